Background: an optimization exercise with open tools, aiming at small area, a short achievable clock period and few clock cycles per item. Do not read the settings as production practice.
At most, simulation tests tie the RTL to the original design; equivalence was not proved.
Runs are listed by start time; runs that overlapped did not see each other's results, and the first one shown may already differ from the original design.
Not every run is shown, and edits may drop behaviour that the tests do not exercise.
For runs 24 and 28 to 30, only the layout was checked, not whether the RTL still works.

**config.mk**
```make
export PLATFORM = sky130hd
export DESIGN_NAME = instr_exec_seq
export DESIGN_NICKNAME = instr_exec_seq
export VERILOG_FILES = /design/flow/design.v
export SDC_FILE = /design/flow/constraint.sdc
export NUM_CORES = 8
export LEC_CHECK = 0
export CAP_MARGIN = 20
export CORE_MARGIN = 2
export CORE_UTILIZATION = 25
export PLACE_DENSITY = 0.4
export SLEW_MARGIN = 20
```
**constraint.sdc**
```tcl
create_clock -name core_clock -period 240.0 [get_ports {clk}]
set_input_delay 48.0000 -clock core_clock [delete_from_list [all_inputs] [get_ports {clk}]]
set_output_delay 48.0000 -clock core_clock [all_outputs]
set_load 0.01 [all_outputs]
```
**design.v**
```verilog
package instr_register_pkg;
  typedef enum logic [2:0] {
    ZERO  = 3'd0,
    PASSA = 3'd1,
    PASSB = 3'd2,
    ADD   = 3'd3,
    SUB   = 3'd4,
    MULT  = 3'd5,
    DIV   = 3'd6,
    MOD   = 3'd7
  } opcode_t;
  typedef logic signed [31:0] operand_t;
  typedef logic [4:0]         address_t;
  typedef logic signed [63:0] result_t;
  typedef struct packed {
    opcode_t  opc;
    operand_t op_a;
    operand_t op_b;
    result_t  res;
  } instruction_t;
  typedef enum logic [2:0] {
    ST_IDLE = 3'd0,
    ST_READ = 3'd1,
    ST_EXEC = 3'd2,
    ST_OUT  = 3'd3,
    ST_FIN  = 3'd4
  } exec_state_t;
  function automatic result_t sext_operand(input operand_t op);
    sext_operand = {{32{op[31]}}, op};
  endfunction
endpackage
module instr_add32 (
  input  logic [31:0] x,
  input  logic [31:0] y,
  input  logic        ci,
  output logic [31:0] s,
  output logic        co
);
  logic [32:0] c;
  assign c[0] = ci;
  genvar i;
  generate
    for (i = 0; i < 32; i = i + 1) begin : g_bit
      assign s[i]   = x[i] ^ y[i] ^ c[i];
      assign c[i+1] = (x[i] & y[i]) | (x[i] & c[i]) | (y[i] & c[i]);
    end
  endgenerate
  assign co = c[32];
endmodule
module instr_step (
  input  logic        mul,
  input  logic [31:0] x,
  input  logic [31:0] y,
  input  logic        ci,
  input  logic        dbit,
  output logic [31:0] xo,
  output logic        pb,
  output logic        q
);
  logic [31:0] t;
  logic        co;
  logic        t32;
  instr_add32 u_add (.x(x), .y(y), .ci(ci), .s(t), .co(co));
  assign t32 = x[31] ^ y[31] ^ co;
  assign q   = co;
  assign pb  = t[0];
  assign xo  = mul ? {t32, t[31:1]} : {(co ? t[30:0] : x[30:0]), dbit};
endmodule
module instr_exec_seq
#(
  parameter int DIV_EN = 1
) (
  input  logic         clk,
  input  logic         reset_n,
  input  logic         start,
  input  instr_register_pkg::address_t     start_addr,
  input  logic [5:0]   count,
  output instr_register_pkg::address_t     read_pointer,
  input  instr_register_pkg::instruction_t instruction_word,
  output logic         busy,
  output logic         done,
  output logic         res_valid,
  input  logic         res_ready,
  output instr_register_pkg::address_t     res_addr,
  output instr_register_pkg::opcode_t      res_opcode,
  output instr_register_pkg::result_t      res_value,
  output logic         res_err
);
  localparam logic [3:0] LAST_IT = 4'd10;   
  logic [2:0]  cap_opc;
  logic [31:0] cap_a;
  logic [31:0] cap_b;
  logic        cap_ok;      
  logic        adv;         
  logic [5:0]  to_issue;    
  logic        it;          
  logic        post;        
  logic [3:0]  cnt;
  logic        ext;         
  logic [63:0] w;
  logic [4:0]  rp;
  logic unused_res;
  assign unused_res = ^instruction_word.res;
  assign read_pointer = rp;
  assign res_value    = w;
  logic c_pa, c_pb, c_add, c_sub, c_mul, c_dm, c_isdiv;
  logic bz, sa, sb;
  assign c_pa    = (cap_opc == 3'd1);
  assign c_pb    = (cap_opc == 3'd2);
  assign c_add   = (cap_opc == 3'd3);
  assign c_sub   = (cap_opc == 3'd4);
  assign c_mul   = (cap_opc == 3'd5);
  assign c_dm    = cap_opc[2] & cap_opc[1];
  assign c_isdiv = ~cap_opc[0];
  assign bz      = (cap_b == 32'd0) || (DIV_EN == 0);
  assign sa      = cap_a[31];
  assign sb      = cap_b[31];
  logic f_iter;   
  assign f_iter = instruction_word.opc[2] & (instruction_word.opc[1] | instruction_word.opc[0]);
  logic [31:0] sx, sy, ss;
  logic        sci, sco, s32;
  assign sx  = (c_pa | c_add | c_sub | c_mul) ? cap_a : 32'd0;
  assign sy  = ((c_add | c_sub | c_pb) ? cap_b : 32'd0) | ((c_dm & ~bz) ? cap_a : 32'd0);
  assign sci = c_sub | (c_dm & ~bz & sa);
  instr_add32 u_sadd (.x(sx), .y(sy ^ {32{sci}}), .ci(sci), .s(ss), .co(sco));
  assign s32 = sx[31] ^ sy[31] ^ sci ^ sco;
  logic [31:0] bd;
  logic        last;
  assign bd   = cap_b ^ {32{~sb}};
  assign last = (cnt == LAST_IT);
  logic [31:0] x0, x1, x2, x3, y0, y1, y2;
  logic        ci0, ci1, ci2, p0, p1, p2, q0, q1, q2, s2;
  assign x0  = c_mul ? {ext, w[63:33]} : {w[63:33], w[32]};
  assign s2  = c_mul & last & w[2];
  assign y0  = c_mul ? (cap_b & {32{w[0]}}) : bd;
  assign y1  = c_mul ? (cap_b & {32{w[1]}}) : bd;
  assign y2  = c_mul ? ((cap_b & {32{w[2]}}) ^ {32{s2}}) : bd;
  assign ci0 = c_mul ? 1'b0 : ~sb;
  assign ci1 = c_mul ? 1'b0 : ~sb;
  assign ci2 = c_mul ? s2 : ~sb;
  instr_step u_st0 (.mul(c_mul), .x(x0), .y(y0), .ci(ci0), .dbit(w[31]), .xo(x1), .pb(p0), .q(q0));
  instr_step u_st1 (.mul(c_mul), .x(x1), .y(y1), .ci(ci1), .dbit(w[30]), .xo(x2), .pb(p1), .q(q1));
  instr_step u_st2 (.mul(c_mul), .x(x2), .y(y2), .ci(ci2), .dbit(1'b0),  .xo(x3), .pb(p2), .q(q2));
  logic [64:0] chain;
  assign chain = c_mul ? {x3, p2, p1, p0, w[32:3]}
                       : {1'b0, x3[31:1], w[29:0], q0, q1, q2};
  logic [31:0] pv, pn;
  logic        pneg;
  assign pv   = c_isdiv ? w[31:0] : {1'b0, w[63:33]};
  assign pneg = c_isdiv ? (sa ^ sb) : sa;
  genvar gi;
  generate
    for (gi = 0; gi < 32; gi = gi + 1) begin : g_neg
      if (gi == 0) begin : g0
        assign pn[gi] = pv[gi];
      end else begin : gn
        assign pn[gi] = pv[gi] ^ (pneg & (|pv[gi-1:0]));
      end
    end
  endgenerate
  logic p32;
  assign p32 = pneg & (|pv);
  logic wfree, pending, issue_s, issue_i, issue, finish, consumed, xfer, lastbeat;
  assign wfree    = ~res_valid | res_ready;
  assign pending  = busy & cap_ok & (to_issue != 6'd0) & ~it & ~post;
  assign issue_s  = pending & wfree & ~(c_mul | (c_dm & ~bz));
  assign issue_i  = pending & wfree &  (c_mul | (c_dm & ~bz));
  assign issue    = issue_s | issue_i;
  assign finish   = (it & last & c_mul) | post;
  assign consumed = issue_s | finish;
  assign xfer     = res_valid & res_ready;
  assign lastbeat = xfer & (to_issue == 6'd0);
  logic penult;
  assign penult = c_mul ? (it & (cnt == LAST_IT - 4'd1)) : (it & last);
  always_ff @(posedge clk or negedge reset_n) begin
    if (!reset_n) begin
      busy      <= 1'b0;
      done      <= 1'b0;
      res_valid <= 1'b0;
      it        <= 1'b0;
      post      <= 1'b0;
      cap_ok    <= 1'b0;
    end else begin
      done <= 1'b0;
      if (!busy) begin
        it     <= 1'b0;
        post   <= 1'b0;
        cap_ok <= 1'b0;
        if (start && !done) begin
          if (count != 6'd0) busy <= 1'b1;
          else               done <= 1'b1;
        end
      end else begin
        if (!cap_ok)                 cap_ok <= 1'b1;
        else if (consumed && !adv)   cap_ok <= 1'b0;
        else if (!consumed && adv)   cap_ok <= 1'b0;
        if (issue_i) it <= 1'b1;
        else if (it && last) it <= 1'b0;
        post <= it & last & ~c_mul;
        if (issue_s || finish) res_valid <= 1'b1;
        else if (xfer)         res_valid <= 1'b0;
        if (lastbeat) begin
          busy <= 1'b0;
          done <= 1'b1;
        end
      end
    end
  end
  always_ff @(posedge clk) begin
    cap_opc <= instruction_word.opc;
    cap_a   <= instruction_word.op_a;
    cap_b   <= instruction_word.op_b;
    if (!busy) begin
      rp       <= start_addr;
      to_issue <= count;
    end else begin
      if (!cap_ok || (consumed && adv)) begin
        rp  <= rp + {4'd0, ~f_iter};
        adv <= ~f_iter;
      end else if (consumed) begin
        rp  <= rp + 5'd1;
      end else if (adv) begin
        rp  <= rp - 5'd1;
      end else if (penult) begin
        rp  <= rp + 5'd1;
        adv <= 1'b1;
      end
      if (issue) to_issue <= to_issue - 6'd1;
    end
    if (issue) begin
      res_addr   <= adv ? rp - 5'd1 : rp;
      res_opcode <= instr_register_pkg::opcode_t'(cap_opc);
      res_err    <= c_dm & bz;
    end
    if (issue_i) cnt <= 4'd0;
    else if (it) cnt <= cnt + 4'd1;
    if (it) begin
      {ext, w} <= chain;
    end else if (post) begin
      w <= {{31{p32}}, p32, pn};
    end else if (res_valid && !res_ready) begin
      w <= w;
    end else if (issue_s) begin
      w <= {{31{s32}}, s32, ss};
    end else begin
      ext <= 1'b0;
      w   <= {31'd0, s32, ss};
    end
  end
endmodule
```
**run.sh**
```bash
#!/bin/bash
# synth_recipe.tcl (not shown) runs the flow's synth.tcl, then flattens the netlist and writes it again
# the make line also repeats each setting of config.mk as NAME=value (left out here)
make -C /OpenROAD-flow-scripts/flow DESIGN_CONFIG=/design/flow/config.mk WORK_HOME=/design/flow/orfs CLKGATE_MAP_FILE= SYNTH_SCRIPT=/design/flow/synth_recipe.tcl finish
```
==> results of run 1 <==
-- sequential cells by signal, summed over array words and instances, names as in the netlist --
| name | count |
|---|---|
| it | 1 |
| cap_ok | 1 |
| cap_a | 32 |
| res_opcode | 3 |
| done | 1 |
| post | 1 |
| cap_opc | 3 |
| res_addr | 5 |
| ext | 1 |
| res_err | 1 |
| cnt | 4 |
| w | 64 |
| to_issue | 6 |
| rp | 5 |
| busy | 1 |
| cap_b | 32 |
| res_valid | 1 |
| adv | 1 |
-- metal layers --
metal / up-vias / routed length (µm)
met3: 40 / 2450
li1: 6069 / -
met4: 0 / 746
met2: 359 / 26000
met1: 6314 / 26000
met5: - / 0
-- logic make-up after synthesis --
family / share of synthesized area [%]
AND/OR/NAND/NOR: 17.8
AO/OA/AOI/OAI: 20.5
buffers and inverters: 5.59
flip-flops: 28.0
adder cells (fa/ha/maj): 18.5
multiplexers: 5.57
XOR/XNOR: 4.10
-- cells in the final DEF, fill, tap and decap left out, types with 28 or more instances in the layout --
cell type and count:
a21o_1 31, a21oi_1 128, a21oi_2 32, a22oi_1 32, clkdlybuf4s50_1 162, dfxtp_1 70
edfxtp_1 86, fa_1 125, inv_1 52, mux2i_1 68, nand2_1 312, nor2_1 127
nor2b_1 29, o211ai_1 32, o21a_1 28, o21ai_0 77, xor2_1 45
-- metrics by stage --
step                      util (%)  cell area [µm²]  std cells  hold slack [ns]  setup WS, ns
after global placement        29.0            17100       2522            0.481        188.88
after global routing          30.1            17800       2554            0.518        189.10
after CTS                     30.1            17700       2554            0.495        189.34
after detailed placement      29.0            17100       2522            0.485        188.81
final                         30.1            17800       2554            0.490        189.29
after floorplan                  -            14900       1691            0.406        189.79
-- cell type report --
class                           instances  area (µm²)
Fill cell                            6209       41200
Multi-Input combinational cell       1343        9960
Sequential cell                       163        4160
Timing Repair Buffer                  188        1830
Tap cell                              773         967
Clock buffer                           22         529
Inverter                               55         206
Clock inverter                         10        98.8
-- final timing paths --
| path | from | endpoint | slack, ns | cells after the start |
|---|---|---|---|---|
| min reg2reg | cap_ok$_DFF_PN0_ | cap_ok$_DFF_PN0_ | 0.49 | 1 |
| min | cap_ok$_DFF_PN0_ | cap_ok$_DFF_PN0_ | 0.49 | 1 |
| max | res_ready | rp[3]$_DFFE_PP_ | 189.29 | 12 |
| min in group asynchronous | reset_n | done$_DFF_PN0_ | 47.73 | 1 |
| max reg2reg | cap_opc[1]$_DFF_P_ | w[52]$_DFFE_PP_ | 191.68 | 113 |
| max in group asynchronous | reset_n | it$_DFFE_PN0P_ | 192.03 | 1 |
==> reports/metrics.yaml, run 1 <==
max_freq_ghz: 0.0197
drive_gt1_share_pct: 7.58
cts_hold_buf: 0
grt.busiest_layer: "met2"
ios: 227
clk_latency_ns: 0.51
route.detailed.drc: 0
antenna_left: 0
cts_sinks: 163
netlist.area_leader.share_pct: 17.4
fin_crit_ns: 50.71
setup_violations: 0
viasPerCell: 5.00
grt_first_pass_wirelength_mm: 83.8
netlist_instances: 1691
die_height_um: 248
via_count: 12800
syn-num-nets: 1980
grt_pass1_vias: 12800
post_cts_buffers: 0
avgSynthCellArea_um2: 8.79
hold_viol: 0
start_util_pct: 25.2
core-area_um2: 58900
yosysSeqAreaShare_pct: 28.0
crit_family: "simple AND/OR/NAND/NOR gates"
antenna_found_initial: 0
drv_cap: 0
crit_type: "in2reg"
use_met2_pct: 30.1
synth_async_sr_flop_share_pct: 3.68
status: "finished clean"
routed_wirelength_mm: 55.2
max-slew-margin-rel_pct: 33.8
cts_buffer_depth: 2
htreeDepth: 4
cp_slowest_cell: "nor2b_1"
yosys_warnings: 1
yosysTopAreaCell: "edfxtp_1"
post-route-period-util_pct: 21.1
post-synth-top-count-cell: "nand2_1"
crit_top_cell: "o21a_1"
die_x_um: 248
grt_max_degree: 140
synth_edf_count: 86
worstMarginPinSlew_ns: 0.967
slowest_delay_ns: 0.49
grt_overflow_total: 0
crit_buf_inv: 2
worstPathRequired_ns: 240.31
synth-seq-cells: 163
tns_ns: 0
synth_area_leaders: "edfxtp_1, fa_1, dfxtp_1"
crit_path_start_kind: "primary input"
ys_types: 83
grt_usage_pct: 18.4
grt_use_met3_pct: 2.67
numCtsBuffers: 17
cts-resized-gates: 0
use_met1_pct: 25.4
nets: 2057
area_delta_synth_final_pct: 19.5
antenna_cells: 0
arrival_ns: 51.02
dieArea_um2: 61400
worstPathCellList: "clkdlybuf4s50_1, nand2b_1, o311ai_4, o21a_1, o21a_1, inv_1, ha_1, nor2b_1, nand3_1, or4_1, and4_1, o31ai_1"
drt_iter0_drc: 970
skew_ns: 0.0172
hpwl_mm: 39.8
synthFlopType: "edfxtp_1"
hold_path_class: "reg2reg"
synth_top_cells_by_count: "nand2_1, a21oi_1, nor2_1"
path_max_fanout: 8
gp_congestion: 0.816
port_buffers: 162
cp-end-kind: "flip-flop"
root_buffer: "clkbuf_16"
wl_per_cell_um: 21.6
clk_pin_slew_worst_paths_ns: 0.07
core.rowCount: 89
rsz0062_at_grt: "false"
dr.pass1.iters: 6
cts_tree: "built"
syn_area_um2: 14900
final-max-slew-violation-count: 0
Testbench counts, summed over its fixed seeds: cycles 34,718, items 6,353.
Power of run 1 is not shown: the default activity estimate is doubtful for this run.
==> run 2, diff against run 1 <==
==> design.v (replaced) <==
package instr_register_pkg;
  typedef enum logic [2:0] {
    ZERO  = 3'd0,
    PASSA = 3'd1,
    PASSB = 3'd2,
    ADD   = 3'd3,
    SUB   = 3'd4,
    MULT  = 3'd5,
    DIV   = 3'd6,
    MOD   = 3'd7
  } opcode_t;
  typedef logic signed [31:0] operand_t;
  typedef logic [4:0]         address_t;
  typedef logic signed [63:0] result_t;
  typedef struct packed {
    opcode_t  opc;
    operand_t op_a;
    operand_t op_b;
    result_t  res;
  } instruction_t;
  typedef enum logic [2:0] {
    ST_IDLE = 3'd0,
    ST_READ = 3'd1,
    ST_EXEC = 3'd2,
    ST_OUT  = 3'd3,
    ST_FIN  = 3'd4
  } exec_state_t;
  function automatic result_t sext_operand(input operand_t op);
    sext_operand = {{32{op[31]}}, op};
  endfunction
endpackage
module instr_add32 (
  input  logic [31:0] x,
  input  logic [31:0] y,
  input  logic        ci,
  output logic [31:0] s,
  output logic        co
);
  logic [32:0] c;
  assign c[0] = ci;
  genvar i;
  generate
    for (i = 0; i < 32; i = i + 1) begin : g_bit
      assign s[i]   = x[i] ^ y[i] ^ c[i];
      assign c[i+1] = (x[i] & y[i]) | (x[i] & c[i]) | (y[i] & c[i]);
    end
  endgenerate
  assign co = c[32];
endmodule
module instr_step (
  input  logic        mul,
  input  logic [31:0] x,
  input  logic [31:0] y,
  input  logic        ci,
  input  logic        dbit,
  output logic [31:0] xo,
  output logic        pb,
  output logic        q
);
  logic [31:0] t;
  logic        co;
  logic        t32;
  instr_add32 u_add (.x(x), .y(y), .ci(ci), .s(t), .co(co));
  assign t32 = x[31] ^ y[31] ^ co;
  assign q   = co;
  assign pb  = t[0];
  assign xo  = mul ? {t32, t[31:1]} : {(co ? t[30:0] : x[30:0]), dbit};
endmodule
module instr_exec_seq
#(
  parameter int DIV_EN = 1
) (
  input  logic         clk,
  input  logic         reset_n,
  input  logic         start,
  input  instr_register_pkg::address_t     start_addr,
  input  logic [5:0]   count,
  output instr_register_pkg::address_t     read_pointer,
  input  instr_register_pkg::instruction_t instruction_word,
  output logic         busy,
  output logic         done,
  output logic         res_valid,
  input  logic         res_ready,
  output instr_register_pkg::address_t     res_addr,
  output instr_register_pkg::opcode_t      res_opcode,
  output instr_register_pkg::result_t      res_value,
  output logic         res_err
);
  localparam logic [3:0] LAST_IT = 4'd10;   
  logic [2:0]  cap_opc;
  logic [31:0] cap_a;
  logic [31:0] cap_b;
  logic        cap_ok;      
  logic        adv;         
  logic [5:0]  to_issue;    
  logic        it;          
  logic        post;        
  logic [3:0]  cnt;
  logic        ext;         
  logic [63:0] w;
  logic [4:0]  rp;
  logic unused_res;
  assign unused_res = ^instruction_word.res;
  assign read_pointer = rp;
  assign res_value    = w;
  logic c_pa, c_pb, c_add, c_sub, c_mul, c_dm, c_isdiv, c_mod;
  logic sa, sb;
  assign c_pa    = (cap_opc == 3'd1);
  assign c_pb    = (cap_opc == 3'd2);
  assign c_add   = (cap_opc == 3'd3);
  assign c_sub   = (cap_opc == 3'd4);
  assign c_mul   = (cap_opc == 3'd5);
  assign c_dm    = cap_opc[2] & cap_opc[1];
  assign c_isdiv = ~cap_opc[0];
  assign c_mod   = c_dm & cap_opc[0];
  assign sa      = cap_a[31];
  assign sb      = cap_b[31];
  logic [31:0] ma, mb;
  logic [32:0] ta, tb;
  assign ma = cap_a ^ {32{sa}};
  assign mb = cap_b ^ {32{sb}};
  assign ta[32] = 1'b0;
  assign tb[32] = 1'b0;
  genvar gi;
  generate
    for (gi = 31; gi >= 0; gi = gi - 1) begin : g_len
      assign ta[gi] = ta[gi+1] | ma[gi];
      assign tb[gi] = tb[gi+1] | mb[gi];
    end
  endgenerate
  logic az, bz, a_lt_b;
  assign az    = ~ta[0] & ~sa;                  
  assign bz    = (~tb[0] & ~sb) || (DIV_EN == 0);  
  assign a_lt_b = |(tb[32:1] & ~ta[31:0]);       
  logic quick;   
  assign quick = c_mul ? (az | bz) : (bz | a_lt_b);
  logic f_iter;   
  assign f_iter = instruction_word.opc[2] & (instruction_word.opc[1] | instruction_word.opc[0]);
  logic [31:0] pv;
  logic        pneg;
  assign pv   = c_isdiv ? w[31:0] : {1'b0, ext, w[63:34]};
  assign pneg = c_isdiv ? (sa ^ sb) : sa;
  logic        xa, yb, ya, sci;
  logic [31:0] sx, sy, ss;
  logic        sco, s32;
  assign xa  = ~post & (c_pa | c_add | c_sub | (c_mul & ~quick) | (c_mod & ~bz & a_lt_b));
  assign yb  = ~post & (c_pb | c_add | c_sub);
  assign ya  = ~post & c_dm & ~quick;
  assign sci = post ? pneg : (c_sub | (ya & sa));
  assign sx  = xa ? cap_a : 32'd0;
  assign sy  = (yb ? cap_b : 32'd0) | (ya ? cap_a : 32'd0) | (post ? pv : 32'd0);
  instr_add32 u_sadd (.x(sx), .y(sy ^ {32{sci}}), .ci(sci), .s(ss), .co(sco));
  assign s32 = sx[31] ^ (sy[31] & ~post) ^ sci ^ sco;   
  logic [31:0] bd;
  logic        last;
  assign bd   = ~mb;           
  assign last = (cnt == LAST_IT);
  logic [31:0] x0, x1, x2, x3, y0, y1, y2;
  logic        ci0, ci1, ci2, p0, p1, p2, q0, q1, q2, s2;
  assign x0  = {ext, w[63:34], c_mul ? w[33] : w[32]};
  assign s2  = c_mul & last & w[2];
  assign y0  = c_mul ? (cap_b & {32{w[0]}}) : bd;
  assign y1  = c_mul ? (cap_b & {32{w[1]}}) : bd;
  assign y2  = c_mul ? ((cap_b & {32{w[2]}}) ^ {32{s2}}) : bd;
  assign ci0 = c_mul ? 1'b0 : ~sb;
  assign ci1 = c_mul ? 1'b0 : ~sb;
  assign ci2 = c_mul ? s2 : ~sb;
  instr_step u_st0 (.mul(c_mul), .x(x0), .y(y0), .ci(ci0), .dbit(w[31]), .xo(x1), .pb(p0), .q(q0));
  instr_step u_st1 (.mul(c_mul), .x(x1), .y(y1), .ci(ci1), .dbit(w[30]), .xo(x2), .pb(p1), .q(q1));
  instr_step u_st2 (.mul(c_mul), .x(x2), .y(y2), .ci(ci2), .dbit(w[29]), .xo(x3), .pb(p2), .q(q2));
  logic [64:0] chain;
  assign chain = c_mul ? {x3, p2, p1, p0, w[32:3]}
                       : {x3, w[29:0], q0, q1, q2};
  logic pending, issue_s, issue_i, issue, finish, consumed, stall;
  logic c_iter;
  assign stall    = res_valid & ~res_ready;           
  assign c_iter   = (c_mul | c_dm) & ~quick;
  assign pending  = busy & cap_ok & (to_issue != 6'd0) & ~it & ~post;
  assign issue_s  = pending & ~c_iter;
  assign issue_i  = pending &  c_iter;
  assign issue    = issue_s | issue_i;
  assign finish   = (it & last & c_mul) | post;
  assign consumed = issue_s | finish;
  logic penult;
  assign penult = c_mul ? (it & (cnt == LAST_IT - 4'd1)) : (it & last);
  logic [4:0] rp_inc, rp_dec, rp_fetch, rp_go, rp_hold;
  logic       adv_go, adv_hold, ok_go, ok_hold, fetch_go;
  assign rp_inc   = rp + 5'd1;
  assign rp_dec   = rp - 5'd1;
  assign rp_fetch = f_iter ? rp : rp_inc;
  assign fetch_go = ~cap_ok | (consumed & adv);
  assign rp_go    = fetch_go ? rp_fetch :
                    consumed ? rp_inc :
                    adv      ? rp_dec :
                    penult   ? rp_inc : rp;
  assign adv_go   = fetch_go ? ~f_iter : (~consumed & ~adv & penult) ? 1'b1 : adv;
  assign ok_go    = ~cap_ok | ~(consumed ^ adv);
  assign rp_hold  = ~cap_ok ? rp_fetch : adv ? rp_dec : rp;
  assign adv_hold = ~cap_ok ? ~f_iter : adv;
  assign ok_hold  = ~cap_ok | ~adv;
  logic lastbeat;
  assign lastbeat = res_valid & (to_issue == 6'd0);   
  always_ff @(posedge clk or negedge reset_n) begin
    if (!reset_n) begin
      busy      <= 1'b0;
      done      <= 1'b0;
      res_valid <= 1'b0;
      it        <= 1'b0;
      post      <= 1'b0;
      cap_ok    <= 1'b0;
    end else begin
      if (!busy) begin
        it        <= 1'b0;
        post      <= 1'b0;
        cap_ok    <= 1'b0;
        res_valid <= 1'b0;
        busy      <= start & ~done & (count != 6'd0);
        done      <= start & ~done & (count == 6'd0);
      end else begin
        cap_ok    <= stall ? ok_hold : ok_go;
        it        <= stall ? it : (issue_i | (it & ~last));
        post      <= it & last & ~c_mul;
        res_valid <= stall | issue_s | finish;
        busy      <= ~(res_ready & lastbeat);
        done      <=   res_ready & lastbeat;
      end
    end
  end
  always_ff @(posedge clk) begin
    cap_opc <= instruction_word.opc;
    cap_a   <= instruction_word.op_a;
    cap_b   <= instruction_word.op_b;
    if (!busy) begin
      rp       <= start_addr;
      to_issue <= count;
    end else begin
      rp       <= stall ? rp_hold : rp_go;
      adv      <= stall ? adv_hold : adv_go;
      if (issue && !stall) to_issue <= to_issue - 6'd1;
    end
    if (issue && !stall) begin
      res_addr   <= adv ? rp_dec : rp;
      res_opcode <= instr_register_pkg::opcode_t'(cap_opc);
      res_err    <= c_dm & bz;
    end
    if (issue_i && !stall) cnt <= 4'd0;
    else if (it)           cnt <= cnt + 4'd1;
    if (it) begin
      {ext, w} <= chain;
    end else if (!stall) begin
      ext <= 1'b0;
      w   <= {(issue_i ? 31'd0 : {31{s32}}), s32, ss};
    end
  end
endmodule
==> reports/metrics.yaml, run 2 <==
netlist.area_leader.share_pct: 18.1
avgSynthCellArea_um2: 9.52
syn-num-nets: 1783
dr.pass1.iters: 5
layout_commonest_cell: "clkdlybuf4s50_1"
synth_async_sr_flop_share_pct: 3.68
viasPerCell: 4.99
numCtsBuffers: 17
top_regs: "w: 64 flops, cap_a: 32 flops, cap_b: 32 flops"
tns_ns: 0
synth_top_cells_by_count: "mux2i_1, nand2_1, nor2_1"
syn_area_um2: 14300
grt_usage_pct: 17.3
cts_tree: "built"
clk_pin_slew_worst_paths_ns: 0.08
synth_area_leaders: "fa_1, edfxtp_1, mux2i_1"
final-max-slew-violation-count: 0
slowest_delay_ns: 0.69
cts_sinks: 163
area_delta_synth_final_pct: 20.0
ys_types: 70
drt_iter0_drc: 852
wl_per_cell_um: 21.6
grt_first_pass_wirelength_mm: 76.0
grt_max_degree: 78
crit_family: "flip-flops"
post_cts_buffers: 0
worstPathCellList: "clkdlybuf4s50_1"
regMostFlops: "w"
ios: 227
cts-resized-gates: 0
setup_violations: 0
yosys_warnings: 1
status: "finished clean"
skew_ns: 0.0226
setup_ws_ns: 190.16
root_buffer: "clkbuf_16"
antenna_left: 0
cts_buffer_depth: 2
hold_viol: 0
netlist_instances: 1497
max_freq_ghz: 0.0201
synth-seq-cells: 163
die_height_um: 243
max-slew-margin-rel_pct: 26.5
via_count: 11600
cp_slowest_cell: "edfxtp_1"
drive_gt1_share_pct: 7.32
crit_buf_inv: 1
ff2ff_path_depth: 111
place_ws_ns: 189.76
rsz0062_at_grt: "false"
path_max_fanout: 6
nets: 1844
fin_crit_ns: 49.85
hold_path_class: "reg2reg"
grt_pass1_vias: 12000
crit_type: "reg2out"
route.detailed.drc: 0
yosysTopAreaCell: "fa_1"
dieArea_um2: 58900
worst_hold_startpoint: "cnt[1]$_SDFFE_PP0P_"
routed_wirelength_mm: 50.4
clk_latency_ns: 0.51
core-area_um2: 56400
crit_path_start_kind: "flip-flop"
port_buffers: 162
hold_path_end: "cnt[1]$_SDFFE_PP0P_"
hpwl_mm: 36.9
htreeDepth: 4
antenna_found_initial: 4
gp_congestion: 0.794
cts_hold_buf: 0
die_x_um: 243
synthFlopType: "edfxtp_1"
hold_path_depth: 2
core.rowCount: 87
post-route-period-util_pct: 20.8
worstMarginPinSlew_ns: 1.10
synth_edf_count: 86
worstPathRequired_ns: 192.00
r2r_start: "cap_opc[2]$_DFF_P_"
reg2reg_slack_ns: 193.22
yosysSeqAreaShare_pct: 29.1
start_util_pct: 25.3
drv_cap: 0
cp-end-kind: "output pin"
arrival_ns: 1.84
grt_overflow_total: 0
largest_reg_flops: 64
rr_endpoint: "w[42]$_DFFE_PP_"
layout_common_cells: "clkdlybuf4s50_1, mux2i_1, nand2_1, nor2_1, fa_1"
post-synth-top-count-cell: "mux2i_1"
[run 2: cell types whose count changed after synthesis, moves of 27 or more]
| cell | change |
|---|---|
| mux2i_1 | +84 |
| nand2_1 | -167 |
| o21ai_1 | +31 |
| a22oi_1 | -32 |
| a21oi_2 | -30 |
| o21a_1 | -27 |
[run 2: cell families (layout without fill, tap and decap cells)]
group | count (synthesis) | in the layout | share of synthesized area [%]
AO/OA/AOI/OAI | 373 | 373 | 16.9
XOR/XNOR | 68 | 68 | 4.18
adder cells (fa/ha/maj) | 140 | 140 | 19.1
buffers and inverters | 169 | 243 | 4.73
flip-flops | 163 | 163 | 29.1
multiplexers | 187 | 187 | 13.4
other | 0 | 1 | 0
AND/OR/NAND/NOR | 397 | 397 | 12.5
[run 2: worst max path at each step]
stage	start	end	slack [ns]	depth (start not counted)
finish	w[2]$_DFFE_PP_	res_value[2]	190.16	1
floorplan	res_ready	ext$_SDFFCE_PN0P_	190.00	2
global route	w[2]$_DFFE_PP_	res_value[2]	190.09	1
global placement	res_ready	w[47]$_DFFE_PP_	189.76	3
CTS	w[2]$_DFFE_PP_	res_value[2]	190.09	1
detailed placement	res_ready	w[49]$_DFFE_PP_	189.76	3
[run 2: worst reg2reg max path: cells and delay by family (launching register included)]
family | cells | cell delay (ns)
adder cells (fa/ha/maj) | 91 | 41.50
buffers and inverters | 7 | 1.74
multiplexers | 3 | 1.02
flip-flops | 1 | 0.58
AND/OR/NAND/NOR | 5 | 1.10
AO/OA/AOI/OAI | 5 | 0.56
[run 2: layer usage]
layer | wire, µm | track usage [%] | vias up
met2 | 24400 | 29.2 | 242
met4 | 800 | 4.96 | 2
li1 | - | - | 5496
met1 | 23100 | 22.6 | 5844
met3 | 2020 | 3.14 | 40
met5 | 12 | 0 | -
[run 2: layout make-up]
| cell class | instances | area [µm²] |
|---|---|---|
| Inverter | 27 | 101 |
| Timing Repair Buffer | 184 | 1810 |
| Clock inverter | 10 | 80.1 |
| Sequential cell | 163 | 4160 |
| Antenna cell | 1 | 2.50 |
| Tap cell | 756 | 946 |
| Clock buffer | 22 | 518 |
| Fill cell | 6059 | 39300 |
| Multi-Input combinational cell | 1165 | 9490 |
[run 2: stage by stage]
| stage | hold slack, ns | utilization (%) | instance area [µm²] | instances |
|---|---|---|---|---|
| after detailed placement | 0.531 | 29.2 | 16500 | 2294 |
| after global placement | 0.520 | 29.2 | 16500 | 2294 |
| after CTS | 0.548 | 30.3 | 17100 | 2326 |
| after floorplan | 0.457 | - | 14300 | 1497 |
| after global routing | 0.569 | 30.3 | 17100 | 2327 |
| final | 0.542 | 30.3 | 17100 | 2328 |
Testbench counts for the RTL of run 2, summed over its fixed seeds: cycles 26,188, items 6,353.
Power of run 2 is not shown: the default activity estimate is doubtful for this run.
==> run 3, diff against run 2 <==
--- a/config.mk
+++ b/config.mk
@@ -7,6 +7,7 @@
 export LEC_CHECK = 0
 export CAP_MARGIN = 20
 export CORE_MARGIN = 2
-export CORE_UTILIZATION = 25
-export PLACE_DENSITY = 0.4
+export CORE_UTILIZATION = 50
+export CTS_BUF_LIST = sky130_fd_sc_hd__clkbuf_4 sky130_fd_sc_hd__clkbuf_8
+export PLACE_DENSITY = 0.65
 export SLEW_MARGIN = 20
==> reports/metrics.yaml, run 3 <==
dr.pass1.iters: 6
area_delta_synth_final_pct: 14.9
hold_path_depth: 2
synth-seq-cells: 163
clk_pin_slew_worst_paths_ns: 0.10
ff2ff_path_depth: 115
cts-resized-gates: 0
crit_type: "in2reg"
grt_pass1_vias: 11600
clk_latency_ns: 0.49
wl_per_cell_um: 21.0
grt_max_degree: 93
place_ws_ns: 189.76
fin_crit_ns: 49.75
final-max-slew-violation-count: 0
synth_top_cells_by_count: "mux2i_1, nand2_1, nor2_1"
gp_congestion: 0.894
largest_reg_flops: 64
start_util_pct: 51.0
netlist_instances: 1497
post-route-period-util_pct: 20.7
die_height_um: 173
tns_ns: 0
cts_buffer_depth: 2
yosys_warnings: 1
cp-end-kind: "flip-flop"
hold_path_class: "reg2reg"
viasPerCell: 6.05
regMostFlops: "w"
antenna_left: 0
grt_overflow_total: 0
synth_area_leaders: "fa_1, edfxtp_1, mux2i_1"
skew_ns: 0.0250
cts_sinks: 163
top_regs: "w: 64 flops, cap_a: 32 flops, cap_b: 32 flops"
max_freq_ghz: 0.0201
synth_edf_count: 86
antenna_found_initial: 0
htreeDepth: 4
hpwl_mm: 29.9
design_area_um2: 16400
setup_violations: 0
holdWs_ns: 0.551
arrival_ns: 50.00
hold_viol: 0
setup_ws_ns: 190.25
yosysTopAreaCell: "fa_1"
layout_common_cells: "clkdlybuf4s50_1, mux2i_1, nand2_1, nor2_1, fa_1"
grt_usage_pct: 27.3
cts_tree: "built"
place_area_um2: 16000
netlist.area_leader.share_pct: 18.1
core.rowCount: 61
yosysSeqAreaShare_pct: 29.1
dieArea_um2: 29900
ios: 227
via_count: 11800
route.detailed.drc: 0
routed_wirelength_mm: 40.9
drive_gt1_share_pct: 7.38
syn_area_um2: 14300
worstMarginPinSlew_ns: 1.11
numCtsBuffers: 17
status: "finished clean"
post-synth-top-count-cell: "mux2i_1"
syn-num-nets: 1783
post_cts_buffers: 0
grt_first_pass_wirelength_mm: 64.7
crit_path_start_kind: "primary input"
max-slew-margin-rel_pct: 26.2
core-area_um2: 27900
port_buffers: 162
cts_hold_buf: 0
drt_iter0_drc: 1131
synth_async_sr_flop_share_pct: 3.68
rsz0062_at_grt: "false"
path_max_fanout: 5
root_buffer: "clkbuf_8"
nets: 1845
drv_cap: 0
worstPathRequired_ns: 240.25
layout_commonest_cell: "clkdlybuf4s50_1"
avgSynthCellArea_um2: 9.52
ys_types: 70
synthFlopType: "edfxtp_1"
die_x_um: 173
-- run 3: final timing paths --
check | slack [ns] | start | to
worst max-delay path | 190.25 | instruction_word[128] | rp[3]$_DFFE_PP_
worst min-delay path | 0.55 | cnt[3]$_SDFFE_PP0P_ | cnt[3]$_SDFFE_PP0P_
worst max register to register | 192.87 | cap_opc[0]$_DFF_P_ | w[34]$_DFFE_PP_
worst min register to register | 0.55 | cnt[3]$_SDFFE_PP0P_ | cnt[3]$_SDFFE_PP0P_
max in group asynchronous | 191.98 | reset_n | it$_DFFE_PN0P_
min in group asynchronous | 47.76 | reset_n | done$_DFF_PN0_
-- run 3: logic make-up (layout without fill, tap and decap cells) --
group,count (synthesis),count (layout),share of synthesized area [%]
buf+inv,169,244,4.73
flops,163,163,29.1
xor+xnor,68,68,4.18
other cells,0,1,0
simple gates,397,397,12.5
compound gates,373,373,16.9
mux,187,187,13.4
fa+ha+maj,140,140,19.1
-- run 3: layout make-up --
cell class	count	area (µm²)
Multi-Input combinational cell	1165	9480
Clock inverter	14	121
Clock buffer	18	241
Sequential cell	163	4160
Tap cell	378	473
Antenna cell	1	2.50
Fill cell	2472	11600
Timing Repair Buffer	185	1790
Inverter	27	101
-- run 3: stage by stage --
step                utilization [%]  cells
floorplan                         -   1497
global placement               57.3   1918
detailed placement             57.3   1918
CTS                            58.6   1950
global route                   58.6   1950
finish                         58.6   1951
-- run 3: critical path: stages --
cell,delay (ns)
clkdlybuf4s50_1,0.44
o21ai_0,0.63
nor2_1,0.20
a311oi_1,0.34
o21ai_0,0.14
a31o_2,0.24
-- run 3: layer usage --
layer	wire length [µm]	vias to the layer above	share of wire (%)	global-route usage, %
li1	-	5510	-	-
met1	18200	5779	44	38.9
met2	19300	474	47	44.2
met3	2770	38	6.8	3.47
met4	662	0	1.6	7.13
met5	0	-	0	0
Power of run 3 is not shown: the default activity estimate is doubtful for this run.
==> run 4, diff against run 3 <==
--- a/design.v
+++ b/design.v
@@ -50,21 +50,26 @@
 module instr_step (
   input  logic        mul,
   input  logic [31:0] x,
-  input  logic [31:0] y,
-  input  logic        ci,
+  input  logic [31:0] b,
+  input  logic        one,
+  input  logic        two,
+  input  logic        neg,
   input  logic        dbit,
   output logic [31:0] xo,
-  output logic        pb,
+  output logic [1:0]  pb,
   output logic        q
 );
-  logic [31:0] t;
-  logic        co;
-  logic        t32;
-  instr_add32 u_add (.x(x), .y(y), .ci(ci), .s(t), .co(co));
-  assign t32 = x[31] ^ y[31] ^ co;
+  logic [31:0] y, t;
+  logic        y32, co, c33, t32, t33;
+  assign y   = (({32{one}} & b) | ({32{two}} & {b[30:0], 1'b0})) ^ {32{neg}};
+  assign y32 = (b[31] & (one | two)) ^ neg;
+  instr_add32 u_add (.x(x), .y(y), .ci(neg), .s(t), .co(co));
+  assign t32 = x[31] ^ y32 ^ co;
+  assign c33 = (x[31] & y32) | (x[31] & co) | (y32 & co);
+  assign t33 = x[31] ^ y32 ^ c33;
   assign q   = co;
-  assign pb  = t[0];
-  assign xo  = mul ? {t32, t[31:1]} : {(co ? t[30:0] : x[30:0]), dbit};
+  assign pb  = t[1:0];
+  assign xo  = mul ? {t33, t32, t[31:2]} : {(co ? t[30:0] : x[30:0]), dbit};
 endmodule
 module instr_exec_seq
 #(
@@ -86,7 +91,8 @@
   output instr_register_pkg::result_t      res_value,
   output logic         res_err
 );
-  localparam logic [3:0] LAST_IT = 4'd10;   
+  localparam logic [3:0] LAST_DIV = 4'd10;   
+  localparam logic [3:0] LAST_MUL = 4'd5;    
   logic [2:0]  cap_opc;
   logic [31:0] cap_a;
   logic [31:0] cap_b;
@@ -96,7 +102,8 @@
   logic        it;          
   logic        post;        
   logic [3:0]  cnt;
-  logic        ext;         
+  logic [3:0]  ext;         
+  logic        bprev;       
   logic [63:0] w;
   logic [4:0]  rp;
   logic unused_res;
@@ -138,7 +145,7 @@
   assign f_iter = instruction_word.opc[2] & (instruction_word.opc[1] | instruction_word.opc[0]);
   logic [31:0] pv;
   logic        pneg;
-  assign pv   = c_isdiv ? w[31:0] : {1'b0, ext, w[63:34]};
+  assign pv   = c_isdiv ? w[35:4] : {1'b0, ext, w[63:37]};
   assign pneg = c_isdiv ? (sa ^ sb) : sa;
   logic        xa, yb, ya, sci;
   logic [31:0] sx, sy, ss;
@@ -151,26 +158,32 @@
   assign sy  = (yb ? cap_b : 32'd0) | (ya ? cap_a : 32'd0) | (post ? pv : 32'd0);
   instr_add32 u_sadd (.x(sx), .y(sy ^ {32{sci}}), .ci(sci), .s(ss), .co(sco));
   assign s32 = sx[31] ^ (sy[31] & ~post) ^ sci ^ sco;   
-  logic [31:0] bd;
   logic        last;
-  assign bd   = ~mb;           
-  assign last = (cnt == LAST_IT);
-  logic [31:0] x0, x1, x2, x3, y0, y1, y2;
-  logic        ci0, ci1, ci2, p0, p1, p2, q0, q1, q2, s2;
-  assign x0  = {ext, w[63:34], c_mul ? w[33] : w[32]};
-  assign s2  = c_mul & last & w[2];
-  assign y0  = c_mul ? (cap_b & {32{w[0]}}) : bd;
-  assign y1  = c_mul ? (cap_b & {32{w[1]}}) : bd;
-  assign y2  = c_mul ? ((cap_b & {32{w[2]}}) ^ {32{s2}}) : bd;
-  assign ci0 = c_mul ? 1'b0 : ~sb;
-  assign ci1 = c_mul ? 1'b0 : ~sb;
-  assign ci2 = c_mul ? s2 : ~sb;
-  instr_step u_st0 (.mul(c_mul), .x(x0), .y(y0), .ci(ci0), .dbit(w[31]), .xo(x1), .pb(p0), .q(q0));
-  instr_step u_st1 (.mul(c_mul), .x(x1), .y(y1), .ci(ci1), .dbit(w[30]), .xo(x2), .pb(p1), .q(q1));
-  instr_step u_st2 (.mul(c_mul), .x(x2), .y(y2), .ci(ci2), .dbit(w[29]), .xo(x3), .pb(p2), .q(q2));
-  logic [64:0] chain;
-  assign chain = c_mul ? {x3, p2, p1, p0, w[32:3]}
-                       : {x3, w[29:0], q0, q1, q2};
+  assign last = (cnt == (c_mul ? LAST_MUL : LAST_DIV));
+  logic [2:0] m0, m1, m2;    
+  assign m0 = {w[1:0], bprev};
+  assign m1 = w[3:1];
+  assign m2 = w[5:3];
+  logic o0, o1, o2, t0, t1, t2, n0, n1, n2;
+  assign o0 = ~c_mul | (m0[1] ^ m0[0]);
+  assign o1 = ~c_mul | (m1[1] ^ m1[0]);
+  assign o2 = ~c_mul | (m2[1] ^ m2[0]);
+  assign t0 = c_mul & (m0[2] ^ m0[1]) & ~(m0[1] ^ m0[0]);
+  assign t1 = c_mul & (m1[2] ^ m1[1]) & ~(m1[1] ^ m1[0]);
+  assign t2 = c_mul & (m2[2] ^ m2[1]) & ~(m2[1] ^ m2[0]);
+  assign n0 = c_mul ? m0[2] : ~sb;
+  assign n1 = c_mul ? m1[2] : ~sb;
+  assign n2 = c_mul ? m2[2] : ~sb;
+  logic [31:0] x0, x1, x2, x3;
+  logic [1:0]  p0, p1, p2;
+  logic        q0, q1, q2;
+  assign x0 = {ext, w[63:36]};
+  instr_step u_st0 (.mul(c_mul), .x(x0), .b(cap_b), .one(o0), .two(t0), .neg(n0), .dbit(w[35]), .xo(x1), .pb(p0), .q(q0));
+  instr_step u_st1 (.mul(c_mul), .x(x1), .b(cap_b), .one(o1), .two(t1), .neg(n1), .dbit(w[34]), .xo(x2), .pb(p1), .q(q1));
+  instr_step u_st2 (.mul(c_mul), .x(x2), .b(cap_b), .one(o2), .two(t2), .neg(n2), .dbit(w[33]), .xo(x3), .pb(p2), .q(q2));
+  logic [67:0] chain;
+  assign chain = c_mul ? {x3, p2, p1, p0, w[35:6]}
+                       : {x3, w[32:4], q0, q1, q2, w[3:0]};
   logic pending, issue_s, issue_i, issue, finish, consumed, stall;
   logic c_iter;
   assign stall    = res_valid & ~res_ready;           
@@ -182,7 +195,7 @@
   assign finish   = (it & last & c_mul) | post;
   assign consumed = issue_s | finish;
   logic penult;
-  assign penult = c_mul ? (it & (cnt == LAST_IT - 4'd1)) : (it & last);
+  assign penult = c_mul ? (it & (cnt == LAST_MUL - 4'd1)) : (it & last);
   logic [4:0] rp_inc, rp_dec, rp_fetch, rp_go, rp_hold;
   logic       adv_go, adv_hold, ok_go, ok_hold, fetch_go;
   assign rp_inc   = rp + 5'd1;
@@ -197,6 +210,17 @@
   assign ok_go    = ~cap_ok | ~(consumed ^ adv);
   assign rp_hold  = ~cap_ok ? rp_fetch : adv ? rp_dec : rp;
   assign adv_hold = ~cap_ok ? ~f_iter : adv;
+  logic       fetch_sel, adv_keep;
+  logic [4:0] rp_keep, rp_f1, rp_f0;
+  logic       adv_f1, adv_f0;
+  assign fetch_sel = stall ? ~cap_ok : fetch_go;
+  assign rp_keep   = stall ? (adv ? rp_dec : rp)
+                           : (consumed ? rp_inc : adv ? rp_dec : penult ? rp_inc : rp);
+  assign adv_keep  = stall ? adv : ((~consumed & ~adv & penult) ? 1'b1 : adv);
+  assign rp_f1     = fetch_sel ? rp     : rp_keep;
+  assign rp_f0     = fetch_sel ? rp_inc : rp_keep;
+  assign adv_f1    = fetch_sel ? 1'b0   : adv_keep;
+  assign adv_f0    = fetch_sel ? 1'b1   : adv_keep;
   assign ok_hold  = ~cap_ok | ~adv;
   logic lastbeat;
   assign lastbeat = res_valid & (to_issue == 6'd0);   
@@ -234,8 +258,8 @@
       rp       <= start_addr;
       to_issue <= count;
     end else begin
-      rp       <= stall ? rp_hold : rp_go;
-      adv      <= stall ? adv_hold : adv_go;
+      rp       <= f_iter ? rp_f1 : rp_f0;
+      adv      <= f_iter ? adv_f1 : adv_f0;
       if (issue && !stall) to_issue <= to_issue - 6'd1;
     end
     if (issue && !stall) begin
@@ -247,9 +271,16 @@
     else if (it)           cnt <= cnt + 4'd1;
     if (it) begin
       {ext, w} <= chain;
+      bprev    <= w[5];
     end else if (!stall) begin
-      ext <= 1'b0;
-      w   <= {(issue_i ? 31'd0 : {31{s32}}), s32, ss};
+      ext   <= 4'd0;
+      bprev <= 1'b0;
+      if (issue_i && c_dm)
+        w <= {27'd0, s32, ss, 4'd0};
+      else if (issue_i)
+        w <= {28'd0, {4{s32}}, ss};
+      else
+        w <= {{31{s32}}, s32, ss};
     end
   end
 endmodule
==> flow/run.sh (new file) <==
#!/bin/bash
set -euo pipefail
bash standard.sh "BUFFER_PORTS_ARGS=-buffer_cell sky130_fd_sc_hd__buf_1" finish > flow_make.log 2>&1
==> standard.sh (new file) <==
#!/bin/bash
# synth_recipe.tcl (not shown) runs the flow's synth.tcl, then flattens the netlist and writes it again
# the make line also repeats each setting of config.mk as NAME=value (left out here)
make -C /OpenROAD-flow-scripts/flow DESIGN_CONFIG=/design/flow/config.mk WORK_HOME=/design/flow/orfs CLKGATE_MAP_FILE= SYNTH_SCRIPT=/design/flow/synth_recipe.tcl "${@:-finish}"
removed: run.sh
==> reports/metrics.yaml, run 4 <==
status: "finished clean"
syn-num-nets: 1989
yosysTopAreaCell: "edfxtp_1"
layout_commonest_cell: "nand2_1"
dr.pass1.iters: 7
holdWs_ns: 0.526
r2r_start: "cap_opc[2]$_DFF_P_"
die_height_um: 181
antenna_left: 0
top_regs: "w: 64 flops, cap_a: 32 flops, cap_b: 32 flops"
synth_area_leaders: "edfxtp_1, fa_1, dfxtp_1"
netlist_instances: 1708
skew_ns: 0.0211
crit_path_start_kind: "primary input"
routed_wirelength_mm: 49.6
cts_tree: "built"
hold_path_class: "reg2reg"
post_cts_buffers: 0
arrival_ns: 50.06
clk_latency_ns: 0.52
grt_max_degree: 86
grt_usage_pct: 30.7
area_delta_synth_final_pct: 7.44
via_count: 13900
rr_endpoint: "w[58]$_DFFE_PP_"
layout_common_cells: "nand2_1, buf_1, fa_1, xor2_1, nor2_1"
tns_ns: 0
ys_types: 73
dp.cells: 2138
regMostFlops: "w"
start_util_pct: 50.9
viasPerCell: 6.39
grt_overflow_total: 0
worstMarginPinSlew_ns: 0.999
synth-seq-cells: 167
setup_violations: 0
cp_slowest_cell: "nor2b_1"
syn_area_um2: 15700
gp_congestion: 0.926
grt_pass1_vias: 13400
root_buffer: "clkbuf_8"
max-slew-margin-rel_pct: 33.4
core.rowCount: 64
max_freq_ghz: 0.0201
worstPathRequired_ns: 240.25
drt_iter0_drc: 1786
rsz0062_at_grt: "false"
worst_hold_startpoint: "cap_opc[1]$_DFF_P_"
hold_viol: 0
ios: 227
yosysSeqAreaShare_pct: 27.3
synthFlopType: "edfxtp_1"
core-area_um2: 30700
nets: 2042
drv_cap: 0
path_max_fanout: 66
cts_sinks: 167
post-synth-top-count-cell: "nand2_1"
ff2ff_path_depth: 110
synth_top_cells_by_count: "nand2_1, fa_1, clkbuf_1"
hpwl_mm: 35.5
cts_buffer_depth: 2
wl_per_cell_um: 22.9
dieArea_um2: 32800
drive_gt1_share_pct: 8.23
crit_type: "in2reg"
worstSetupEndpoint: "w[2]$_DFFE_PP_"
synth_async_sr_flop_share_pct: 3.59
final-max-slew-violation-count: 0
netlist.area_leader.share_pct: 17.3
antenna_found_initial: 0
antenna_cells: 0
numCtsBuffers: 17
port_buffers: 162
cp-end-kind: "flip-flop"
yosys_warnings: 1
worstPathCellList: "buf_1, nor2b_1, nand2b_4, and2_1"
largest_reg_flops: 64
clk_pin_slew_worst_paths_ns: 0.10
fin_crit_ns: 49.80
route.detailed.drc: 0
slowest_delay_ns: 0.77
cts-resized-gates: 0
finalNonFillerCells: 2170
cts_hold_buf: 0
die_x_um: 181
startpoint: "res_ready"
avgSynthCellArea_um2: 9.17
post-route-period-util_pct: 20.8
synth_edf_count: 90
reg2reg_slack_ns: 193.45
htreeDepth: 4
grt_first_pass_wirelength_mm: 78.1
[run 4: cell count changes after synthesis, moves of 27 or more]
| cell | change |
|---|---|
| a21oi_1 | -31 |
| mux2i_1 | -82 |
| o221ai_1 | +31 |
| a22oi_1 | +97 |
| xor2_1 | +64 |
| nand2_1 | +93 |
| xnor2_1 | +34 |
| o211ai_1 | +27 |
[run 4: cell type report]
cell class              count  area, µm²
flip-flops and latches    167       4280
fillers                  2827      13900
well taps                 396        495
clock inverters            15        138
multi-input cells        1343      10700
repair buffers            200        893
inverters                  32        120
clock buffers              17        234
[run 4: how the worst min path moves through the flow]
stage | end | slack [ns] | cells after the start
floorplan | res_opcode[0]$_DFFE_PP_ | 0.44 | 0
global placement | res_opcode[1]$_DFFE_PP_ | 0.51 | 0
detailed placement | res_opcode[1]$_DFFE_PP_ | 0.52 | 0
CTS | res_opcode[1]$_DFFE_PP_ | 0.53 | 0
global route | res_opcode[1]$_DFFE_PP_ | 0.55 | 0
finish | res_opcode[1]$_DFFE_PP_ | 0.53 | 0
[run 4: cell families after synthesis]
logic type                 after synthesis  synth area share (%)
and+or+nand+nor                        513                  15.0
xor gates and xnor gates               166                  9.28
AOI/OAI and AO/OA                      418                  18.9
adders and majority gates              135                  16.9
DFF                                    167                  27.3
buffers and inverters                  198                  5.17
muxes                                  111                  7.51
[run 4: routing by layer]
| layer | wire length [µm] | vias up | track usage (%) |
|---|---|---|---|
| li1 | - | 6238 | - |
| met1 | 20500 | 6722 | 41.0 |
| met2 | 22500 | 781 | 47.7 |
| met3 | 4360 | 119 | 6.59 |
| met4 | 2300 | 0 | 14.4 |
| met5 | 0 | - | 0 |
[run 4: through the flow]
| step | cell area [µm²] | utilization (%) | setup WS [ns] |
|---|---|---|---|
| after floorplan | 15700 | - | 189.56 |
| after global placement | 16500 | 53.5 | 189.63 |
| after detailed placement | 16500 | 53.5 | 189.67 |
| after CTS | 16800 | 54.7 | 190.20 |
| after global routing | 16800 | 54.7 | 190.08 |
| final | 16800 | 54.7 | 190.20 |
[run 4: critical path: cells and delay by family]
kind / cells / cell delay (ns)
buffers and inverters: 1 / 0.09
AND/OR/NAND/NOR: 3 / 1.96
Testbench counts for the RTL of run 4, summed over its fixed seeds: cycles 22,743, items 6,353.
Power of run 4 is not shown: the default activity estimate is doubtful for this run.
==> run 5, diff against run 4 <==
--- a/config.mk
+++ b/config.mk
@@ -7,7 +7,8 @@
 export LEC_CHECK = 0
 export CAP_MARGIN = 20
 export CORE_MARGIN = 2
-export CORE_UTILIZATION = 50
-export CTS_BUF_LIST = sky130_fd_sc_hd__clkbuf_4 sky130_fd_sc_hd__clkbuf_8
-export PLACE_DENSITY = 0.65
+export CORE_UTILIZATION = 65
+export CTS_BUF_LIST = sky130_fd_sc_hd__clkbuf_8
+export CTS_CLUSTER_SIZE = 40
+export PLACE_DENSITY = 0.75
 export SLEW_MARGIN = 20
==> reports/metrics.yaml, run 5 <==
setup_violations: 0
path_max_fanout: 11
syn_area_um2: 15700
netlist.area_leader.share_pct: 17.3
worstPathCellList: "buf_1, nor2b_1, o21ai_0, and2_0, a21oi_1, o31a_1, o211ai_1"
post-route-period-util_pct: 20.7
clk_pin_slew_worst_paths_ns: 0.10
post_cts_buffers: 0
slowest_delay_ns: 0.68
design_area_um2: 16700
status: "finished clean"
synth_top_cells_by_count: "nand2_1, fa_1, clkbuf_1"
gp_congestion: 0.958
worstMarginPinSlew_ns: 1.02
die_x_um: 159
fin_crit_ns: 49.56
cp_slowest_cell: "nor2b_1"
netlist_instances: 1708
grt_max_degree: 88
antenna_cells: 0
routed_wirelength_mm: 47.3
layout_commonest_cell: "nand2_1"
final-max-slew-violation-count: 0
synth_area_leaders: "edfxtp_1, fa_1, dfxtp_1"
grt_pass1_vias: 13300
post-synth-top-count-cell: "nand2_1"
hpwl_mm: 34.1
syn-num-nets: 1989
numCtsBuffers: 17
wl_per_cell_um: 22.7
via_count: 14100
start_util_pct: 66.5
largest_reg_flops: 64
yosys_warnings: 1
drive_gt1_share_pct: 8.02
yosysSeqAreaShare_pct: 27.3
clk_latency_ns: 0.49
core.rowCount: 56
grt_usage_pct: 37.2
cts_buffer_depth: 2
cts_sinks: 167
ios: 227
crit_type: "in2reg"
dr.pass1.iters: 8
route.detailed.drc: 0
htreeDepth: 4
drv_cap: 0
rsz0062_at_grt: "false"
drt_iter0_drc: 2120
nets: 2038
n_fill_cell: 1922
max-slew-margin-rel_pct: 32.2
cp-end-kind: "flip-flop"
grt_overflow_total: 0
antenna_left: 0
tns_ns: 0
ys_types: 73
yosysTopAreaCell: "edfxtp_1"
core-area_um2: 23500
place_area_um2: 16300
port_buffers: 162
cts_hold_buf: 0
crit_path_start_kind: "primary input"
cts_tree: "built"
layout_common_cells: "nand2_1, buf_1, fa_1, xor2_1, nor2_1"
antenna_found_initial: 0
grt_first_pass_wirelength_mm: 74.1
die_height_um: 159
synthFlopType: "edfxtp_1"
synth_edf_count: 90
synth_async_sr_flop_share_pct: 3.59
cts-resized-gates: 0
max_freq_ghz: 0.0202
dieArea_um2: 25400
regMostFlops: "w"
avgSynthCellArea_um2: 9.17
area_delta_synth_final_pct: 6.74
skew_ns: 0.0245
top_regs: "w: 64 flops, cap_a: 32 flops, cap_b: 32 flops"
synth-seq-cells: 167
arrival_ns: 49.79
worstPathRequired_ns: 240.23
viasPerCell: 6.74
hold_viol: 0
root_buffer: "clkbuf_8"
hold_path_class: "reg2reg"
[run 5: path summary, 6_finish.rpt]
path	startpoint	end	slack, ns	cells after the start
max reg2reg	cap_opc[2]$_DFF_P_	ext[2]$_SDFFCE_PN0P_	192.74	108
max	res_ready	rp[2]$_DFFE_PP_	190.44	7
min reg2reg	cap_opc[1]$_DFF_P_	res_opcode[1]$_DFFE_PP_	0.54	0
max in group asynchronous	reset_n	it$_DFFE_PN0P_	192.34	1
min in group asynchronous	reset_n	busy$_DFF_PN0_	47.38	1
min	cap_opc[1]$_DFF_P_	res_opcode[1]$_DFFE_PP_	0.54	0
[run 5: final cells by class]
type / instances / area (µm²) / share of cell area, %
inverters: 32 / 120 / 0.718
repair buffers: 196 / 863 / 5.16
flip-flops and latches: 167 / 4280 / 25.6
well taps: 319 / 399 / 2.39
clock buffers: 17 / 234 / 1.40
multi-input cells: 1343 / 10700 / 63.8
clock inverters: 15 / 155 / 0.928
[run 5: metrics by stage]
stage | util (%) | setup slack [ns] | hold slack [ns] | std cells
after floorplan | - | 189.56 | 0.437 | 1708
after global placement | 69.3 | 190.03 | 0.521 | 2057
after detailed placement | 69.3 | 189.97 | 0.524 | 2057
after CTS | 71.0 | 190.47 | 0.538 | 2089
after global routing | 71.0 | 190.23 | 0.554 | 2089
final | 71.0 | 190.44 | 0.537 | 2089
[run 5: layer usage]
metal / global-route usage (%) / share of wire [%] / vias up
met5: 0 / 0 / -
li1: - / - / 6231
met1: 51.1 / 39 / 6749
met2: 58.3 / 45 / 952
met3: 6.30 / 11 / 156
met4: 16.3 / 5.1 / 0
[run 5: kinds of logic after synthesis]
kind of cell    after synthesis  synth area share (%)
flops                       167                  27.3
mux                         111                  7.51
xor+xnor                    166                  9.28
compound gates              418                  18.9
buf+inv                     198                  5.17
simple gates                513                  15.0
fa+ha+maj                   135                  16.9
[run 5: critical path: cells and delay by family]
| family | cells | cell delay [ns] |
|---|---|---|
| simple gates | 2 | 0.99 |
| compound gates | 4 | 0.70 |
| buf+inv | 1 | 0.10 |
Power of run 5 is not shown: the default activity estimate is doubtful for this run.
==> run 6, diff against run 5 <==
--- a/design.v
+++ b/design.v
@@ -106,6 +106,7 @@
   logic        bprev;       
   logic [63:0] w;
   logic [4:0]  rp;
+  logic        busy_q, rv, rv_lo, rv_hi;
   logic unused_res;
   assign unused_res = ^instruction_word.res;
   assign read_pointer = rp;
@@ -181,14 +182,18 @@
   instr_step u_st0 (.mul(c_mul), .x(x0), .b(cap_b), .one(o0), .two(t0), .neg(n0), .dbit(w[35]), .xo(x1), .pb(p0), .q(q0));
   instr_step u_st1 (.mul(c_mul), .x(x1), .b(cap_b), .one(o1), .two(t1), .neg(n1), .dbit(w[34]), .xo(x2), .pb(p1), .q(q1));
   instr_step u_st2 (.mul(c_mul), .x(x2), .b(cap_b), .one(o2), .two(t2), .neg(n2), .dbit(w[33]), .xo(x3), .pb(p2), .q(q2));
+  logic [30:0] rem;
+  logic        fast;
+  assign rem  = {ext, w[63:37]};
+  assign fast = it & c_dm & (cnt <= 4'd7) & tb[9] & (&(~rem | {9'd0, tb[31:10]}));
   logic [67:0] chain;
   assign chain = c_mul ? {x3, p2, p1, p0, w[35:6]}
                        : {x3, w[32:4], q0, q1, q2, w[3:0]};
   logic pending, issue_s, issue_i, issue, finish, consumed, stall;
   logic c_iter;
-  assign stall    = res_valid & ~res_ready;           
+  assign stall    = rv & ~res_ready;           
   assign c_iter   = (c_mul | c_dm) & ~quick;
-  assign pending  = busy & cap_ok & (to_issue != 6'd0) & ~it & ~post;
+  assign pending  = busy_q & cap_ok & (to_issue != 6'd0) & ~it & ~post;
   assign issue_s  = pending & ~c_iter;
   assign issue_i  = pending &  c_iter;
   assign issue    = issue_s | issue_i;
@@ -223,29 +228,29 @@
   assign adv_f0    = fetch_sel ? 1'b1   : adv_keep;
   assign ok_hold  = ~cap_ok | ~adv;
   logic lastbeat;
-  assign lastbeat = res_valid & (to_issue == 6'd0);   
+  assign lastbeat = rv & (to_issue == 6'd0);   
   always_ff @(posedge clk or negedge reset_n) begin
     if (!reset_n) begin
-      busy      <= 1'b0;
+      busy_q      <= 1'b0;
       done      <= 1'b0;
-      res_valid <= 1'b0;
+      rv <= 1'b0;
       it        <= 1'b0;
       post      <= 1'b0;
       cap_ok    <= 1'b0;
     end else begin
-      if (!busy) begin
+      if (!busy_q) begin
         it        <= 1'b0;
         post      <= 1'b0;
         cap_ok    <= 1'b0;
-        res_valid <= 1'b0;
-        busy      <= start & ~done & (count != 6'd0);
+        rv <= 1'b0;
+        busy_q      <= start & ~done & (count != 6'd0);
         done      <= start & ~done & (count == 6'd0);
       end else begin
         cap_ok    <= stall ? ok_hold : ok_go;
         it        <= stall ? it : (issue_i | (it & ~last));
         post      <= it & last & ~c_mul;
-        res_valid <= stall | issue_s | finish;
-        busy      <= ~(res_ready & lastbeat);
+        rv <= stall | issue_s | finish;
+        busy_q      <= ~(res_ready & lastbeat);
         done      <=   res_ready & lastbeat;
       end
     end
@@ -254,7 +259,7 @@
     cap_opc <= instruction_word.opc;
     cap_a   <= instruction_word.op_a;
     cap_b   <= instruction_word.op_b;
-    if (!busy) begin
+    if (!busy_q) begin
       rp       <= start_addr;
       to_issue <= count;
     end else begin
@@ -268,19 +273,49 @@
       res_err    <= c_dm & bz;
     end
     if (issue_i && !stall) cnt <= 4'd0;
-    else if (it)           cnt <= cnt + 4'd1;
-    if (it) begin
-      {ext, w} <= chain;
-      bprev    <= w[5];
-    end else if (!stall) begin
-      ext   <= 4'd0;
-      bprev <= 1'b0;
+    else if (it)           cnt <= cnt + (fast ? 4'd3 : 4'd1);
+    if (fast) begin
+      {ext, w[63:32]} <= {rem[21:0], w[36:28], w[27:23]};
+    end else if (it) begin
+      {ext, w[63:32]} <= chain[67:32];
+    end else if (!(rv_hi && !res_ready)) begin
+      ext <= 4'd0;
       if (issue_i && c_dm)
-        w <= {27'd0, s32, ss, 4'd0};
+        w[63:32] <= {27'd0, s32, ss[31:28]};
       else if (issue_i)
-        w <= {28'd0, {4{s32}}, ss};
+        w[63:32] <= {28'd0, {4{s32}}};
+      else
+        w[63:32] <= {32{s32}};
+    end
+    if (fast) begin
+      w[31:0] <= {w[22:4], 9'd0, w[3:0]};
+    end else if (it) begin
+      w[31:0] <= chain[31:0];
+      bprev   <= w[5];
+    end else if (!(rv_lo && !res_ready)) begin
+      bprev <= 1'b0;
+      if (issue_i && c_dm)
+        w[31:0] <= {ss[27:0], 4'd0};
       else
-        w <= {{31{s32}}, s32, ss};
+        w[31:0] <= ss;
+    end
+  end
+  always_ff @(posedge clk or negedge reset_n) begin
+    if (!reset_n) begin
+      busy      <= 1'b0;
+      res_valid <= 1'b0;
+      rv_lo     <= 1'b0;
+      rv_hi     <= 1'b0;
+    end else if (!busy_q) begin
+      busy      <= start & ~done & (count != 6'd0);
+      res_valid <= 1'b0;
+      rv_lo     <= 1'b0;
+      rv_hi     <= 1'b0;
+    end else begin
+      busy      <= ~(res_ready & res_valid & (to_issue == 6'd0));
+      res_valid <= (res_valid & ~res_ready) | issue_s | finish;
+      rv_lo     <= (rv_lo & ~res_ready) | issue_s | finish;
+      rv_hi     <= (rv_hi & ~res_ready) | issue_s | finish;
     end
   end
 endmodule
--- a/config.mk
+++ b/config.mk
@@ -7,8 +7,7 @@
 export LEC_CHECK = 0
 export CAP_MARGIN = 20
 export CORE_MARGIN = 2
-export CORE_UTILIZATION = 65
-export CTS_BUF_LIST = sky130_fd_sc_hd__clkbuf_8
-export CTS_CLUSTER_SIZE = 40
-export PLACE_DENSITY = 0.75
+export CORE_UTILIZATION = 50
+export CTS_BUF_LIST = sky130_fd_sc_hd__clkbuf_4 sky130_fd_sc_hd__clkbuf_8
+export PLACE_DENSITY = 0.65
 export SLEW_MARGIN = 20
==> reports/metrics.yaml, run 6 <==
status: "finished clean"
yosysSeqAreaShare_pct: 25.8
synth_top_cells_by_count: "nand2_1, nor2_1, clkbuf_1, xor2_1, fa_1"
drive_gt1_share_pct: 9.21
regMostFlops: "w"
crit_buf_inv: 2
die_height_um: 186
worstPathCellList: "buf_1, nand2b_1, nor2_1, clkinv_1, o22ai_1, nor2_1"
reg2reg_slack_ns: 193.97
netlist.area_leader.share_pct: 15.5
antenna_cells: 0
drt_iter0_drc: 2185
crit_family: "buffers and inverters"
r2r_start: "cap_opc[0]$_DFF_P_"
worstMarginPinSlew_ns: 1.11
grt_usage_pct: 33.2
core.rowCount: 66
final_util_pct: 54.8
cp-end-kind: "flip-flop"
avgSynthCellArea_um2: 9.10
via_count: 15300
syn_area_um2: 16600
grt_first_pass_wirelength_mm: 88.9
setup_violations: 0
place_area_um2: 17500
design_area_um2: 17900
routed_wirelength_mm: 58.2
slowest_delay_ns: 1.10
viasPerCell: 6.57
synthFlopType: "edfxtp_1"
final-max-slew-violation-count: 0
yosysTopAreaCell: "fa_1"
numCtsBuffers: 17
cts_sinks: 171
crit_path_start_kind: "primary input"
post_cts_buffers: 0
gp_congestion: 0.946
start_util_pct: 50.9
arrival_ns: 50.60
layout_common_cells: "nand2_1, buf_1, nor2_1, xor2_1, fa_1"
tns_ns: 0
startpoint: "res_ready"
cts_tree: "built"
path_max_fanout: 29
route.detailed.drc: 0
grt_max_degree: 79
grt_overflow_total: 0
antenna_left: 0
synth_edf_count: 81
htreeDepth: 4
hold_path_class: "reg2reg"
layout_commonest_cell: "nand2_1"
wl_per_cell_um: 25.0
drv_cap: 0
n_fill_cell: 3043
core-area_um2: 32600
crit_type: "in2reg"
hold_viol: 0
area_delta_synth_final_pct: 7.54
rsz0062_at_grt: "false"
yosys_warnings: 1
port_buffers: 162
fin_crit_ns: 50.20
post-route-period-util_pct: 20.9
post-synth-top-count-cell: "nand2_1"
hold_path_depth: 1
top_regs: "w: 64 flops, cap_a: 32 flops, cap_b: 32 flops"
dr.pass1.iters: 6
synth-seq-cells: 171
ys_types: 84
cts-resized-gates: 0
max-slew-margin-rel_pct: 25.3
ff2ff_path_depth: 115
die_x_um: 186
max_freq_ghz: 0.0199
root_buffer: "clkbuf_8"
nets: 2158
synth_area_leaders: "fa_1, edfxtp_1, dfxtp_1"
largest_reg_flops: 64
dieArea_um2: 34700
clk_latency_ns: 0.51
hold_path_end: "done$_DFF_PN0_"
cts_hold_buf: 0
rr_endpoint: "ext[2]$_DFFE_PP_"
grt_pass1_vias: 15000
worstPathRequired_ns: 240.39
skew_ns: 0.0243
syn-num-nets: 2109
crit_top_cell: "nor2_1"
cp_slowest_cell: "clkinv_1"
synth_async_sr_flop_share_pct: 5.85
cts_buffer_depth: 2
worst_hold_startpoint: "done$_DFF_PN0_"
ios: 227
netlist_instances: 1827
antenna_found_initial: 0
clk_pin_slew_worst_paths_ns: 0.11
hpwl_mm: 41.9
-- run 6: changes by cell type after synthesis, sizes merged, moves of 11 or more --
| cell | change |
|---|---|
| nor2b | +11 |
| o211ai | -58 |
| a21oi | +28 |
| xnor2 | -16 |
| mux2 | +14 |
| nand2b | -21 |
| and3 | +11 |
| a211oi | +42 |
| nor2 | +48 |
| nand2 | -62 |
| xor2 | +20 |
| mux2i | +21 |
| a211o | +27 |
-- run 6: cell families after synthesis --
| group | after synthesis | share of synthesized area (%) |
|---|---|---|
| and+or+nand+nor | 516 | 14.2 |
| AOI/OAI and AO/OA | 476 | 20.7 |
| muxes | 146 | 9.19 |
| xor gates and xnor gates | 170 | 8.96 |
| buffers and inverters | 212 | 5.14 |
| adders and majority gates | 136 | 16.1 |
| DFF | 171 | 25.8 |
-- run 6: cell type report --
type | count | area (µm²) | area share [%]
Clock buffer | 20 | 275 | 1.54
Tap cell | 442 | 553 | 3.09
Inverter | 36 | 135 | 0.756
Sequential cell | 171 | 4290 | 24.0
Clock inverter | 12 | 131 | 0.735
Multi-Input combinational cell | 1444 | 11600 | 64.6
Timing Repair Buffer | 206 | 938 | 5.25
-- run 6: stage by stage --
stage,instances,hold WS [ns],worst slack (ns)
after global placement,2299,0.466,189.75
after detailed placement,2299,0.480,189.72
final,2331,0.492,189.80
after global routing,2331,0.520,189.63
after CTS,2331,0.493,190.22
after floorplan,1827,0.403,190.56
-- run 6: worst max-delay path by stage --
stage,end,cells past startpoint
final,w[5]$_SDFFE_PP0P_,6
after detailed placement,rp[2]$_DFFE_PP_,7
after CTS,rp[2]$_DFFE_PP_,7
after global placement,rp[2]$_DFFE_PP_,7
after global routing,w[5]$_SDFFE_PP0P_,6
after floorplan,rp[1]$_DFFE_PP_,7
-- run 6: metal layers --
metal,up-vias,GRT usage (%),part of all wire [%]
met1,7400,44.0,39
met3,190,7.15,12
li1,6717,-,-
met2,1016,51.4,45
met5,-,0,0
met4,0,16.4,5.0
Testbench counts for the RTL of run 6, summed over its fixed seeds: cycles 20,591, items 6,353.
Power of run 6 is not shown: the default activity estimate is doubtful for this run.
==> run 7, diff against run 6 <==
--- a/config.mk
+++ b/config.mk
@@ -5,9 +5,10 @@
 export SDC_FILE = /design/flow/constraint.sdc
 export NUM_CORES = 8
 export LEC_CHECK = 0
-export CAP_MARGIN = 20
+export CAP_MARGIN = 0
 export CORE_MARGIN = 2
 export CORE_UTILIZATION = 50
 export CTS_BUF_LIST = sky130_fd_sc_hd__clkbuf_4 sky130_fd_sc_hd__clkbuf_8
+export GPL_TIMING_DRIVEN = 0
 export PLACE_DENSITY = 0.65
-export SLEW_MARGIN = 20
+export SLEW_MARGIN = 0
==> reports/metrics.yaml, run 7 <==
status: "finished clean"
design_area_um2: 18200
r2r_start: "cap_b[31]$_DFF_P_"
top_regs: "w: 64 flops, cap_a: 32 flops, cap_b: 32 flops"
antenna_left: 0
worstMarginPinSlew_ns: 1.10
route.met3.wl_mm: 7.66
viasPerCell: 6.60
grt_overflow_total: 0
synth_area_leaders: "fa_1, edfxtp_1, dfxtp_1"
yosysTopAreaCell: "fa_1"
crit_family: "flip-flops"
numCtsBuffers: 17
finalNonFillerCells: 2469
netlist_instances: 1827
htreeDepth: 4
cp_slowest_cell: "edfxtp_1"
hold_viol: 0
max_freq_ghz: 0.0202
drive_gt1_share_pct: 6.97
synthFlopType: "edfxtp_1"
clk_latency_ns: 0.53
crit_type: "reg2out"
met1_length_mm: 26.5
setup_violations: 0
highest_layer: "met4"
skew_ns: 0.0222
synth_top_cells_by_count: "nand2_1, nor2_1, clkbuf_1, xor2_1, fa_1"
dr.pass1.iters: 8
dieArea_um2: 34700
ys_types: 84
yosys_warnings: 1
ios: 227
wl_per_cell_um: 28.4
core-area_um2: 32600
antenna_found_initial: 1
worstPathRequired_ns: 192.00
cp-end-kind: "output pin"
post-route-period-util_pct: 20.7
final-max-slew-violation-count: 0
fin_crit_ns: 49.62
tns_ns: 0
hold_path_class: "reg2reg"
layout_common_cells: "buf_1, nand2_1, nor2_1, xor2_1, clkbuf_1"
grt_usage_pct: 40.1
n_fill_cell: 3035
clk_pin_slew_worst_paths_ns: 0.10
max-slew-margin-rel_pct: 25.8
layout_commonest_cell: "buf_1"
synth-seq-cells: 171
startpoint: "w[35]$_DFFE_PP_"
syn_area_um2: 16600
gp_congestion: 1.01
hpwl_mm: 55.3
grt_max_degree: 32
routed_wirelength_mm: 70.1
multiInputGateArea_um2: 11500
cts_sinks: 171
netlist.area_leader.share_pct: 15.5
crit_buf_inv: 2
syn-num-nets: 2109
yosysSeqAreaShare_pct: 25.8
worstPathCellList: "buf_4, buf_1"
area_delta_synth_final_pct: 9.78
regMostFlops: "w"
die_height_um: 186
place_ws_ns: 189.91
post_cts_buffers: 0
cts_tree: "built"
nets: 2291
synth_async_sr_flop_share_pct: 5.85
port_buffers: 162
die_x_um: 186
ff_latch_area_um2: 4280
drt_iter0_drc: 2114
core.rowCount: 66
start_util_pct: 50.9
worst_hold_startpoint: "cap_opc[0]$_DFF_P_"
crit_path_start_kind: "flip-flop"
route.detailed.drc: 0
setup_ws_ns: 190.38
cts_hold_buf: 0
dp.cells: 2432
path_max_fanout: 6
place_area_um2: 17800
rsz0062_at_grt: "false"
post-synth-top-count-cell: "nand2_1"
grt_pass1_vias: 16100
cts-resized-gates: 0
arrival_ns: 1.62
avgSynthCellArea_um2: 9.10
cts_buffer_depth: 2
slowest_delay_ns: 0.74
via_count: 16300
root_buffer: "clkbuf_8"
drv_cap: 0
grt_first_pass_wirelength_mm: 103
synth_edf_count: 81
route.met2.wl_mm: 31.4
largest_reg_flops: 64
[run 7: cell types whose count changed in the layout (fill, tap and decap cells not counted), sizes merged]
cell,delta
clkbuf,+134
diode,+5
clkinv,-3
inv,+2
bufinv,+1
clkinvlp,-1
[run 7: cells by family (layout without fill, tap and decap cells)]
kind of cell / Yosys count / in the layout / synth area share [%]
XOR/XNOR: 170 / 170 / 8.96
multiplexers: 146 / 146 / 9.19
flip-flops: 171 / 171 / 25.8
AND/OR/NAND/NOR: 516 / 516 / 14.2
adder cells (fa/ha/maj): 136 / 136 / 16.1
buffers and inverters: 212 / 407 / 5.14
AO/OA/AOI/OAI: 476 / 476 / 20.7
other: 0 / 5 / 0
[run 7: worst paths after layout]
check / to / slack [ns] / cells after the start
setup / recovery: res_value[35] / 190.38 / 2
hold / removal: res_opcode[0]$_DFFE_PP_ / 0.45 / 0
setup reg to reg: w[57]$_DFFE_PP_ / 191.41 / 119
hold reg to reg: res_opcode[0]$_DFFE_PP_ / 0.45 / 0
max in group asynchronous: cap_ok$_DFF_PN0_ / 192.17 / 1
min in group asynchronous: res_valid$_DFF_PN0_ / 47.44 / 1
[run 7: worst reg2reg max path: cells and delay by family (launching register included)]
family	cells	cell delay, ns
AND/OR/NAND/NOR	5	0.83
buffers and inverters	13	4.31
flip-flops	1	0.47
adder cells (fa/ha/maj)	93	40.89
AO/OA/AOI/OAI	4	1.09
multiplexers	2	0.56
XOR/XNOR	2	0.24
[run 7: routing by layer]
metal	vias up	GRT usage [%]
li1	6998	-
met1	7976	51.2
met2	1057	63.1
met3	253	8.39
met4	0	23.7
met5	-	0
[run 7: final cells by class]
type	count	share of cell area (%)
diodes	5	0.0686
plain buffers	176	3.94
clock buffers	21	1.52
clock inverters	11	0.830
inverters	36	0.741
multi-input cells	1444	62.9
flip-flops and latches	171	23.5
well taps	442	3.03
repair buffers	163	3.44
[run 7: stage by stage]
stage	hold slack [ns]	utilization, %
2_1_floorplan	0.403	-
3_3_place_gp	0.419	54.5
3_5_place_dp	0.415	54.6
4_1_cts	0.452	55.9
5_1_grt	0.480	55.9
6_report	0.453	55.9
Power of run 7 is not shown: the default activity estimate is doubtful for this run.
==> run 8, diff against run 7 <==
--- a/design.v
+++ b/design.v
@@ -106,7 +106,8 @@
   logic        bprev;       
   logic [63:0] w;
   logic [4:0]  rp;
-  logic        busy_q, rv, rv_lo, rv_hi;
+  logic        busy_q, rv;
+  logic [7:0]  rv_g;        
   logic unused_res;
   assign unused_res = ^instruction_word.res;
   assign read_pointer = rp;
@@ -189,6 +190,14 @@
   logic [67:0] chain;
   assign chain = c_mul ? {x3, p2, p1, p0, w[35:6]}
                        : {x3, w[32:4], q0, q1, q2, w[3:0]};
+  logic [67:0] w_nx;
+  always_comb begin
+    if (fast)               w_nx = {rem[21:0], w[36:28], w[27:4], 9'd0, w[3:0]};
+    else if (it)            w_nx = chain;
+    else if (issue_i && c_dm) w_nx = {4'd0, 27'd0, s32, ss, 4'd0};
+    else if (issue_i)       w_nx = {4'd0, 28'd0, {4{s32}}, ss};
+    else                    w_nx = {4'd0, {32{s32}}, ss};
+  end
   logic pending, issue_s, issue_i, issue, finish, consumed, stall;
   logic c_iter;
   assign stall    = rv & ~res_ready;           
@@ -274,48 +283,32 @@
     end
     if (issue_i && !stall) cnt <= 4'd0;
     else if (it)           cnt <= cnt + (fast ? 4'd3 : 4'd1);
-    if (fast) begin
-      {ext, w[63:32]} <= {rem[21:0], w[36:28], w[27:23]};
-    end else if (it) begin
-      {ext, w[63:32]} <= chain[67:32];
-    end else if (!(rv_hi && !res_ready)) begin
-      ext <= 4'd0;
-      if (issue_i && c_dm)
-        w[63:32] <= {27'd0, s32, ss[31:28]};
-      else if (issue_i)
-        w[63:32] <= {28'd0, {4{s32}}};
-      else
-        w[63:32] <= {32{s32}};
-    end
-    if (fast) begin
-      w[31:0] <= {w[22:4], 9'd0, w[3:0]};
-    end else if (it) begin
-      w[31:0] <= chain[31:0];
-      bprev   <= w[5];
-    end else if (!(rv_lo && !res_ready)) begin
-      bprev <= 1'b0;
-      if (issue_i && c_dm)
-        w[31:0] <= {ss[27:0], 4'd0};
-      else
-        w[31:0] <= ss;
-    end
   end
   always_ff @(posedge clk or negedge reset_n) begin
     if (!reset_n) begin
       busy      <= 1'b0;
       res_valid <= 1'b0;
-      rv_lo     <= 1'b0;
-      rv_hi     <= 1'b0;
+      rv_g      <= 8'd0;
     end else if (!busy_q) begin
       busy      <= start & ~done & (count != 6'd0);
       res_valid <= 1'b0;
-      rv_lo     <= 1'b0;
-      rv_hi     <= 1'b0;
+      rv_g      <= 8'd0;
     end else begin
       busy      <= ~(res_ready & res_valid & (to_issue == 6'd0));
       res_valid <= (res_valid & ~res_ready) | issue_s | finish;
-      rv_lo     <= (rv_lo & ~res_ready) | issue_s | finish;
-      rv_hi     <= (rv_hi & ~res_ready) | issue_s | finish;
+      rv_g      <= (rv_g & {8{~res_ready}}) | {8{issue_s | finish}};
+    end
+  end
+  genvar gb;
+  generate
+    for (gb = 0; gb < 8; gb = gb + 1) begin : g_wb
+      always_ff @(posedge clk) begin
+        if (it || !(rv_g[gb] && !res_ready)) w[8*gb+7:8*gb] <= w_nx[8*gb+7:8*gb];
+      end
     end
+  endgenerate
+  always_ff @(posedge clk) begin
+    if (it || !(rv_g[7] && !res_ready)) ext   <= w_nx[67:64];
+    if (it || !(rv_g[0] && !res_ready)) bprev <= it & w[5];
   end
 endmodule
--- a/config.mk
+++ b/config.mk
@@ -5,10 +5,9 @@
 export SDC_FILE = /design/flow/constraint.sdc
 export NUM_CORES = 8
 export LEC_CHECK = 0
-export CAP_MARGIN = 0
+export CAP_MARGIN = 20
 export CORE_MARGIN = 2
 export CORE_UTILIZATION = 50
 export CTS_BUF_LIST = sky130_fd_sc_hd__clkbuf_4 sky130_fd_sc_hd__clkbuf_8
-export GPL_TIMING_DRIVEN = 0
 export PLACE_DENSITY = 0.65
-export SLEW_MARGIN = 0
+export SLEW_MARGIN = 20
==> reports/metrics.yaml, run 8 <==
status: "finished clean"
place_ws_ns: 189.53
clk_latency_ns: 0.52
top_regs: "w: 64 flops, cap_a: 32 flops, cap_b: 32 flops"
arrival_ns: 50.26
ios: 227
grt_usage_pct: 33.7
cts_tree: "built"
regMostFlops: "w"
start_util_pct: 50.6
routed_wirelength_mm: 59.5
hpwl_mm: 44.2
numCtsBuffers: 17
netlist_instances: 1889
gp_congestion: 0.981
yosysSeqAreaShare_pct: 26.7
drt_iter0_drc: 2286
syn_area_um2: 16900
antenna_found_initial: 0
grt_overflow_total: 0
muxShareOfSynthArea_pct: 6.94
viasPerCell: 6.44
synthSimpleGateAreaFrac_pct: 14.0
fin_crit_ns: 50.00
grt_pass1_vias: 14700
drv_cap: 0
cts_sinks: 177
worstPathRequired_ns: 240.26
yosysTopAreaCell: "edfxtp_1"
path_max_fanout: 13
nets: 2223
post-route-period-util_pct: 20.8
die_x_um: 188
crit_path_start_kind: "primary input"
drive_gt1_share_pct: 9.76
synth_async_sr_flop_share_pct: 9.04
syn-num-nets: 2169
hold_viol: 0
largest_reg_flops: 64
cts_buffer_depth: 2
synth_comb_area_leader: "compound AO/OA/AOI/OAI gates"
post-synth-top-count-cell: "nand2_1"
area_delta_synth_final_pct: 7.85
synthFlopType: "edfxtp_1"
die_height_um: 188
tns_ns: 0
final-max-slew-violation-count: 0
layout_commonest_cell: "nand2_1"
rsz0062_at_grt: "false"
synth_area_leaders: "edfxtp_1, fa_1, dfxtp_1"
hold_path_class: "reg2reg"
antenna_left: 0
worstMarginPinSlew_ns: 1.07
yosys_warnings: 1
skew_ns: 0.0240
clk_pin_slew_worst_paths_ns: 0.10
core.rowCount: 67
htreeDepth: 4
post_cts_buffers: 0
cts_hold_buf: 0
synth_edf_count: 90
layout_common_cells: "nand2_1, buf_1, a21oi_1, fa_1, nor2_1"
cp-end-kind: "flip-flop"
synth_fa_ha_area_share_pct: 15.6
setup_ws_ns: 190.00
ys_types: 84
port_buffers: 162
route.detailed.drc: 0
avgSynthCellArea_um2: 8.96
synth_xor_area_share_pct: 8.80
synth_top_cells_by_count: "nand2_1, a21oi_1, fa_1"
core-area_um2: 33400
via_count: 15500
n_fill_cell: 3121
crit_type: "in2reg"
grt_first_pass_wirelength_mm: 89.8
design_area_um2: 18300
max-slew-margin-rel_pct: 28.9
max_freq_ghz: 0.0200
dieArea_um2: 35300
place_area_um2: 17800
synth_compound_gate_area_share_pct: 22.3
root_buffer: "clkbuf_8"
dr.pass1.iters: 9
cts-resized-gates: 0
setup_violations: 0
wl_per_cell_um: 24.7
synth-seq-cells: 177
netlist.area_leader.share_pct: 16.0
grt_max_degree: 84
-- run 8: path summary, 6_finish.rpt --
check,cells after the start,startpoint,end,slack [ns]
max,8,res_ready,rp[2]$_DFFE_PP_,190.00
min,1,res_valid$_DFF_PN0_,busy$_DFF_PN0_,0.49
max reg2reg,113,cap_opc[0]$_DFF_P_,w[63]$_DFFE_PP_,194.37
min reg2reg,1,res_valid$_DFF_PN0_,busy$_DFF_PN0_,0.49
max in group asynchronous,1,reset_n,it$_DFFE_PN0P_,191.73
min in group asynchronous,1,reset_n,res_valid$_DFF_PN0_,47.62
-- run 8: layout make-up --
class,instances,area [µm²],area share (%)
sequential,177,4530,24.8
multi-input combinational,1473,11500,63.2
timing repair buffer,212,983,5.39
clock inverter,12,159,0.871
antenna,1,2.50,0.0137
inverter,62,233,1.28
clock buffer,20,256,1.41
tap,448,561,3.07
-- run 8: metrics by stage --
stage / hold slack [ns] / cells / utilization (%)
final: 0.486 / 2405 / 54.6
after global routing: 0.511 / 2404 / 54.6
after CTS: 0.489 / 2404 / 54.6
after detailed placement: 0.474 / 2372 / 53.3
after global placement: 0.463 / 2372 / 53.3
after floorplan: 0.457 / 1889 / -
-- run 8: per-layer routing --
| layer | global-route usage [%] | routed length, µm | vias up |
|---|---|---|---|
| met5 | 0 | 0 | - |
| met4 | 19.1 | 3710 | 0 |
| li1 | - | - | 6895 |
| met1 | 44.8 | 23200 | 7480 |
| met3 | 6.27 | 6080 | 187 |
| met2 | 51.8 | 26500 | 925 |
-- run 8: cells by family (layout without fill, tap and decap cells) --
family	count (synthesis)	after routing
simple gates	535	535
compound gates	520	520
buf+inv	239	306
flops	177	177
xor+xnor	170	170
fa+ha+maj	135	135
mux	113	113
other cells	0	1
-- run 8: critical path, cell delays in order --
cell,delay [ns]
buf_1,0.24
nor2b_1,0.48
o21ai_0,0.18
and2_1,0.29
or3_1,0.43
a22oi_1,0.27
xnor2_1,0.11
mux2_2,0.27
Testbench counts for the RTL of run 8, summed over its fixed seeds: cycles 20,591, items 6,353.
Power of run 8 is not shown: the default activity estimate is doubtful for this run.
==> run 9, diff against run 8 <==
--- a/config.mk
+++ b/config.mk
@@ -5,6 +5,7 @@
 export SDC_FILE = /design/flow/constraint.sdc
 export NUM_CORES = 8
 export LEC_CHECK = 0
+export ABC_AREA = 1
 export CAP_MARGIN = 20
 export CORE_MARGIN = 2
 export CORE_UTILIZATION = 50
==> reports/metrics.yaml, run 9 <==
skew_ns: 0.0203
via_count: 16700
drive_gt1_share_pct: 5.99
antenna_cells: 0
crit_type: "in2reg"
drv_cap: 0
root_buffer: "clkbuf_8"
clk_latency_ns: 0.52
post-route-period-util_pct: 20.7
route.met2.wl_mm: 28.8
highest_layer: "met4"
ios: 227
yosys_warnings: 1
syn-num-nets: 2440
hold_viol: 0
netlist.area_leader.share_pct: 16.2
post_cts_buffers: 0
die_height_um: 187
hold_path_depth: 0
cp_slowest_cell: "o21ai_0"
cts_sinks: 177
antenna_left: 0
synth_area_leaders: "edfxtp_1, fa_1, dfxtp_1"
worstPathCellList: "buf_1, inv_1, nand2_1, inv_1, o21ai_0"
layout_common_cells: "nand2_1, inv_1, o21ai_0, nor2_1, buf_1"
hold_path_class: "reg2reg"
core-area_um2: 32700
gp_congestion: 0.982
avgSynthCellArea_um2: 7.73
ff2ff_path_depth: 116
core.rowCount: 66
wl_per_cell_um: 23.7
yosysSeqAreaShare_pct: 27.1
worstPathRequired_ns: 240.15
grt_usage_pct: 36.5
grt_first_pass_wirelength_mm: 96.3
final-max-slew-violation-count: 0
route.met3.wl_mm: 6.65
cp-end-kind: "flip-flop"
grt_pass1_vias: 16100
crit_path_start_kind: "primary input"
cts-resized-gates: 0
top_regs: "w: 64 flops, cap_a: 32 flops, cap_b: 32 flops"
synthFlopType: "edfxtp_1"
regMostFlops: "w"
area_delta_synth_final_pct: 7.43
synth_async_sr_flop_share_pct: 9.04
syn_area_um2: 16700
setup_violations: 0
layout_commonest_cell: "nand2_1"
viasPerCell: 6.18
htreeDepth: 4
worstMarginPinSlew_ns: 1.07
status: "finished clean"
yosysTopAreaCell: "edfxtp_1"
slowest_delay_ns: 0.78
synth_edf_count: 90
hpwl_mm: 48.3
cts_buffer_depth: 2
synth_top_cells_by_count: "nand2_1, inv_1, o21ai_0"
max-slew-margin-rel_pct: 28.7
dieArea_um2: 34900
largest_reg_flops: 64
cts_tree: "built"
met1_length_mm: 24.2
die_x_um: 187
arrival_ns: 49.87
clk_pin_slew_worst_paths_ns: 0.11
netlist_instances: 2160
grt_overflow_total: 0
ys_types: 56
dr.pass1.iters: 6
path_max_fanout: 13
post-synth-top-count-cell: "nand2_1"
routed_wirelength_mm: 63.8
drt_iter0_drc: 2025
max_freq_ghz: 0.0201
crit_top_cell: "inv_1"
route.detailed.drc: 0
rsz0062_at_grt: "false"
fin_crit_ns: 49.72
start_util_pct: 51.1
cts_hold_buf: 0
numCtsBuffers: 17
tns_ns: 0
nets: 2521
grt_max_degree: 74
port_buffers: 162
antenna_found_initial: 0
synth-seq-cells: 177
run 9: cell types whose count changed after synthesis, moves of 80 or more:
cell,before,now
a22oi_1,94,14
inv_1,60,226
mux2i_1,87,0
nand2_1,262,372
o21ai_0,69,219
o22ai_1,3,113
run 9: per-stage QoR:
step	hold slack, ns	area, µm²	utilization [%]	std cells	setup slack [ns]
detailed placement	0.453	17600	53.7	2664	189.74
global route	0.497	17900	54.9	2696	190.05
CTS	0.479	17900	54.9	2696	190.29
global placement	0.458	17600	53.7	2664	189.78
floorplan	0.429	16700	-	2160	190.29
finish	0.478	17900	54.9	2696	190.28
run 9: worst paths after layout:
check	startpoint	end	slack (ns)
min in group asynchronous	reset_n	done$_DFF_PN0_	47.59
hold / removal	cap_opc[2]$_DFF_P_	res_opcode[2]$_DFFE_PP_	0.48
hold reg to reg	cap_opc[2]$_DFF_P_	res_opcode[2]$_DFFE_PP_	0.48
setup reg to reg	cap_opc[2]$_DFF_P_	w[43]$_DFFE_PP_	193.88
max in group asynchronous	reset_n	cap_ok$_DFF_PN0_	191.83
setup / recovery	res_ready	to_issue[3]$_DFFE_PP_	190.28
run 9: worst max-delay path, delay by kind of cell:
kind                   cells  cell delay, ns
AND/OR/NAND/NOR            1            0.24
buffers and inverters      3            0.85
AO/OA/AOI/OAI              1            0.78
run 9: area by class of cell:
| class | count | area (µm²) |
|---|---|---|
| multi-input cells | 1607 | 10700 |
| well taps | 442 | 553 |
| inverters | 244 | 916 |
| clock inverters | 15 | 143 |
| repair buffers | 194 | 848 |
| fillers | 3250 | 14800 |
| clock buffers | 17 | 234 |
| flip-flops and latches | 177 | 4530 |
run 9: routing by layer:
layer	GRT usage [%]	vias up
met5	0	-
met4	22.2	0
met3	7.41	188
met2	57.7	1031
met1	46.2	7974
li1	-	7481
run 9: cell families (layout without fill, tap and decap cells):
kind of cell,count (synthesis),in the layout,share of synthesized area (%)
simple gates,711,711,18.0
compound gates,615,615,22.4
buf+inv,376,470,8.91
flops,177,177,27.1
xor+xnor,145,145,7.71
fa+ha+maj,134,134,15.8
mux,2,2,0.135
Power of run 9 is not shown: the default activity estimate is doubtful for this run.
==> run 10, diff against run 9 <==
--- a/config.mk
+++ b/config.mk
@@ -5,10 +5,9 @@
 export SDC_FILE = /design/flow/constraint.sdc
 export NUM_CORES = 8
 export LEC_CHECK = 0
-export ABC_AREA = 1
 export CAP_MARGIN = 20
 export CORE_MARGIN = 2
 export CORE_UTILIZATION = 50
 export CTS_BUF_LIST = sky130_fd_sc_hd__clkbuf_4 sky130_fd_sc_hd__clkbuf_8
 export PLACE_DENSITY = 0.65
-export SLEW_MARGIN = 20
+export SLEW_MARGIN = 60
==> reports/metrics.yaml, run 10 <==
regMostFlops: "w"
die_x_um: 188
antenna_found_initial: 0
nets: 2227
highest_layer: "met4"
route.detailed.drc: 0
cts_buffer_depth: 2
grt_overflow_total: 0
crit_type: "in2reg"
ys_types: 84
r2r_start: "cap_opc[2]$_DFF_P_"
setup_violations: 0
reg2reg_slack_ns: 194.44
dr.pass1.iters: 8
synth-seq-cells: 177
holdWs_ns: 0.489
htreeDepth: 4
yosysTopAreaCell: "edfxtp_1"
route.met2.wl_mm: 26.7
area_delta_synth_final_pct: 8.82
worstMarginPinSlew_ns: 0.576
port_buffers: 162
netlist.area_leader.share_pct: 16.0
drv_cap: 0
core.rowCount: 67
yosysSeqAreaShare_pct: 26.7
cts_tree: "built"
dieArea_um2: 35300
via_count: 15400
avgSynthCellArea_um2: 8.96
final-max-slew-violation-count: 0
rr_endpoint: "w[63]$_DFFE_PP_"
max-slew-margin-rel_pct: 61.5
hpwl_mm: 44.2
place_ws_ns: 189.59
hold_path_class: "reg2reg"
post_cts_buffers: 0
post-route-period-util_pct: 20.8
start_util_pct: 50.6
rsz0062_at_grt: "false"
cts_sinks: 177
synth_async_sr_flop_share_pct: 9.04
clk_pin_slew_worst_paths_ns: 0.10
synth_top_cells_by_count: "nand2_1, a21oi_1, fa_1"
fin_crit_ns: 49.84
skew_ns: 0.0200
worstSetupEndpoint: "rp[2]$_DFFE_PP_"
cp-end-kind: "flip-flop"
grt_first_pass_wirelength_mm: 89.6
cts_hold_buf: 0
numCtsBuffers: 17
ios: 227
status: "finished clean"
antenna_cells: 0
grt_max_degree: 84
drive_gt1_share_pct: 10.5
routed_wirelength_mm: 59.4
hold_viol: 0
layout_common_cells: "nand2_1, buf_1, a21oi_1, fa_1, nor2_1"
post-synth-top-count-cell: "nand2_1"
drt_iter0_drc: 2118
startpoint: "res_ready"
dp.cells: 2372
viasPerCell: 6.40
layout_commonest_cell: "nand2_1"
gp_congestion: 0.981
grt_usage_pct: 33.6
max_freq_ghz: 0.0201
grt_pass1_vias: 14700
wl_per_cell_um: 24.7
antenna_left: 0
root_buffer: "clkbuf_8"
core-area_um2: 33400
setup_ws_ns: 190.16
tns_ns: 0
route.met3.wl_mm: 6.12
top_regs: "w: 64 flops, cap_a: 32 flops, cap_b: 32 flops"
ff2ff_path_depth: 115
synth_edf_count: 90
synthFlopType: "edfxtp_1"
n_fill_cell: 3070
met1_length_mm: 23.1
finalNonFillerCells: 2408
clk_latency_ns: 0.51
worstPathRequired_ns: 240.26
arrival_ns: 50.09
syn_area_um2: 16900
path_max_fanout: 13
synth_area_leaders: "edfxtp_1, fa_1, dfxtp_1"
crit_path_start_kind: "primary input"
die_height_um: 188
syn-num-nets: 2169
netlist_instances: 1889
cts-resized-gates: 0
yosys_warnings: 1
largest_reg_flops: 64
run 10: changes by cell type in the layout (fill, tap and decap cells not counted), moves of 46 or more:
cell	change
a22oi_1	+80
inv_1	-165
mux2i_1	+87
nand2_1	-113
nand3_1	-46
nor2_1	-66
o21ai_0	-150
o22ai_1	-110
run 10: area by class of cell:
class                   count  area (µm²)  area share [%]
clock buffers              20         269            1.46
flip-flops and latches    177        4530            24.6
repair buffers            216        1100            5.95
inverters                  62         234            1.27
well taps                 448         561            3.04
multi-input cells        1473       11600            62.8
clock inverters            12         155           0.843
run 10: per-stage QoR:
stage	instance area (µm²)	util [%]
after floorplan	16900	-
after global placement	17800	53.3
after detailed placement	17900	53.4
after CTS	18300	54.7
after global routing	18400	55.1
final	18400	55.1
run 10: worst max-delay path, stage by stage:
cell and delay (ns):
clkbuf_2 0.20, nor2b_1 0.43, o21ai_0 0.17, and2_1 0.28
or3_1 0.41, a22oi_1 0.24, xnor2_1 0.11, mux2_2 0.27
run 10: per-layer routing:
metal  vias to the layer above  global-route usage [%]
li1                       6906                       -
met1                      7425                    44.1
met2                       928                    51.7
met3                       154                    7.02
met4                         0                    18.9
met5                         -                       0
run 10: worst min path at each step:
| stage | startpoint | end | slack, ns | cells after the start |
|---|---|---|---|---|
| 5_1_grt | res_valid$_DFF_PN0_ | busy$_DFF_PN0_ | 0.51 | 1 |
| 3_5_place_dp | res_valid$_DFF_PN0_ | busy$_DFF_PN0_ | 0.48 | 1 |
| 4_1_cts | res_valid$_DFF_PN0_ | busy$_DFF_PN0_ | 0.49 | 1 |
| 6_report | res_valid$_DFF_PN0_ | busy$_DFF_PN0_ | 0.49 | 1 |
| 3_3_place_gp | done$_DFF_PN0_ | done$_DFF_PN0_ | 0.46 | 1 |
| 2_1_floorplan | rv$_DFF_PN0_ | busy_q$_DFF_PN0_ | 0.46 | 1 |
run 10: cells by family (layout without fill, tap and decap cells):
family	count (synthesis)	count (layout)	share of synthesized area [%]
fa+ha+maj	135	135	15.6
mux	113	113	6.94
simple gates	535	535	14.0
compound gates	520	520	22.3
xor+xnor	170	170	8.80
buf+inv	239	310	5.66
flops	177	177	26.7
Power of run 10 is not shown: the default activity estimate is doubtful for this run.
==> run 11, diff against run 10 <==
--- a/config.mk
+++ b/config.mk
@@ -10,4 +10,4 @@
 export CORE_UTILIZATION = 50
 export CTS_BUF_LIST = sky130_fd_sc_hd__clkbuf_4 sky130_fd_sc_hd__clkbuf_8
 export PLACE_DENSITY = 0.65
-export SLEW_MARGIN = 60
+export SLEW_MARGIN = 85
==> reports/metrics.yaml, run 11 <==
status: "finished clean"
synth-seq-cells: 177
synth_async_sr_flop_share_pct: 9.04
rsz0062_at_grt: "false"
synthFlopType: "edfxtp_1"
hpwl_mm: 51.0
synth_edf_count: 90
nets: 2562
post-synth-top-count-cell: "nand2_1"
htreeDepth: 4
tns_ns: 0
fin_crit_ns: 50.06
cts_buffer_depth: 2
post-route-period-util_pct: 20.9
root_buffer: "clkbuf_8"
antenna_found_initial: 0
routed_wirelength_mm: 68.6
setup_violations: 0
yosysSeqAreaShare_pct: 26.7
clk_pin_slew_worst_paths_ns: 0.10
yosys_warnings: 1
drive_gt1_share_pct: 31.5
arrival_ns: 50.33
core-area_um2: 33400
antenna_cells: 0
synth_area_leaders: "edfxtp_1, fa_1, dfxtp_1"
grt_first_pass_wirelength_mm: 98.2
grt_usage_pct: 36.5
die_height_um: 188
ios: 227
yosysTopAreaCell: "edfxtp_1"
drt_iter0_drc: 2833
route.detailed.drc: 0
layout_common_cells: "nand2_1, buf_1, fa_1, nor2_1, edfxtp_1"
drv_cap: 0
syn-num-nets: 2169
regMostFlops: "w"
cp-end-kind: "flip-flop"
cts_tree: "built"
numCtsBuffers: 17
clk_latency_ns: 0.52
cts-resized-gates: 0
cts_hold_buf: 0
viasPerCell: 6.48
worstMarginPinSlew_ns: 0.389
netlist_instances: 1889
path_max_fanout: 9
die_x_um: 188
area_delta_synth_final_pct: 39.9
grt_max_degree: 34
cp_slowest_cell: "clkdlybuf4s50_1"
start_util_pct: 50.6
crit_path_start_kind: "primary input"
hold_path_class: "reg2reg"
netlist.area_leader.share_pct: 16.0
avgSynthCellArea_um2: 8.96
layout_commonest_cell: "nand2_1"
top_regs: "w: 64 flops, cap_a: 32 flops, cap_b: 32 flops"
grt_pass1_vias: 16900
dr.pass1.iters: 12
ff2ff_path_depth: 118
port_buffers: 162
via_count: 17800
core.rowCount: 67
hold_viol: 0
max-slew-margin-rel_pct: 74.1
post_cts_buffers: 0
synth_top_cells_by_count: "nand2_1, a21oi_1, fa_1"
antenna_left: 0
syn_area_um2: 16900
max_freq_ghz: 0.0200
hold_path_depth: 1
slowest_delay_ns: 0.56
dieArea_um2: 35300
grt_overflow_total: 0
worstPathCellList: "buf_2, nor2b_4, clkbuf_2, o21ai_1, and2_4, or3_1, a22oi_1, clkdlybuf4s50_1, xnor2_1, mux2_2"
crit_type: "in2reg"
largest_reg_flops: 64
cts_sinks: 177
gp_congestion: 0.981
skew_ns: 0.0286
ys_types: 84
worstPathRequired_ns: 240.27
wl_per_cell_um: 25.0
final-max-slew-violation-count: 0
## run 11: cell counts after synthesis
No cell type changed its count.
## run 11: cell type report
cell class | count | area (µm²)
Clock buffer | 20 | 269
Clock inverter | 12 | 145
Fill cell | 2384 | 9780
Inverter | 62 | 248
Multi-Input combinational cell | 1473 | 13800
Sequential cell | 177 | 4610
Tap cell | 448 | 561
Timing Repair Buffer | 551 | 4070
## run 11: per-stage QoR
stage                     hold WS (ns)  worst slack [ns]  utilization, %  cells  area [µm²]
after floorplan                  0.457            190.19               -   1889       16900
after global placement           0.463            189.65            53.3   2372       17800
after detailed placement         0.480            189.55            65.4   2675       21900
after CTS                        0.495            190.09            66.7   2707       22300
after global routing             0.506            189.92            70.8   2743       23700
final                            0.489            189.94            70.8   2743       23700
## run 11: worst max-delay path: cells and delay by family
family                    cells  cell delay, ns
muxes                         1            0.26
buffers and inverters         3            0.91
xor gates and xnor gates      1            0.07
AOI/OAI and AO/OA             2            0.28
and+or+nand+nor               3            0.81
## run 11: logic make-up (layout without fill, tap and decap cells)
family          Yosys count  in the layout  share of synthesized area (%)
flops                   177            177                           26.7
compound gates          520            520                           22.3
xor+xnor                170            170                           8.80
buf+inv                 239            645                           5.66
simple gates            535            535                           14.0
mux                     113            113                           6.94
fa+ha+maj               135            135                           15.6
## run 11: final timing paths
check / from / end / slack, ns
hold / removal: res_valid$_DFF_PN0_ / busy$_DFF_PN0_ / 0.49
min in group asynchronous: reset_n / rv_g[1]$_DFF_PN0_ / 47.30
setup reg to reg: cap_opc[2]$_DFF_P_ / w[61]$_DFFE_PP_ / 194.81
hold reg to reg: res_valid$_DFF_PN0_ / busy$_DFF_PN0_ / 0.49
max in group asynchronous: reset_n / it$_DFFE_PN0P_ / 192.31
setup / recovery: res_ready / rp[2]$_DFFE_PP_ / 189.94
## run 11: layer usage
metal | GRT usage (%) | vias up | part of all wire [%]
met1 | 46.0 | 8575 | 36
li1 | - | 7573 | -
met5 | 0 | - | 0
met4 | 23.3 | 0 | 7.2
met3 | 8.12 | 308 | 11
met2 | 56.9 | 1319 | 46
Power of run 11 is not shown: the default activity estimate is doubtful for this run.
==> run 12, diff against run 11 <==
--- a/design.v
+++ b/design.v
@@ -53,22 +53,28 @@
   input  logic [31:0] b,
   input  logic        one,
   input  logic        two,
+  input  logic [31:0] yo,
+  input  logic        yos,
   input  logic        neg,
   input  logic        dbit,
   output logic [31:0] xo,
   output logic [1:0]  pb,
-  output logic        q
+  output logic        q,
+  output logic [31:0] s,
+  output logic        s32
 );
   logic [31:0] y, t;
   logic        y32, co, c33, t32, t33;
-  assign y   = (({32{one}} & b) | ({32{two}} & {b[30:0], 1'b0})) ^ {32{neg}};
-  assign y32 = (b[31] & (one | two)) ^ neg;
+  assign y   = (({32{one}} & b) | ({32{two}} & {b[30:0], 1'b0}) | yo) ^ {32{neg}};
+  assign y32 = ((b[31] & (one | two)) | yos) ^ neg;
   instr_add32 u_add (.x(x), .y(y), .ci(neg), .s(t), .co(co));
   assign t32 = x[31] ^ y32 ^ co;
   assign c33 = (x[31] & y32) | (x[31] & co) | (y32 & co);
   assign t33 = x[31] ^ y32 ^ c33;
   assign q   = co;
   assign pb  = t[1:0];
+  assign s   = t;
+  assign s32 = t32;
   assign xo  = mul ? {t33, t32, t[31:2]} : {(co ? t[30:0] : x[30:0]), dbit};
 endmodule
 module instr_exec_seq
@@ -106,8 +112,7 @@
   logic        bprev;       
   logic [63:0] w;
   logic [4:0]  rp;
-  logic        busy_q, rv;
-  logic [7:0]  rv_g;        
+  logic        busy_q, rv, rv_lo, rv_hi;
   logic unused_res;
   assign unused_res = ^instruction_word.res;
   assign read_pointer = rp;
@@ -150,16 +155,12 @@
   assign pv   = c_isdiv ? w[35:4] : {1'b0, ext, w[63:37]};
   assign pneg = c_isdiv ? (sa ^ sb) : sa;
   logic        xa, yb, ya, sci;
-  logic [31:0] sx, sy, ss;
-  logic        sco, s32;
+  logic [31:0] ss;
+  logic        s32;
   assign xa  = ~post & (c_pa | c_add | c_sub | (c_mul & ~quick) | (c_mod & ~bz & a_lt_b));
   assign yb  = ~post & (c_pb | c_add | c_sub);
   assign ya  = ~post & c_dm & ~quick;
   assign sci = post ? pneg : (c_sub | (ya & sa));
-  assign sx  = xa ? cap_a : 32'd0;
-  assign sy  = (yb ? cap_b : 32'd0) | (ya ? cap_a : 32'd0) | (post ? pv : 32'd0);
-  instr_add32 u_sadd (.x(sx), .y(sy ^ {32{sci}}), .ci(sci), .s(ss), .co(sco));
-  assign s32 = sx[31] ^ (sy[31] & ~post) ^ sci ^ sco;   
   logic        last;
   assign last = (cnt == (c_mul ? LAST_MUL : LAST_DIV));
   logic [2:0] m0, m1, m2;    
@@ -180,9 +181,19 @@
   logic [1:0]  p0, p1, p2;
   logic        q0, q1, q2;
   assign x0 = {ext, w[63:36]};
-  instr_step u_st0 (.mul(c_mul), .x(x0), .b(cap_b), .one(o0), .two(t0), .neg(n0), .dbit(w[35]), .xo(x1), .pb(p0), .q(q0));
-  instr_step u_st1 (.mul(c_mul), .x(x1), .b(cap_b), .one(o1), .two(t1), .neg(n1), .dbit(w[34]), .xo(x2), .pb(p1), .q(q1));
-  instr_step u_st2 (.mul(c_mul), .x(x2), .b(cap_b), .one(o2), .two(t2), .neg(n2), .dbit(w[33]), .xo(x3), .pb(p2), .q(q2));
+  logic [31:0] sx0, syo;
+  logic        one0, two0, neg0;
+  assign sx0  = it ? x0 : (xa ? cap_a : 32'd0);
+  assign syo  = it ? 32'd0 : ((ya ? cap_a : 32'd0) | (post ? pv : 32'd0));
+  assign one0 = it ? o0 : yb;
+  assign two0 = it & t0;
+  assign neg0 = it ? n0 : sci;
+  instr_step u_st0 (.mul(c_mul), .x(sx0), .b(cap_b), .one(one0), .two(two0), .yo(syo), .yos(~it & ya & sa),
+                    .neg(neg0), .dbit(w[35]), .xo(x1), .pb(p0), .q(q0), .s(ss), .s32(s32));
+  instr_step u_st1 (.mul(c_mul), .x(x1), .b(cap_b), .one(o1), .two(t1), .yo(32'd0), .yos(1'b0),
+                    .neg(n1), .dbit(w[34]), .xo(x2), .pb(p1), .q(q1), .s(), .s32());
+  instr_step u_st2 (.mul(c_mul), .x(x2), .b(cap_b), .one(o2), .two(t2), .yo(32'd0), .yos(1'b0),
+                    .neg(n2), .dbit(w[33]), .xo(x3), .pb(p2), .q(q2), .s(), .s32());
   logic [30:0] rem;
   logic        fast;
   assign rem  = {ext, w[63:37]};
@@ -190,14 +201,6 @@
   logic [67:0] chain;
   assign chain = c_mul ? {x3, p2, p1, p0, w[35:6]}
                        : {x3, w[32:4], q0, q1, q2, w[3:0]};
-  logic [67:0] w_nx;
-  always_comb begin
-    if (fast)               w_nx = {rem[21:0], w[36:28], w[27:4], 9'd0, w[3:0]};
-    else if (it)            w_nx = chain;
-    else if (issue_i && c_dm) w_nx = {4'd0, 27'd0, s32, ss, 4'd0};
-    else if (issue_i)       w_nx = {4'd0, 28'd0, {4{s32}}, ss};
-    else                    w_nx = {4'd0, {32{s32}}, ss};
-  end
   logic pending, issue_s, issue_i, issue, finish, consumed, stall;
   logic c_iter;
   assign stall    = rv & ~res_ready;           
@@ -283,32 +286,48 @@
     end
     if (issue_i && !stall) cnt <= 4'd0;
     else if (it)           cnt <= cnt + (fast ? 4'd3 : 4'd1);
+    if (fast) begin
+      {ext, w[63:32]} <= {rem[21:0], w[36:28], w[27:23]};
+    end else if (it) begin
+      {ext, w[63:32]} <= chain[67:32];
+    end else if (!(rv_hi && !res_ready)) begin
+      ext <= 4'd0;
+      if (issue_i && c_dm)
+        w[63:32] <= {27'd0, s32, ss[31:28]};
+      else if (issue_i)
+        w[63:32] <= {28'd0, {4{s32}}};
+      else
+        w[63:32] <= {32{s32}};
+    end
+    if (fast) begin
+      w[31:0] <= {w[22:4], 9'd0, w[3:0]};
+    end else if (it) begin
+      w[31:0] <= chain[31:0];
+      bprev   <= w[5];
+    end else if (!(rv_lo && !res_ready)) begin
+      bprev <= 1'b0;
+      if (issue_i && c_dm)
+        w[31:0] <= {ss[27:0], 4'd0};
+      else
+        w[31:0] <= ss;
+    end
   end
   always_ff @(posedge clk or negedge reset_n) begin
     if (!reset_n) begin
       busy      <= 1'b0;
       res_valid <= 1'b0;
-      rv_g      <= 8'd0;
+      rv_lo     <= 1'b0;
+      rv_hi     <= 1'b0;
     end else if (!busy_q) begin
       busy      <= start & ~done & (count != 6'd0);
       res_valid <= 1'b0;
-      rv_g      <= 8'd0;
+      rv_lo     <= 1'b0;
+      rv_hi     <= 1'b0;
     end else begin
       busy      <= ~(res_ready & res_valid & (to_issue == 6'd0));
       res_valid <= (res_valid & ~res_ready) | issue_s | finish;
-      rv_g      <= (rv_g & {8{~res_ready}}) | {8{issue_s | finish}};
+      rv_lo     <= (rv_lo & ~res_ready) | issue_s | finish;
+      rv_hi     <= (rv_hi & ~res_ready) | issue_s | finish;
     end
   end
-  genvar gb;
-  generate
-    for (gb = 0; gb < 8; gb = gb + 1) begin : g_wb
-      always_ff @(posedge clk) begin
-        if (it || !(rv_g[gb] && !res_ready)) w[8*gb+7:8*gb] <= w_nx[8*gb+7:8*gb];
-      end
-    end
-  endgenerate
-  always_ff @(posedge clk) begin
-    if (it || !(rv_g[7] && !res_ready)) ext   <= w_nx[67:64];
-    if (it || !(rv_g[0] && !res_ready)) bprev <= it & w[5];
-  end
 endmodule
--- a/config.mk
+++ b/config.mk
@@ -10,4 +10,4 @@
 export CORE_UTILIZATION = 50
 export CTS_BUF_LIST = sky130_fd_sc_hd__clkbuf_4 sky130_fd_sc_hd__clkbuf_8
 export PLACE_DENSITY = 0.65
-export SLEW_MARGIN = 85
+export SLEW_MARGIN = 20
==> reports/metrics.yaml, run 12 <==
path_max_fanout: 27
antenna_cells: 0
gp_congestion: 0.964
dieArea_um2: 33300
cts-resized-gates: 0
cts_sinks: 171
antenna_found_initial: 1
final_util_pct: 54.1
post_cts_buffers: 0
post-synth-top-count-cell: "nand2_1"
regMostFlops: "w"
top_regs: "w: 64 flops, cap_a: 32 flops, cap_b: 32 flops"
max-slew-margin-rel_pct: 26.4
drv_cap: 0
syn_area_um2: 15900
cts_hold_buf: 0
grt_usage_pct: 38.3
ff2ff_path_depth: 125
nets: 2194
root_buffer: "clkbuf_8"
arrival_ns: 50.67
netlist_instances: 1910
synth_top_cells_by_count: "nand2_1, a21oi_1, nor2_1"
max_freq_ghz: 0.0198
skew_ns: 0.0301
dr.pass1.iters: 6
dp.cells: 2326
hpwl_mm: 45.6
setup_violations: 0
status: "finished clean"
area_delta_synth_final_pct: 6.85
synth_edf_count: 81
routed_wirelength_mm: 64.3
clk_latency_ns: 0.54
cp-end-kind: "flip-flop"
grt_first_pass_wirelength_mm: 95.5
viasPerCell: 6.87
core-area_um2: 31500
worstMarginPinSlew_ns: 1.10
synth_area_leaders: "edfxtp_1, fa_1, dfxtp_1"
die_height_um: 183
yosysTopAreaCell: "edfxtp_1"
avgSynthCellArea_um2: 8.34
grt_overflow_total: 0
synth_async_sr_flop_share_pct: 5.85
yosysSeqAreaShare_pct: 26.9
via_count: 16200
layout_commonest_cell: "nand2_1"
wl_per_cell_um: 27.3
highest_layer: "met5"
yosys_warnings: 1
r2r_start: "cap_b[31]$_DFF_P_"
finalNonFillerCells: 2358
crit_type: "in2reg"
cts_buffer_depth: 2
netlist.area_leader.share_pct: 15.3
numCtsBuffers: 17
worstPathRequired_ns: 240.23
core.rowCount: 65
tns_ns: 0
ys_types: 87
ios: 227
largest_reg_flops: 64
syn-num-nets: 2161
final-max-slew-violation-count: 0
grt_pass1_vias: 14900
met1_length_mm: 24.0
hold_viol: 0
worstSetupEndpoint: "w[1]$_DFFE_PP_"
route.detailed.drc: 0
clk_pin_slew_worst_paths_ns: 0.11
start_util_pct: 50.6
drt_iter0_drc: 2269
hold_path_class: "reg2reg"
synthFlopType: "edfxtp_1"
rsz0062_at_grt: "false"
die_x_um: 183
fin_crit_ns: 50.45
route.met3.wl_mm: 8.10
antenna_left: 0
htreeDepth: 4
synth-seq-cells: 171
layout_common_cells: "nand2_1, a21oi_1, buf_1, nor2_1, o21ai_0"
reg2reg_slack_ns: 189.63
route.met2.wl_mm: 28.4
holdWs_ns: 0.498
crit_path_start_kind: "primary input"
grt_max_degree: 79
cts_tree: "built"
port_buffers: 162
rr_endpoint: "ext[2]$_DFFE_PP_"
startpoint: "res_ready"
post-route-period-util_pct: 21.0
drive_gt1_share_pct: 5.93
run 12: changes by cell type in the layout (fill, tap and decap cells not counted), sizes merged, moves of 44 or more:
cell and delta:
clkdlybuf4s50 -85, clkbuf -44, a221oi +58, buf -208
o21ai +53, nand2 -59, mux2i -48
run 12: final cells by class:
type,instances,area (µm²)
clock inverters,12,126
inverters,36,135
well taps,402,503
clock buffers,20,263
fillers,2982,14400
repair buffers,199,886
multi-input cells,1518,10800
flip-flops and latches,171,4290
run 12: layer usage:
layer	track usage, %	vias to the layer above
met1	50.6	7757
met3	9.28	208
met5	0	-
met2	57.8	1203
met4	21.4	2
li1	-	7024
run 12: worst min-delay path by stage:
stage	from	slack, ns	cells past startpoint	endpoint
after floorplan	cap_opc[0]$_DFF_P_	0.46	0	res_opcode[0]$_DFFE_PP_
after global placement	done$_DFF_PN0_	0.46	1	done$_DFF_PN0_
after detailed placement	cap_opc[0]$_DFF_P_	0.47	0	res_opcode[0]$_DFFE_PP_
after CTS	cap_opc[0]$_DFF_P_	0.49	0	res_opcode[0]$_DFFE_PP_
after global routing	cap_opc[0]$_DFF_P_	0.50	0	res_opcode[0]$_DFFE_PP_
final	cap_opc[0]$_DFF_P_	0.50	0	res_opcode[0]$_DFFE_PP_
run 12: kinds of logic (layout without fill, tap and decap cells):
group	Yosys count	after routing	synth area share (%)
and+or+nand+nor	597	597	17.6
xor gates and xnor gates	139	139	7.64
muxes	46	46	3.12
DFF	171	171	26.9
adders and majority gates	105	105	12.9
AOI/OAI and AO/OA	631	631	26.2
buffers and inverters	221	267	5.63
run 12: stage by stage:
step / setup WS [ns] / area [µm²]
after floorplan: 190.20 / 15900
after global placement: 189.09 / 16600
after detailed placement: 189.04 / 16600
after CTS: 189.56 / 17000
after global routing: 187.83 / 17000
final: 189.55 / 17000
run 12: critical path, stage by stage:
cell and delay, ns:
buf_1 0.14, nand2b_1 0.27, nor2_1 0.52, clkinv_1 1.00
nand2_1 0.55, a21oi_1 0.18
Testbench counts for the RTL of run 12, summed over its fixed seeds: cycles 20,591, items 6,353.
Power of run 12 is not shown: default switching activity piles up to over one toggle a cycle in this logic, so the estimate is an artifact.
==> run 13, diff against run 12 <==
--- a/design.v
+++ b/design.v
@@ -29,7 +29,9 @@
     sext_operand = {{32{op[31]}}, op};
   endfunction
 endpackage
-module instr_add32 (
+module instr_add32 #(
+  parameter int FAST = 0
+) (
   input  logic [31:0] x,
   input  logic [31:0] y,
   input  logic        ci,
@@ -37,17 +39,28 @@
   output logic        co
 );
   logic [32:0] c;
+  logic [31:0] p, g;
   assign c[0] = ci;
+  assign p    = x ^ y;
+  assign g    = x & y;
   genvar i;
   generate
-    for (i = 0; i < 32; i = i + 1) begin : g_bit
+    for (i = 0; i < 32 - FAST; i = i + 1) begin : g_rip
       assign s[i]   = x[i] ^ y[i] ^ c[i];
       assign c[i+1] = (x[i] & y[i]) | (x[i] & c[i]) | (y[i] & c[i]);
     end
+    for (i = 32 - FAST; i < 32; i = i + 2) begin : g_cla
+      assign c[i+1] = g[i] | (p[i] & c[i]);
+      assign c[i+2] = g[i+1] | (p[i+1] & g[i]) | (p[i+1] & p[i] & c[i]);
+      assign s[i]   = p[i] ^ c[i];
+      assign s[i+1] = p[i+1] ^ c[i+1];
+    end
   endgenerate
   assign co = c[32];
 endmodule
-module instr_step (
+module instr_step #(
+  parameter int FAST = 0
+) (
   input  logic        mul,
   input  logic [31:0] x,
   input  logic [31:0] b,
@@ -67,7 +80,7 @@
   logic        y32, co, c33, t32, t33;
   assign y   = (({32{one}} & b) | ({32{two}} & {b[30:0], 1'b0}) | yo) ^ {32{neg}};
   assign y32 = ((b[31] & (one | two)) | yos) ^ neg;
-  instr_add32 u_add (.x(x), .y(y), .ci(neg), .s(t), .co(co));
+  instr_add32 #(.FAST(FAST)) u_add (.x(x), .y(y), .ci(neg), .s(t), .co(co));
   assign t32 = x[31] ^ y32 ^ co;
   assign c33 = (x[31] & y32) | (x[31] & co) | (y32 & co);
   assign t33 = x[31] ^ y32 ^ c33;
@@ -192,7 +205,7 @@
                     .neg(neg0), .dbit(w[35]), .xo(x1), .pb(p0), .q(q0), .s(ss), .s32(s32));
   instr_step u_st1 (.mul(c_mul), .x(x1), .b(cap_b), .one(o1), .two(t1), .yo(32'd0), .yos(1'b0),
                     .neg(n1), .dbit(w[34]), .xo(x2), .pb(p1), .q(q1), .s(), .s32());
-  instr_step u_st2 (.mul(c_mul), .x(x2), .b(cap_b), .one(o2), .two(t2), .yo(32'd0), .yos(1'b0),
+  instr_step #(.FAST(8)) u_st2 (.mul(c_mul), .x(x2), .b(cap_b), .one(o2), .two(t2), .yo(32'd0), .yos(1'b0),
                     .neg(n2), .dbit(w[33]), .xo(x3), .pb(p2), .q(q2), .s(), .s32());
   logic [30:0] rem;
   logic        fast;
==> reports/metrics.yaml, run 13 <==
status: "finished clean"
ios: 227
cts-resized-gates: 0
antenna_left: 0
grt_first_pass_wirelength_mm: 102
grt_usage_pct: 41.7
post-synth-top-count-cell: "nand2_1"
wl_per_cell_um: 29.5
dr.pass1.iters: 9
via_count: 16700
max_freq_ghz: 0.0199
hpwl_mm: 50.6
routed_wirelength_mm: 69.8
arrival_ns: 50.59
core.rowCount: 65
skew_ns: 0.0325
final-max-slew-violation-count: 0
htreeDepth: 4
largest_reg_flops: 64
post-route-period-util_pct: 21.0
start_util_pct: 50.8
numCtsBuffers: 17
worstMarginPinSlew_ns: 1.02
synth_edf_count: 81
top_regs: "w: 64 flops, cap_a: 32 flops, cap_b: 32 flops"
yosysSeqAreaShare_pct: 26.7
port_buffers: 162
yosysTopAreaCell: "edfxtp_1"
fin_crit_ns: 50.30
cp-end-kind: "flip-flop"
route.met3.wl_mm: 11.0
setup_violations: 0
grt_max_degree: 64
synth_top_cells_by_count: "nand2_1, nor2_1, a21oi_1"
met1_length_mm: 26.2
cts_tree: "built"
ys_types: 81
reg2reg_slack_ns: 190.54
cts_buffer_depth: 2
dieArea_um2: 33600
highest_layer: "met4"
startpoint: "res_ready"
die_height_um: 183
grt_pass1_vias: 15300
rsz0062_at_grt: "false"
synthFlopType: "edfxtp_1"
clk_latency_ns: 0.56
synth_area_leaders: "edfxtp_1, fa_1, dfxtp_1"
drt_iter0_drc: 2815
cts_hold_buf: 0
die_x_um: 183
r2r_start: "cap_a[31]$_DFF_P_"
tns_ns: 0
avgSynthCellArea_um2: 8.39
antenna_found_initial: 1
viasPerCell: 7.05
synth-seq-cells: 171
synth_async_sr_flop_share_pct: 5.85
path_max_fanout: 28
clk_pin_slew_worst_paths_ns: 0.10
nets: 2203
max-slew-margin-rel_pct: 31.9
crit_path_start_kind: "primary input"
netlist.area_leader.share_pct: 15.1
holdWs_ns: 0.488
drive_gt1_share_pct: 5.81
yosys_warnings: 1
route.met2.wl_mm: 29.0
cts_sinks: 171
syn-num-nets: 2168
gp_congestion: 1.04
hold_path_class: "reg2reg"
area_delta_synth_final_pct: 6.73
post_cts_buffers: 0
layout_commonest_cell: "nand2_1"
drv_cap: 0
root_buffer: "clkbuf_8"
route.detailed.drc: 0
grt_overflow_total: 0
core-area_um2: 31600
worstPathRequired_ns: 240.29
syn_area_um2: 16100
worst_hold_startpoint: "done$_DFF_PN0_"
hold_viol: 0
layout_common_cells: "nand2_1, nor2_1, buf_1, a21oi_1, xor2_1"
crit_type: "in2reg"
netlist_instances: 1914
regMostFlops: "w"
==> run 13: path summary, 6_finish.rpt <==
path	to	cells past startpoint
setup / recovery	w[1]$_DFFE_PP_	7
hold / removal	done$_DFF_PN0_	1
setup reg to reg	w[55]$_DFFE_PP_	120
hold reg to reg	done$_DFF_PN0_	1
max in group asynchronous	it$_DFFE_PN0P_	1
min in group asynchronous	busy_q$_DFF_PN0_	1
==> run 13: final cells by class <==
cell class	count	area, µm²
flip-flops and latches	171	4290
multi-input cells	1516	10900
clock inverters	13	116
inverters	36	140
diodes	1	2.50
repair buffers	207	946
well taps	402	503
clock buffers	19	255
fillers	3010	14500
==> run 13: cell families after synthesis <==
| group | count (synthesis) | synth area share, % |
|---|---|---|
| AOI/OAI and AO/OA | 617 | 26.4 |
| xor gates and xnor gates | 145 | 7.91 |
| DFF | 171 | 26.7 |
| and+or+nand+nor | 586 | 16.6 |
| adders and majority gates | 108 | 12.7 |
| muxes | 60 | 3.75 |
| buffers and inverters | 227 | 6.01 |
==> run 13: stage by stage <==
step	setup WS [ns]	util [%]	cells	instance area [µm²]
after detailed placement	189.20	53.0	2332	16800
after floorplan	189.97	-	1914	16100
after CTS	189.75	54.2	2364	17100
after global placement	189.27	53.0	2332	16800
final	189.70	54.2	2365	17100
after global routing	189.60	54.2	2364	17100
==> run 13: metal layers <==
metal / GRT usage [%] / vias up
li1: - / 7060
met1: 55.3 / 7955
met2: 60.5 / 1417
met3: 15.4 / 235
met4: 19.0 / 0
met5: 0 / -
==> run 13: critical path, cell delays in order <==
cell,delay (ns)
buf_1,0.08
inv_1,0.17
nand2_1,0.15
nor2_1,0.59
clkinv_1,0.96
nand2_1,0.46
nor2_1,0.17
Testbench counts for the RTL of run 13, summed over its fixed seeds: cycles 20,591, items 6,353.
Power of run 13 is left out for the same reason.
==> run 14, diff against run 13 <==
--- a/config.mk
+++ b/config.mk
@@ -8,6 +8,6 @@
 export CAP_MARGIN = 20
 export CORE_MARGIN = 2
 export CORE_UTILIZATION = 50
-export CTS_BUF_LIST = sky130_fd_sc_hd__clkbuf_4 sky130_fd_sc_hd__clkbuf_8
+export CTS_BUF_LIST = sky130_fd_sc_hd__clkbuf_8
 export PLACE_DENSITY = 0.65
 export SLEW_MARGIN = 20
==> reports/metrics.yaml, run 14 <==
numCtsBuffers: 17
avgSynthCellArea_um2: 8.39
multiInputGateArea_um2: 10900
drt_iter0_drc: 2872
cts_tree: "built"
crit_type: "in2reg"
arrival_ns: 50.61
nets: 2203
r2r_start: "cap_a[31]$_DFF_P_"
grt_first_pass_wirelength_mm: 102
core-area_um2: 31600
status: "finished clean"
max-slew-margin-rel_pct: 32.1
ys_types: 81
die_height_um: 183
antenna_found_initial: 1
syn-num-nets: 2168
n_fill_cell: 3010
yosysTopAreaCell: "edfxtp_1"
post-route-period-util_pct: 21.0
synthFlopType: "edfxtp_1"
cts_sinks: 171
fin_crit_ns: 50.32
synth_area_leaders: "edfxtp_1, fa_1, dfxtp_1"
die_x_um: 183
yosysSeqAreaShare_pct: 26.7
worstMarginPinSlew_ns: 1.02
clk_latency_ns: 0.55
cp-end-kind: "flip-flop"
dieArea_um2: 33600
routed_wirelength_mm: 69.8
via_count: 16700
netlist_instances: 1914
top_regs: "w: 64 flops, cap_a: 32 flops, cap_b: 32 flops"
yosys_warnings: 1
tns_ns: 0
start_util_pct: 50.8
route.detailed.drc: 0
drv_cap: 0
grt_usage_pct: 41.6
post-synth-top-count-cell: "nand2_1"
crit_path_start_kind: "primary input"
synth_async_sr_flop_share_pct: 5.85
viasPerCell: 7.05
post_cts_buffers: 0
cts-resized-gates: 0
antenna_left: 0
core.rowCount: 65
htreeDepth: 4
port_buffers: 162
largest_reg_flops: 64
cts_buffer_depth: 2
setup_violations: 0
final-max-slew-violation-count: 0
cts_hold_buf: 0
grt_max_degree: 64
synth_top_cells_by_count: "nand2_1, nor2_1, a21oi_1"
netlist.area_leader.share_pct: 15.1
hold_path_class: "reg2reg"
hold_viol: 0
synth_edf_count: 81
synth-seq-cells: 171
regMostFlops: "w"
wl_per_cell_um: 29.5
gp_congestion: 1.04
worst_hold_startpoint: "done$_DFF_PN0_"
path_max_fanout: 28
ios: 227
grt_pass1_vias: 15300
startpoint: "res_ready"
rsz0062_at_grt: "false"
clk_pin_slew_worst_paths_ns: 0.10
layout_common_cells: "nand2_1, nor2_1, buf_1, a21oi_1, xor2_1"
dr.pass1.iters: 8
hpwl_mm: 50.6
drive_gt1_share_pct: 5.76
root_buffer: "clkbuf_8"
syn_area_um2: 16100
max_freq_ghz: 0.0199
skew_ns: 0.0288
grt_overflow_total: 0
area_delta_synth_final_pct: 6.71
layout_commonest_cell: "nand2_1"
worstPathRequired_ns: 240.29
ff_latch_area_um2: 4290
run 14: path summary, 6_finish.rpt:
kind,slack (ns),cells after the start,to
min in group asynchronous,47.41,1,busy_q$_DFF_PN0_
hold / removal,0.49,1,done$_DFF_PN0_
hold reg to reg,0.49,1,done$_DFF_PN0_
setup / recovery,189.68,7,w[1]$_DFFE_PP_
setup reg to reg,190.55,120,w[55]$_DFFE_PP_
max in group asynchronous,192.19,1,it$_DFFE_PN0P_
run 14: cell families after synthesis:
kind of cell	synth area share [%]
XOR/XNOR	7.91
AO/OA/AOI/OAI	26.4
flip-flops	26.7
adder cells (fa/ha/maj)	12.7
buffers and inverters	6.01
multiplexers	3.75
AND/OR/NAND/NOR	16.6
run 14: layout make-up:
type	instances	share of cell area, %
sequential	171	25.0
timing repair buffer	207	5.52
inverter	36	0.818
clock inverter	14	0.701
antenna	1	0.0146
clock buffer	18	1.45
multi-input combinational	1516	63.6
tap	402	2.93
run 14: routing by layer:
| layer | part of all wire (%) | GRT usage, % | vias up |
|---|---|---|---|
| met4 | 5.3 | 19.0 | 0 |
| met3 | 15 | 15.2 | 258 |
| li1 | - | - | 7065 |
| met5 | 0 | 0 | - |
| met1 | 38 | 55.3 | 8007 |
| met2 | 41 | 60.2 | 1348 |
run 14: worst max-delay path, stage by stage:
cell      delay, ns
buf_1          0.08
inv_1          0.17
nand2_1        0.15
nor2_1         0.60
clkinv_1       0.97
nand2_1        0.47
nor2_1         0.16
run 14: per-stage QoR:
step | util (%) | cell area [µm²] | hold WS (ns) | worst slack [ns] | std cells
floorplan | - | 16100 | 0.406 | 189.97 | 1914
global placement | 53.0 | 16800 | 0.460 | 189.27 | 2332
detailed placement | 53.0 | 16800 | 0.479 | 189.20 | 2332
CTS | 54.2 | 17100 | 0.492 | 189.75 | 2364
global route | 54.2 | 17100 | 0.523 | 189.59 | 2364
finish | 54.2 | 17100 | 0.488 | 189.68 | 2365
Power of run 14 is left out for the same reason.
==> run 15, diff against run 14 <==
--- a/design.v
+++ b/design.v
@@ -90,6 +90,27 @@
   assign s32 = t32;
   assign xo  = mul ? {t33, t32, t[31:2]} : {(co ? t[30:0] : x[30:0]), dbit};
 endmodule
+module instr_sel2 (
+  input  logic         s,
+  input  logic [24:0]  a1,
+  input  logic [24:0]  a0,
+  output logic [24:0]  y
+);
+  assign y = s ? a1 : a0;
+endmodule
+module instr_sel4 (
+  input  logic         s,
+  input  logic [2:0]   opc,
+  input  logic [5:0]   a11,
+  input  logic [5:0]   a10,
+  input  logic [5:0]   a01,
+  input  logic [5:0]   a00,
+  output logic [5:0]   y
+);
+  logic f;
+  assign f = opc[2] & (opc[1] | opc[0]);
+  assign y = s ? (f ? a11 : a10) : (f ? a01 : a00);
+endmodule
 module instr_exec_seq
 #(
   parameter int DIV_EN = 1
@@ -110,8 +131,8 @@
   output instr_register_pkg::result_t      res_value,
   output logic         res_err
 );
-  localparam logic [3:0] LAST_DIV = 4'd10;   
-  localparam logic [3:0] LAST_MUL = 4'd5;    
+  localparam logic [3:0] LAST_DIV = 4'd9;    
+  localparam logic [3:0] LAST_MUL = 4'd4;    
   logic [2:0]  cap_opc;
   logic [31:0] cap_a;
   logic [31:0] cap_b;
@@ -125,7 +146,8 @@
   logic        bprev;       
   logic [63:0] w;
   logic [4:0]  rp;
-  logic        busy_q, rv, rv_lo, rv_hi;
+  logic        busy_q, rv, rv_c;
+  logic [7:0]  rv_g;
   logic unused_res;
   assign unused_res = ^instruction_word.res;
   assign read_pointer = rp;
@@ -161,8 +183,6 @@
   assign a_lt_b = |(tb[32:1] & ~ta[31:0]);       
   logic quick;   
   assign quick = c_mul ? (az | bz) : (bz | a_lt_b);
-  logic f_iter;   
-  assign f_iter = instruction_word.opc[2] & (instruction_word.opc[1] | instruction_word.opc[0]);
   logic [31:0] pv;
   logic        pneg;
   assign pv   = c_isdiv ? w[35:4] : {1'b0, ext, w[63:37]};
@@ -170,16 +190,20 @@
   logic        xa, yb, ya, sci;
   logic [31:0] ss;
   logic        s32;
-  assign xa  = ~post & (c_pa | c_add | c_sub | (c_mul & ~quick) | (c_mod & ~bz & a_lt_b));
+  assign xa  = ~post & (c_pa | c_add | c_sub | (c_mod & ~bz & a_lt_b));
   assign yb  = ~post & (c_pb | c_add | c_sub);
   assign ya  = ~post & c_dm & ~quick;
   assign sci = post ? pneg : (c_sub | (ya & sa));
   logic        last;
   assign last = (cnt == (c_mul ? LAST_MUL : LAST_DIV));
   logic [2:0] m0, m1, m2;    
-  assign m0 = {w[1:0], bprev};
-  assign m1 = w[3:1];
-  assign m2 = w[5:3];
+  logic       mstart;
+  logic [6:0] mb7;
+  assign mstart = ~it & c_mul & ~quick;
+  assign mb7 = it ? {w[5:0], bprev} : {cap_a[5:0], 1'b0};
+  assign m0 = mb7[2:0];
+  assign m1 = mb7[4:2];
+  assign m2 = mb7[6:4];
   logic o0, o1, o2, t0, t1, t2, n0, n1, n2;
   assign o0 = ~c_mul | (m0[1] ^ m0[0]);
   assign o1 = ~c_mul | (m1[1] ^ m1[0]);
@@ -198,25 +222,24 @@
   logic        one0, two0, neg0;
   assign sx0  = it ? x0 : (xa ? cap_a : 32'd0);
   assign syo  = it ? 32'd0 : ((ya ? cap_a : 32'd0) | (post ? pv : 32'd0));
-  assign one0 = it ? o0 : yb;
-  assign two0 = it & t0;
-  assign neg0 = it ? n0 : sci;
+  assign one0 = (it | mstart) ? o0 : yb;
+  assign two0 = (it | mstart) & t0;
+  assign neg0 = (it | mstart) ? n0 : sci;
   instr_step u_st0 (.mul(c_mul), .x(sx0), .b(cap_b), .one(one0), .two(two0), .yo(syo), .yos(~it & ya & sa),
-                    .neg(neg0), .dbit(w[35]), .xo(x1), .pb(p0), .q(q0), .s(ss), .s32(s32));
+                    .neg(neg0), .dbit(it ? w[35] : ss[31]), .xo(x1), .pb(p0), .q(q0), .s(ss), .s32(s32));
   instr_step u_st1 (.mul(c_mul), .x(x1), .b(cap_b), .one(o1), .two(t1), .yo(32'd0), .yos(1'b0),
-                    .neg(n1), .dbit(w[34]), .xo(x2), .pb(p1), .q(q1), .s(), .s32());
+                    .neg(n1), .dbit(it ? w[34] : ss[30]), .xo(x2), .pb(p1), .q(q1), .s(), .s32());
   instr_step #(.FAST(8)) u_st2 (.mul(c_mul), .x(x2), .b(cap_b), .one(o2), .two(t2), .yo(32'd0), .yos(1'b0),
-                    .neg(n2), .dbit(w[33]), .xo(x3), .pb(p2), .q(q2), .s(), .s32());
+                    .neg(n2), .dbit(it ? w[33] : ss[29]), .xo(x3), .pb(p2), .q(q2), .s(), .s32());
   logic [30:0] rem;
   logic        fast;
   assign rem  = {ext, w[63:37]};
-  assign fast = it & c_dm & (cnt <= 4'd7) & tb[9] & (&(~rem | {9'd0, tb[31:10]}));
+  assign fast = it & c_dm & (cnt <= 4'd6) & tb[9] & (&(~rem | {9'd0, tb[31:10]}));
   logic [67:0] chain;
   assign chain = c_mul ? {x3, p2, p1, p0, w[35:6]}
                        : {x3, w[32:4], q0, q1, q2, w[3:0]};
-  logic pending, issue_s, issue_i, issue, finish, consumed, stall;
+  logic pending, issue_s, issue_i, issue, finish, consumed;
   logic c_iter;
-  assign stall    = rv & ~res_ready;           
   assign c_iter   = (c_mul | c_dm) & ~quick;
   assign pending  = busy_q & cap_ok & (to_issue != 6'd0) & ~it & ~post;
   assign issue_s  = pending & ~c_iter;
@@ -226,39 +249,60 @@
   assign consumed = issue_s | finish;
   logic penult;
   assign penult = c_mul ? (it & (cnt == LAST_MUL - 4'd1)) : (it & last);
-  logic [4:0] rp_inc, rp_dec, rp_fetch, rp_go, rp_hold;
-  logic       adv_go, adv_hold, ok_go, ok_hold, fetch_go;
-  assign rp_inc   = rp + 5'd1;
-  assign rp_dec   = rp - 5'd1;
-  assign rp_fetch = f_iter ? rp : rp_inc;
-  assign fetch_go = ~cap_ok | (consumed & adv);
-  assign rp_go    = fetch_go ? rp_fetch :
-                    consumed ? rp_inc :
-                    adv      ? rp_dec :
-                    penult   ? rp_inc : rp;
-  assign adv_go   = fetch_go ? ~f_iter : (~consumed & ~adv & penult) ? 1'b1 : adv;
-  assign ok_go    = ~cap_ok | ~(consumed ^ adv);
-  assign rp_hold  = ~cap_ok ? rp_fetch : adv ? rp_dec : rp;
-  assign adv_hold = ~cap_ok ? ~f_iter : adv;
-  logic       fetch_sel, adv_keep;
-  logic [4:0] rp_keep, rp_f1, rp_f0;
-  logic       adv_f1, adv_f0;
-  assign fetch_sel = stall ? ~cap_ok : fetch_go;
-  assign rp_keep   = stall ? (adv ? rp_dec : rp)
-                           : (consumed ? rp_inc : adv ? rp_dec : penult ? rp_inc : rp);
-  assign adv_keep  = stall ? adv : ((~consumed & ~adv & penult) ? 1'b1 : adv);
-  assign rp_f1     = fetch_sel ? rp     : rp_keep;
-  assign rp_f0     = fetch_sel ? rp_inc : rp_keep;
-  assign adv_f1    = fetch_sel ? 1'b0   : adv_keep;
-  assign adv_f0    = fetch_sel ? 1'b1   : adv_keep;
-  assign ok_hold  = ~cap_ok | ~adv;
+  logic [4:0] rp_inc, rp_dec;
+  assign rp_inc = rp + 5'd1;
+  assign rp_dec = rp - 5'd1;
+  logic [4:0] rp_n   [2][2];    
+  logic       adv_n  [2][2];
+  logic       ok_n   [2];
+  always_comb begin
+    for (int r = 0; r < 2; r++) begin
+      logic st, fsel, akeep;
+      logic [4:0] rkeep;
+      st = rv & (r == 0);
+      if (st) begin
+        fsel  = ~cap_ok;
+        rkeep = adv ? rp_dec : rp;
+        akeep = adv;
+        ok_n[r] = ~cap_ok | ~adv;
+      end else begin
+        fsel  = ~cap_ok | (consumed & adv);
+        rkeep = consumed ? rp_inc : adv ? rp_dec : penult ? rp_inc : rp;
+        akeep = (~consumed & ~adv & penult) | adv;
+        ok_n[r] = ~cap_ok | ~(consumed ^ adv);
+      end
+      rp_n[r][1]  = fsel ? rp     : rkeep;
+      rp_n[r][0]  = fsel ? rp_inc : rkeep;
+      adv_n[r][1] = fsel ? 1'b0   : akeep;
+      adv_n[r][0] = fsel ? 1'b1   : akeep;
+    end
+  end
   logic lastbeat;
   assign lastbeat = rv & (to_issue == 6'd0);   
+  localparam int NL = 25;
+  logic [NL-1:0] late1, late0, late;
+  logic          n_ok, n_it, n_rv, n_busy, n_done, n_rvo, n_busyo, n_rvc, go;
+  logic [7:0]    n_rvg, wde;
+  logic          newres;
+  assign newres = issue_s | finish;
+  assign late1 = {ok_n[1], issue_i | (it & ~last), newres, ~lastbeat, lastbeat,
+                  newres, ~(res_valid & (to_issue == 6'd0)), {8{newres}}, newres,
+                  8'hff, issue};
+  assign late0 = {ok_n[0], (issue_i & ~rv) | (it & ~last), rv | newres, 1'b1, 1'b0,
+                  res_valid | newres, 1'b1, rv_g | {8{newres}}, rv_c | newres,
+                  ~rv_g, issue & ~rv_c};
+  instr_sel2 u_late (.s(res_ready), .a1(late1), .a0(late0), .y(late));
+  assign {n_ok, n_it, n_rv, n_busy, n_done, n_rvo, n_busyo, n_rvg, n_rvc, wde, go} = late;
+  logic [5:0] fetch_n;
+  instr_sel4 u_fetch (.s(res_ready), .opc(instruction_word.opc),
+                               .a11({rp_n[1][1], adv_n[1][1]}), .a10({rp_n[1][0], adv_n[1][0]}),
+                               .a01({rp_n[0][1], adv_n[0][1]}), .a00({rp_n[0][0], adv_n[0][0]}),
+                               .y(fetch_n));
   always_ff @(posedge clk or negedge reset_n) begin
     if (!reset_n) begin
-      busy_q      <= 1'b0;
+      busy_q    <= 1'b0;
       done      <= 1'b0;
-      rv <= 1'b0;
+      rv        <= 1'b0;
       it        <= 1'b0;
       post      <= 1'b0;
       cap_ok    <= 1'b0;
@@ -267,16 +311,16 @@
         it        <= 1'b0;
         post      <= 1'b0;
         cap_ok    <= 1'b0;
-        rv <= 1'b0;
-        busy_q      <= start & ~done & (count != 6'd0);
+        rv        <= 1'b0;
+        busy_q    <= start & ~done & (count != 6'd0);
         done      <= start & ~done & (count == 6'd0);
       end else begin
-        cap_ok    <= stall ? ok_hold : ok_go;
-        it        <= stall ? it : (issue_i | (it & ~last));
+        cap_ok    <= n_ok;
+        it        <= n_it;
         post      <= it & last & ~c_mul;
-        rv <= stall | issue_s | finish;
-        busy_q      <= ~(res_ready & lastbeat);
-        done      <=   res_ready & lastbeat;
+        rv        <= n_rv;
+        busy_q    <= n_busy;
+        done      <= n_done;
       end
     end
   end
@@ -288,59 +332,55 @@
       rp       <= start_addr;
       to_issue <= count;
     end else begin
-      rp       <= f_iter ? rp_f1 : rp_f0;
-      adv      <= f_iter ? adv_f1 : adv_f0;
-      if (issue && !stall) to_issue <= to_issue - 6'd1;
+      {rp, adv} <= fetch_n;
+      if (go) to_issue <= to_issue - 6'd1;
     end
-    if (issue && !stall) begin
+    if (go) begin
       res_addr   <= adv ? rp_dec : rp;
       res_opcode <= instr_register_pkg::opcode_t'(cap_opc);
       res_err    <= c_dm & bz;
     end
-    if (issue_i && !stall) cnt <= 4'd0;
-    else if (it)           cnt <= cnt + (fast ? 4'd3 : 4'd1);
-    if (fast) begin
-      {ext, w[63:32]} <= {rem[21:0], w[36:28], w[27:23]};
-    end else if (it) begin
-      {ext, w[63:32]} <= chain[67:32];
-    end else if (!(rv_hi && !res_ready)) begin
-      ext <= 4'd0;
-      if (issue_i && c_dm)
-        w[63:32] <= {27'd0, s32, ss[31:28]};
-      else if (issue_i)
-        w[63:32] <= {28'd0, {4{s32}}};
-      else
-        w[63:32] <= {32{s32}};
-    end
-    if (fast) begin
-      w[31:0] <= {w[22:4], 9'd0, w[3:0]};
-    end else if (it) begin
-      w[31:0] <= chain[31:0];
-      bprev   <= w[5];
-    end else if (!(rv_lo && !res_ready)) begin
-      bprev <= 1'b0;
-      if (issue_i && c_dm)
-        w[31:0] <= {ss[27:0], 4'd0};
-      else
-        w[31:0] <= ss;
+    if (issue_i && go) cnt <= 4'd0;
+    else if (it)       cnt <= cnt + (fast ? 4'd3 : 4'd1);
+  end
+  logic [67:0] w_nx;
+  logic        bprev_nx;
+  always_comb begin
+    bprev_nx = it ? w[5] : cap_a[5];
+    if (fast)                 w_nx = {rem[21:0], w[36:28], w[27:4], 9'd0, w[3:0]};
+    else if (it)              w_nx = chain;
+    else if (issue_i && c_dm) w_nx = {x3, ss[28:0], 1'b0, q1, q2, 4'd0};
+    else if (issue_i)         w_nx = {x3, p2, p1, p0, {4{cap_a[31]}}, cap_a[31:6]};
+    else                      w_nx = {4'd0, {32{s32}}, ss};
+  end
+  genvar gb;
+  generate
+    for (gb = 0; gb < 8; gb = gb + 1) begin : g_wb
+      always_ff @(posedge clk) begin
+        if (wde[gb]) w[8*gb+7:8*gb] <= w_nx[8*gb+7:8*gb];
+      end
     end
+  endgenerate
+  always_ff @(posedge clk) begin
+    if (wde[7]) ext   <= w_nx[67:64];
+    if (wde[0]) bprev <= bprev_nx;
   end
   always_ff @(posedge clk or negedge reset_n) begin
     if (!reset_n) begin
       busy      <= 1'b0;
       res_valid <= 1'b0;
-      rv_lo     <= 1'b0;
-      rv_hi     <= 1'b0;
+      rv_g      <= 8'd0;
+      rv_c      <= 1'b0;
     end else if (!busy_q) begin
       busy      <= start & ~done & (count != 6'd0);
       res_valid <= 1'b0;
-      rv_lo     <= 1'b0;
-      rv_hi     <= 1'b0;
+      rv_g      <= 8'd0;
+      rv_c      <= 1'b0;
     end else begin
-      busy      <= ~(res_ready & res_valid & (to_issue == 6'd0));
-      res_valid <= (res_valid & ~res_ready) | issue_s | finish;
-      rv_lo     <= (rv_lo & ~res_ready) | issue_s | finish;
-      rv_hi     <= (rv_hi & ~res_ready) | issue_s | finish;
+      busy      <= n_busyo;
+      res_valid <= n_rvo;
+      rv_g      <= n_rvg;
+      rv_c      <= n_rvc;
     end
   end
 endmodule
--- a/config.mk
+++ b/config.mk
@@ -8,6 +8,6 @@
 export CAP_MARGIN = 20
 export CORE_MARGIN = 2
 export CORE_UTILIZATION = 50
-export CTS_BUF_LIST = sky130_fd_sc_hd__clkbuf_8
+export CTS_BUF_LIST = sky130_fd_sc_hd__clkbuf_4 sky130_fd_sc_hd__clkbuf_8
 export PLACE_DENSITY = 0.65
 export SLEW_MARGIN = 20
==> reports/metrics.yaml, run 15 <==
status: "finished clean"
core-area_um2: 33600
via_count: 17200
worstPathRequired_ns: 240.27
viasPerCell: 6.84
ff_latch_area_um2: 4550
top_regs: "w: 64 flops, cap_a: 32 flops, cap_b: 32 flops"
grt_overflow_total: 0
setup_ws_ns: 190.44
layout_commonest_cell: "nand2_1"
place_ws_ns: 189.93
crit_path_start_kind: "primary input"
clk_latency_ns: 0.52
max-slew-margin-rel_pct: 33.4
synth_edf_count: 90
crit_type: "in2reg"
gp_congestion: 1.02
ys_types: 83
layout_common_cells: "nand2_1, buf_1, o21ai_0, a21oi_1, nor2_1"
avgSynthCellArea_um2: 8.48
yosysTopAreaCell: "edfxtp_1"
post-synth-top-count-cell: "nand2_1"
clk_pin_slew_worst_paths_ns: 0.11
grt_max_degree: 71
holdWs_ns: 0.492
numCtsBuffers: 17
n_fill_cell: 3209
setup_violations: 0
cts_sinks: 178
crit_top_cell: "nand2_1"
multiInputGateArea_um2: 11600
yosys_warnings: 4
skew_ns: 0.0246
antenna_left: 0
largest_reg_flops: 64
synth_top_cells_by_count: "nand2_1, clkbuf_1, o21ai_0"
htreeDepth: 4
route.detailed.drc: 0
dr.pass1.iters: 10
synth_async_sr_flop_share_pct: 9.55
port_buffers: 162
cts-resized-gates: 0
synth_area_leaders: "edfxtp_1, fa_1, dfxtp_1"
start_util_pct: 51.0
final-max-slew-violation-count: 0
die_x_um: 189
root_buffer: "clkbuf_8"
tns_ns: 0
worstPathCellList: "buf_1, o21ai_0, nand2_1, a21oi_1, mux2_2, o211ai_1, nor2_1, mux2i_1, nand2_1"
netlist_instances: 2019
synth-seq-cells: 178
core.rowCount: 67
rsz0062_at_grt: "false"
cts_tree: "built"
hold_path_class: "reg2reg"
hold_path_depth: 1
antenna_cells: 0
die_height_um: 189
syn_area_um2: 17100
cts_hold_buf: 0
wl_per_cell_um: 27.5
grt_usage_pct: 38.2
dieArea_um2: 35800
drv_cap: 0
nets: 2303
max_freq_ghz: 0.0202
ios: 227
regMostFlops: "w"
post-route-period-util_pct: 20.6
arrival_ns: 49.83
post_cts_buffers: 0
yosysSeqAreaShare_pct: 26.6
drive_gt1_share_pct: 7.61
syn-num-nets: 2273
worstMarginPinSlew_ns: 0.996
antenna_found_initial: 0
slowest_delay_ns: 0.37
grt_first_pass_wirelength_mm: 102
synthFlopType: "edfxtp_1"
cts_buffer_depth: 2
routed_wirelength_mm: 69.0
area_delta_synth_final_pct: 6.57
final_util_pct: 54.3
fin_crit_ns: 49.56
hpwl_mm: 50.4
ff2ff_path_depth: 124
drt_iter0_drc: 2630
grt_pass1_vias: 16100
cp_slowest_cell: "mux2_2"
cp-end-kind: "flip-flop"
path_max_fanout: 5
hold_viol: 0
netlist.area_leader.share_pct: 15.8
run 15: cell types whose count changed after synthesis, moves of 21 or more:
cell / delta
a221o_1: -27
nor2_1: -72
a22o_1: +28
mux2_2: +53
xor2_1: -65
a221oi_1: -48
o21ai_0: +34
xnor2_1: +57
nand2_1: +32
inv_1: +21
a222oi_1: +25
a21oi_1: -26
run 15: path summary, 6_finish.rpt:
path / from / to / slack [ns]
min in group asynchronous: reset_n / rv_g[5]$_DFF_PN0_ / 47.59
setup / recovery: instruction_word[128] / rp[2]$_DFFE_PP_ / 190.44
max in group asynchronous: reset_n / it$_DFF_PN0_ / 191.73
hold / removal: res_valid$_DFF_PN0_ / busy$_DFF_PN0_ / 0.49
setup reg to reg: cap_b[26]$_DFF_P_ / w[49]$_DFFE_PP_ / 190.82
hold reg to reg: res_valid$_DFF_PN0_ / busy$_DFF_PN0_ / 0.49
run 15: layer usage:
layer	track usage, %	vias to the layer above	share of wire, %
met5	0	-	0
met1	52.1	8152	39
met3	7.38	248	12
met4	21.5	0	6.1
li1	-	7413	-
met2	56.7	1353	43
run 15: cell type report:
type | instances | area share, %
clock inverters | 14 | 0.754
well taps | 448 | 3.07
clock buffers | 18 | 1.32
inverters | 57 | 1.17
multi-input cells | 1593 | 63.8
repair buffers | 202 | 4.98
flip-flops and latches | 178 | 25.0
run 15: per-stage QoR:
stage          area [µm²]  std cells
6_report            18300       2510
2_1_floorplan       17100       2019
4_1_cts             18300       2510
3_3_place_gp        17900       2478
5_1_grt             18300       2510
3_5_place_dp        17900       2478
run 15: worst max-delay path: cells and delay by family:
family,cells,cell delay (ns)
and+or+nand+nor,3,0.33
AOI/OAI and AO/OA,3,0.88
buffers and inverters,1,0.10
muxes,2,0.51
run 15: logic make-up after synthesis:
group | synth area share (%)
compound gates | 24.5
simple gates | 16.7
buf+inv | 5.90
flops | 26.6
xor+xnor | 7.01
mux | 7.41
fa+ha+maj | 12.0
Testbench counts for the RTL of run 15, summed over its fixed seeds: cycles 19,239, items 6,353.
Power of run 15 is left out for the same reason.
==> run 16, diff against run 15 <==
--- a/config.mk
+++ b/config.mk
@@ -8,6 +8,6 @@
 export CAP_MARGIN = 20
 export CORE_MARGIN = 2
 export CORE_UTILIZATION = 50
-export CTS_BUF_LIST = sky130_fd_sc_hd__clkbuf_4 sky130_fd_sc_hd__clkbuf_8
+export CTS_BUF_LIST = sky130_fd_sc_hd__clkbuf_8 sky130_fd_sc_hd__clkbuf_16
 export PLACE_DENSITY = 0.65
 export SLEW_MARGIN = 20
==> reports/metrics.yaml, run 16 <==
cp-end-kind: "flip-flop"
skew_ns: 0.0167
viasPerCell: 6.82
area_delta_synth_final_pct: 7.69
synth_async_sr_flop_share_pct: 9.55
crit_path_start_kind: "primary input"
tns_ns: 0
n_fill_cell: 3188
cts_tree: "built"
rsz0062_at_grt: "false"
routed_wirelength_mm: 68.9
largest_reg_flops: 64
drt_iter0_drc: 2775
synth_top_cells_by_count: "nand2_1, clkbuf_1, o21ai_0"
wl_per_cell_um: 27.4
netlist_instances: 2019
die_x_um: 189
ys_types: 83
drive_gt1_share_pct: 7.57
final-max-slew-violation-count: 0
via_count: 17100
crit_type: "in2reg"
route.detailed.drc: 0
synth_edf_count: 90
post_cts_buffers: 0
antenna_found_initial: 1
setup_violations: 0
cts_hold_buf: 0
grt_first_pass_wirelength_mm: 102
design_area_um2: 18400
synth-seq-cells: 178
status: "finished clean"
cts_sinks: 178
nets: 2303
post-route-period-util_pct: 20.7
ios: 227
synthFlopType: "edfxtp_1"
post-synth-top-count-cell: "nand2_1"
avgSynthCellArea_um2: 8.48
yosysTopAreaCell: "edfxtp_1"
cts_buffer_depth: 2
netlist.area_leader.share_pct: 15.8
place_area_um2: 17900
antenna_left: 0
grt_max_degree: 71
cts-resized-gates: 0
core-area_um2: 33600
grt_overflow_total: 0
layout_commonest_cell: "nand2_1"
clk_pin_slew_worst_paths_ns: 0.07
fin_crit_ns: 49.60
max_freq_ghz: 0.0202
dp.cells: 2478
path_max_fanout: 5
multiInputGateArea_um2: 11600
regMostFlops: "w"
syn_area_um2: 17100
dieArea_um2: 35800
gp_congestion: 1.02
hold_path_class: "reg2reg"
grt_usage_pct: 38.2
drv_cap: 0
root_buffer: "clkbuf_16"
clk_latency_ns: 0.46
dr.pass1.iters: 10
ff_latch_area_um2: 4550
port_buffers: 162
yosys_warnings: 4
die_height_um: 189
max-slew-margin-rel_pct: 35.2
synth_area_leaders: "edfxtp_1, fa_1, dfxtp_1"
top_regs: "w: 64 flops, cap_a: 32 flops, cap_b: 32 flops"
yosysSeqAreaShare_pct: 26.6
start_util_pct: 51.0
numCtsBuffers: 17
layout_common_cells: "nand2_1, buf_1, o21ai_0, a21oi_1, nor2_1"
worstPathRequired_ns: 240.21
grt_pass1_vias: 16100
worstMarginPinSlew_ns: 0.969
hold_viol: 0
core.rowCount: 67
finalNonFillerCells: 2512
syn-num-nets: 2273
htreeDepth: 4
hpwl_mm: 50.4
arrival_ns: 49.81
holdWs_ns: 0.488
run 16: changes by cell type in the layout (fill, tap and decap cells not counted), sizes merged:
cell / change
diode: +2
clkbuf: -1
inv: +1
run 16: kinds of logic after synthesis:
logic type | share of synthesized area, %
AND/OR/NAND/NOR | 16.7
multiplexers | 7.41
AO/OA/AOI/OAI | 24.5
buffers and inverters | 5.90
XOR/XNOR | 7.01
flip-flops | 26.6
adder cells (fa/ha/maj) | 12.0
run 16: worst paths after layout:
path / startpoint / to / slack, ns / cells past startpoint
setup reg to reg: cap_b[26]$_DFF_P_ / w[49]$_DFFE_PP_ / 190.85 / 124
hold reg to reg: res_valid$_DFF_PN0_ / busy$_DFF_PN0_ / 0.49 / 1
hold / removal: res_valid$_DFF_PN0_ / busy$_DFF_PN0_ / 0.49 / 1
min in group asynchronous: reset_n / rv_g[5]$_DFF_PN0_ / 47.66 / 1
max in group asynchronous: reset_n / it$_DFF_PN0_ / 191.64 / 1
setup / recovery: instruction_word[128] / rp[2]$_DFFE_PP_ / 190.40 / 9
run 16: area by class of cell:
class                      instances  share of cell area, %
timing repair buffer             202                   4.92
inverter                          57                   1.16
clock inverter                    15                  0.766
clock buffer                      17                   2.31
sequential                       178                   24.7
antenna                            2                 0.0271
tap                              448                   3.04
multi-input combinational       1593                   63.1
run 16: through the flow:
step / worst slack (ns) / utilization, %
2_1_floorplan: 190.41 / -
3_3_place_gp: 189.94 / 53.2
3_5_place_dp: 189.93 / 53.2
4_1_cts: 190.41 / 54.9
5_1_grt: 189.11 / 54.9
6_report: 190.40 / 54.9
run 16: worst max-delay path: stages:
cell and delay [ns]:
buf_1 0.10, o21ai_0 0.29, nand2_1 0.20, a21oi_1 0.34, mux2_2 0.37, o211ai_1 0.25, nor2_1 0.07, mux2i_1 0.14
nand2_1 0.06
run 16: layer usage:
metal	track usage, %	vias to the layer above	wire [µm]
met2	56.7	1263	29100
li1	-	7420	-
met3	7.82	274	8150
met4	22.2	0	4620
met1	51.5	8176	27000
met5	0	-	0
Power of run 16 is left out for the same reason.
==> run 17, diff against run 16 <==
--- a/config.mk
+++ b/config.mk
@@ -8,6 +8,5 @@
 export CAP_MARGIN = 20
 export CORE_MARGIN = 2
 export CORE_UTILIZATION = 50
-export CTS_BUF_LIST = sky130_fd_sc_hd__clkbuf_8 sky130_fd_sc_hd__clkbuf_16
 export PLACE_DENSITY = 0.65
 export SLEW_MARGIN = 20
==> reports/metrics.yaml, run 17 <==
regMostFlops: "w"
worstSetupEndpoint: "rp[2]$_DFFE_PP_"
ys_types: 83
drive_gt1_share_pct: 7.57
hold_viol: 0
layout_commonest_cell: "nand2_1"
ff2ff_path_depth: 125
dr.pass1.iters: 9
synth_top_cells_by_count: "nand2_1, clkbuf_1, o21ai_0"
worstPathRequired_ns: 240.21
synth_edf_count: 90
yosysTopAreaCell: "edfxtp_1"
hold_path_class: "reg2reg"
grt_usage_pct: 38.2
max_freq_ghz: 0.0202
synth_async_sr_flop_share_pct: 9.55
start_util_pct: 51.0
worst_hold_startpoint: "res_valid$_DFF_PN0_"
final-max-slew-violation-count: 0
cp-end-kind: "flip-flop"
cts_buffer_depth: 2
slowest_delay_ns: 0.37
reg2reg_slack_ns: 190.81
post_cts_buffers: 0
rsz0062_at_grt: "false"
avgSynthCellArea_um2: 8.48
port_buffers: 162
worstMarginPinSlew_ns: 0.954
gp_congestion: 1.02
via_count: 17200
startpoint: "instruction_word[128]"
hpwl_mm: 50.4
core-area_um2: 33600
largest_reg_flops: 64
wl_per_cell_um: 27.4
path_max_fanout: 5
numCtsBuffers: 17
post-route-period-util_pct: 20.7
grt_overflow_total: 0
area_delta_synth_final_pct: 7.68
netlist.area_leader.share_pct: 15.8
die_x_um: 189
htreeDepth: 4
clk_latency_ns: 0.46
yosysSeqAreaShare_pct: 26.6
status: "finished clean"
rr_endpoint: "w[44]$_DFFE_PP_"
ios: 227
grt_first_pass_wirelength_mm: 102
crit_type: "in2reg"
antenna_found_initial: 1
nets: 2303
grt_pass1_vias: 16100
synthFlopType: "edfxtp_1"
cp_num_cells: 9
dieArea_um2: 35800
yosys_warnings: 4
cp_slowest_cell: "mux2_2"
max-slew-margin-rel_pct: 36.2
root_buffer: "clkbuf_16"
cts_tree: "built"
viasPerCell: 6.84
synth-seq-cells: 178
top_regs: "w: 64 flops, cap_a: 32 flops, cap_b: 32 flops"
layout_common_cells: "nand2_1, buf_1, o21ai_0, a21oi_1, nor2_1"
fin_crit_ns: 49.60
routed_wirelength_mm: 68.9
arrival_ns: 49.81
core.rowCount: 67
tns_ns: 0
skew_ns: 0.0167
crit_top_cell: "nand2_1"
post-synth-top-count-cell: "nand2_1"
clk_pin_slew_worst_paths_ns: 0.07
crit_path_start_kind: "primary input"
cts_hold_buf: 0
die_height_um: 189
drv_cap: 0
drt_iter0_drc: 2827
crit_buf_inv: 1
r2r_start: "cap_b[26]$_DFF_P_"
cts_sinks: 178
synth_area_leaders: "edfxtp_1, fa_1, dfxtp_1"
crit_family: "compound AO/OA/AOI/OAI gates"
worstPathCellList: "buf_1, o21ai_0, nand2_1, a21oi_1, mux2_2, o211ai_1, nor2_1, mux2i_1, nand2_1"
netlist_instances: 2019
grt_max_degree: 71
route.detailed.drc: 0
syn-num-nets: 2273
cts-resized-gates: 0
setup_violations: 0
antenna_left: 0
syn_area_um2: 17100
==> run 17: worst min-delay path by stage <==
stage / end / cells past startpoint
3_5_place_dp: busy$_DFF_PN0_ / 1
4_1_cts: busy$_DFF_PN0_ / 1
3_3_place_gp: done$_DFF_PN0_ / 1
2_1_floorplan: res_opcode[0]$_DFFE_PP_ / 0
6_report: busy$_DFF_PN0_ / 1
5_1_grt: busy$_DFF_PN0_ / 1
==> run 17: worst register-to-register path, delay by kind of cell, from the launching register on <==
family | cells | cell delay, ns
flops | 1 | 0.55
buf+inv | 14 | 3.18
mux | 2 | 0.87
simple gates | 12 | 2.87
compound gates | 12 | 1.99
xor+xnor | 1 | 0.20
fa+ha+maj | 84 | 39.26
==> run 17: per-layer routing <==
layer / share of wire [%] / routed length [µm] / global-route usage, % / up-vias
li1: - / - / - / 7424
met1: 39 / 26900 / 51.5 / 8111
met2: 42 / 29100 / 56.7 / 1365
met3: 12 / 8270 / 7.82 / 281
met4: 6.7 / 4640 / 22.2 / 0
met5: 0 / 0 / 0 / -
==> run 17: area by class of cell <==
class | instances | area (µm²)
clock inverters | 14 | 138
fillers | 3188 | 15200
clock buffers | 18 | 429
flip-flops and latches | 178 | 4550
diodes | 1 | 2.50
well taps | 448 | 561
multi-input cells | 1593 | 11600
repair buffers | 202 | 908
inverters | 57 | 214
==> run 17: kinds of logic after synthesis <==
group,Yosys count,synth area share (%)
AND/OR/NAND/NOR,603,16.7
adder cells (fa/ha/maj),108,12.0
flip-flops,178,26.6
XOR/XNOR,137,7.01
multiplexers,120,7.41
AO/OA/AOI/OAI,625,24.5
buffers and inverters,248,5.90
==> run 17: through the flow <==
step | util [%] | hold slack (ns) | std cells | setup WS, ns | cell area [µm²]
after floorplan | - | 0.406 | 2019 | 190.41 | 17100
after global routing | 54.9 | 0.525 | 2510 | 189.11 | 18400
after global placement | 53.2 | 0.470 | 2478 | 189.94 | 17900
final | 54.9 | 0.489 | 2511 | 190.40 | 18400
after detailed placement | 53.2 | 0.485 | 2478 | 189.93 | 17900
after CTS | 54.9 | 0.496 | 2510 | 190.41 | 18400
Power of run 17 is left out for the same reason.
==> run 18, diff against run 17 <==
--- a/design.v
+++ b/design.v
@@ -234,7 +234,7 @@
   logic [30:0] rem;
   logic        fast;
   assign rem  = {ext, w[63:37]};
-  assign fast = it & c_dm & (cnt <= 4'd6) & tb[9] & (&(~rem | {9'd0, tb[31:10]}));
+  assign fast = it & c_dm & (cnt <= 4'd6) & (&(~w[36:28] | tb[9:1])) & (&(~rem | {9'd0, tb[31:10]}));
   logic [67:0] chain;
   assign chain = c_mul ? {x3, p2, p1, p0, w[35:6]}
                        : {x3, w[32:4], q0, q1, q2, w[3:0]};
==> reports/metrics.yaml, run 18 <==
area_delta_synth_final_pct: 8.36
synth_async_sr_flop_share_pct: 9.55
synthFlopType: "edfxtp_1"
skew_ns: 0.0288
clk_latency_ns: 0.49
antenna_found_initial: 4
post_cts_buffers: 0
grt_use_met3_pct: 15.1
die_x_um: 189
cts_sinks: 178
regMostFlops: "w"
final-max-slew-violation-count: 0
status: "finished clean"
cts-resized-gates: 0
worstMarginPinSlew_ns: 1.13
routed_wirelength_mm: 79.9
synth_edf_count: 90
drt_iter0_drc: 3064
cts_buffer_depth: 2
drv_cap: 0
netlist_instances: 2029
clk_pin_slew_worst_paths_ns: 0.07
layout_common_cells: "nand2_1, a21oi_1, buf_1, nor2_1, o21ai_0"
viasPerCell: 7.04
synth-seq-cells: 178
max-slew-margin-rel_pct: 24.7
grt_usage_pct: 44.6
start_util_pct: 50.9
fin_crit_ns: 49.84
root_buffer: "clkbuf_16"
syn_area_um2: 17100
crit_buf_inv: 1
rsz0062_at_grt: "false"
drive_gt1_share_pct: 6.58
post-synth-top-count-cell: "nand2_1"
top_regs: "w: 64 flops, cap_a: 32 flops, cap_b: 32 flops"
synth_area_leaders: "edfxtp_1, fa_1, dfxtp_1"
startpoint: "res_ready"
slowest_delay_ns: 0.71
hpwl_mm: 58.8
worstPathCellList: "buf_1, nor2b_1, o21ai_0, nand2b_1, o211ai_1, o21ai_0, o311a_1, nand2_1"
crit_type: "in2reg"
wl_per_cell_um: 31.5
die_height_um: 189
worstPathRequired_ns: 240.34
use_met2_pct: 64.0
crit_top_cell: "o21ai_0"
setup_violations: 0
grt_pass1_vias: 16700
port_buffers: 162
gp_congestion: 1.03
dp.cells: 2498
cts_tree: "built"
grt_max_degree: 171
dr.pass1.iters: 13
hold_path_class: "reg2reg"
hold_viol: 0
synth_top_cells_by_count: "nand2_1, a21oi_1, clkbuf_1"
layout_commonest_cell: "nand2_1"
worst_hold_startpoint: "res_valid$_DFF_PN0_"
via_count: 17800
post-route-period-util_pct: 20.8
grt_overflow_total: 0
route.detailed.drc: 0
holdWs_ns: 0.495
core-area_um2: 33600
r2r_start: "cap_b[28]$_DFF_P_"
finalNonFillerCells: 2533
antenna_left: 0
core.rowCount: 67
largest_reg_flops: 64
htreeDepth: 4
numCtsBuffers: 17
grt.busiest_layer: "met2"
ys_types: 84
yosysSeqAreaShare_pct: 26.6
max_freq_ghz: 0.0201
dieArea_um2: 35700
nets: 2323
cp_slowest_cell: "nor2b_1"
ios: 227
grt_first_pass_wirelength_mm: 115
avgSynthCellArea_um2: 8.44
cp-end-kind: "flip-flop"
syn-num-nets: 2283
yosysTopAreaCell: "edfxtp_1"
yosys_warnings: 4
cts_hold_buf: 0
crit_path_start_kind: "primary input"
tns_ns: 0
path_max_fanout: 13
use_met1_pct: 57.8
netlist.area_leader.share_pct: 15.8
crit_family: "simple AND/OR/NAND/NOR gates"
arrival_ns: 50.18
==> run 18: changes by cell type in the layout (fill, tap and decap cells not counted), moves of 16 or more <==
cell,before,now
a22oi_1,63,85
xor2_1,47,80
a21oi_1,134,161
o21a_1,6,28
mux2_2,54,16
a211o_1,18,2
a22o_1,61,45
xnor2_1,90,69
o21ai_0,144,110
inv_1,54,38
o21ai_1,15,39
==> run 18: worst paths after layout <==
| path | endpoint | slack [ns] | cells past startpoint |
|---|---|---|---|
| max | rp[2]$_DFFE_PP_ | 190.16 | 8 |
| min | busy$_DFF_PN0_ | 0.49 | 1 |
| max reg2reg | w[41]$_DFFE_PP_ | 190.65 | 116 |
| min reg2reg | busy$_DFF_PN0_ | 0.49 | 1 |
| max in group asynchronous | it$_DFF_PN0_ | 192.16 | 1 |
| min in group asynchronous | rv_g[0]$_DFF_PN0_ | 47.47 | 1 |
==> run 18: logic make-up after synthesis <==
family | count (synthesis) | share of synthesized area [%]
compound gates | 679 | 26.5
xor+xnor | 149 | 7.62
fa+ha+maj | 108 | 12.0
buf+inv | 230 | 5.36
flops | 178 | 26.6
mux | 96 | 5.74
simple gates | 589 | 16.3
==> run 18: through the flow <==
stage | worst slack (ns) | cell area [µm²] | util (%)
final | 190.16 | 18600 | 55.2
after CTS | 190.27 | 18500 | 55.2
after global routing | 189.25 | 18500 | 55.2
after detailed placement | 189.78 | 18000 | 53.5
after floorplan | 190.67 | 17100 | -
after global placement | 189.83 | 18000 | 53.5
==> run 18: routing by layer <==
layer	share of wire, %	wire length (µm)	vias to the layer above
met2	42	33300	1455
met4	7.2	5780	2
met5	0.018	14	-
met3	14	10900	334
li1	-	-	7521
met1	37	29900	8521
==> run 18: layout make-up <==
class	instances	area (µm²)
diodes	3	7.51
clock buffers	19	433
clock inverters	13	125
fillers	3228	15100
inverters	41	154
multi-input cells	1621	11700
flip-flops and latches	178	4560
well taps	448	561
repair buffers	210	982
Testbench counts for the RTL of run 18, summed over its fixed seeds: cycles 18,407, items 6,353.
Power of run 18 is left out for the same reason.
==> run 19, diff against run 18 <==
--- a/design.v
+++ b/design.v
@@ -137,7 +137,6 @@
   logic [31:0] cap_a;
   logic [31:0] cap_b;
   logic        cap_ok;      
-  logic        adv;         
   logic [5:0]  to_issue;    
   logic        it;          
   logic        post;        
@@ -247,36 +246,11 @@
   assign issue    = issue_s | issue_i;
   assign finish   = (it & last & c_mul) | post;
   assign consumed = issue_s | finish;
-  logic penult;
-  assign penult = c_mul ? (it & (cnt == LAST_MUL - 4'd1)) : (it & last);
   logic [4:0] rp_inc, rp_dec;
+  logic       cap_ld;
   assign rp_inc = rp + 5'd1;
   assign rp_dec = rp - 5'd1;
-  logic [4:0] rp_n   [2][2];    
-  logic       adv_n  [2][2];
-  logic       ok_n   [2];
-  always_comb begin
-    for (int r = 0; r < 2; r++) begin
-      logic st, fsel, akeep;
-      logic [4:0] rkeep;
-      st = rv & (r == 0);
-      if (st) begin
-        fsel  = ~cap_ok;
-        rkeep = adv ? rp_dec : rp;
-        akeep = adv;
-        ok_n[r] = ~cap_ok | ~adv;
-      end else begin
-        fsel  = ~cap_ok | (consumed & adv);
-        rkeep = consumed ? rp_inc : adv ? rp_dec : penult ? rp_inc : rp;
-        akeep = (~consumed & ~adv & penult) | adv;
-        ok_n[r] = ~cap_ok | ~(consumed ^ adv);
-      end
-      rp_n[r][1]  = fsel ? rp     : rkeep;
-      rp_n[r][0]  = fsel ? rp_inc : rkeep;
-      adv_n[r][1] = fsel ? 1'b0   : akeep;
-      adv_n[r][0] = fsel ? 1'b1   : akeep;
-    end
-  end
+  assign cap_ld = ~cap_ok | issue_s | finish;
   logic lastbeat;
   assign lastbeat = rv & (to_issue == 6'd0);   
   localparam int NL = 25;
@@ -285,19 +259,14 @@
   logic [7:0]    n_rvg, wde;
   logic          newres;
   assign newres = issue_s | finish;
-  assign late1 = {ok_n[1], issue_i | (it & ~last), newres, ~lastbeat, lastbeat,
+  assign late1 = {1'b1, issue_i | (it & ~last), newres, ~lastbeat, lastbeat,
                   newres, ~(res_valid & (to_issue == 6'd0)), {8{newres}}, newres,
                   8'hff, issue};
-  assign late0 = {ok_n[0], (issue_i & ~rv) | (it & ~last), rv | newres, 1'b1, 1'b0,
+  assign late0 = {~(issue_s & rv), (issue_i & ~rv) | (it & ~last), rv | newres, 1'b1, 1'b0,
                   res_valid | newres, 1'b1, rv_g | {8{newres}}, rv_c | newres,
                   ~rv_g, issue & ~rv_c};
   instr_sel2 u_late (.s(res_ready), .a1(late1), .a0(late0), .y(late));
   assign {n_ok, n_it, n_rv, n_busy, n_done, n_rvo, n_busyo, n_rvg, n_rvc, wde, go} = late;
-  logic [5:0] fetch_n;
-  instr_sel4 u_fetch (.s(res_ready), .opc(instruction_word.opc),
-                               .a11({rp_n[1][1], adv_n[1][1]}), .a10({rp_n[1][0], adv_n[1][0]}),
-                               .a01({rp_n[0][1], adv_n[0][1]}), .a00({rp_n[0][0], adv_n[0][0]}),
-                               .y(fetch_n));
   always_ff @(posedge clk or negedge reset_n) begin
     if (!reset_n) begin
       busy_q    <= 1'b0;
@@ -325,18 +294,21 @@
     end
   end
   always_ff @(posedge clk) begin
-    cap_opc <= instruction_word.opc;
-    cap_a   <= instruction_word.op_a;
-    cap_b   <= instruction_word.op_b;
+    if (cap_ld) begin
+      cap_opc <= instruction_word.opc;
+      cap_a   <= instruction_word.op_a;
+      cap_b   <= instruction_word.op_b;
+    end
     if (!busy_q) begin
       rp       <= start_addr;
       to_issue <= count;
     end else begin
-      {rp, adv} <= fetch_n;
+      if (!n_ok)       rp <= rp_dec;    
+      else if (cap_ld) rp <= rp_inc;
       if (go) to_issue <= to_issue - 6'd1;
     end
     if (go) begin
-      res_addr   <= adv ? rp_dec : rp;
+      res_addr   <= rp_dec;
       res_opcode <= instr_register_pkg::opcode_t'(cap_opc);
       res_err    <= c_dm & bz;
     end
==> reports/metrics.yaml, run 19 <==
rsz0062_at_grt: "false"
via_count: 17100
synth_top_cells_by_count: "nand2_1, edfxtp_1, a21oi_1"
setup_violations: 0
hold_path_class: "reg2reg"
grt_usage_pct: 40.4
status: "finished clean"
design_area_um2: 18700
place_ws_ns: 190.05
worstMarginPinSlew_ns: 1.01
setup_ws_ns: 190.42
nets: 2242
yosysTopAreaCell: "edfxtp_1"
clk_latency_ns: 0.47
routed_wirelength_mm: 73.5
dr.pass1.iters: 7
yosysSeqAreaShare_pct: 29.7
final-max-slew-violation-count: 0
arrival_ns: 1.58
ys_types: 89
max-slew-margin-rel_pct: 32.6
regMostFlops: "w"
place_area_um2: 18200
cts_sinks: 177
startpoint: "w[38]$_DFFE_PP_"
cp_num_cells: 1
ff2ff_path_depth: 121
drive_gt1_share_pct: 7.79
antenna_found_initial: 3
wl_per_cell_um: 29.9
synth_area_leaders: "edfxtp_1, fa_1, nand2_1"
avgSynthCellArea_um2: 8.92
n_fill_cell: 3217
synth_edf_count: 156
die_height_um: 191
hold_viol: 0
layout_common_cells: "nand2_1, buf_1, edfxtp_1, a21oi_1, nor2_1"
synthFlopType: "edfxtp_1"
crit_buf_inv: 1
fin_crit_ns: 49.58
path_max_fanout: 7
gp_congestion: 1.06
area_delta_synth_final_pct: 7.28
grt_max_degree: 82
reg2reg_slack_ns: 190.93
port_buffers: 162
tns_ns: 0
netlist.area_leader.share_pct: 26.8
crit_family: "flip-flops"
max_freq_ghz: 0.0202
worstPathCellList: "buf_1"
largest_reg_flops: 64
crit_path_start_kind: "flip-flop"
cts-resized-gates: 0
viasPerCell: 6.95
cts_buffer_depth: 2
core.rowCount: 68
antenna_left: 0
route.detailed.drc: 0
worst_hold_startpoint: "done$_DFF_PN0_"
syn_area_um2: 17500
htreeDepth: 4
post-synth-top-count-cell: "nand2_1"
cp_slowest_cell: "edfxtp_1"
grt_overflow_total: 0
grt_pass1_vias: 16100
layout_commonest_cell: "nand2_1"
root_buffer: "clkbuf_16"
numCtsBuffers: 17
synth_async_sr_flop_share_pct: 9.60
clk_pin_slew_worst_paths_ns: 0.08
drt_iter0_drc: 2876
rr_endpoint: "ext[2]$_DFFE_PP_"
grt_first_pass_wirelength_mm: 106
cp-end-kind: "output pin"
core-area_um2: 34500
yosys_warnings: 1
ios: 227
start_util_pct: 50.6
r2r_start: "cap_b[22]$_DFFE_PP_"
drv_cap: 0
die_x_um: 191
top_regs: "w: 64 flops, cap_a: 32 flops, cap_b: 32 flops"
worstPathRequired_ns: 192.00
post-route-period-util_pct: 20.7
netlist_instances: 1957
syn-num-nets: 2209
worstSetupEndpoint: "res_value[38]"
synth-seq-cells: 177
slowest_delay_ns: 0.89
skew_ns: 0.0156
cts_hold_buf: 0
cts_tree: "built"
crit_type: "reg2out"
dieArea_um2: 36400
post_cts_buffers: 0
hpwl_mm: 52.5
## run 19: routing by layer
layer	global-route usage (%)	vias up	wire, µm
met3	12.4	312	10300
met2	57.3	1401	30800
met1	52.3	8108	26700
li1	-	7265	-
met4	28.7	2	5670
met5	0	-	8
## run 19: worst min path at each step
| stage | to | slack (ns) | depth (start not counted) |
|---|---|---|---|
| 3_3_place_gp | done$_DFF_PN0_ | 0.46 | 1 |
| 4_1_cts | done$_DFF_PN0_ | 0.50 | 1 |
| 2_1_floorplan | res_opcode[0]$_DFFE_PP_ | 0.45 | 0 |
| 6_report | done$_DFF_PN0_ | 0.50 | 1 |
| 3_5_place_dp | done$_DFF_PN0_ | 0.49 | 1 |
| 5_1_grt | done$_DFF_PN0_ | 0.50 | 1 |
## run 19: cell families after synthesis
family | Yosys count | share of synthesized area (%)
simple gates | 583 | 15.6
xor+xnor | 145 | 7.28
mux | 90 | 5.41
fa+ha+maj | 106 | 11.6
buf+inv | 240 | 5.82
compound gates | 616 | 24.5
flops | 177 | 29.7
## run 19: metrics by stage
stage                     hold slack (ns)  utilization (%)  std cells
after detailed placement            0.489             52.7       2426
after floorplan                     0.448                -       1957
after global routing                0.504             54.3       2458
after global placement              0.463             52.7       2426
final                               0.499             54.3       2459
after CTS                           0.496             54.3       2458
## run 19: worst reg2reg max path: cells and delay by family (launching register included)
family	cells	cell delay, ns
and+or+nand+nor	10	2.16
muxes	2	0.50
DFF	1	0.65
xor gates and xnor gates	2	0.26
buffers and inverters	7	1.89
AOI/OAI and AO/OA	14	2.72
adders and majority gates	86	40.69
## run 19: area by class of cell
cell class	instances	area (µm²)	area share, %
Clock buffer	19	433	2.31
Sequential cell	177	5190	27.7
Clock inverter	13	128	0.682
Tap cell	455	569	3.04
Antenna cell	1	2.50	0.0134
Timing Repair Buffer	199	887	4.74
Multi-Input combinational cell	1540	11300	60.4
Inverter	55	206	1.10
Testbench counts for the RTL of run 19, summed over its fixed seeds: cycles 17,563, items 6,353.
Power of run 19 is left out for the same reason.
==> run 20, diff against run 19 <==
--- a/design.v
+++ b/design.v
@@ -234,6 +234,8 @@
   logic        fast;
   assign rem  = {ext, w[63:37]};
   assign fast = it & c_dm & (cnt <= 4'd6) & (&(~w[36:28] | tb[9:1])) & (&(~rem | {9'd0, tb[31:10]}));
+  logic        fast27;
+  assign fast27 = it & c_dm & (cnt == 4'd0) & (&(~w[36:10] | tb[27:1])) & (&(~rem | {27'd0, tb[31:28]}));
   logic [67:0] chain;
   assign chain = c_mul ? {x3, p2, p1, p0, w[35:6]}
                        : {x3, w[32:4], q0, q1, q2, w[3:0]};
@@ -313,13 +315,14 @@
       res_err    <= c_dm & bz;
     end
     if (issue_i && go) cnt <= 4'd0;
-    else if (it)       cnt <= cnt + (fast ? 4'd3 : 4'd1);
+    else if (it)       cnt <= cnt + (fast27 ? 4'd9 : fast ? 4'd3 : 4'd1);
   end
   logic [67:0] w_nx;
   logic        bprev_nx;
   always_comb begin
     bprev_nx = it ? w[5] : cap_a[5];
-    if (fast)                 w_nx = {rem[21:0], w[36:28], w[27:4], 9'd0, w[3:0]};
+    if (fast27)               w_nx = {rem[3:0], w[36:10], w[9:4], 27'd0, w[3:0]};
+    else if (fast)            w_nx = {rem[21:0], w[36:28], w[27:4], 9'd0, w[3:0]};
     else if (it)              w_nx = chain;
     else if (issue_i && c_dm) w_nx = {x3, ss[28:0], 1'b0, q1, q2, 4'd0};
     else if (issue_i)         w_nx = {x3, p2, p1, p0, {4{cap_a[31]}}, cap_a[31:6]};
==> reports/metrics.yaml, run 20 <==
status: "finished clean"
die_x_um: 193
post_cts_buffers: 0
crit_top_cell: "fa_1"
synth_area_leaders: "edfxtp_1, fa_1, a21oi_1"
muxShareOfSynthArea_pct: 4.73
drv_cap: 0
synth_async_sr_flop_share_pct: 9.60
grt_pass1_vias: 17300
max-slew-margin-rel_pct: 16.4
regMostFlops: "w"
drive_gt1_share_pct: 6.57
synth_edf_count: 156
port_buffers: 162
post-synth-top-count-cell: "a21oi_1"
cp-end-kind: "flip-flop"
grt_overflow_total: 0
ios: 227
cp_slowest_cell: "inv_2"
clk_pin_slew_worst_paths_ns: 0.07
crit_family: "adder cells"
via_count: 18800
hold_viol: 0
netlist_instances: 2092
synth_comb_area_leader: "compound AO/OA/AOI/OAI gates"
crit_path_start_kind: "flip-flop"
yosys_warnings: 1
grt_first_pass_wirelength_mm: 119
fin_crit_ns: 49.92
tns_ns: 0
hold_path_class: "reg2reg"
route.detailed.drc: 0
top_regs: "w: 64 flops, cap_a: 32 flops, cap_b: 32 flops"
crit_type: "reg2reg"
numCtsBuffers: 17
htreeDepth: 4
final-max-slew-violation-count: 0
viasPerCell: 7.19
n_fill_cell: 3353
skew_ns: 0.0191
gp_congestion: 1.06
start_util_pct: 50.6
netlist.area_leader.share_pct: 26.1
synth_top_cells_by_count: "a21oi_1, nand2_1, clkbuf_1"
largest_reg_flops: 64
cts_buffer_depth: 2
dr.pass1.iters: 6
hpwl_mm: 59.1
core.rowCount: 69
cts_hold_buf: 0
worstMarginPinSlew_ns: 1.25
cts_tree: "built"
max_freq_ghz: 0.0200
wl_per_cell_um: 31.9
synth_fa_ha_area_share_pct: 11.4
dieArea_um2: 37400
synth-seq-cells: 177
cts_sinks: 177
syn_area_um2: 17900
clk_latency_ns: 0.47
multiInputGateArea_um2: 11800
die_height_um: 193
arrival_ns: 50.08
setup_violations: 0
worstPathRequired_ns: 240.16
avgSynthCellArea_um2: 8.58
grt_usage_pct: 43.5
post-route-period-util_pct: 20.8
synthFlopType: "edfxtp_1"
final_util_pct: 54.9
yosysSeqAreaShare_pct: 28.9
syn-num-nets: 2344
rsz0062_at_grt: "false"
routed_wirelength_mm: 83.2
ys_types: 76
core-area_um2: 35500
ff_latch_area_um2: 5190
area_delta_synth_final_pct: 8.60
layout_commonest_cell: "a21oi_1"
cts-resized-gates: 0
crit_buf_inv: 10
layout_common_cells: "a21oi_1, nand2_1, buf_1, edfxtp_1, nor2_1"
synth_compound_gate_area_share_pct: 26.1
slowest_delay_ns: 0.63
grt_max_degree: 79
antenna_left: 0
path_max_fanout: 66
root_buffer: "clkbuf_16"
nets: 2386
drt_iter0_drc: 3335
synthSimpleGateAreaFrac_pct: 16.1
synth_xor_area_share_pct: 7.08
antenna_found_initial: 1
yosysTopAreaCell: "edfxtp_1"
## run 20: changes by cell type after synthesis, moves of 21 or more
cell	previous run	this run
a22oi_1	63	98
nand2_1	235	191
mux2_2	35	6
o21ai_0	90	151
mux2i_1	55	78
nor2_1	108	161
a21oi_1	128	204
clkbuf_1	124	165
and3_1	12	44
a31oi_1	43	21
nand3_1	83	33
nor2b_1	9	35
a221o_1	0	21
## run 20: cells by family after synthesis
family	Yosys count
multiplexers	84
XOR/XNOR	145
buffers and inverters	257
AND/OR/NAND/NOR	605
adder cells (fa/ha/maj)	108
flip-flops	177
AO/OA/AOI/OAI	716
## run 20: final timing paths
kind                                startpoint         endpoint  slack, ns  depth (start not counted)
max reg2reg                cap_b[31]$_DFFE_PP_  w[53]$_DFFE_PP_     190.08                        124
max                        cap_b[31]$_DFFE_PP_  w[53]$_DFFE_PP_     190.08                        124
max in group asynchronous              reset_n     it$_DFF_PN0_     192.15                          1
min reg2reg                     done$_DFF_PN0_   done$_DFF_PN0_       0.49                          1
min in group asynchronous              reset_n     it$_DFF_PN0_      47.48                          1
min                             done$_DFF_PN0_   done$_DFF_PN0_       0.49                          1
## run 20: routing by layer
| layer | GRT usage (%) | vias to the layer above | share of wire, % |
|---|---|---|---|
| met1 | 57.0 | 8940 | 36 |
| met5 | 0 | - | 0 |
| li1 | - | 7808 | - |
| met2 | 61.5 | 1671 | 41 |
| met4 | 27.3 | 0 | 7.3 |
| met3 | 14.9 | 347 | 16 |
## run 20: worst register-to-register path, delay by kind of cell (launching register included)
kind | cells | cell delay, ns
buffers and inverters | 10 | 3.34
AO/OA/AOI/OAI | 13 | 2.35
XOR/XNOR | 3 | 0.47
flip-flops | 1 | 0.33
AND/OR/NAND/NOR | 13 | 3.65
adder cells (fa/ha/maj) | 85 | 39.50
## run 20: final cells by class
cell class	instances	area share, %
Inverter	56	1.08
Tap cell	461	2.96
Clock buffer	20	2.40
Clock inverter	12	0.693
Timing Repair Buffer	224	5.52
Multi-Input combinational cell	1658	60.7
Sequential cell	177	26.7
Antenna cell	2	0.0257
## run 20: through the flow
| step | worst slack, ns | hold slack [ns] | cells | instance area (µm²) |
|---|---|---|---|---|
| finish | 190.08 | 0.491 | 2610 | 19500 |
| global route | 188.48 | 0.534 | 2608 | 19500 |
| CTS | 190.28 | 0.497 | 2608 | 19500 |
| detailed placement | 190.11 | 0.487 | 2576 | 18900 |
| global placement | 190.12 | 0.462 | 2576 | 18900 |
| floorplan | 190.64 | 0.424 | 2092 | 17900 |
Testbench counts for the RTL of run 20, summed over its fixed seeds: cycles 16,953, items 6,353.
Power of run 20 is left out for the same reason.
==> run 21, diff against run 20 <==
--- a/design.v
+++ b/design.v
@@ -234,8 +234,6 @@
   logic        fast;
   assign rem  = {ext, w[63:37]};
   assign fast = it & c_dm & (cnt <= 4'd6) & (&(~w[36:28] | tb[9:1])) & (&(~rem | {9'd0, tb[31:10]}));
-  logic        fast27;
-  assign fast27 = it & c_dm & (cnt == 4'd0) & (&(~w[36:10] | tb[27:1])) & (&(~rem | {27'd0, tb[31:28]}));
   logic [67:0] chain;
   assign chain = c_mul ? {x3, p2, p1, p0, w[35:6]}
                        : {x3, w[32:4], q0, q1, q2, w[3:0]};
@@ -315,14 +313,13 @@
       res_err    <= c_dm & bz;
     end
     if (issue_i && go) cnt <= 4'd0;
-    else if (it)       cnt <= cnt + (fast27 ? 4'd9 : fast ? 4'd3 : 4'd1);
+    else if (it)       cnt <= cnt + (fast ? 4'd3 : 4'd1);
   end
   logic [67:0] w_nx;
   logic        bprev_nx;
   always_comb begin
     bprev_nx = it ? w[5] : cap_a[5];
-    if (fast27)               w_nx = {rem[3:0], w[36:10], w[9:4], 27'd0, w[3:0]};
-    else if (fast)            w_nx = {rem[21:0], w[36:28], w[27:4], 9'd0, w[3:0]};
+    if (fast)                 w_nx = {rem[21:0], w[36:28], w[27:4], 9'd0, w[3:0]};
     else if (it)              w_nx = chain;
     else if (issue_i && c_dm) w_nx = {x3, ss[28:0], 1'b0, q1, q2, 4'd0};
     else if (issue_i)         w_nx = {x3, p2, p1, p0, {4{cap_a[31]}}, cap_a[31:6]};
--- a/config.mk
+++ b/config.mk
@@ -7,6 +7,6 @@
 export LEC_CHECK = 0
 export CAP_MARGIN = 20
 export CORE_MARGIN = 2
-export CORE_UTILIZATION = 50
-export PLACE_DENSITY = 0.65
+export CORE_UTILIZATION = 70
+export PLACE_DENSITY = 0.8
 export SLEW_MARGIN = 20
==> reports/metrics.yaml, run 21 <==
status: "finished clean"
area_delta_synth_final_pct: 6.93
worstPathCellList: "buf_1, nand2b_1, nor4_4, mux2i_1, xor2_1, mux2_2"
post_cts_buffers: 0
netlist.area_leader.share_pct: 26.8
crit_path_start_kind: "primary input"
cts_hold_buf: 0
n_fill_cell: 1670
cts_sinks: 177
via_count: 18100
gp_congestion: 1.10
grt_max_degree: 80
synth_area_leaders: "edfxtp_1, fa_1, nand2_1"
port_buffers: 162
setup_violations: 0
drt_iter0_drc: 3822
place_area_um2: 18000
synthFlopType: "edfxtp_1"
grt_first_pass_wirelength_mm: 105
synth-seq-cells: 177
ios: 227
max_freq_ghz: 0.0202
top_regs: "w: 64 flops, cap_a: 32 flops, cap_b: 32 flops"
yosysSeqAreaShare_pct: 29.7
die_height_um: 162
core-area_um2: 24400
syn-num-nets: 2209
met1_length_mm: 23.0
worstPathRequired_ns: 240.22
path_max_fanout: 13
fin_crit_ns: 49.62
viasPerCell: 7.74
dr.pass1.iters: 12
ff_latch_area_um2: 5190
slowest_delay_ns: 0.43
clk_pin_slew_worst_paths_ns: 0.10
grt_pass1_vias: 16800
route.met2.wl_mm: 29.7
rsz0062_at_grt: "false"
dieArea_um2: 26200
post-route-period-util_pct: 20.7
synth_async_sr_flop_share_pct: 9.60
synth_top_cells_by_count: "nand2_1, edfxtp_1, a21oi_1"
syn_area_um2: 17500
regMostFlops: "w"
crit_type: "in2reg"
grt_overflow_total: 0
hold_viol: 0
skew_ns: 0.0213
crit_buf_inv: 1
wl_per_cell_um: 31.3
route.met3.wl_mm: 13.6
post-synth-top-count-cell: "nand2_1"
avgSynthCellArea_um2: 8.92
drv_cap: 0
cp-end-kind: "flip-flop"
largest_reg_flops: 64
numCtsBuffers: 17
core.rowCount: 57
layout_common_cells: "nand2_1, buf_1, edfxtp_1, a21oi_1, nor2_1"
max-slew-margin-rel_pct: 19.5
crit_family: "simple AND/OR/NAND/NOR gates"
htreeDepth: 4
design_area_um2: 18700
die_x_um: 162
hold_path_class: "reg2reg"
cts-resized-gates: 0
worstMarginPinSlew_ns: 1.21
tns_ns: 0
ys_types: 89
yosysTopAreaCell: "edfxtp_1"
arrival_ns: 49.84
antenna_found_initial: 5
grt_usage_pct: 55.0
clk_latency_ns: 0.46
antenna_left: 0
routed_wirelength_mm: 73.1
cp_slowest_cell: "nor4_4"
yosys_warnings: 1
holdWs_ns: 0.532
nets: 2242
synth_edf_count: 156
cts_buffer_depth: 2
highest_layer: "met5"
root_buffer: "clkbuf_16"
layout_commonest_cell: "nand2_1"
route.detailed.drc: 0
cts_tree: "built"
start_util_pct: 71.6
drive_gt1_share_pct: 7.89
final-max-slew-violation-count: 0
hpwl_mm: 50.1
netlist_instances: 1957
multiInputGateArea_um2: 11300
run 21: area by class of cell:
class / count / share of cell area (%)
antenna: 6 / 0.0805
clock buffer: 17 / 2.28
clock inverter: 15 / 1.18
inverter: 55 / 1.11
multi-input combinational: 1540 / 60.6
sequential: 177 / 27.8
tap: 324 / 2.17
timing repair buffer: 199 / 4.75
run 21: final timing paths:
kind / startpoint / end / slack, ns / cells past startpoint
hold / removal: done$_DFF_PN0_ / done$_DFF_PN0_ / 0.53 / 1
max in group asynchronous: reset_n / it$_DFF_PN0_ / 192.09 / 1
setup / recovery: res_ready / rp[3]$_DFFE_PP_ / 190.38 / 6
hold reg to reg: done$_DFF_PN0_ / done$_DFF_PN0_ / 0.53 / 1
min in group asynchronous: reset_n / rv_g[4]$_DFF_PN0_ / 47.50 / 1
setup reg to reg: cap_b[31]$_DFFE_PP_ / ext[2]$_DFFE_PP_ / 190.83 / 123
run 21: kinds of logic after synthesis:
group	synth area share [%]
buf+inv	5.82
simple gates	15.6
fa+ha+maj	11.6
flops	29.7
xor+xnor	7.28
mux	5.41
compound gates	24.5
run 21: per-layer routing:
metal	global-route usage (%)	vias up
met5	1.52	-
met3	28.3	530
met4	38.5	4
li1	-	7275
met2	77.5	1938
met1	64.7	8321
run 21: metrics by stage:
| stage | cells | setup WS (ns) | utilization [%] |
|---|---|---|---|
| 6_report | 2333 | 190.38 | 76.5 |
| 2_1_floorplan | 1957 | 190.70 | - |
| 4_1_cts | 2327 | 190.45 | 76.4 |
| 5_1_grt | 2327 | 189.58 | 76.5 |
| 3_3_place_gp | 2295 | 190.15 | 73.8 |
| 3_5_place_dp | 2295 | 189.99 | 73.8 |
Testbench counts for the RTL of run 21, summed over its fixed seeds: cycles 17,563, items 6,353.
Power of run 21 is left out for the same reason.
==> run 22, diff against run 21 <==
--- a/config.mk
+++ b/config.mk
@@ -7,6 +7,6 @@
 export LEC_CHECK = 0
 export CAP_MARGIN = 20
 export CORE_MARGIN = 2
-export CORE_UTILIZATION = 70
-export PLACE_DENSITY = 0.8
+export CORE_UTILIZATION = 35
+export PLACE_DENSITY = 0.5
 export SLEW_MARGIN = 20
==> reports/metrics.yaml, run 22 <==
status: "finished clean"
syn-num-nets: 2209
ios: 227
max_freq_ghz: 0.0202
netlist.area_leader.share_pct: 26.8
synth_edf_count: 156
antenna_cells: 0
dieArea_um2: 51700
post_cts_buffers: 0
cts_hold_buf: 0
route.met3.wl_mm: 8.23
numCtsBuffers: 17
synth_async_sr_flop_share_pct: 9.60
drv_cap: 0
startpoint: "res_ready"
highest_layer: "met4"
ys_types: 89
core.rowCount: 81
synthSimpleGateAreaFrac_pct: 15.6
synth_compound_gate_area_share_pct: 24.5
crit_type: "in2reg"
cts_tree: "built"
synth-seq-cells: 177
core-area_um2: 49100
route.met2.wl_mm: 36.2
cp-end-kind: "flip-flop"
die_height_um: 227
area_delta_synth_final_pct: 9.18
fin_crit_ns: 49.62
drt_iter0_drc: 2325
netlist_instances: 1957
route.detailed.drc: 0
slowest_delay_ns: 0.92
routed_wirelength_mm: 81.3
cts-resized-gates: 0
grt_pass1_vias: 16400
yosysSeqAreaShare_pct: 29.7
via_count: 16900
ff2ff_path_depth: 121
final-max-slew-violation-count: 0
cts_buffer_depth: 2
regMostFlops: "w"
synth_comb_area_leader: "compound AO/OA/AOI/OAI gates"
synth_xor_area_share_pct: 7.28
hold_path_depth: 1
synth_top_cells_by_count: "nand2_1, edfxtp_1, a21oi_1"
die_x_um: 227
gp_congestion: 0.972
met1_length_mm: 32.6
yosysTopAreaCell: "edfxtp_1"
hold_viol: 0
synth_area_leaders: "edfxtp_1, fa_1, nand2_1"
r2r_start: "cap_b[30]$_DFFE_PP_"
hold_path_class: "reg2reg"
htreeDepth: 4
crit_path_start_kind: "primary input"
largest_reg_flops: 64
dr.pass1.iters: 8
max-slew-margin-rel_pct: 24.6
avgSynthCellArea_um2: 8.92
clk_latency_ns: 0.50
top_regs: "w: 64 flops, cap_a: 32 flops, cap_b: 32 flops"
layout_common_cells: "nand2_1, buf_1, edfxtp_1, a21oi_1, nor2_1"
path_max_fanout: 13
syn_area_um2: 17500
drive_gt1_share_pct: 8.08
setup_violations: 0
rr_endpoint: "ext[2]$_DFFE_PP_"
grt_overflow_total: 0
synth_fa_ha_area_share_pct: 11.6
wl_per_cell_um: 30.5
grt_first_pass_wirelength_mm: 117
root_buffer: "clkbuf_16"
worstPathCellList: "buf_1, nor2b_1, or2_2, a211oi_1, nor2_1"
yosys_warnings: 1
layout_commonest_cell: "nand2_1"
hpwl_mm: 58.8
antenna_left: 0
worstMarginPinSlew_ns: 1.12
grt_max_degree: 72
reg2reg_slack_ns: 190.75
nets: 2244
viasPerCell: 6.34
antenna_found_initial: 0
synthFlopType: "edfxtp_1"
worstSetupEndpoint: "cnt[3]$_SDFFE_PP0P_"
cts_sinks: 177
grt_usage_pct: 31.7
tns_ns: 0
clk_pin_slew_worst_paths_ns: 0.08
post-route-period-util_pct: 20.7
arrival_ns: 49.96
rsz0062_at_grt: "false"
post-synth-top-count-cell: "nand2_1"
muxShareOfSynthArea_pct: 5.41
skew_ns: 0.0217
cp_slowest_cell: "a211oi_1"
worstPathRequired_ns: 240.34
port_buffers: 162
start_util_pct: 35.6
==> run 22: cell counts after synthesis <==
Identical to the previous run, type by type.
==> run 22: per-layer routing <==
metal	vias to the layer above	GRT usage, %
met5	-	0
met3	226	7.59
li1	7280	-
met4	0	15.4
met2	1069	48.5
met1	8351	42.1
==> run 22: worst min-delay path by stage <==
stage	start	endpoint	slack, ns
global placement	done$_DFF_PN0_	done$_DFF_PN0_	0.48
global route	done$_DFF_PN0_	done$_DFF_PN0_	0.52
CTS	done$_DFF_PN0_	done$_DFF_PN0_	0.50
detailed placement	done$_DFF_PN0_	done$_DFF_PN0_	0.48
floorplan	cap_opc[0]$_DFFE_PP_	res_opcode[0]$_DFFE_PP_	0.45
finish	done$_DFF_PN0_	done$_DFF_PN0_	0.50
==> run 22: final cells by class <==
cell class	count	area [µm²]
Fill cell	5057	30000
Multi-Input combinational cell	1540	11300
Sequential cell	177	5190
Timing Repair Buffer	201	902
Tap cell	664	831
Clock buffer	18	429
Inverter	55	206
Clock inverter	14	166
==> run 22: kinds of logic after synthesis <==
kind of cell	after synthesis
compound gates	616
xor+xnor	145
fa+ha+maj	106
buf+inv	240
flops	177
mux	90
simple gates	583
==> run 22: per-stage QoR <==
stage	utilization [%]	hold slack [ns]	instance area, µm²	std cells	worst slack [ns]
6_report	38.8	0.496	19100	2669	190.38
5_1_grt	38.8	0.521	19100	2669	189.24
4_1_cts	38.8	0.503	19100	2669	190.36
3_5_place_dp	37.6	0.485	18500	2637	189.95
3_3_place_gp	37.6	0.481	18500	2637	189.99
2_1_floorplan	-	0.448	17500	1957	190.70
==> run 22: worst max-delay path, delay by kind of cell <==
| family | cells | cell delay [ns] |
|---|---|---|
| AO/OA/AOI/OAI | 1 | 0.92 |
| AND/OR/NAND/NOR | 3 | 0.61 |
| buffers and inverters | 1 | 0.42 |
Power of run 22 is left out for the same reason.
==> run 23, diff against run 22 <==
--- a/config.mk
+++ b/config.mk
@@ -5,8 +5,9 @@
 export SDC_FILE = /design/flow/constraint.sdc
 export NUM_CORES = 8
 export LEC_CHECK = 0
+export ABC_AREA = 1
 export CAP_MARGIN = 20
 export CORE_MARGIN = 2
-export CORE_UTILIZATION = 35
-export PLACE_DENSITY = 0.5
+export CORE_UTILIZATION = 50
+export PLACE_DENSITY = 0.65
 export SLEW_MARGIN = 20
==> reports/metrics.yaml, run 23 <==
status: "finished clean"
antenna_found_initial: 2
largest_reg_flops: 64
rsz0062_at_grt: "false"
arrival_ns: 1.42
worstPathCellList: "buf_1"
start_util_pct: 50.7
reg2reg_slack_ns: 192.21
slowest_delay_ns: 0.75
synth_async_sr_flop_share_pct: 9.60
synth_edf_count: 156
crit_family: "flip-flops"
clk_pin_slew_worst_paths_ns: 0.07
max-slew-margin-rel_pct: 34.8
final-max-slew-violation-count: 0
max_freq_ghz: 0.0202
cts_sinks: 177
via_count: 17600
wl_per_cell_um: 27.6
ios: 227
setup_violations: 0
port_buffers: 162
grt_first_pass_wirelength_mm: 109
viasPerCell: 6.45
antenna_left: 0
drv_cap: 0
top_regs: "w: 64 flops, cap_a: 32 flops, cap_b: 32 flops"
netlist_instances: 2175
syn-num-nets: 2427
fin_crit_ns: 49.42
crit_type: "reg2out"
hpwl_mm: 58.2
synthFlopType: "edfxtp_1"
clk_latency_ns: 0.47
dieArea_um2: 35500
grt_usage_pct: 42.2
post_cts_buffers: 0
cts_hold_buf: 0
nets: 2517
worstMarginPinSlew_ns: 0.975
routed_wirelength_mm: 75.2
worstPathRequired_ns: 192.00
netlist.area_leader.share_pct: 27.6
core.rowCount: 67
layout_common_cells: "nand2_1, inv_1, o22ai_1, buf_1, nor2_1"
avgSynthCellArea_um2: 7.82
synth_top_cells_by_count: "nand2_1, inv_1, o22ai_1"
hold_viol: 0
regMostFlops: "w"
htreeDepth: 4
grt_pass1_vias: 16400
grt_max_degree: 68
cts_buffer_depth: 2
hold_path_class: "reg2reg"
path_max_fanout: 7
post-synth-top-count-cell: "nand2_1"
root_buffer: "clkbuf_16"
yosysTopAreaCell: "edfxtp_1"
grt_overflow_total: 0
tns_ns: 0
core-area_um2: 33500
gp_congestion: 1.03
drt_iter0_drc: 2822
area_delta_synth_final_pct: 8.12
post-route-period-util_pct: 20.6
drive_gt1_share_pct: 5.53
skew_ns: 0.0214
route.detailed.drc: 0
synth_area_leaders: "edfxtp_1, fa_1, nand2_1"
die_height_um: 188
cp_slowest_cell: "edfxtp_1"
yosysSeqAreaShare_pct: 30.5
ys_types: 66
crit_path_start_kind: "flip-flop"
syn_area_um2: 17000
cp-end-kind: "output pin"
layout_commonest_cell: "nand2_1"
dr.pass1.iters: 6
cts_tree: "built"
cts-resized-gates: 0
synth-seq-cells: 177
crit_buf_inv: 1
die_x_um: 188
yosys_warnings: 1
numCtsBuffers: 17
-- run 23: area by class of cell --
type / instances / area (µm²)
Antenna cell: 1 / 2.50
Clock buffer: 18 / 439
Clock inverter: 14 / 145
Fill cell: 3270 / 15100
Inverter: 292 / 1100
Multi-Input combinational cell: 1587 / 10100
Sequential cell: 177 / 5190
Tap cell: 448 / 561
Timing Repair Buffer: 190 / 820
-- run 23: final timing paths --
kind	start	end	cells after the start
worst max-delay path	w[33]$_DFFE_PP_	res_value[33]	1
worst min-delay path	cnt[0]$_SDFFE_PP0P_	cnt[0]$_SDFFE_PP0P_	2
worst max register to register	cap_a[31]$_DFFE_PP_	ext[2]$_DFFE_PP_	131
worst min register to register	cnt[0]$_SDFFE_PP0P_	cnt[0]$_SDFFE_PP0P_	2
max in group asynchronous	reset_n	rv$_DFF_PN0_	1
min in group asynchronous	reset_n	rv_g[4]$_DFF_PN0_	1
-- run 23: cells by family (layout without fill, tap and decap cells) --
kind of cell,count (synthesis),count (layout),synth area share [%]
other,0,1,0
buffers and inverters,411,514,10.0
AO/OA/AOI/OAI,603,603,21.9
multiplexers,1,1,0.0589
flip-flops,177,177,30.5
AND/OR/NAND/NOR,755,755,19.3
adder cells (fa/ha/maj),106,106,11.9
XOR/XNOR,122,122,6.33
-- run 23: per-layer routing --
layer	vias up	wire length [µm]	GRT usage, %
li1	7648	-	-
met1	8360	29800	58.5
met2	1373	31800	62.2
met3	207	9670	9.89
met4	0	3910	20.5
met5	-	0	0
-- run 23: metrics by stage --
step	utilization [%]	instance area, µm²	hold WS, ns	setup slack, ns	cells
after floorplan	-	17000	0.448	190.89	2175
after global placement	53.1	17800	0.486	190.31	2694
after detailed placement	53.1	17800	0.507	190.32	2694
after CTS	54.8	18400	0.518	190.62	2726
after global routing	54.8	18400	0.540	190.60	2726
final	54.8	18400	0.520	190.58	2727
Power of run 23 is left out for the same reason.
==> run 24, diff against run 23 <==
--- a/design.v
+++ b/design.v
@@ -92,9 +92,9 @@
 endmodule
 module instr_sel2 (
   input  logic         s,
-  input  logic [24:0]  a1,
-  input  logic [24:0]  a0,
-  output logic [24:0]  y
+  input  logic [18:0]  a1,
+  input  logic [18:0]  a0,
+  output logic [18:0]  y
 );
   assign y = s ? a1 : a0;
 endmodule
@@ -146,7 +146,7 @@
   logic [63:0] w;
   logic [4:0]  rp;
   logic        busy_q, rv, rv_c;
-  logic [7:0]  rv_g;
+  logic [1:0]  rv_g;        
   logic unused_res;
   assign unused_res = ^instruction_word.res;
   assign read_pointer = rp;
@@ -253,17 +253,17 @@
   assign cap_ld = ~cap_ok | issue_s | finish;
   logic lastbeat;
   assign lastbeat = rv & (to_issue == 6'd0);   
-  localparam int NL = 25;
+  localparam int NL = 19;
   logic [NL-1:0] late1, late0, late;
   logic          n_ok, n_it, n_rv, n_busy, n_done, n_rvo, n_busyo, n_rvc, go;
-  logic [7:0]    n_rvg, wde;
+  logic [1:0]    n_rvg, wde;
   logic          newres;
   assign newres = issue_s | finish;
   assign late1 = {1'b1, issue_i | (it & ~last), newres, ~lastbeat, lastbeat,
-                  newres, ~(res_valid & (to_issue == 6'd0)), {8{newres}}, newres,
-                  8'hff, issue};
+                  newres, ~(res_valid & (to_issue == 6'd0)), {2{newres}}, newres,
+                  2'b11, issue};
   assign late0 = {~(issue_s & rv), (issue_i & ~rv) | (it & ~last), rv | newres, 1'b1, 1'b0,
-                  res_valid | newres, 1'b1, rv_g | {8{newres}}, rv_c | newres,
+                  res_valid | newres, 1'b1, rv_g | {2{newres}}, rv_c | newres,
                   ~rv_g, issue & ~rv_c};
   instr_sel2 u_late (.s(res_ready), .a1(late1), .a0(late0), .y(late));
   assign {n_ok, n_it, n_rv, n_busy, n_done, n_rvo, n_busyo, n_rvg, n_rvc, wde, go} = late;
@@ -329,24 +329,24 @@
   generate
     for (gb = 0; gb < 8; gb = gb + 1) begin : g_wb
       always_ff @(posedge clk) begin
-        if (wde[gb]) w[8*gb+7:8*gb] <= w_nx[8*gb+7:8*gb];
+        if (wde[gb/4]) w[8*gb+7:8*gb] <= w_nx[8*gb+7:8*gb];
       end
     end
   endgenerate
   always_ff @(posedge clk) begin
-    if (wde[7]) ext   <= w_nx[67:64];
+    if (wde[1]) ext   <= w_nx[67:64];
     if (wde[0]) bprev <= bprev_nx;
   end
   always_ff @(posedge clk or negedge reset_n) begin
     if (!reset_n) begin
       busy      <= 1'b0;
       res_valid <= 1'b0;
-      rv_g      <= 8'd0;
+      rv_g      <= 2'd0;
       rv_c      <= 1'b0;
     end else if (!busy_q) begin
       busy      <= start & ~done & (count != 6'd0);
       res_valid <= 1'b0;
-      rv_g      <= 8'd0;
+      rv_g      <= 2'd0;
       rv_c      <= 1'b0;
     end else begin
       busy      <= n_busyo;
==> reports/metrics.yaml, run 24 <==
cp-end-kind: "output pin"
syn-num-nets: 2394
design_area_um2: 18200
ios: 227
synth_edf_count: 156
start_util_pct: 50.5
largest_reg_flops: 64
cts_buffer_depth: 2
yosysTopAreaCell: "edfxtp_1"
r2r_start: "cap_b[30]$_DFFE_PP_"
worstSetupEndpoint: "res_value[38]"
max-slew-margin-rel_pct: 26.9
grt_usage_pct: 43.5
drv_cap: 0
cts_sinks: 171
crit_path_start_kind: "flip-flop"
die_height_um: 187
setup_violations: 0
cts-resized-gates: 0
synthFlopType: "edfxtp_1"
grt_pass1_vias: 16800
yosys_warnings: 1
clk_pin_slew_worst_paths_ns: 0.07
hpwl_mm: 57.3
rr_endpoint: "w[59]$_DFFE_PP_"
root_buffer: "clkbuf_16"
avgSynthCellArea_um2: 7.84
drive_gt1_share_pct: 5.97
setup_ws_ns: 190.47
fin_crit_ns: 49.53
worstPathRequired_ns: 192.00
layout_commonest_cell: "nand2_1"
yosysSeqAreaShare_pct: 30.0
via_count: 17600
worstPathCellList: "buf_1"
dr.pass1.iters: 6
cts_tree: "built"
final-max-slew-violation-count: 0
netlist_instances: 2142
core.rowCount: 67
netlist.area_leader.share_pct: 27.9
place_area_um2: 17600
antenna_left: 0
crit_buf_inv: 1
antenna_found_initial: 3
hold_path_class: "reg2reg"
cts_hold_buf: 0
grt_first_pass_wirelength_mm: 111
port_buffers: 162
crit_type: "reg2out"
route.detailed.drc: 0
arrival_ns: 1.53
die_x_um: 187
hold_viol: 0
post-route-period-util_pct: 20.6
dieArea_um2: 35100
place_ws_ns: 190.21
synth_async_sr_flop_share_pct: 6.43
synth_area_leaders: "edfxtp_1, fa_1, nand2_1"
ff2ff_path_depth: 129
viasPerCell: 6.55
area_delta_synth_final_pct: 8.44
nets: 2483
reg2reg_slack_ns: 191.27
post_cts_buffers: 0
post-synth-top-count-cell: "nand2_1"
synth-seq-cells: 171
status: "finished clean"
ys_types: 68
skew_ns: 0.0181
path_max_fanout: 4
gp_congestion: 1.01
core-area_um2: 33300
wl_per_cell_um: 28.5
routed_wirelength_mm: 76.7
layout_common_cells: "nand2_1, inv_1, buf_1, edfxtp_1, a21oi_1"
clk_latency_ns: 0.47
grt_max_degree: 68
n_fill_cell: 3226
grt_overflow_total: 0
numCtsBuffers: 17
syn_area_um2: 16800
worstMarginPinSlew_ns: 1.09
tns_ns: 0
max_freq_ghz: 0.0202
startpoint: "w[38]$_DFFE_PP_"
top_regs: "w: 64 flops, cap_a: 32 flops, cap_b: 32 flops"
regMostFlops: "w"
cp_num_cells: 1
crit_family: "flip-flops"
slowest_delay_ns: 0.85
htreeDepth: 4
synth_top_cells_by_count: "nand2_1, inv_1, edfxtp_1"
cp_slowest_cell: "edfxtp_1"
drt_iter0_drc: 2770
rsz0062_at_grt: "false"
run 24: per-layer routing:
layer,wire length [µm],global-route usage [%]
met1,28700,56.2
met2,32500,64.8
met5,13,0
met3,11300,15.4
met4,4180,21.1
run 24: metrics by stage:
step	util, %	hold WS [ns]	instances
floorplan	-	0.424	2142
global route	54.7	0.528	2692
global placement	53.0	0.486	2660
CTS	54.7	0.509	2692
finish	54.7	0.510	2693
detailed placement	53.0	0.497	2660
run 24: final cells by class:
cell class	instances	area [µm²]	share of cell area (%)
antenna	1	2.50	0.0137
clock buffer	21	483	2.65
clock inverter	11	98.8	0.543
inverter	276	1050	5.74
multi-input combinational	1575	10200	55.8
sequential	171	5040	27.7
tap	448	561	3.08
timing repair buffer	190	818	4.49
run 24: worst min-delay path by stage:
stage	start	end	depth (start not counted)
after floorplan	cap_opc[0]$_DFFE_PP_	res_opcode[0]$_DFFE_PP_	0
after global placement	cnt[0]$_SDFFE_PP0P_	cnt[0]$_SDFFE_PP0P_	2
after detailed placement	cnt[0]$_SDFFE_PP0P_	cnt[0]$_SDFFE_PP0P_	2
after CTS	cnt[0]$_SDFFE_PP0P_	cnt[0]$_SDFFE_PP0P_	2
after global routing	cap_opc[1]$_DFFE_PP_	res_opcode[1]$_DFFE_PP_	0
final	cnt[0]$_SDFFE_PP0P_	cnt[0]$_SDFFE_PP0P_	2
run 24: cell families after synthesis:
kind of cell	count (synthesis)	synth area share, %
flip-flops	171	30.0
AND/OR/NAND/NOR	719	19.1
AO/OA/AOI/OAI	627	22.7
buffers and inverters	396	9.67
multiplexers	2	0.127
adder cells (fa/ha/maj)	106	12.1
XOR/XNOR	121	6.35
Power of run 24 is left out for the same reason.
==> run 25, diff against run 24 <==
--- a/design.v
+++ b/design.v
@@ -134,7 +134,8 @@
   localparam logic [3:0] LAST_DIV = 4'd9;    
   localparam logic [3:0] LAST_MUL = 4'd4;    
   logic [2:0]  cap_opc;
-  logic [31:0] cap_a;
+  logic [31:0] cap_a;       
+  logic        sa_q;        
   logic [31:0] cap_b;
   logic        cap_ok;      
   logic [5:0]  to_issue;    
@@ -185,7 +186,7 @@
   logic [31:0] pv;
   logic        pneg;
   assign pv   = c_isdiv ? w[35:4] : {1'b0, ext, w[63:37]};
-  assign pneg = c_isdiv ? (sa ^ sb) : sa;
+  assign pneg = c_isdiv ? (sa_q ^ sb) : sa_q;
   logic        xa, yb, ya, sci;
   logic [31:0] ss;
   logic        s32;
@@ -262,7 +263,7 @@
   assign late1 = {1'b1, issue_i | (it & ~last), newres, ~lastbeat, lastbeat,
                   newres, ~(res_valid & (to_issue == 6'd0)), {2{newres}}, newres,
                   2'b11, issue};
-  assign late0 = {~(issue_s & rv), (issue_i & ~rv) | (it & ~last), rv | newres, 1'b1, 1'b0,
+  assign late0 = {~(issue & rv), (issue_i & ~rv) | (it & ~last), rv | newres, 1'b1, 1'b0,
                   res_valid | newres, 1'b1, rv_g | {2{newres}}, rv_c | newres,
                   ~rv_g, issue & ~rv_c};
   instr_sel2 u_late (.s(res_ready), .a1(late1), .a0(late0), .y(late));
@@ -294,9 +295,9 @@
     end
   end
   always_ff @(posedge clk) begin
+    cap_a <= instruction_word.op_a;
     if (cap_ld) begin
       cap_opc <= instruction_word.opc;
-      cap_a   <= instruction_word.op_a;
       cap_b   <= instruction_word.op_b;
     end
     if (!busy_q) begin
@@ -308,6 +309,7 @@
       if (go) to_issue <= to_issue - 6'd1;
     end
     if (go) begin
+      sa_q       <= sa;
       res_addr   <= rp_dec;
       res_opcode <= instr_register_pkg::opcode_t'(cap_opc);
       res_err    <= c_dm & bz;
==> reports/metrics.yaml, run 25 <==
status: "finished clean"
cp-end-kind: "output pin"
via_count: 17600
grt_first_pass_wirelength_mm: 108
gp_congestion: 1.03
worstPathRequired_ns: 192.00
hpwl_mm: 56.4
syn-num-nets: 2414
rsz0062_at_grt: "false"
cts_buffer_depth: 2
final-max-slew-violation-count: 0
area_delta_synth_final_pct: 8.83
arrival_ns: 1.51
route.detailed.drc: 0
post_cts_buffers: 0
ios: 227
route.met2.wl_mm: 31.4
syn_area_um2: 16500
drv_cap: 0
cts_hold_buf: 0
route.met3.wl_mm: 10.6
max-slew-margin-rel_pct: 36.0
netlist.area_leader.share_pct: 22.8
clk_latency_ns: 0.48
cts-resized-gates: 0
layout_commonest_cell: "nand2_1"
port_buffers: 162
cp_slowest_cell: "edfxtp_1"
grt_overflow_total: 0
crit_buf_inv: 1
max_freq_ghz: 0.0202
synth_async_sr_flop_share_pct: 6.40
yosysTopAreaCell: "edfxtp_1"
avgSynthCellArea_um2: 7.62
largest_reg_flops: 64
nets: 2509
drt_iter0_drc: 2769
hold_viol: 0
setup_violations: 0
core-area_um2: 32500
regMostFlops: "w"
routed_wirelength_mm: 75.5
highest_layer: "met5"
clk_pin_slew_worst_paths_ns: 0.07
synth-seq-cells: 172
top_regs: "w: 64 flops, cap_a: 32 flops, cap_b: 32 flops"
antenna_left: 0
dieArea_um2: 34400
post-synth-top-count-cell: "nand2_1"
antenna_found_initial: 2
cts_sinks: 172
drive_gt1_share_pct: 5.73
worstPathCellList: "buf_1"
dr.pass1.iters: 9
yosys_warnings: 1
hold_path_class: "reg2reg"
grt_usage_pct: 44.2
die_height_um: 185
die_x_um: 185
fin_crit_ns: 49.51
grt_max_degree: 59
tns_ns: 0
ys_types: 60
synth_area_leaders: "edfxtp_1, fa_1, nand2_1"
crit_path_start_kind: "flip-flop"
path_max_fanout: 5
viasPerCell: 6.48
htreeDepth: 4
netlist_instances: 2161
grt_pass1_vias: 16100
synth_top_cells_by_count: "nand2_1, inv_1, nor2_1"
numCtsBuffers: 17
synth_edf_count: 125
start_util_pct: 50.7
synthFlopType: "edfxtp_1"
cts_tree: "built"
layout_common_cells: "nand2_1, inv_1, buf_1, nor2_1, a21oi_1"
wl_per_cell_um: 27.8
yosysSeqAreaShare_pct: 28.8
crit_family: "flip-flops"
worstMarginPinSlew_ns: 0.956
crit_type: "reg2out"
slowest_delay_ns: 0.81
post-route-period-util_pct: 20.6
root_buffer: "clkbuf_16"
core.rowCount: 66
met1_length_mm: 28.3
skew_ns: 0.0158
==> run 25: worst paths after layout <==
check / startpoint / slack (ns) / endpoint / cells past startpoint
worst min register to register: cnt[1]$_SDFFE_PP0P_ / 0.51 / cnt[1]$_SDFFE_PP0P_ / 2
max in group asynchronous: reset_n / 192.05 / cap_ok$_DFF_PN0_ / 1
worst min-delay path: cnt[1]$_SDFFE_PP0P_ / 0.51 / cnt[1]$_SDFFE_PP0P_ / 2
worst max register to register: cap_a[31]$_DFF_P_ / 191.00 / w[40]$_DFFE_PP_ / 133
worst max-delay path: w[36]$_DFFE_PP_ / 190.49 / res_value[36] / 1
min in group asynchronous: reset_n / 47.52 / done$_DFF_PN0_ / 1
==> run 25: metrics by stage <==
step                area, µm²  worst slack, ns  std cells  hold WS [ns]  util [%]
floorplan               16500           190.74       2161         0.409         -
global placement        17300           190.01       2679         0.491      53.4
detailed placement      17300           189.96       2679         0.506      53.4
CTS                     17900           190.45       2711         0.517      55.2
global route            17900           189.49       2711         0.544      55.2
finish                  17900           190.49       2713         0.512      55.2
==> run 25: final cells by class <==
class	count	area, µm²
fill	3156	14500
clock inverter	12	120
multi-input combinational	1583	10100
antenna	2	5.00
sequential	172	4750
tap	442	553
timing repair buffer	196	863
clock buffer	20	467
inverter	286	1080
==> run 25: cells by family after synthesis <==
logic type,synth area share (%)
AND/OR/NAND/NOR,19.2
AO/OA/AOI/OAI,22.5
buffers and inverters,10.1
flip-flops,28.8
XOR/XNOR,6.84
adder cells (fa/ha/maj),12.4
multiplexers,0.0608
==> run 25: metal layers <==
metal,up-vias,GRT usage (%)
met5,-,0
met4,2,24.5
met3,283,13.5
met2,1428,64.6
met1,8323,58.3
li1,7543,-
Testbench counts for the RTL of run 25, summed over its fixed seeds: cycles 17,563, items 6,353.
Power of run 25 is left out for the same reason.
==> run 26, diff against run 25 <==
--- a/config.mk
+++ b/config.mk
@@ -9,5 +9,7 @@
 export CAP_MARGIN = 20
 export CORE_MARGIN = 2
 export CORE_UTILIZATION = 50
+export CTS_CLUSTER_DIAMETER = 200
+export CTS_CLUSTER_SIZE = 40
 export PLACE_DENSITY = 0.65
 export SLEW_MARGIN = 20
==> reports/metrics.yaml, run 26 <==
fin_crit_ns: 49.51
status: "finished clean"
cts_hold_buf: 0
post-synth-top-count-cell: "nand2_1"
rsz0062_at_grt: "false"
rr_endpoint: "w[40]$_DFFE_PP_"
drv_cap: 0
worstPathRequired_ns: 192.00
r2r_start: "cap_a[31]$_DFF_P_"
synthFlopType: "edfxtp_1"
post_cts_buffers: 0
hold_path_class: "reg2reg"
syn_area_um2: 16500
regMostFlops: "w"
yosysSeqAreaShare_pct: 28.8
wl_per_cell_um: 27.8
crit_buf_inv: 1
drt_iter0_drc: 2769
dp.cells: 2679
hold_path_end: "cnt[1]$_SDFFE_PP0P_"
grt_usage_pct: 44.2
tns_ns: 0
yosys_warnings: 1
cp-end-kind: "output pin"
post-route-period-util_pct: 20.6
avgSynthCellArea_um2: 7.62
reg2reg_slack_ns: 191.00
viasPerCell: 6.48
area_delta_synth_final_pct: 8.83
crit_path_start_kind: "flip-flop"
setup_violations: 0
numCtsBuffers: 17
dr.pass1.iters: 9
crit_family: "flip-flops"
clk_pin_slew_worst_paths_ns: 0.07
startpoint: "w[36]$_DFFE_PP_"
worstPathCellList: "buf_1"
start_util_pct: 50.7
ios: 227
multiInputGateArea_um2: 10100
netlist.area_leader.share_pct: 22.8
core.rowCount: 66
synth_async_sr_flop_share_pct: 6.40
slowest_delay_ns: 0.81
grt_first_pass_wirelength_mm: 108
max_freq_ghz: 0.0202
drive_gt1_share_pct: 5.73
worst_hold_startpoint: "cnt[1]$_SDFFE_PP0P_"
die_height_um: 185
cts-resized-gates: 0
root_buffer: "clkbuf_16"
worstMarginPinSlew_ns: 0.956
layout_common_cells: "nand2_1, inv_1, buf_1, nor2_1, a21oi_1"
routed_wirelength_mm: 75.5
crit_type: "reg2out"
grt_max_degree: 59
synth_top_cells_by_count: "nand2_1, inv_1, nor2_1"
nets: 2509
ff2ff_path_depth: 133
netlist_instances: 2161
top_regs: "w: 64 flops, cap_a: 32 flops, cap_b: 32 flops"
hold_viol: 0
dieArea_um2: 34400
port_buffers: 162
synth_edf_count: 125
hpwl_mm: 56.4
cts_tree: "built"
cts_sinks: 172
ys_types: 60
final-max-slew-violation-count: 0
layout_commonest_cell: "nand2_1"
largest_reg_flops: 64
synth_area_leaders: "edfxtp_1, fa_1, nand2_1"
clk_latency_ns: 0.48
finalNonFillerCells: 2713
antenna_found_initial: 2
cp_slowest_cell: "edfxtp_1"
htreeDepth: 4
gp_congestion: 1.03
via_count: 17600
ff_latch_area_um2: 4750
grt_pass1_vias: 16100
hold_path_depth: 2
cts_buffer_depth: 2
skew_ns: 0.0158
route.detailed.drc: 0
grt_overflow_total: 0
n_fill_cell: 3156
antenna_left: 0
die_x_um: 185
syn-num-nets: 2414
core-area_um2: 32500
path_max_fanout: 5
yosysTopAreaCell: "edfxtp_1"
synth-seq-cells: 172
max-slew-margin-rel_pct: 36.0
arrival_ns: 1.51
run 26: cell counts after synthesis:
Identical to the previous run, type by type.
run 26: area by class of cell:
cell class	count	area share, %
Inverter	286	6.00
Antenna cell	2	0.0279
Tap cell	442	3.09
Clock inverter	12	0.670
Clock buffer	20	2.60
Sequential cell	172	26.5
Timing Repair Buffer	196	4.82
Multi-Input combinational cell	1583	56.3
run 26: layer usage:
layer | vias to the layer above | wire length (µm) | GRT usage, %
met5 | - | 13 | 0
met4 | 2 | 5190 | 24.5
met3 | 283 | 10600 | 13.5
met2 | 1428 | 31400 | 64.6
met1 | 8323 | 28300 | 58.3
li1 | 7543 | - | -
run 26: cells by family (layout without fill, tap and decap cells):
kind of cell               count (synthesis)  after routing  share of synthesized area (%)
AOI/OAI and AO/OA                        611            611                           22.5
buffers and inverters                    406            514                           10.1
other                                      0              2                              0
adders and majority gates                107            107                           12.4
and+or+nand+nor                          743            743                           19.2
DFF                                      172            172                           28.8
muxes                                      1              1                         0.0608
xor gates and xnor gates                 121            121                           6.84
run 26: per-stage QoR:
step	setup WS, ns	util, %	area (µm²)	hold slack, ns
finish	190.49	55.2	17900	0.512
global route	189.49	55.2	17900	0.544
CTS	190.45	55.2	17900	0.517
detailed placement	189.96	53.4	17300	0.506
global placement	190.01	53.4	17300	0.491
floorplan	190.74	-	16500	0.409
run 26: how the worst max path moves through the flow:
stage                                     end  depth (start not counted)
after CTS                 cnt[1]$_SDFFE_PP0P_                          6
after floorplan              ext[0]$_DFFE_PP_                          2
final                           res_value[36]                          1
after global routing          w[40]$_DFFE_PP_                        133
after detailed placement  cnt[1]$_SDFFE_PP0P_                          6
after global placement    cnt[1]$_SDFFE_PP0P_                          6
Power of run 26 is left out for the same reason.
==> run 27, diff against run 26 <==
--- a/config.mk
+++ b/config.mk
@@ -10,6 +10,6 @@
 export CORE_MARGIN = 2
 export CORE_UTILIZATION = 50
 export CTS_CLUSTER_DIAMETER = 200
-export CTS_CLUSTER_SIZE = 40
+export CTS_CLUSTER_SIZE = 70
 export PLACE_DENSITY = 0.65
 export SLEW_MARGIN = 20
==> reports/metrics.yaml, run 27 <==
status: "finished clean"
ios: 227
start_util_pct: 50.7
hpwl_mm: 56.4
cts_tree: "built"
setup_violations: 0
avgSynthCellArea_um2: 7.62
synth-seq-cells: 172
post_cts_buffers: 0
hold_viol: 0
worstPathRequired_ns: 192.00
grt_use_met3_pct: 13.5
grt_max_degree: 59
layout_commonest_cell: "nand2_1"
multiInputGateArea_um2: 10100
tns_ns: 0
ys_types: 60
crit_type: "reg2out"
netlist_instances: 2161
skew_ns: 0.0158
nets: 2509
synth_edf_count: 125
ff_latch_area_um2: 4750
grt_overflow_total: 0
antenna_found_initial: 2
cts_sinks: 172
area_delta_synth_final_pct: 8.83
largest_reg_flops: 64
post-route-period-util_pct: 20.6
route.detailed.drc: 0
drt_iter0_drc: 2769
max_freq_ghz: 0.0202
netlist.area_leader.share_pct: 22.8
core-area_um2: 32500
top_regs: "w: 64 flops, cap_a: 32 flops, cap_b: 32 flops"
routed_wirelength_mm: 75.5
core.rowCount: 66
numCtsBuffers: 17
fin_crit_ns: 49.51
wl_per_cell_um: 27.8
cp_slowest_cell: "edfxtp_1"
arrival_ns: 1.51
post-synth-top-count-cell: "nand2_1"
yosys_warnings: 1
rsz0062_at_grt: "false"
crit_family: "flip-flops"
use_met2_pct: 64.6
max-slew-margin-rel_pct: 36.0
layout_common_cells: "nand2_1, inv_1, buf_1, nor2_1, a21oi_1"
cts_buffer_depth: 2
root_buffer: "clkbuf_16"
worstPathCellList: "buf_1"
grt_usage_pct: 44.2
syn_area_um2: 16500
grt.busiest_layer: "met2"
crit_buf_inv: 1
drive_gt1_share_pct: 5.73
cp-end-kind: "output pin"
gp_congestion: 1.03
dieArea_um2: 34400
hold_path_class: "reg2reg"
syn-num-nets: 2414
yosysSeqAreaShare_pct: 28.8
worstMarginPinSlew_ns: 0.956
synth_async_sr_flop_share_pct: 6.40
htreeDepth: 4
synthFlopType: "edfxtp_1"
cts_hold_buf: 0
slowest_delay_ns: 0.81
crit_path_start_kind: "flip-flop"
final-max-slew-violation-count: 0
dr.pass1.iters: 9
drv_cap: 0
clk_latency_ns: 0.48
path_max_fanout: 5
regMostFlops: "w"
synth_top_cells_by_count: "nand2_1, inv_1, nor2_1"
clk_pin_slew_worst_paths_ns: 0.07
grt_pass1_vias: 16100
synth_area_leaders: "edfxtp_1, fa_1, nand2_1"
viasPerCell: 6.48
cts-resized-gates: 0
grt_first_pass_wirelength_mm: 108
via_count: 17600
antenna_left: 0
yosysTopAreaCell: "edfxtp_1"
die_x_um: 185
die_height_um: 185
port_buffers: 162
use_met1_pct: 58.3
n_fill_cell: 3156
-- run 27: cell counts in the layout (fill, tap and decap cells not counted) --
No cell type changed its count.
-- run 27: per-layer routing --
layer  share of wire (%)  vias to the layer above
met5               0.017                        -
li1                    -                     7543
met4                 6.9                        2
met3                  14                      283
met2                  42                     1428
met1                  37                     8323
-- run 27: area by class of cell --
| class | instances | share of cell area [%] |
|---|---|---|
| Multi-Input combinational cell | 1583 | 56.3 |
| Sequential cell | 172 | 26.5 |
| Inverter | 286 | 6.00 |
| Timing Repair Buffer | 196 | 4.82 |
| Tap cell | 442 | 3.09 |
| Clock buffer | 20 | 2.60 |
| Clock inverter | 12 | 0.670 |
| Antenna cell | 2 | 0.0279 |
-- run 27: per-stage QoR --
step / cell area [µm²] / worst slack (ns) / std cells / hold WS [ns] / util (%)
2_1_floorplan: 16500 / 190.74 / 2161 / 0.409 / -
3_3_place_gp: 17300 / 190.01 / 2679 / 0.491 / 53.4
3_5_place_dp: 17300 / 189.96 / 2679 / 0.506 / 53.4
4_1_cts: 17900 / 190.45 / 2711 / 0.517 / 55.2
5_1_grt: 17900 / 189.49 / 2711 / 0.544 / 55.2
6_report: 17900 / 190.49 / 2713 / 0.512 / 55.2
-- run 27: cell families (layout without fill, tap and decap cells) --
| family | Yosys count | after routing | synth area share [%] |
|---|---|---|---|
| compound gates | 611 | 611 | 22.5 |
| xor+xnor | 121 | 121 | 6.84 |
| fa+ha+maj | 107 | 107 | 12.4 |
| buf+inv | 406 | 514 | 10.1 |
| flops | 172 | 172 | 28.8 |
| mux | 1 | 1 | 0.0608 |
| other cells | 0 | 2 | 0 |
| simple gates | 743 | 743 | 19.2 |
-- run 27: worst paths after layout --
path | endpoint | slack, ns | depth (start not counted) | from
worst min register to register | cnt[1]$_SDFFE_PP0P_ | 0.51 | 2 | cnt[1]$_SDFFE_PP0P_
min in group asynchronous | done$_DFF_PN0_ | 47.52 | 1 | reset_n
worst max-delay path | res_value[36] | 190.49 | 1 | w[36]$_DFFE_PP_
worst min-delay path | cnt[1]$_SDFFE_PP0P_ | 0.51 | 2 | cnt[1]$_SDFFE_PP0P_
max in group asynchronous | cap_ok$_DFF_PN0_ | 192.05 | 1 | reset_n
worst max register to register | w[40]$_DFFE_PP_ | 191.00 | 133 | cap_a[31]$_DFF_P_
Power of run 27 is left out for the same reason.
==> run 28, diff against run 27 <==
--- a/design.v
+++ b/design.v
@@ -92,9 +92,9 @@
 endmodule
 module instr_sel2 (
   input  logic         s,
-  input  logic [18:0]  a1,
-  input  logic [18:0]  a0,
-  output logic [18:0]  y
+  input  logic [12:0]  a1,
+  input  logic [12:0]  a0,
+  output logic [12:0]  y
 );
   assign y = s ? a1 : a0;
 endmodule
@@ -182,7 +182,9 @@
   assign bz    = (~tb[0] & ~sb) || (DIV_EN == 0);  
   assign a_lt_b = |(tb[32:1] & ~ta[31:0]);       
   logic quick;   
-  assign quick = c_mul ? (az | bz) : (bz | a_lt_b);
+  logic a_small;    
+  assign a_small = ~ta[5];
+  assign quick = c_mul ? (az | bz | a_small) : (bz | a_lt_b);
   logic [31:0] pv;
   logic        pneg;
   assign pv   = c_isdiv ? w[35:4] : {1'b0, ext, w[63:37]};
@@ -199,7 +201,7 @@
   logic [2:0] m0, m1, m2;    
   logic       mstart;
   logic [6:0] mb7;
-  assign mstart = ~it & c_mul & ~quick;
+  assign mstart = ~it & c_mul & ~(az | bz);
   assign mb7 = it ? {w[5:0], bprev} : {cap_a[5:0], 1'b0};
   assign m0 = mb7[2:0];
   assign m1 = mb7[4:2];
@@ -254,7 +256,7 @@
   assign cap_ld = ~cap_ok | issue_s | finish;
   logic lastbeat;
   assign lastbeat = rv & (to_issue == 6'd0);   
-  localparam int NL = 19;
+  localparam int NL = 13;
   logic [NL-1:0] late1, late0, late;
   logic          n_ok, n_it, n_rv, n_busy, n_done, n_rvo, n_busyo, n_rvc, go;
   logic [1:0]    n_rvg, wde;
@@ -325,6 +327,8 @@
     else if (it)              w_nx = chain;
     else if (issue_i && c_dm) w_nx = {x3, ss[28:0], 1'b0, q1, q2, 4'd0};
     else if (issue_i)         w_nx = {x3, p2, p1, p0, {4{cap_a[31]}}, cap_a[31:6]};
+    else if (c_mul & a_small & ~az & ~bz)
+                              w_nx = {4'd0, {26{x3[31]}}, x3, p2, p1, p0};
     else                      w_nx = {4'd0, {32{s32}}, ss};
   end
   genvar gb;
--- a/config.mk
+++ b/config.mk
@@ -9,7 +9,5 @@
 export CAP_MARGIN = 20
 export CORE_MARGIN = 2
 export CORE_UTILIZATION = 50
-export CTS_CLUSTER_DIAMETER = 200
-export CTS_CLUSTER_SIZE = 70
 export PLACE_DENSITY = 0.65
 export SLEW_MARGIN = 20
==> reports/metrics.yaml, run 28 <==
ff_latch_area_um2: 4750
post-synth-top-count-cell: "nand2_1"
crit_family: "flip-flops"
yosys_warnings: 1
routed_wirelength_mm: 81.9
tns_ns: 0
yosysTopAreaCell: "edfxtp_1"
skew_ns: 0.0265
via_count: 19200
netlist.area_leader.share_pct: 20.9
syn-num-nets: 2767
port_buffers: 162
crit_buf_inv: 1
core-area_um2: 35500
cts_buffer_depth: 2
viasPerCell: 6.26
clk_pin_slew_worst_paths_ns: 0.08
final-max-slew-violation-count: 0
gp_congestion: 1.10
path_max_fanout: 7
crit_path_start_kind: "flip-flop"
ys_types: 64
yosysSeqAreaShare_pct: 26.4
status: "finished clean"
area_delta_synth_final_pct: 8.23
drt_iter0_drc: 2763
post-route-period-util_pct: 20.6
numCtsBuffers: 17
drv_cap: 0
syn_area_um2: 18000
max-slew-margin-rel_pct: 33.7
start_util_pct: 50.6
cts_hold_buf: 0
max_freq_ghz: 0.0202
netlist_instances: 2515
htreeDepth: 4
cts_sinks: 172
route.detailed.drc: 0
dieArea_um2: 37500
largest_reg_flops: 64
cts_tree: "built"
post_cts_buffers: 0
regMostFlops: "w"
worstPathRequired_ns: 192.00
grt_first_pass_wirelength_mm: 118
top_regs: "w: 64 flops, cap_a: 32 flops, cap_b: 32 flops"
synth_top_cells_by_count: "nand2_1, inv_1, o21ai_0"
layout_commonest_cell: "nand2_1"
die_x_um: 194
layout_common_cells: "nand2_1, inv_1, o21ai_0, nor2_1"
synth_async_sr_flop_share_pct: 6.40
core.rowCount: 69
synth_area_leaders: "edfxtp_1, nand2_1, fa_1"
grt_overflow_total: 0
arrival_ns: 1.42
wl_per_cell_um: 26.7
grt_pass1_vias: 18000
antenna_found_initial: 4
dr.pass1.iters: 6
hold_viol: 0
synth_edf_count: 125
synth-seq-cells: 172
crit_type: "reg2out"
hpwl_mm: 63.6
root_buffer: "clkbuf_16"
clk_latency_ns: 0.48
die_height_um: 194
setup_violations: 0
worstMarginPinSlew_ns: 0.984
drive_gt1_share_pct: 8.09
ios: 227
grt_max_degree: 66
multiInputGateArea_um2: 11300
worstPathCellList: "buf_1"
cp_slowest_cell: "edfxtp_1"
hold_path_class: "reg2reg"
cts-resized-gates: 0
slowest_delay_ns: 0.74
fin_crit_ns: 49.43
avgSynthCellArea_um2: 7.14
nets: 2846
antenna_left: 0
grt_usage_pct: 43.2
rsz0062_at_grt: "false"
synthFlopType: "edfxtp_1"
n_fill_cell: 3592
cp-end-kind: "output pin"
## run 28: cell count changes after synthesis, sizes merged, moves of 37 or more
cell,previous run,this run
o21ai,176,253
o22ai,140,103
nand3,90,167
nand2,429,607
inv,281,339
## run 28: worst paths after layout
check	to	start	slack, ns	cells past startpoint
min reg2reg	res_opcode[2]$_DFFE_PP_	cap_opc[2]$_DFFE_PP_	0.53	0
max reg2reg	w[7]$_SDFFCE_PP0P_	cap_b[31]$_DFFE_PP_	190.78	136
min	res_opcode[2]$_DFFE_PP_	cap_opc[2]$_DFFE_PP_	0.53	0
max in group asynchronous	post$_DFF_PN0_	reset_n	192.08	1
max	res_value[31]	w[31]$_DFFE_PP_	190.58	1
min in group asynchronous	busy_q$_DFF_PN0_	reset_n	47.52	1
## run 28: logic make-up (layout without fill, tap and decap cells)
family          count (synthesis)  after routing  share of synthesized area (%)
compound gates                606            606                           20.9
simple gates                 1030           1030                           24.8
flops                         172            172                           26.4
other cells                     0              2                              0
fa+ha+maj                     106            106                           11.3
xor+xnor                      115            115                           5.65
buf+inv                       485            577                           10.9
mux                             1              1                         0.0557
## run 28: cell type report
| type | count | share of cell area, % |
|---|---|---|
| Tap cell | 461 | 2.97 |
| Sequential cell | 172 | 24.4 |
| Inverter | 344 | 6.66 |
| Timing Repair Buffer | 201 | 4.63 |
| Clock inverter | 15 | 0.901 |
| Antenna cell | 2 | 0.0257 |
| Multi-Input combinational cell | 1858 | 58.2 |
| Clock buffer | 17 | 2.19 |
## run 28: stage by stage
step                hold WS, ns  area [µm²]  std cells  utilization (%)  setup WS [ns]
floorplan                 0.424       18000       2515                -         190.74
global placement          0.525       18800       3036             53.1         190.13
detailed placement        0.510       18800       3036             53.1         190.13
CTS                       0.528       19400       3068             54.8         190.60
global route              0.550       19400       3068             54.8         189.19
finish                    0.534       19400       3070             54.8         190.58
## run 28: routing by layer
layer | global-route usage (%) | up-vias | wire length (µm)
met4 | 34.0 | 4 | 7870
met5 | 0 | - | 71
met1 | 54.1 | 9000 | 30100
met3 | 9.95 | 338 | 9120
met2 | 64.4 | 1375 | 34700
li1 | - | 8516 | -
Power of run 28 is left out for the same reason.
==> run 29, diff against run 28 <==
--- a/config.mk
+++ b/config.mk
@@ -5,7 +5,6 @@
 export SDC_FILE = /design/flow/constraint.sdc
 export NUM_CORES = 8
 export LEC_CHECK = 0
-export ABC_AREA = 1
 export CAP_MARGIN = 20
 export CORE_MARGIN = 2
 export CORE_UTILIZATION = 50
==> reports/metrics.yaml, run 29 <==
status: "finished clean"
synth_async_sr_flop_share_pct: 6.40
multiInputGateArea_um2: 11800
cts_tree: "built"
clk_pin_slew_worst_paths_ns: 0.07
worstPathRequired_ns: 240.29
route.detailed.drc: 0
hold_path_class: "reg2reg"
cts_hold_buf: 0
htreeDepth: 4
crit_top_cell: "fa_1"
drv_cap: 0
routed_wirelength_mm: 84.8
area_delta_synth_final_pct: 8.43
regMostFlops: "w"
crit_path_start_kind: "flip-flop"
place_ws_ns: 190.37
grt_usage_pct: 46.2
die_x_um: 191
final-max-slew-violation-count: 0
fin_crit_ns: 50.33
skew_ns: 0.0142
cp_slowest_cell: "a2111oi_0"
r2r_start: "cap_b[23]$_DFFE_PP_"
cts_sinks: 172
post-route-period-util_pct: 21.0
post_cts_buffers: 0
startpoint: "cap_b[23]$_DFFE_PP_"
worstSetupEndpoint: "w[62]$_DFFE_PP_"
core.rowCount: 68
max_freq_ghz: 0.0199
port_buffers: 162
worstMarginPinSlew_ns: 1.09
clk_latency_ns: 0.47
netlist_instances: 2061
crit_type: "reg2reg"
drt_iter0_drc: 3395
layout_commonest_cell: "nand2_1"
ff2ff_path_depth: 117
wl_per_cell_um: 33.2
drive_gt1_share_pct: 6.43
reg2reg_slack_ns: 189.67
ios: 227
synth_area_leaders: "edfxtp_1, fa_1, mux2i_1"
grt_first_pass_wirelength_mm: 120
finalNonFillerCells: 2558
layout_common_cells: "nand2_1, o21ai_0, buf_1, nor2_1, a21oi_1"
core-area_um2: 34500
grt_pass1_vias: 16900
ff_latch_area_um2: 4750
ys_types: 79
final_util_pct: 54.9
hold_path_depth: 1
yosys_warnings: 1
syn_area_um2: 17500
numCtsBuffers: 17
dr.pass1.iters: 6
synth-seq-cells: 172
grt_overflow_total: 0
gp_congestion: 1.03
yosysTopAreaCell: "edfxtp_1"
cts-resized-gates: 0
avgSynthCellArea_um2: 8.49
yosysSeqAreaShare_pct: 27.1
setup_violations: 0
post-synth-top-count-cell: "nand2_1"
setup_ws_ns: 189.67
cts_buffer_depth: 2
rsz0062_at_grt: "false"
via_count: 18600
antenna_found_initial: 1
top_regs: "w: 64 flops, cap_a: 32 flops, cap_b: 32 flops"
tns_ns: 0
die_height_um: 191
start_util_pct: 50.7
nets: 2340
rr_endpoint: "w[62]$_DFFE_PP_"
syn-num-nets: 2313
largest_reg_flops: 64
max-slew-margin-rel_pct: 27.1
synth_top_cells_by_count: "nand2_1, o21ai_0, clkbuf_1"
dieArea_um2: 36500
antenna_left: 0
slowest_delay_ns: 0.77
hold_viol: 0
hpwl_mm: 59.8
cp-end-kind: "flip-flop"
synth_edf_count: 125
dp.cells: 2523
netlist.area_leader.share_pct: 21.5
synthFlopType: "edfxtp_1"
arrival_ns: 50.62
grt_max_degree: 73
root_buffer: "clkbuf_16"
path_max_fanout: 49
viasPerCell: 7.27
n_fill_cell: 3299
## run 29: cell count changes after synthesis, sizes merged, moves of 30 or more
cell	previous run	this run
nand2	607	211
inv	339	40
nand3	167	39
o22ai	103	8
mux2i	1	92
a22oi	24	110
clkbuf	82	159
o21ai	253	181
xnor2	13	65
nor2	198	154
a221oi	10	49
a22o	0	30
## run 29: kinds of logic after synthesis
group                      synth area share, %
buffers and inverters                     5.84
AOI/OAI and AO/OA                         27.5
DFF                                       27.1
adders and majority gates                 11.6
xor gates and xnor gates                  7.31
and+or+nand+nor                           14.6
muxes                                     6.04
## run 29: worst min-delay path by stage
| stage | from | to |
|---|---|---|
| floorplan | cap_a[31]$_DFF_P_ | sa_q$_DFFE_PP_ |
| global placement | done$_DFF_PN0_ | done$_DFF_PN0_ |
| detailed placement | done$_DFF_PN0_ | done$_DFF_PN0_ |
| CTS | done$_DFF_PN0_ | done$_DFF_PN0_ |
| global route | done$_DFF_PN0_ | done$_DFF_PN0_ |
| finish | done$_DFF_PN0_ | done$_DFF_PN0_ |
## run 29: critical path: cells and delay by family, from the launching register on
kind            cells  cell delay (ns)
fa+ha+maj          85            40.80
compound gates     16             3.86
buf+inv             7             2.20
simple gates        6             1.73
flops               1             0.66
mux                 2             0.53
xor+xnor            1             0.20
## run 29: metal layers
metal  vias to the layer above  global-route usage (%)  part of all wire (%)
met2                      1688                    60.3                    39
met1                      8911                    62.7                    38
li1                       7690                       -                     -
met5                         -                       0                     0
met3                       305                    21.5                    17
met4                         0                    23.9                   6.0
## run 29: area by class of cell
class / instances / share of cell area, %
Multi-Input combinational cell: 1637 / 62.4
Tap cell: 455 / 3.00
Clock buffer: 17 / 2.24
Clock inverter: 15 / 0.963
Inverter: 43 / 0.851
Timing Repair Buffer: 217 / 5.43
Antenna cell: 2 / 0.0264
Sequential cell: 172 / 25.1
## run 29: through the flow
stage	area, µm²	hold WS [ns]
after floorplan	17500	0.436
after global placement	18400	0.466
after detailed placement	18400	0.471
after CTS	19000	0.482
after global routing	19000	0.521
final	19000	0.481
Power of run 29 is left out for the same reason.
==> run 30, diff against run 29 <==
--- a/design.v
+++ b/design.v
@@ -92,9 +92,9 @@
 endmodule
 module instr_sel2 (
   input  logic         s,
-  input  logic [12:0]  a1,
-  input  logic [12:0]  a0,
-  output logic [12:0]  y
+  input  logic [18:0]  a1,
+  input  logic [18:0]  a0,
+  output logic [18:0]  y
 );
   assign y = s ? a1 : a0;
 endmodule
@@ -132,7 +132,7 @@
   output logic         res_err
 );
   localparam logic [3:0] LAST_DIV = 4'd9;    
-  localparam logic [3:0] LAST_MUL = 4'd4;    
+  localparam logic [3:0] LAST_MUL = 4'd5;    
   logic [2:0]  cap_opc;
   logic [31:0] cap_a;       
   logic        sa_q;        
@@ -182,9 +182,7 @@
   assign bz    = (~tb[0] & ~sb) || (DIV_EN == 0);  
   assign a_lt_b = |(tb[32:1] & ~ta[31:0]);       
   logic quick;   
-  logic a_small;    
-  assign a_small = ~ta[5];
-  assign quick = c_mul ? (az | bz | a_small) : (bz | a_lt_b);
+  assign quick = c_mul ? (az | bz) : (bz | a_lt_b);
   logic [31:0] pv;
   logic        pneg;
   assign pv   = c_isdiv ? w[35:4] : {1'b0, ext, w[63:37]};
@@ -192,20 +190,16 @@
   logic        xa, yb, ya, sci;
   logic [31:0] ss;
   logic        s32;
-  assign xa  = ~post & (c_pa | c_add | c_sub | (c_mod & ~bz & a_lt_b));
+  assign xa  = ~post & (c_pa | c_add | c_sub | (c_mul & ~quick) | (c_mod & ~bz & a_lt_b));
   assign yb  = ~post & (c_pb | c_add | c_sub);
   assign ya  = ~post & c_dm & ~quick;
   assign sci = post ? pneg : (c_sub | (ya & sa));
   logic        last;
   assign last = (cnt == (c_mul ? LAST_MUL : LAST_DIV));
   logic [2:0] m0, m1, m2;    
-  logic       mstart;
-  logic [6:0] mb7;
-  assign mstart = ~it & c_mul & ~(az | bz);
-  assign mb7 = it ? {w[5:0], bprev} : {cap_a[5:0], 1'b0};
-  assign m0 = mb7[2:0];
-  assign m1 = mb7[4:2];
-  assign m2 = mb7[6:4];
+  assign m0 = {w[1:0], bprev};
+  assign m1 = w[3:1];
+  assign m2 = w[5:3];
   logic o0, o1, o2, t0, t1, t2, n0, n1, n2;
   assign o0 = ~c_mul | (m0[1] ^ m0[0]);
   assign o1 = ~c_mul | (m1[1] ^ m1[0]);
@@ -224,9 +218,9 @@
   logic        one0, two0, neg0;
   assign sx0  = it ? x0 : (xa ? cap_a : 32'd0);
   assign syo  = it ? 32'd0 : ((ya ? cap_a : 32'd0) | (post ? pv : 32'd0));
-  assign one0 = (it | mstart) ? o0 : yb;
-  assign two0 = (it | mstart) & t0;
-  assign neg0 = (it | mstart) ? n0 : sci;
+  assign one0 = it ? o0 : yb;
+  assign two0 = it & t0;
+  assign neg0 = it ? n0 : sci;
   instr_step u_st0 (.mul(c_mul), .x(sx0), .b(cap_b), .one(one0), .two(two0), .yo(syo), .yos(~it & ya & sa),
                     .neg(neg0), .dbit(it ? w[35] : ss[31]), .xo(x1), .pb(p0), .q(q0), .s(ss), .s32(s32));
   instr_step u_st1 (.mul(c_mul), .x(x1), .b(cap_b), .one(o1), .two(t1), .yo(32'd0), .yos(1'b0),
@@ -256,7 +250,7 @@
   assign cap_ld = ~cap_ok | issue_s | finish;
   logic lastbeat;
   assign lastbeat = rv & (to_issue == 6'd0);   
-  localparam int NL = 13;
+  localparam int NL = 19;
   logic [NL-1:0] late1, late0, late;
   logic          n_ok, n_it, n_rv, n_busy, n_done, n_rvo, n_busyo, n_rvc, go;
   logic [1:0]    n_rvg, wde;
@@ -322,13 +316,11 @@
   logic [67:0] w_nx;
   logic        bprev_nx;
   always_comb begin
-    bprev_nx = it ? w[5] : cap_a[5];
+    bprev_nx = it & w[5];
     if (fast)                 w_nx = {rem[21:0], w[36:28], w[27:4], 9'd0, w[3:0]};
     else if (it)              w_nx = chain;
     else if (issue_i && c_dm) w_nx = {x3, ss[28:0], 1'b0, q1, q2, 4'd0};
-    else if (issue_i)         w_nx = {x3, p2, p1, p0, {4{cap_a[31]}}, cap_a[31:6]};
-    else if (c_mul & a_small & ~az & ~bz)
-                              w_nx = {4'd0, {26{x3[31]}}, x3, p2, p1, p0};
+    else if (issue_i)         w_nx = {4'd0, 28'd0, {4{s32}}, ss};    
     else                      w_nx = {4'd0, {32{s32}}, ss};
   end
   genvar gb;
--- a/config.mk
+++ b/config.mk
@@ -5,6 +5,7 @@
 export SDC_FILE = /design/flow/constraint.sdc
 export NUM_CORES = 8
 export LEC_CHECK = 0
+export ABC_AREA = 1
 export CAP_MARGIN = 20
 export CORE_MARGIN = 2
 export CORE_UTILIZATION = 50
==> reports/metrics.yaml, run 30 <==
dieArea_um2: 33200
post_cts_buffers: 0
netlist_instances: 2044
synth_area_leaders: "edfxtp_1, fa_1, nand2_1"
ios: 227
cts_tree: "built"
cts_buffer_depth: 2
synthFlopType: "edfxtp_1"
crit_type: "reg2reg"
reg2reg_slack_ns: 190.06
synth_async_sr_flop_share_pct: 6.40
highest_layer: "met4"
cp_slowest_cell: "inv_1"
area_delta_synth_final_pct: 9.11
cts_hold_buf: 0
grt_first_pass_wirelength_mm: 96.7
start_util_pct: 50.6
cp-end-kind: "flip-flop"
avgSynthCellArea_um2: 7.77
grt_usage_pct: 39.3
skew_ns: 0.0126
cts-resized-gates: 0
final-max-slew-violation-count: 0
hold_path_class: "reg2reg"
numCtsBuffers: 17
htreeDepth: 4
drt_iter0_drc: 2547
core-area_um2: 31400
root_buffer: "clkbuf_16"
syn-num-nets: 2296
synth_top_cells_by_count: "nand2_1, inv_1, o21ai_0"
status: "finished clean"
route.met3.wl_mm: 8.95
cts_sinks: 172
max_freq_ghz: 0.0200
met1_length_mm: 24.1
grt_pass1_vias: 15600
routed_wirelength_mm: 65.3
largest_reg_flops: 64
syn_area_um2: 15900
post-synth-top-count-cell: "nand2_1"
path_max_fanout: 35
synth-seq-cells: 172
antenna_found_initial: 2
nets: 2397
gp_congestion: 1.05
hold_viol: 0
fin_crit_ns: 49.94
max-slew-margin-rel_pct: 16.7
yosys_warnings: 1
rsz0062_at_grt: "false"
ys_types: 57
holdWs_ns: 0.499
crit_path_start_kind: "flip-flop"
netlist.area_leader.share_pct: 23.6
yosysSeqAreaShare_pct: 29.9
via_count: 16400
synth_edf_count: 125
clk_pin_slew_worst_paths_ns: 0.07
yosysTopAreaCell: "edfxtp_1"
worstMarginPinSlew_ns: 1.22
route.detailed.drc: 0
post-route-period-util_pct: 20.8
route.met2.wl_mm: 28.2
dr.pass1.iters: 9
layout_common_cells: "nand2_1, inv_1, o21ai_0, buf_1, o22ai_1"
slowest_delay_ns: 0.82
drv_cap: 0
viasPerCell: 6.41
core.rowCount: 65
port_buffers: 162
setup_violations: 0
tns_ns: 0
die_x_um: 182
die_height_um: 182
antenna_left: 0
top_regs: "w: 64 flops, cap_a: 32 flops, cap_b: 32 flops"
wl_per_cell_um: 25.5
drive_gt1_share_pct: 5.84
regMostFlops: "w"
grt_overflow_total: 0
grt_max_degree: 73
layout_commonest_cell: "nand2_1"
hpwl_mm: 48.9
clk_latency_ns: 0.47
worstPathRequired_ns: 240.33
crit_top_cell: "fa_1"
arrival_ns: 50.27
[run 30: cell types whose count changed after synthesis, moves of 22 or more]
cell,before,now
o22ai_1,8,148
o21ai_1,2,24
clkbuf_1,159,82
inv_1,40,284
xnor2_1,65,14
a22oi_1,110,6
a22o_1,30,0
a31oi_1,38,3
or3_1,25,0
mux2i_1,92,1
xor2_1,81,107
nand2_1,210,325
o21bai_1,1,26
[run 30: logic make-up after synthesis]
kind of cell | Yosys count | share of synthesized area (%)
AO/OA/AOI/OAI | 648 | 24.6
adder cells (fa/ha/maj) | 106 | 12.7
AND/OR/NAND/NOR | 585 | 15.7
flip-flops | 172 | 29.9
XOR/XNOR | 121 | 6.67
buffers and inverters | 411 | 10.4
multiplexers | 1 | 0.0630
[run 30: per-stage QoR]
stage               setup slack (ns)  instance area, µm²  cells  utilization, %
finish                        190.06               17300   2562            55.2
global route                  188.52               17300   2562            55.2
CTS                           190.32               17300   2560            55.2
detailed placement            190.01               16800   2528            53.4
global placement              190.08               16800   2528            53.4
floorplan                     190.74               15900   2044               -
[run 30: final cells by class]
class | count | area, µm²
fill | 3049 | 14100
inverter | 299 | 1120
antenna | 2 | 5.00
clock inverter | 12 | 130
tap | 402 | 503
timing repair buffer | 194 | 848
multi-input combinational | 1461 | 9530
clock buffer | 20 | 447
sequential | 172 | 4750
[run 30: final timing paths]
| path | from | to | cells past startpoint |
|---|---|---|---|
| setup / recovery | cap_b[31]$_DFFE_PP_ | w[38]$_DFFE_PP_ | 130 |
| setup reg to reg | cap_b[31]$_DFFE_PP_ | w[38]$_DFFE_PP_ | 130 |
| hold / removal | cap_opc[2]$_DFFE_PP_ | res_opcode[2]$_DFFE_PP_ | 0 |
| max in group asynchronous | reset_n | it$_DFF_PN0_ | 1 |
| hold reg to reg | cap_opc[2]$_DFFE_PP_ | res_opcode[2]$_DFFE_PP_ | 0 |
| min in group asynchronous | reset_n | busy$_DFF_PN0_ | 1 |
[run 30: layer usage]
metal  vias to the layer above  global-route usage, %
met3                       238                   12.1
met2                      1249                   59.2
met1                      7745                   50.2
li1                       7201                      -
met4                         0                   22.4
met5                         -                      0
[run 30: critical path, delay by kind of cell (launching register included)]
family                     cells  cell delay, ns
DFF                            1            0.36
AOI/OAI and AO/OA             12            2.65
adders and majority gates     85           39.42
and+or+nand+nor               23            4.36
buffers and inverters          9            2.59
xor gates and xnor gates       1            0.37
Power of run 30 is left out for the same reason.
==> run 31, diff against run 30 <==
==> design.v: back to that of run 25 <==
--- a/config.mk
+++ b/config.mk
@@ -5,7 +5,6 @@
 export SDC_FILE = /design/flow/constraint.sdc
 export NUM_CORES = 8
 export LEC_CHECK = 0
-export ABC_AREA = 1
 export CAP_MARGIN = 20
 export CORE_MARGIN = 2
 export CORE_UTILIZATION = 50
==> reports/metrics.yaml, run 31 <==
drt_iter0_drc: 3054
grt_max_degree: 75
grt_pass1_vias: 17000
hold_viol: 0
final-max-slew-violation-count: 0
cts_hold_buf: 0
crit_path_start_kind: "flip-flop"
via_count: 17900
hpwl_mm: 55.3
worstPathRequired_ns: 192.00
clk_pin_slew_worst_paths_ns: 0.08
ys_types: 93
dieArea_um2: 36700
netlist_instances: 1951
avgSynthCellArea_um2: 9.02
syn_area_um2: 17600
synth_top_cells_by_count: "nand2_1, clkbuf_1, nor2_1"
post-synth-top-count-cell: "nand2_1"
synth_area_leaders: "edfxtp_1, fa_1, xnor2_1"
synthFlopType: "edfxtp_1"
crit_buf_inv: 1
highest_layer: "met5"
ios: 227
cp-end-kind: "output pin"
start_util_pct: 50.8
worstPathCellList: "buf_1"
drv_cap: 0
top_regs: "w: 64 flops, cap_a: 32 flops, cap_b: 32 flops"
core-area_um2: 34600
antenna_found_initial: 2
synth-seq-cells: 172
cts_buffer_depth: 2
cts_tree: "built"
crit_type: "reg2out"
slowest_delay_ns: 0.80
design_area_um2: 18900
clk_latency_ns: 0.46
yosysTopAreaCell: "edfxtp_1"
dr.pass1.iters: 7
viasPerCell: 7.34
post_cts_buffers: 0
wl_per_cell_um: 31.7
tns_ns: 0
max-slew-margin-rel_pct: 34.1
fin_crit_ns: 49.47
synth_edf_count: 125
gp_congestion: 1.05
routed_wirelength_mm: 77.6
layout_common_cells: "buf_1, nand2_1, nor2_1, edfxtp_1, a21oi_1"
skew_ns: 0.0152
place_area_um2: 18300
port_buffers: 162
largest_reg_flops: 64
grt_overflow_total: 0
die_x_um: 192
n_fill_cell: 3188
numCtsBuffers: 17
setup_violations: 0
layout_commonest_cell: "buf_1"
cts-resized-gates: 0
cts_sinks: 172
die_height_um: 192
netlist.area_leader.share_pct: 21.3
area_delta_synth_final_pct: 7.40
regMostFlops: "w"
core.rowCount: 68
nets: 2228
grt_usage_pct: 42.4
path_max_fanout: 6
antenna_left: 0
met1_length_mm: 28.5
grt_first_pass_wirelength_mm: 113
max_freq_ghz: 0.0202
yosys_warnings: 1
route.met2.wl_mm: 32.0
synth_async_sr_flop_share_pct: 6.40
rsz0062_at_grt: "false"
htreeDepth: 4
drive_gt1_share_pct: 7.39
status: "finished clean"
hold_path_class: "reg2reg"
worstMarginPinSlew_ns: 0.986
syn-num-nets: 2204
route.detailed.drc: 0
yosysSeqAreaShare_pct: 27.0
crit_family: "flip-flops"
cp_slowest_cell: "edfxtp_1"
route.met3.wl_mm: 11.0
post-route-period-util_pct: 20.6
root_buffer: "clkbuf_16"
arrival_ns: 1.47
[run 31: worst paths after layout]
path | startpoint | slack, ns | depth (start not counted) | endpoint
setup / recovery | w[28]$_DFFE_PP_ | 190.53 | 1 | res_value[28]
max in group asynchronous | reset_n | 192.02 | 1 | it$_DFF_PN0_
min in group asynchronous | reset_n | 47.53 | 1 | busy$_DFF_PN0_
setup reg to reg | cap_b[31]$_DFFE_PP_ | 190.99 | 118 | w[42]$_DFFE_PP_
hold / removal | done$_DFF_PN0_ | 0.48 | 1 | done$_DFF_PN0_
hold reg to reg | done$_DFF_PN0_ | 0.48 | 1 | done$_DFF_PN0_
[run 31: metrics by stage]
| step | std cells | utilization, % | hold slack [ns] | setup WS, ns |
|---|---|---|---|---|
| global placement | 2409 | 52.8 | 0.464 | 190.26 |
| detailed placement | 2410 | 52.8 | 0.475 | 190.20 |
| finish | 2445 | 54.6 | 0.482 | 190.53 |
| global route | 2443 | 54.6 | 0.502 | 189.55 |
| CTS | 2442 | 54.5 | 0.486 | 190.57 |
| floorplan | 1951 | - | 0.440 | 190.81 |
[run 31: cell type report]
class	instances	area (µm²)	area share (%)
antenna	2	5.00	0.0265
clock buffer	17	425	2.25
clock inverter	15	170	0.900
inverter	43	161	0.854
multi-input combinational	1536	11900	62.8
sequential	172	4750	25.2
tap	455	569	3.01
timing repair buffer	205	938	4.97
[run 31: cells by family (layout without fill, tap and decap cells)]
family | Yosys count | count (layout) | synth area share, %
DFF | 172 | 172 | 27.0
AOI/OAI and AO/OA | 654 | 654 | 27.6
muxes | 94 | 94 | 5.44
other | 0 | 2 | 0
xor gates and xnor gates | 146 | 146 | 7.27
buffers and inverters | 243 | 280 | 5.78
and+or+nand+nor | 535 | 535 | 15.3
adders and majority gates | 107 | 107 | 11.6
[run 31: metal layers]
metal / global-route usage [%] / up-vias
li1: - / 7462
met1: 54.7 / 8587
met2: 60.5 / 1570
met3: 12.8 / 315
met4: 29.6 / 4
met5: 0 / -
Testbench counts for the RTL of run 31, summed over its fixed seeds: cycles 17,563, items 6,353.
Power of run 31 is left out for the same reason.
==> run 32, diff against run 31 <==
--- a/config.mk
+++ b/config.mk
@@ -5,8 +5,9 @@
 export SDC_FILE = /design/flow/constraint.sdc
 export NUM_CORES = 8
 export LEC_CHECK = 0
+export ABC_AREA = 1
 export CAP_MARGIN = 20
 export CORE_MARGIN = 2
 export CORE_UTILIZATION = 50
-export PLACE_DENSITY = 0.65
+export PLACE_DENSITY = 0.55
 export SLEW_MARGIN = 20
==> reports/metrics.yaml, run 32 <==
routed_wirelength_mm: 73.8
max_freq_ghz: 0.0202
yosysTopAreaCell: "edfxtp_1"
skew_ns: 0.0258
grt_max_degree: 66
crit_type: "reg2out"
synth_comb_area_leader: "compound AO/OA/AOI/OAI gates"
synth_top_cells_by_count: "nand2_1, inv_1, nor2_1"
netlist.area_leader.share_pct: 22.8
dr.pass1.iters: 6
wl_per_cell_um: 27.2
top_regs: "w: 64 flops, cap_a: 32 flops, cap_b: 32 flops"
synth_xor_area_share_pct: 6.84
antenna_left: 0
crit_family: "flip-flops"
core.rowCount: 66
n_fill_cell: 3203
port_buffers: 162
drive_gt1_share_pct: 5.52
largest_reg_flops: 64
clk_pin_slew_worst_paths_ns: 0.09
grt_overflow_total: 0
grt_usage_pct: 43.4
arrival_ns: 1.53
fin_crit_ns: 49.53
hold_path_depth: 2
synthFlopType: "edfxtp_1"
cts_tree: "built"
hold_viol: 0
layout_commonest_cell: "nand2_1"
grt_pass1_vias: 16300
post_cts_buffers: 0
yosysSeqAreaShare_pct: 28.8
avgSynthCellArea_um2: 7.62
worstPathCellList: "buf_1"
yosys_warnings: 1
synth_edf_count: 125
cp_num_cells: 1
design_area_um2: 17900
muxShareOfSynthArea_pct: 0.0608
ios: 227
slowest_delay_ns: 0.82
hold_path_class: "reg2reg"
synthSimpleGateAreaFrac_pct: 19.2
crit_buf_inv: 1
numCtsBuffers: 17
cts-resized-gates: 0
post-route-period-util_pct: 20.6
max-slew-margin-rel_pct: 38.9
synth_async_sr_flop_share_pct: 6.40
die_height_um: 185
dieArea_um2: 34400
final-max-slew-violation-count: 0
nets: 2506
post-synth-top-count-cell: "nand2_1"
path_max_fanout: 6
gp_congestion: 1.10
synth-seq-cells: 172
viasPerCell: 6.45
tns_ns: 0
area_delta_synth_final_pct: 8.68
grt_first_pass_wirelength_mm: 107
root_buffer: "clkbuf_16"
rsz0062_at_grt: "false"
antenna_found_initial: 2
synth_fa_ha_area_share_pct: 12.4
synth_area_leaders: "edfxtp_1, fa_1, nand2_1"
core-area_um2: 32500
cts_hold_buf: 0
cts_sinks: 172
regMostFlops: "w"
ff2ff_path_depth: 132
synth_compound_gate_area_share_pct: 22.5
ys_types: 60
worstPathRequired_ns: 192.00
cp-end-kind: "output pin"
drt_iter0_drc: 2485
hpwl_mm: 55.5
cts_buffer_depth: 2
syn-num-nets: 2414
start_util_pct: 50.7
worstMarginPinSlew_ns: 0.893
netlist_instances: 2161
place_area_um2: 17300
drv_cap: 0
syn_area_um2: 16500
status: "finished clean"
final_util_pct: 55.2
die_x_um: 185
clk_latency_ns: 0.48
setup_violations: 0
crit_path_start_kind: "flip-flop"
via_count: 17500
route.detailed.drc: 0
cp_slowest_cell: "edfxtp_1"
layout_common_cells: "nand2_1, inv_1, buf_1, nor2_1, a21oi_1"
htreeDepth: 4
## run 32: worst paths after layout
| path | from | to | slack (ns) |
|---|---|---|---|
| worst min-delay path | cnt[1]$_SDFFE_PP0P_ | cnt[1]$_SDFFE_PP0P_ | 0.52 |
| worst max-delay path | w[35]$_DFFE_PP_ | res_value[35] | 190.47 |
| max in group asynchronous | reset_n | rv_c$_DFF_PN0_ | 192.07 |
| worst min register to register | cnt[1]$_SDFFE_PP0P_ | cnt[1]$_SDFFE_PP0P_ | 0.52 |
| worst max register to register | cap_a[31]$_DFF_P_ | w[40]$_DFFE_PP_ | 190.63 |
| min in group asynchronous | reset_n | rv_g[1]$_DFF_PN0_ | 47.52 |
## run 32: per-layer routing
metal / GRT usage, % / wire length, µm / vias to the layer above
met2: 62.7 / 30500 / 1322
met5: 0 / 11 / -
met3: 16.5 / 10700 / 282
met1: 55.5 / 27900 / 8310
met4: 24.3 / 4640 / 2
li1: - / - / 7547
## run 32: metrics by stage
step | hold WS [ns] | worst slack [ns] | cells
floorplan | 0.409 | 190.74 | 2161
global route | 0.556 | 189.16 | 2708
detailed placement | 0.513 | 190.39 | 2675
finish | 0.523 | 190.47 | 2709
global placement | 0.483 | 190.41 | 2675
CTS | 0.526 | 190.56 | 2707
## run 32: cells by family after synthesis
group / count (synthesis)
fa+ha+maj: 107
flops: 172
mux: 1
buf+inv: 406
simple gates: 743
xor+xnor: 121
compound gates: 611
## run 32: worst min-delay path, cell delays in order (launching register included)
cell      delay [ns]
dfxtp_1         0.33
nor2_1          0.09
a211oi_1        0.05
## run 32: area by class of cell
| class | count | area, µm² | share of cell area, % |
|---|---|---|---|
| repair buffers | 193 | 858 | 4.80 |
| multi-input cells | 1583 | 10100 | 56.4 |
| well taps | 442 | 553 | 3.09 |
| flip-flops and latches | 172 | 4750 | 26.5 |
| diodes | 1 | 2.50 | 0.0140 |
| inverters | 286 | 1080 | 6.01 |
| clock buffers | 19 | 433 | 2.42 |
| clock inverters | 13 | 134 | 0.748 |
Power of run 32 is left out for the same reason.
==> run 33, diff against run 32 <==
--- a/config.mk
+++ b/config.mk
@@ -9,5 +9,5 @@
 export CAP_MARGIN = 20
 export CORE_MARGIN = 2
 export CORE_UTILIZATION = 50
-export PLACE_DENSITY = 0.55
+export PLACE_DENSITY = 0.8
 export SLEW_MARGIN = 20
==> reports/metrics.yaml, run 33 <==
setup_violations: 0
die_height_um: 185
slowest_delay_ns: 0.76
top_regs: "w: 64 flops, cap_a: 32 flops, cap_b: 32 flops"
yosysTopAreaCell: "edfxtp_1"
ys_types: 60
status: "finished clean"
via_count: 17600
crit_family: "simple AND/OR/NAND/NOR gates"
post-route-period-util_pct: 20.7
regMostFlops: "w"
cp-end-kind: "flip-flop"
post_cts_buffers: 0
hold_viol: 0
tns_ns: 0
synth_top_cells_by_count: "nand2_1, inv_1, nor2_1"
port_buffers: 162
antenna_found_initial: 4
synth_area_leaders: "edfxtp_1, fa_1, nand2_1"
cp_slowest_cell: "nor2_1"
r2r_start: "cap_b[31]$_DFFE_PP_"
crit_buf_inv: 2
dr.pass1.iters: 10
core.rowCount: 66
skew_ns: 0.0239
cts-resized-gates: 0
path_max_fanout: 11
layout_common_cells: "nand2_1, inv_1, buf_1, nor2_1, a21oi_1"
avgSynthCellArea_um2: 7.62
antenna_left: 0
synth_edf_count: 125
cts_sinks: 172
post-synth-top-count-cell: "nand2_1"
clk_latency_ns: 0.48
drive_gt1_share_pct: 5.60
layout_commonest_cell: "nand2_1"
grt_max_degree: 59
yosysSeqAreaShare_pct: 28.8
netlist.area_leader.share_pct: 22.8
start_util_pct: 50.7
rsz0062_at_grt: "false"
drv_cap: 0
grt_pass1_vias: 16300
syn_area_um2: 16500
wl_per_cell_um: 27.4
drt_iter0_drc: 2830
dieArea_um2: 34400
hpwl_mm: 55.8
max-slew-margin-rel_pct: 32.4
grt_usage_pct: 43.6
die_x_um: 185
cts_buffer_depth: 2
grt.busiest_layer: "met2"
max_freq_ghz: 0.0202
hold_path_class: "reg2reg"
numCtsBuffers: 17
use_met1_pct: 58.1
crit_top_cell: "nor2_1"
ios: 227
gp_congestion: 1.07
grt_use_met3_pct: 12.2
core-area_um2: 32500
yosys_warnings: 1
root_buffer: "clkbuf_16"
synth-seq-cells: 172
grt_first_pass_wirelength_mm: 107
cts_tree: "built"
clk_pin_slew_worst_paths_ns: 0.08
worstPathRequired_ns: 240.15
cts_hold_buf: 0
synthFlopType: "edfxtp_1"
area_delta_synth_final_pct: 8.73
final-max-slew-violation-count: 0
arrival_ns: 49.72
worstMarginPinSlew_ns: 1.00
netlist_instances: 2161
synth_async_sr_flop_share_pct: 6.40
crit_path_start_kind: "primary input"
fin_crit_ns: 49.57
nets: 2508
use_met2_pct: 63.4
route.detailed.drc: 0
crit_type: "in2reg"
grt_overflow_total: 0
htreeDepth: 4
largest_reg_flops: 64
viasPerCell: 6.50
startpoint: "res_ready"
worstPathCellList: "buf_1, nor2_1, nor2_1, inv_1, nand2_1"
worst_hold_startpoint: "cnt[1]$_SDFFE_PP0P_"
syn-num-nets: 2414
routed_wirelength_mm: 74.2
==> run 33: cell type report <==
cell class | count | area [µm²]
fillers | 3164 | 14500
multi-input cells | 1583 | 10100
flip-flops and latches | 172 | 4750
inverters | 286 | 1080
repair buffers | 195 | 856
well taps | 442 | 553
clock buffers | 18 | 439
clock inverters | 14 | 143
diodes | 2 | 5.00
==> run 33: final timing paths <==
kind / slack, ns / depth (start not counted) / to
setup / recovery: 190.43 / 5 / to_issue[5]$_DFFE_PP_
hold / removal: 0.52 / 2 / cnt[1]$_SDFFE_PP0P_
setup reg to reg: 191.03 / 136 / w[40]$_DFFE_PP_
hold reg to reg: 0.52 / 2 / cnt[1]$_SDFFE_PP0P_
max in group asynchronous: 192.12 / 1 / res_valid$_DFF_PN0_
min in group asynchronous: 47.49 / 1 / post$_DFF_PN0_
==> run 33: per-stage QoR <==
step | worst slack [ns] | utilization [%] | instances | cell area, µm² | hold WS, ns
after floorplan | 190.74 | - | 2161 | 16500 | 0.409
after global placement | 190.05 | 53.4 | 2678 | 17300 | 0.489
after detailed placement | 189.99 | 53.4 | 2678 | 17300 | 0.506
after CTS | 190.47 | 55.2 | 2710 | 17900 | 0.522
after global routing | 189.18 | 55.2 | 2710 | 17900 | 0.558
final | 190.43 | 55.2 | 2712 | 17900 | 0.517
==> run 33: metal layers <==
layer  up-vias  share of wire (%)  wire (µm)
li1       7547                  -          -
met1      8290                 38      28000
met2      1529                 42      30800
met3       262                 14      10300
met4         4                6.8       5050
met5         -              0.031         23
==> run 33: worst min-delay path: cells and delay by family, from the launching register on <==
kind / cells / cell delay, ns
AOI/OAI and AO/OA: 1 / 0.05
DFF: 1 / 0.33
and+or+nand+nor: 1 / 0.09
==> run 33: cell families after synthesis <==
family                   after synthesis  synth area share (%)
AO/OA/AOI/OAI                        611                  22.5
XOR/XNOR                             121                  6.84
adder cells (fa/ha/maj)              107                  12.4
buffers and inverters                406                  10.1
flip-flops                           172                  28.8
multiplexers                           1                0.0608
AND/OR/NAND/NOR                      743                  19.2
Power of run 33 is left out for the same reason.

[port drivers added, routing unchanged]
No port has a modelled driver above. Below, the same layouts with a new extraction and two added sets of constraints.
Step 1: set_driving_cell puts a clkbuf_16 on clk and a buf_2 on each other input, an assumption about the parent block.
Step 2 adds t to the input delays and takes it off the output delays; t is the mean of the earliest and latest rising clock arrival at the registers after step 1. Input paths then give back, and output paths get back, about the clock's delay inside the block.
Three values: no drivers, after step 1, after step 2; two values: the first two.
| run | t, ns | setup slack, ns | worst hold slack (ns) | worst setup path after step 2 |
|---|---|---|---|---|
| run 1 | 0.551 | 189.294 / 189.324 / 188.773 | 0.490 / 0.490 / 0.490 | input to register |
| run 2 | 0.553 | 190.156 / 190.102 / 189.812 | 0.542 / 0.542 / 0.542 | input to register |
| run 3 | 0.522 | 190.251 / 190.228 / 189.752 | 0.551 / 0.551 / 0.551 | input to register |
| run 4 | 0.554 | 190.197 / 190.224 / 189.670 | 0.526 / 0.526 / 0.526 | input to register |
| run 5 | 0.526 | 190.438 / 190.462 / 189.936 | 0.537 / 0.537 / 0.537 | input to register |
| run 6 | 0.541 | 189.796 / 189.824 / 189.283 | 0.492 / 0.492 / 0.492 | input to register |
| run 7 | 0.571 | 190.382 / 190.331 / 189.875 | 0.453 / 0.453 / 0.453 | input to register |
| run 8 | 0.559 | 189.998 / 190.033 / 189.473 | 0.486 / 0.486 / 0.486 | input to register |
| run 9 | 0.563 | 190.280 / 190.307 / 189.744 | 0.478 / 0.478 / 0.478 | input to register |
| run 10 | 0.549 | 190.164 / 190.196 / 189.646 | 0.489 / 0.489 / 0.489 | input to register |
| run 11 | 0.563 | 189.943 / 189.977 / 189.414 | 0.489 / 0.489 / 0.489 | input to register |
| run 12 | 0.571 | 189.553 / 189.574 / 189.003 | 0.498 / 0.498 / 0.498 | input to register |
| run 13 | 0.593 | 189.698 / 189.723 / 189.131 | 0.488 / 0.488 / 0.488 | input to register |
| run 14 | 0.585 | 189.677 / 189.703 / 189.118 | 0.488 / 0.488 / 0.488 | input to register |
| run 15 | 0.558 | 190.443 / 190.409 / 189.920 | 0.492 / 0.492 / 0.492 | input to register |
| run 16 | 0.506 | 190.395 / 190.431 / 189.924 | 0.488 / 0.488 / 0.488 | input to register |
| run 17 | 0.510 | 190.399 / 190.435 / 189.926 | 0.489 / 0.489 / 0.489 | input to register |
| run 18 | 0.526 | 190.162 / 190.195 / 189.670 | 0.495 / 0.495 / 0.495 | input to register |
| run 19 | 0.520 | 190.417 / 190.360 / 190.049 | 0.499 / 0.499 / 0.499 | input to register |
| run 20 | 0.522 | 190.083 / 190.083 / 190.083 | 0.491 / 0.491 / 0.491 | register to register |
| run 21 | 0.502 | 190.378 / 190.330 / 189.898 | 0.532 / 0.532 / 0.532 | input to register |
| run 22 | 0.552 | 190.379 / 190.318 / 189.856 | 0.496 / 0.496 / 0.496 | input to register |
| run 23 | 0.518 | 190.578 / 190.521 / 190.326 | 0.520 / 0.520 / 0.520 | input to register |
| run 24 | 0.518 | 190.471 / 190.419 / 190.142 | 0.510 / 0.510 / 0.510 | input to register |
| run 25 | 0.527 | 190.493 / 190.442 / 190.285 | 0.512 / 0.512 / 0.512 | input to register |
| run 26 | 0.527 | 190.493 / 190.442 / 190.285 | 0.512 / 0.512 / 0.512 | input to register |
| run 27 | 0.527 | 190.493 / 190.442 / 190.285 | 0.512 / 0.512 / 0.512 | input to register |
| run 28 | 0.524 | 190.575 / 190.517 / 190.441 | 0.534 / 0.534 / 0.534 | input to register |
| run 29 | 0.524 | 189.668 / 189.668 / 189.668 | 0.481 / 0.481 / 0.481 | register to register |
| run 30 | 0.508 | 190.056 / 190.056 / 189.971 | 0.499 / 0.499 / 0.499 | input to register |
| run 31 | 0.508 | 190.533 / 190.478 / 190.318 | 0.482 / 0.482 / 0.482 | input to register |
| run 32 | 0.526 | 190.473 / 190.414 / 190.428 | 0.523 / 0.523 / 0.523 | input to register |
| run 33 | 0.516 | 190.425 / 190.454 / 189.938 | 0.517 / 0.517 / 0.517 | input to register |
After both steps every run listed still meets setup and hold. For run 13, which loses most, drivers alone change the setup slack by +0.025 ns; drivers and shift together by -0.567 ns.
